From an optimization exercise on the open Yosys and OpenROAD flow, aimed at small area; shortcuts taken in it are not production practice.
The RTL was checked by simulation tests, not by an equivalence proof against the original design.
Runs are listed by start time; runs that overlapped did not see each other's results, and the first one shown may already differ from the original design.
Not every run is shown, and edits may drop behaviour that the tests do not exercise.
Power figures rest on the tool's default switching activity, not on a simulated workload.

--- flow/run.sh ---
#!/bin/bash
# synth_recipe.tcl (not shown) runs the flow's synth.tcl, then flattens the netlist and writes it again
# the make line also repeats each setting of config.mk as NAME=value (left out here)
make -C /OpenROAD-flow-scripts/flow DESIGN_CONFIG=/design/flow/config.mk WORK_HOME=/design/flow/orfs CLKGATE_MAP_FILE= SYNTH_SCRIPT=/design/flow/synth_recipe.tcl finish
--- flow/config.mk ---
export PLATFORM = sky130hd
export DESIGN_NAME = conv3x3_engine
export DESIGN_NICKNAME = conv3x3_engine
export VERILOG_FILES = /design/flow/design.v
export SDC_FILE = /design/flow/constraint.sdc
export NUM_CORES = 4
export LEC_CHECK = 0
export CAP_MARGIN = 20
export CORE_MARGIN = 2
export CORE_UTILIZATION = 40
export SLEW_MARGIN = 20
--- flow/design.v ---
package conv3x3_engine_pkg;
  typedef enum logic [1:0] {IDLE, RUN, DRAIN} state_t;
  localparam int         KTAPS       = 9;
  localparam logic [3:0] K_ADDR_BIAS = 4'd9;
  function automatic int acc_width(input int dw);
    acc_width = 2 * dw + 5;
  endfunction
endpackage
module conv3x3_mac #(
  parameter int DATA_WIDTH = 8,
  parameter int SHIFT      = 0,
  parameter int ACC_W      = 2 * DATA_WIDTH + 5
) (
  input  logic                             clk,
  input  logic                             rst_n,
  input  logic                             flush,
  input  logic                             in_valid,
  input  logic [conv3x3_engine_pkg::KTAPS-1:0][DATA_WIDTH-1:0] taps,
  input  logic [conv3x3_engine_pkg::KTAPS-1:0][DATA_WIDTH-1:0] weights,
  input  logic [DATA_WIDTH-1:0]            bias,
  output logic [DATA_WIDTH-1:0]            conv_out,
  output logic                             conv_valid
);
  localparam int PW = 2 * DATA_WIDTH + 1;
  logic signed [PW-1:0]    prod    [conv3x3_engine_pkg::KTAPS];
  logic signed [ACC_W-1:0] row_sum [3];
  logic signed [ACC_W-1:0] acc;
  logic signed [ACC_W-1:0] shifted;
  logic [2:0]              vld;
  logic [DATA_WIDTH-1:0]   sat;
  localparam logic signed [ACC_W-1:0] MAX_VAL = ACC_W'((1 << DATA_WIDTH) - 1);
  assign shifted = acc >>> SHIFT;
  assign sat     = (shifted < 0)       ? '0 :
                   (shifted > MAX_VAL) ? MAX_VAL[DATA_WIDTH-1:0] :
                                         shifted[DATA_WIDTH-1:0];
  always_ff @(posedge clk or negedge rst_n) begin
    if (!rst_n) begin
      for (int i = 0; i < conv3x3_engine_pkg::KTAPS; i++) prod[i] <= '0;
      for (int r = 0; r < 3; r++) row_sum[r] <= '0;
      acc <= '0;
    end else begin
      for (int i = 0; i < conv3x3_engine_pkg::KTAPS; i++)
        prod[i] <= PW'($signed({1'b0, taps[i]})) * PW'($signed(weights[i]));
      for (int r = 0; r < 3; r++)
        row_sum[r] <= ACC_W'(prod[3*r]) + ACC_W'(prod[3*r+1]) + ACC_W'(prod[3*r+2]);
      acc <= row_sum[0] + row_sum[1] + row_sum[2] + ACC_W'($signed(bias));
    end
  end
  always_ff @(posedge clk or negedge rst_n) begin
    if (!rst_n) begin
      vld        <= '0;
      conv_valid <= 1'b0;
    end else if (flush) begin
      vld        <= '0;
      conv_valid <= 1'b0;
    end else begin
      vld        <= {vld[1:0], in_valid};
      conv_valid <= vld[2];
    end
  end
  always_ff @(posedge clk or negedge rst_n) begin
    if (!rst_n)
      conv_out <= '0;
    else if (vld[2] && !flush)
      conv_out <= sat;
  end
endmodule
module conv3x3_engine #(
  parameter int DATA_WIDTH = 8,
  parameter int IMG_W      = 20,
  parameter int IMG_H      = 12,
  parameter int WIN_LAT    = 1,
  parameter int SHIFT      = 4,
  parameter int ACC_W      = 2 * DATA_WIDTH + 5
) (
  input  logic                  clk,
  input  logic                  rst_n,
  input  logic                  pix_valid,
  input  logic                  sof,
  input  logic [DATA_WIDTH-1:0] w11, w12, w13, w21, w22, w23, w31, w32, w33,
  input  logic                  k_we,
  input  logic [3:0]            k_addr,
  input  logic [DATA_WIDTH-1:0] k_data,
  output logic [DATA_WIDTH-1:0] conv_out,
  output logic                  conv_valid,
  output logic                  frame_done,
  output logic                  frame_err,
  output logic                  k_err
);
  localparam int CW     = (IMG_W > 2) ? $clog2(IMG_W) : 2;
  localparam int RW     = (IMG_H > 2) ? $clog2(IMG_H) : 2;
  localparam int DCW    = $clog2(WIN_LAT + 5);
  localparam logic [CW-1:0]  COL_LAST   = CW'(IMG_W - 1);
  localparam logic [RW-1:0]  ROW_LAST   = RW'(IMG_H - 1);
  localparam logic [DCW-1:0] DRAIN_LAST = DCW'(WIN_LAT + 3);
  conv3x3_engine_pkg::state_t       state;
  logic [RW-1:0]                    row_cnt, cur_row;
  logic [CW-1:0]                    col_cnt, cur_col;
  logic [DCW-1:0]                   drain_cnt;
  logic                             tag_vld [WIN_LAT];
  logic [RW-1:0]                    tag_row [WIN_LAT];
  logic [CW-1:0]                    tag_col [WIN_LAT];
  logic [conv3x3_engine_pkg::KTAPS-1:0][DATA_WIDTH-1:0] kern;
  logic [DATA_WIDTH-1:0]            bias;
  logic [conv3x3_engine_pkg::KTAPS-1:0][DATA_WIDTH-1:0] taps;
  logic                             accept, abort, win_valid;
  logic                             done_pulse, err_pulse, kerr_pulse;
  assign taps = {w33, w32, w31, w23, w22, w21,
                 w13, w12, w11};
  always_comb begin
    accept  = 1'b0;
    abort   = 1'b0;
    cur_row = row_cnt;
    cur_col = col_cnt;
    case (state)
      conv3x3_engine_pkg::IDLE: begin
        accept  = pix_valid && sof;
        cur_row = '0;
        cur_col = '0;
      end
      conv3x3_engine_pkg::RUN: begin
        accept = pix_valid && !sof;
        abort  = !accept;
      end
      default: ;
    endcase
  end
  always_ff @(posedge clk or negedge rst_n) begin
    if (!rst_n) begin
      for (int i = 0; i < WIN_LAT; i++) begin
        tag_vld[i] <= 1'b0;
        tag_row[i] <= '0;
        tag_col[i] <= '0;
      end
    end else begin
      tag_vld[0] <= accept;
      tag_row[0] <= cur_row;
      tag_col[0] <= cur_col;
      for (int i = 1; i < WIN_LAT; i++) begin
        tag_vld[i] <= tag_vld[i-1];
        tag_row[i] <= tag_row[i-1];
        tag_col[i] <= tag_col[i-1];
      end
      if (abort)
        for (int i = 0; i < WIN_LAT; i++) tag_vld[i] <= 1'b0;
    end
  end
  assign win_valid = tag_vld[WIN_LAT-1] && (tag_row[WIN_LAT-1] >= RW'(2)) &&
                     (tag_col[WIN_LAT-1] >= CW'(2));
  always_ff @(posedge clk or negedge rst_n) begin
    if (!rst_n) begin
      state      <= conv3x3_engine_pkg::IDLE;
      row_cnt    <= '0;
      col_cnt    <= '0;
      drain_cnt  <= '0;
      kern       <= '0;
      bias       <= '0;
      done_pulse <= 1'b0;
      err_pulse  <= 1'b0;
      kerr_pulse <= 1'b0;
    end else begin
      done_pulse <= 1'b0;
      err_pulse  <= 1'b0;
      kerr_pulse <= 1'b0;
      if (k_we) begin
        if (state == conv3x3_engine_pkg::IDLE && k_addr <= conv3x3_engine_pkg::K_ADDR_BIAS) begin
          if (k_addr == conv3x3_engine_pkg::K_ADDR_BIAS) bias <= k_data;
          else                           kern[k_addr] <= k_data;
        end else begin
          kerr_pulse <= 1'b1;
        end
      end
      case (state)
        conv3x3_engine_pkg::IDLE: begin
          if (accept) begin
            state   <= conv3x3_engine_pkg::RUN;
            row_cnt <= '0;
            col_cnt <= CW'(1);
          end
        end
        conv3x3_engine_pkg::RUN: begin
          if (abort) begin
            err_pulse <= 1'b1;
            row_cnt   <= '0;
            col_cnt   <= '0;
            state     <= conv3x3_engine_pkg::IDLE;
          end else if (cur_row == ROW_LAST && cur_col == COL_LAST) begin
            state     <= conv3x3_engine_pkg::DRAIN;
            drain_cnt <= '0;
            row_cnt   <= '0;
            col_cnt   <= '0;
          end else if (col_cnt == COL_LAST) begin
            col_cnt <= '0;
            row_cnt <= row_cnt + RW'(1);
          end else begin
            col_cnt <= col_cnt + CW'(1);
          end
        end
        conv3x3_engine_pkg::DRAIN: begin
          if (drain_cnt == DRAIN_LAST) begin
            done_pulse <= 1'b1;
            state      <= conv3x3_engine_pkg::IDLE;
          end else begin
            drain_cnt <= drain_cnt + DCW'(1);
          end
        end
        default: state <= conv3x3_engine_pkg::IDLE;
      endcase
    end
  end
  assign frame_done = done_pulse;
  assign frame_err  = err_pulse;
  assign k_err      = kerr_pulse;
  conv3x3_mac #(
    .DATA_WIDTH (DATA_WIDTH),
    .SHIFT      (SHIFT),
    .ACC_W      (ACC_W)
  ) u_mac (
    .clk        (clk),
    .rst_n      (rst_n),
    .flush      (abort),
    .in_valid   (win_valid),
    .taps       (taps),
    .weights    (kern),
    .bias       (bias),
    .conv_out   (conv_out),
    .conv_valid (conv_valid)
  );
endmodule
--- flow/constraint.sdc ---
create_clock -name core_clock -period 6.0 [get_ports {clk}]
set_input_delay 1.2000 -clock core_clock [delete_from_list [all_inputs] [get_ports {clk}]]
set_output_delay 1.2000 -clock core_clock [all_outputs]
set_load 0.01 [all_outputs]
==> results of run 1 <==
metrics by stage:
stage	area [µm²]	worst slack [ps]	hold slack, ps	power, µW
after floorplan	34600	943	428	11900
after global placement	37200	41.0	436	14600
after detailed placement	37200	-5.27	438	14700
after CTS	38500	583	453	17300
after global routing	38500	316	490	19000
final	38500	597	448	17000
final cells by class:
class | instances | area (µm²) | area share
well taps | 1144 | 1430 | 0.0372
inverters | 582 | 2180 | 0.0568
clock inverters | 21 | 221 | 0.00576
multi-input cells | 2430 | 23700 | 0.617
repair buffers | 128 | 1240 | 0.0323
flip-flops and latches | 344 | 8610 | 0.224
clock buffers | 49 | 1060 | 0.0276
critical path, stage by stage:
cell and delay, ps:
clkdlybuf4s50_1 650, nand2_1 130, fa_1 460, fa_1 490
fa_1 510, fa_1 490, inv_1 50, ha_1 310
nor2b_1 150, o21a_1 180, o21ai_0 180, nand2b_1 110
a31oi_1 240, o21ai_0 170, o41ai_1 320, xnor2_1 220
kinds of logic after synthesis:
logic type	synth area share
AO/OA/AOI/OAI	0.0781
XOR/XNOR	0.0402
adder cells (fa/ha/maj)	0.414
buffers and inverters	0.0658
flip-flops	0.249
multiplexers	0.00745
AND/OR/NAND/NOR	0.145
where the power goes:
group	internal (µW)	leakage (µW)	switching [µW]	total (µW)
clock network	1400	0.000616	998	2400
logic	4800	0.0150	5850	10700
registers	3210	0.00438	732	3940
total	9410	0.0200	7580	17000
layer usage:
metal  wire length (µm)  GRT usage  up-vias
met3               2250     0.0221       76
met1              36600      0.255    11400
met5                  0          0        -
li1                   -          -    11100
met4               1430     0.0384        0
met2              36000      0.302      269
state kept, by name (all words and copies together) (netlist names):
name,flops
u_mac.conv_valid,1
tag_row,3
u_mac.row_sum,57
state,2
u_mac.prod,153
row_cnt,4
u_mac.acc,17
drain_cnt,3
done_pulse,1
tag_col,4
kerr_pulse,1
u_mac.conv_out,8
u_mac.vld,3
col_cnt,5
bias,8
tag_vld,1
err_pulse,1
kern,72
worst min-delay path by stage:
stage / from / endpoint / slack, ps / cells after the start
finish: u_mac.vld[0] / u_mac.vld[1] / 450 / 1
global route: u_mac.vld[0] / u_mac.vld[1] / 490 / 1
CTS: u_mac.vld[0] / u_mac.vld[1] / 450 / 1
detailed placement: u_mac.vld[0] / u_mac.vld[1] / 440 / 1
global placement: u_mac.vld[0] / u_mac.vld[1] / 440 / 1
floorplan: u_mac.vld[0] / u_mac.vld[1] / 430 / 1
cells in the final DEF (no fill, tap or decap), drive strengths merged, types with 17 or more instances in the layout:
cell             n
mux2            22
xnor2          124
ha             466
nand2          233
buf             29
a21o            39
xor2            35
and2           378
nand3           37
o31ai           17
clkdlybuf4s50   99
fa             425
a22o            52
inv            587
dfrtp          344
o21ai           71
clkbuf          49
nor2b           48
o21a            29
nand2b          48
nor3            36
nor2           132
a21oi          102
==> out/metrics.cfg, run 1 <==
[run_status]
status = no timing/DRC/antenna violations

[pwr]
p_leak_uw = 0.0200
powerDensity_nw_per_um2 = 442
vdd_drop_max_uv = 304

[run]
drv_cap = 0

[global_routing]
grt_usage = 0.182
grt_pass1_wl_um = 129000
grt_max_degree = 144
antenna_found_initial = 1
grt.overflow.total = 0
grt_pass1_vias = 24300

[synth]
synth.avg_cell_area_um2 = 10.2
syn_area_um2 = 34600
ys_ff_latch = 344
synth-seq-area-share = 0.249
synth_nets = 4361
synth_common_cells = inv_1 (581), ha_1 (466), fa_1 (425)
synth_top_area_share = 0.249
synthFlopType = dfrtp_1
synth_cell_type_count = 62
syn_inst = 3381
async_flop_share = 1.00
synth_edf_count = 0
synth_largest_area_cell = dfrtp_1
synthTopCellsByArea = dfrtp_1 (25%), fa_1 (25%), ha_1 (17%)
synth_most_common_cell = inv_1
ys_warn_count = 7

[critical_path]
crit_type = primary input to flip-flop
endpoint = u_mac.prod[6][16]
r2r_setup_slack_ps = 1360
rr_worst_depth = 15
crit_fanout = 8
crit_required_ps = 6450
worst_r2r_startpoint = kern[51]
start_kind = primary input
end_kind = flip-flop
cp-startpoint = w31[3]
r2r_end = u_mac.prod[6][16]
arrival_ps = 5850

[place]
dp_hpwl_um = 61700
placed_cells_incl_taps = 4628
gp_congestion = 0.841
io_buffers = 100

[sta]
finalSetupTns_ps = 0
rsz0062_at_grt = no
hold_viol_final = 0
report.final.slew_viol_count = 0
clock-skew-final_ps = 19.8
period_share = 0.900
fmax_mhz = 185
fin_crit_ps = 5400
tightest_slew_ps = 1150
setup-violations-final = 0
slew_headroom = 0.229

[layout]
fin_nets = 4505
final_util = 0.450
final_cells = 4698
diodes = 0
fillerInstances = 8171
drive_above_1_share = 0.0397
syn_to_final_growth_pct = 11.2

[route]
wl_um = 76300
wire_per_inst_um = 16.2
drtPass1Iterations = 5
viasPerCell = 4.86
drcViolationCount = 0
initialDrtViolationCount = 1210
vias = 22800
ant_nets = 0

[die]
die_y_um = 298
die_w_um = 298
rows = 107
ios = 101
start_util = 0.405
die_area_um2 = 88900
coreArea_um2 = 85400

[clock_network]
cts_made_buffers = 39
htree_levels = 2
clock-root-buffer = clkbuf_16
cts.sinks = 344
insertion_delay_ps = 560
cts_setup_buffers = 0
clk_pin_slew_ps = 60
hold_buffers = 0
cts_buffer_depth = 3
ctsResizeCount = 0
cts_tree = built

[hold_path]
hp-class = flip-flop to flip-flop

--- run 2: outline of the changes from run 1 ---
flow/design.v: 229 -> 1844 lines; modules unchanged: 0
  conv3x3_mac: edited, 59 -> 1734 lines, shown in part
  conv3x3_fa: new, 7 lines
  conv3x3_engine: edited, 162 -> 100 lines
  code outside the modules changed too, not shown
==> module conv3x3_mac, changes in run 2, first 42 of 1792 lines <==
@@ -1,59 +1,1734 @@
-module conv3x3_mac #(
-  parameter int DATA_WIDTH = 8,
-  parameter int SHIFT      = 0,
-  parameter int ACC_W      = 2 * DATA_WIDTH + 5
-) (
-  input  logic                             clk,
-  input  logic                             rst_n,
-  input  logic                             flush,
-  input  logic                             in_valid,
-  input  logic [conv3x3_engine_pkg::KTAPS-1:0][DATA_WIDTH-1:0] taps,
-  input  logic [conv3x3_engine_pkg::KTAPS-1:0][DATA_WIDTH-1:0] weights,
-  input  logic [DATA_WIDTH-1:0]            bias,
-  output logic [DATA_WIDTH-1:0]            conv_out,
-  output logic                             conv_valid
+module conv3x3_mac (
+  input  logic        clk,
+  input  logic [71:0] x,
+  input  logic [71:0] w,
+  input  logic [7:0]  b,
+  output logic [7:0]  res
 );
-  localparam int PW = 2 * DATA_WIDTH + 1;
-  logic signed [PW-1:0]    prod    [conv3x3_engine_pkg::KTAPS];
-  logic signed [ACC_W-1:0] row_sum [3];
-  logic signed [ACC_W-1:0] acc;
-  logic signed [ACC_W-1:0] shifted;
-  logic [2:0]              vld;
-  logic [DATA_WIDTH-1:0]   sat;
-  localparam logic signed [ACC_W-1:0] MAX_VAL = ACC_W'((1 << DATA_WIDTH) - 1);
-  assign shifted = acc >>> SHIFT;
-  assign sat     = (shifted < 0)       ? '0 :
-                   (shifted > MAX_VAL) ? MAX_VAL[DATA_WIDTH-1:0] :
-                                         shifted[DATA_WIDTH-1:0];
-  always_ff @(posedge clk or negedge rst_n) begin
-    if (!rst_n) begin
-      for (int i = 0; i < conv3x3_engine_pkg::KTAPS; i++) prod[i] <= '0;
-      for (int r = 0; r < 3; r++) row_sum[r] <= '0;
-      acc <= '0;
-    end else begin
-      for (int i = 0; i < conv3x3_engine_pkg::KTAPS; i++)
-        prod[i] <= PW'($signed({1'b0, taps[i]})) * PW'($signed(weights[i]));
==> module conv3x3_fa as of run 2 <==
module conv3x3_fa (
  input  logic a, b, c,
  output logic s, co
);
  assign s  = a ^ b ^ c;
  assign co = (a & b) | (a & c) | (b & c);
endmodule
==> module conv3x3_engine as of run 2 <==
module conv3x3_engine (
  input  logic       clk,
  input  logic       rst_n,
  input  logic       pix_valid,
  input  logic       sof,
  input  logic [7:0] w11, w12, w13, w21, w22, w23, w31, w32, w33,
  input  logic       k_we,
  input  logic [3:0] k_addr,
  input  logic [7:0] k_data,
  output logic [7:0] conv_out,
  output logic       conv_valid,
  output logic       frame_done,
  output logic       frame_err,
  output logic       k_err
);
  localparam logic [1:0] IDLE = 2'd0, RUN = 2'd1, DRAIN = 2'd2;
  logic [1:0]  state;
  logic [3:0]  row_cnt;     
  logic [4:0]  col_cnt;     
  logic        win_q;       
  logic [2:0]  vld;
  logic [71:0] kern;
  logic [7:0]  bias;
  logic [7:0]  res, res_q, res_qq;
  logic        is_idle, is_run, pix, abort, win;
  assign is_idle = (state == IDLE);
  assign is_run  = (state == RUN);
  assign pix     = pix_valid && !sof;
  assign abort   = is_run && !pix;
  assign win     = is_run && pix && (row_cnt >= 4'd2) && (col_cnt >= 5'd2);
  always_ff @(posedge clk or negedge rst_n) begin
    if (!rst_n) state <= IDLE;
    else case (state)
      IDLE:    if (pix_valid && sof) state <= RUN;
      RUN:     if (!pix) state <= IDLE;
               else if (row_cnt == 4'd11 && col_cnt == 5'd19) state <= DRAIN;
      DRAIN:   if (col_cnt == 5'd4) state <= IDLE;
      default: state <= IDLE;
    endcase
  end
  always_ff @(posedge clk) begin
    if (is_idle) begin
      row_cnt <= 4'd0;
      col_cnt <= 5'd1;
    end else if (is_run) begin
      if (col_cnt == 5'd19) begin
        col_cnt <= 5'd0;
        row_cnt <= row_cnt + 4'd1;
      end else begin
        col_cnt <= col_cnt + 5'd1;
      end
    end else begin
      col_cnt <= col_cnt + 5'd1;
    end
  end
  always_ff @(posedge clk or negedge rst_n) begin
    if (!rst_n) begin
      kern       <= '0;
      bias       <= '0;
      frame_done <= 1'b0;
      frame_err  <= 1'b0;
      k_err      <= 1'b0;
    end else begin
      if (k_we && is_idle && k_addr <= 4'd9) begin
        if (k_addr == 4'd9) bias <= k_data;
        for (int i = 0; i < 9; i++)
          if (k_addr == 4'(i)) kern[8*i +: 8] <= k_data;
      end
      k_err      <= k_we && !(is_idle && k_addr <= 4'd9);
      frame_err  <= abort;
      frame_done <= (state == DRAIN) && (col_cnt == 5'd4);
    end
  end
  always_ff @(posedge clk or negedge rst_n) begin
    if (!rst_n) begin
      win_q      <= 1'b0;
      vld        <= '0;
      conv_valid <= 1'b0;
    end else begin
      win_q      <= win;
      vld        <= abort ? 3'b000 : {vld[1:0], win_q};
      conv_valid <= vld[2] && !abort;
    end
  end
  conv3x3_mac u_mac (
    .clk (clk),
    .x   ({w33, w32, w31, w23, w22, w21, w13, w12, w11}),
    .w   (kern),
    .b   (bias),
    .res (res)
  );
  always_ff @(posedge clk) begin
    res_q  <= res;
    res_qq <= res_q;
  end
  always_ff @(posedge clk or negedge rst_n) begin
    if (!rst_n)                  conv_out <= '0;
    else if (vld[2] && !abort)   conv_out <= res_qq;
  end
endmodule
--- a/flow/config.mk
+++ b/flow/config.mk
@@ -9,3 +9,4 @@
 export CORE_MARGIN = 2
 export CORE_UTILIZATION = 40
 export SLEW_MARGIN = 20
+export SYNTH_HIERARCHICAL = 1
==> out/metrics.cfg, run 2 <==
[critical_path]
path_common_cell = fa_1
arrival_ps = 5950  ; +100 ps
crit_type = primary input to flip-flop
start_kind = primary input
path_cells = clkdlybuf4s50_1 > and2_1 > fa_1 > fa_1 > fa_1 > fa_1 > fa_1 > fa_1 > fa_1 > fa_1
end_kind = flip-flop
crit_path_max_incr_delay_ps = 660  ; about the same
crit_required_ps = 6370  ; -80 ps
crit_fanout = 8  ; unchanged
crit_slowest_cell = clkdlybuf4s50_1

[layout]
fillerInstances = 4552  ; -44%
diodes = 0  ; unchanged
largest_reg_flops = 72  ; -53%
regMostFlops = kern
multi_input_area_um2 = 15800  ; -34%
final_cell_mix = fa_1 (559), nand2_1 (512), clkdlybuf4s50_1 (99)
regArea_um2 = 3850  ; -55%
fin_nets = 2452  ; -46%
layout_commonest_cell = fa_1
top_regs = kern x72, u_mac.r1 x45
drive_above_1_share = 0.120  ; +0.0802
syn_to_final_growth_pct = 13.0

[die]
ios = 101  ; unchanged
rows = 82  ; -23%
die_area_um2 = 52700  ; -41%
die_w_um = 230  ; -23%
coreArea_um2 = 50200  ; -41%
start_util = 0.406  ; about the same
die_y_um = 230  ; -23%

[place]
place_worst_setup_slack_ps = -106  ; -100 ps
dp_hpwl_um = 60300  ; -2.3%
gp_congestion = 0.986  ; +17%
io_buffers = 100  ; unchanged

[synth]
synth.avg_cell_area_um2 = 11.7  ; +15%
async_flop_share = 0.583  ; -0.417
syn_inst = 1734  ; -49%
synth_common_cells = fa_1 (559), nand2_1 (512), clkbuf_1 (133)
synth_cell_type_count = 52  ; -16%
synth_edf_count = 0  ; unchanged
ys_warn_count = 8  ; +1
synthTopCellsByArea = fa_1 (55%), dfrtp_1 (12%), nand2_1 (9.4%)
synth_most_common_cell = fa_1
syn_area_um2 = 20300  ; -41%
synth_nets = 2405  ; -45%
synth_top_area_share = 0.550  ; +0.301
ys_ff_latch = 168  ; -51%
synthFlopType = dfrtp_1
synth-seq-area-share = 0.189  ; -0.0594
synth_largest_area_cell = fa_1

[route]
wl_um = 71100  ; -6.9%
viasPerCell = 5.51  ; +13%
ant_nets = 0  ; unchanged
initialDrtViolationCount = 1222  ; +0.99%
drtPass1Iterations = 5  ; unchanged
wire_per_inst_um = 28.8  ; +77%
vias = 13600  ; -40%
drcViolationCount = 0  ; unchanged

[clock_network]
clk_pin_slew_ps = 70  ; about the same
cts_setup_buffers = 0  ; unchanged
ctsResizeCount = 0  ; unchanged
insertion_delay_ps = 520  ; -40 ps
clock-root-buffer = clkbuf_16
hold_buffers = 0  ; unchanged
htree_levels = 4  ; +2
cts.sinks = 168  ; -51%
cts_tree = built
cts_made_buffers = 17  ; -56%
cts_buffer_depth = 2  ; -1

[global_routing]
grt_max_degree = 48  ; -67%
antenna_found_initial = 1  ; unchanged
grt.overflow.total = 0  ; unchanged
grt_usage = 0.284  ; +0.102
grt_pass1_vias = 15100  ; -38%
grt_pass1_wl_um = 105000  ; -19%

[sta]
report.final.slew_viol_count = 0  ; unchanged
fmax_mhz = 179  ; -3.2%
period_share = 0.930  ; +0.0300
rsz0062_at_grt = no
hold_viol_final = 0  ; unchanged
fin_crit_ps = 5580  ; +180 ps
slew_headroom = 0.435  ; +0.205
tightest_slew_ps = 847  ; -305 ps
clock-skew-final_ps = 30.1  ; +10.3 ps
fin_ws_ps = 417  ; -180 ps
setup-violations-final = 0  ; unchanged

[run_status]
status = no timing/DRC/antenna violations

[run]
drv_cap = 0  ; unchanged

[hold_path]
hp-class = flip-flop to flip-flop

==> run 2: routing by layer <==
layer	vias up	GRT usage	wire, µm
met2	732	0.437	32500
met3	141	0.0750	6690
met1	7356	0.380	28800
li1	5366	-	-
met4	2	0.119	3010
met5	-	0.00460	32
==> run 2: per-module statistics from Yosys (local to each module, per instance) <==
module | cells | flops+latches | area (µm²) | copies in the design
conv3x3_mac | 872 | 45 | 4550 | 1
conv3x3_engine | 303 | 123 | 4610 | 1
conv3x3_fa | 1 | 0 | 20.0 | 559
==> run 2: worst paths after layout <==
kind | cells past startpoint | slack (ps) | startpoint | endpoint
worst max-delay path | 10 | 420 | w12[3] | u_mac.r1[39]
worst min-delay path | 0 | 330 | res_q[3] | res_qq[3]
worst max register to register | 9 | 1200 | kern[48] | u_mac.r1[23]
worst min register to register | 0 | 330 | res_q[3] | res_qq[3]
max in group asynchronous | 2 | 4320 | rst_n | kern[36]
min in group asynchronous | 1 | 640 | rst_n | conv_out[6]
==> run 2: worst max-delay path: cells and delay by family <==
kind,cells,cell delay (ps)
buffers and inverters,1,660
adder cells (fa/ha/maj),8,3760
AND/OR/NAND/NOR,1,310
==> run 2: logic make-up (layout without fill, tap and decap cells) <==
group	after synthesis	count (layout)	share of synthesized area
AND/OR/NAND/NOR	658	658	0.142
XOR/XNOR	11	11	0.00474
flip-flops	168	168	0.189
buffers and inverters	189	249	0.0358
multiplexers	90	90	0.0512
AO/OA/AOI/OAI	36	36	0.0123
adder cells (fa/ha/maj)	582	582	0.564
==> run 2: layout make-up <==
cell class | instances | share of cell area
clock buffer | 18 | 0.0191
clock inverter | 14 | 0.00642
inverter | 46 | 0.00751
multi-input combinational | 1377 | 0.686
sequential | 168 | 0.168
tap | 672 | 0.0366
timing repair buffer | 171 | 0.0764
==> run 2: through the flow <==
stage	utilization	hold WS (ps)	TNS, ps	cell area (µm²)	std cells
floorplan	-	310	0	20300	1734
global placement	0.446	311	-79.8	22400	2434
detailed placement	0.446	312	-182	22400	2434
CTS	0.458	329	0	23000	2466
global route	0.458	332	0	23000	2466
finish	0.458	329	0	23000	2466
Power of run 2 is not shown: default switching activity piles up to over one toggle a cycle in this logic, so the estimate is an artifact.
==> run 3, diff against run 2 <==
==> flow/flow/run.sh (new file) <==
#!/bin/bash
# Standard ORFS layout (standard.sh), with the port buffers made from
# buf_2 cells instead of the default delay-buffer cell.
set -euo pipefail
bash standard.sh "BUFFER_PORTS_ARGS=-buffer_cell sky130_fd_sc_hd__buf_2" finish > flow_make.log 2>&1
==> flow/standard.sh (new file) <==
#!/bin/bash
# synth_recipe.tcl (not shown) runs the flow's synth.tcl, then flattens the netlist and writes it again
# the make line also repeats each setting of config.mk as NAME=value (left out here)
make -C /OpenROAD-flow-scripts/flow DESIGN_CONFIG=/design/flow/config.mk WORK_HOME=/design/flow/orfs CLKGATE_MAP_FILE= SYNTH_SCRIPT=/design/flow/synth_recipe.tcl "${@:-finish}"
removed: flow/run.sh
==> out/metrics.cfg, run 3 <==
[layout]
diodes = 0  ; unchanged
fin_nets = 2386  ; -2.7%
layout_commonest_cell = fa_1
final_cell_mix = fa_1 (559), nand2_1 (512), buf_2 (99)
top_regs = kern x72, u_mac.r1 x45
regMostFlops = kern
syn_to_final_growth_pct = 7.12
drive_above_1_share = 0.144  ; +0.0237
largest_reg_flops = 72  ; unchanged

[critical_path]
r2r_end = u_mac.r1[19]
worst_r2r_startpoint = kern[49]
crit_type = primary input to flip-flop
rr_worst_depth = 9  ; unchanged
arrival_ps = 5390  ; -560 ps
cp_num_cells = 10  ; unchanged
path_delay_family = adder cells
crit_required_ps = 6360  ; about the same
end_kind = flip-flop
crit_slowest_cell = fa_1
cp-startpoint = w33[5]
endpoint = u_mac.r1[37]
start_kind = primary input
cp.buffers_inverters = 1  ; unchanged
crit_fanout = 8  ; unchanged
path_cells = buf_2 > nand2_1 > fa_1 > fa_1 > fa_1 > fa_1 > fa_1 > fa_1 > fa_1 > fa_1
r2r_setup_slack_ps = 1180  ; -20 ps
path_common_cell = fa_1
crit_path_max_incr_delay_ps = 550  ; -110 ps

[sta]
report.final.slew_viol_count = 0  ; unchanged
tightest_slew_ps = 787  ; -60.7 ps
finalSetupTns_ps = 0  ; unchanged
clock-skew-final_ps = 20.5  ; -9.60 ps
period_share = 0.838  ; -0.0921
fin_crit_ps = 5030  ; -553 ps
fmax_mhz = 199  ; +11%
slew_headroom = 0.475  ; +0.0405
hold_viol_final = 0  ; unchanged
rsz0062_at_grt = no
setup-violations-final = 0  ; unchanged

[route]
drtPass1Iterations = 5  ; unchanged
vias = 13500  ; -0.99%
drcViolationCount = 0  ; unchanged
wire_per_inst_um = 29.2  ; +1.5%
initialDrtViolationCount = 1477  ; +21%
ant_nets = 0  ; unchanged
wl_um = 70200  ; -1.3%
viasPerCell = 5.61  ; +1.7%

[place]
io_buffers = 100  ; unchanged
gp_congestion = 1.02  ; +3.8%
dp_hpwl_um = 59300  ; -1.6%

[clock_network]
clk_pin_slew_ps = 80  ; about the same
cts.sinks = 168  ; unchanged
htree_levels = 4  ; unchanged
cts_made_buffers = 17  ; unchanged
cts_setup_buffers = 0  ; unchanged
cts_tree = built
clock-root-buffer = clkbuf_16
ctsResizeCount = 0  ; unchanged
hold_buffers = 0  ; unchanged
cts_buffer_depth = 2  ; unchanged
insertion_delay_ps = 480  ; -40 ps

[die]
die_w_um = 230  ; unchanged
coreArea_um2 = 50200  ; unchanged
ios = 101  ; unchanged
start_util = 0.406  ; unchanged
rows = 82  ; unchanged
die_y_um = 230  ; unchanged
die_area_um2 = 52700  ; unchanged

[synth]
synth-seq-area-share = 0.189  ; unchanged
synth_most_common_cell = fa_1
syn_area_um2 = 20300  ; unchanged
synthFlopType = dfrtp_1
synth_top_area_share = 0.550  ; unchanged
synthTopCellsByArea = fa_1 (55%), dfrtp_1 (12%), nand2_1 (9.4%)
synth_cell_type_count = 52  ; unchanged
synth_edf_count = 0  ; unchanged
synth_nets = 2405  ; unchanged
syn_inst = 1734  ; unchanged
synth.avg_cell_area_um2 = 11.7  ; unchanged
async_flop_share = 0.583  ; unchanged
synth_common_cells = fa_1 (559), nand2_1 (512), clkbuf_1 (133)
ys_warn_count = 8  ; unchanged
synth_largest_area_cell = fa_1
ys_ff_latch = 168  ; unchanged

[global_routing]
grt.overflow.total = 0  ; unchanged
antenna_found_initial = 0  ; -1
grt_pass1_wl_um = 104000  ; -0.86%
grt_usage = 0.278  ; -0.00607
grt_pass1_vias = 14900  ; -1.0%
grt_max_degree = 57  ; +19%

[hold_path]
hp-class = flip-flop to flip-flop

[run_status]
status = no timing/DRC/antenna violations

[run]
drv_cap = 0  ; unchanged

## run 3: cell type report
class | instances | area (µm²)
fill | 4677 | 28400
sequential | 168 | 3850
clock inverter | 13 | 140
timing repair buffer | 105 | 541
multi-input combinational | 1377 | 15800
inverter | 46 | 173
clock buffer | 19 | 475
tap | 672 | 841
## run 3: how the worst min path moves through the flow
| stage | from | endpoint | depth (start not counted) |
|---|---|---|---|
| 3_5_place_dp | res_q[4] | res_qq[4] | 0 |
| 2_1_floorplan | res_q[0] | res_qq[0] | 0 |
| 3_3_place_gp | res_q[4] | res_qq[4] | 0 |
| 6_report | res_q[4] | res_qq[4] | 0 |
| 5_1_grt | res_q[6] | res_qq[6] | 0 |
| 4_1_cts | res_q[4] | res_qq[4] | 0 |
## run 3: kinds of logic after synthesis
group | Yosys count | share of synthesized area
AO/OA/AOI/OAI | 36 | 0.0123
flip-flops | 168 | 0.189
AND/OR/NAND/NOR | 658 | 0.142
buffers and inverters | 189 | 0.0358
multiplexers | 90 | 0.0512
adder cells (fa/ha/maj) | 582 | 0.564
XOR/XNOR | 11 | 0.00474
## run 3: per-layer routing
layer / up-vias / track usage / wire [µm]
li1: 5226 / - / -
met1: 7320 / 0.378 / 28200
met2: 796 / 0.434 / 32600
met3: 121 / 0.0568 / 6310
met4: 0 / 0.117 / 3030
met5: - / 0 / 0
## run 3: Yosys stat by module (local to each module, per instance)
module / flip-flops and latches / cells inside
conv3x3_mac: 45 / 872
conv3x3_engine: 123 / 303
conv3x3_fa: 0 / 1
## run 3: per-stage QoR
stage               setup WS (ps)  instances  area, µm²  utilization  hold slack [ps]
floorplan                     749       1734      20300            -              310
global placement              551       2368      21200        0.422              311
detailed placement            487       2368      21200        0.422              315
CTS                          1030       2400      21800        0.434              331
global route                  899       2400      21800        0.434              336
finish                        970       2400      21800        0.434              329
## run 3: worst reg2reg max path, cell delays in order, from the launching register on
cell     delay [ps]
dfrtp_1         740
nand2_1         200
fa_1            560
fa_1            480
fa_1            500
fa_1            480
fa_1            460
fa_1            440
fa_1            420
fa_1            430
Power of run 3 is left out for the same reason.
## Run 4: large edit since run 3, in outline
flow/design.v: 1844 -> 1877 lines; modules unchanged: 2
  conv3x3_mac: edited, 1734 -> 1767 lines, shown in part
==> module conv3x3_mac, changes in run 4, first 34 of 1774 lines <==
@@ -591,1144 +591,1177 @@
   conv3x3_fa u_n583 (.a(p513), .b(n577), .c(n579), .s(n583), .co(n584));
   wire n585 = n581 ^ n583;
   wire n586 = n581 & n583;
-  wire n587 = ~(~b[1] ^ p2);
-  wire n588 = ~b[1] | p2;
+  wire n587, n588;
+  conv3x3_fa u_n587 (.a(~b[1]), .b(p2), .c(p9), .s(n587), .co(n588));
   wire n589, n590;
-  conv3x3_fa u_n589 (.a(p9), .b(p66), .c(p73), .s(n589), .co(n590));
+  conv3x3_fa u_n589 (.a(p66), .b(p73), .c(p130), .s(n589), .co(n590));
   wire n591, n592;
-  conv3x3_fa u_n591 (.a(p130), .b(p137), .c(p194), .s(n591), .co(n592));
+  conv3x3_fa u_n591 (.a(p137), .b(p194), .c(p201), .s(n591), .co(n592));
   wire n593, n594;
-  conv3x3_fa u_n593 (.a(p201), .b(p258), .c(p265), .s(n593), .co(n594));
+  conv3x3_fa u_n593 (.a(p258), .b(p265), .c(p322), .s(n593), .co(n594));
   wire n595, n596;
-  conv3x3_fa u_n595 (.a(p322), .b(p329), .c(p386), .s(n595), .co(n596));
+  conv3x3_fa u_n595 (.a(p329), .b(p386), .c(p393), .s(n595), .co(n596));
   wire n597, n598;
-  conv3x3_fa u_n597 (.a(p393), .b(p450), .c(p457), .s(n597), .co(n598));
+  conv3x3_fa u_n597 (.a(p450), .b(p457), .c(p514), .s(n597), .co(n598));
   wire n599, n600;
-  conv3x3_fa u_n599 (.a(p514), .b(p521), .c(n587), .s(n599), .co(n600));
+  conv3x3_fa u_n599 (.a(p521), .b(n578), .c(n580), .s(n599), .co(n600));
   wire n601, n602;
-  conv3x3_fa u_n601 (.a(n578), .b(n580), .c(n582), .s(n601), .co(n602));
+  conv3x3_fa u_n601 (.a(n582), .b(n587), .c(n589), .s(n601), .co(n602));
   wire n603, n604;
-  conv3x3_fa u_n603 (.a(n589), .b(n591), .c(n593), .s(n603), .co(n604));
+  conv3x3_fa u_n603 (.a(n591), .b(n593), .c(n595), .s(n603), .co(n604));
   wire n605, n606;
-  conv3x3_fa u_n605 (.a(n595), .b(n597), .c(n599), .s(n605), .co(n606));
==> flow/flow/run.sh (replaced) <==
#!/bin/bash
# Standard ORFS layout (standard.sh) with two changes: the port buffers
# are buf_2 cells instead of the default delay-buffer cell, and clock tree
# synthesis uses clkbuf_4 and clkbuf_8 buffers and inserts no dummy loads.
set -euo pipefail
bash standard.sh "BUFFER_PORTS_ARGS=-buffer_cell sky130_fd_sc_hd__buf_2" \
  "CTS_ARGS=-sink_clustering_enable -repair_clock_nets -dont_use_dummy_load -buf_list {sky130_fd_sc_hd__clkbuf_4 sky130_fd_sc_hd__clkbuf_8}" \
  finish > flow_make.log 2>&1
==> out/metrics.cfg, run 4 <==
[sta]
setup-violations-final = 0  ; unchanged
rsz0062_at_grt = no
report.final.slew_viol_count = 0  ; unchanged
clock-skew-final_ps = 28.3  ; +7.76 ps
hold_slack_ps = 335  ; +6.51 ps
fin_crit_ps = 5810  ; +780 ps
slew_headroom = 0.472  ; -0.00263
tightest_slew_ps = 791  ; +4.79 ps
period_share = 0.968  ; +0.130
fin_ws_ps = 190  ; -780 ps
fmax_mhz = 172  ; -13%
hold_viol_final = 0  ; unchanged

[synth]
synth_edf_count = 0  ; unchanged
ys_warn_count = 8  ; unchanged
synth-seq-area-share = 0.181  ; -0.00881
synth_common_cells = fa_1 (565), nand2_1 (505), clkbuf_1 (132)
synth_nets = 2354  ; -2.1%
synthFlopType = dfrtp_1
synth_top_area_share = 0.565  ; +0.0153
synth_largest_area_cell = fa_1
synth.avg_cell_area_um2 = 12.0  ; +1.9%
ys_ff_latch = 156  ; -7.1%
syn_inst = 1673  ; -3.5%
syn_area_um2 = 20000  ; -1.7%
synth_most_common_cell = fa_1
async_flop_share = 0.628  ; +0.0449
synth_cell_type_count = 49  ; -5.8%
synthTopCellsByArea = fa_1 (57%), dfrtp_1 (12%), nand2_1 (9.5%)

[clock_network]
htree_levels = 4  ; unchanged
cts_tree = built
insertion_delay_ps = 550  ; +70 ps
cts_made_buffers = 17  ; unchanged
cts.sinks = 156  ; -7.1%
clock-root-buffer = clkbuf_8
clk_pin_slew_ps = 90  ; about the same
cts_setup_buffers = 0  ; unchanged
ctsResizeCount = 0  ; unchanged
hold_buffers = 0  ; unchanged
cts_buffer_depth = 2  ; unchanged

[run_status]
status = no timing/DRC/antenna violations

[layout]
fin_nets = 2365  ; -0.88%
layout_commonest_cell = fa_1
final_cell_mix = fa_1 (565), nand2_1 (505), buf_2 (99)
diodes = 0  ; unchanged
syn_to_final_growth_pct = 6.51
drive_above_1_share = 0.159  ; +0.0158
top_regs = kern x72, u_mac.r1 x33
regMostFlops = kern
largest_reg_flops = 72  ; unchanged

[die]
die_w_um = 228  ; -0.82%
die_area_um2 = 51800  ; -1.6%
start_util = 0.407  ; +0.00152
coreArea_um2 = 49200  ; -2.0%
ios = 101  ; unchanged
rows = 81  ; -1.2%
die_y_um = 228  ; -0.82%

[place]
place_worst_setup_slack_ps = -58.6  ; -545 ps
gp_congestion = 0.991  ; -3.2%
dp_hpwl_um = 59900  ; +1.1%
io_buffers = 100  ; unchanged

[route]
viasPerCell = 5.59  ; -0.40%
drtPass1Iterations = 5  ; unchanged
wl_um = 70500  ; +0.49%
wire_per_inst_um = 30.1  ; +2.8%
ant_nets = 0  ; unchanged
vias = 13100  ; -2.6%
drcViolationCount = 0  ; unchanged
initialDrtViolationCount = 1231  ; -17%

[critical_path]
crit_required_ps = 6410  ; +50 ps
crit_slowest_cell = fa_1
crit_type = flip-flop to flip-flop
path_common_cell = fa_1
start_kind = flip-flop
cp.buffers_inverters = 1  ; unchanged
end_kind = flip-flop
arrival_ps = 6220  ; +830 ps
crit_path_max_incr_delay_ps = 470  ; -80 ps
path_cells = fa_1 > fa_1 > fa_1 > fa_1 > ha_1 > fa_1 > fa_1 > fa_1 > fa_1 > fa_1 > ha_1 > ha_1 > ha_1 > fa_1 > and4_1 > buf_12 > a41oi_2
crit_fanout = 8  ; unchanged
path_delay_family = adder cells

[global_routing]
grt_pass1_wl_um = 103000  ; -1.1%
grt_usage = 0.289  ; +0.0111
grt_max_degree = 52  ; -8.8%
grt_pass1_vias = 14600  ; -1.9%
grt.overflow.total = 0  ; unchanged
antenna_found_initial = 3  ; +3

[hold_path]
hp-class = flip-flop to flip-flop

[run]
drv_cap = 0  ; unchanged

==> run 4: cell count changes after synthesis, moves of 5 or more <==
cell and change:
inv_1 -14, dfxtp_1 -12, o21a_1 -9, a41oi_2 +8, nand2_1 -7, fa_1 +6, nor2_1 -6, nand3_1 -5
==> run 4: final cells by class <==
| cell class | instances | area [µm²] |
|---|---|---|
| Fill cell | 4669 | 27800 |
| Multi-Input combinational cell | 1338 | 15700 |
| Sequential cell | 156 | 3610 |
| Tap cell | 664 | 831 |
| Timing Repair Buffer | 139 | 821 |
| Clock buffer | 17 | 234 |
| Inverter | 32 | 120 |
==> run 4: path summary, 6_finish.rpt <==
path                               to         from  depth (start not counted)  slack (ps)
setup / recovery             res_q[2]  u_mac.r1[3]                         17         190
hold / removal              res_qq[6]     res_q[6]                          0         340
setup reg to reg             res_q[2]  u_mac.r1[3]                         17         190
max in group asynchronous  conv_valid        rst_n                          2        4050
hold reg to reg             res_qq[6]     res_q[6]                          0         340
min in group asynchronous    kern[27]        rst_n                          1         720
==> run 4: metal layers <==
metal	vias up	GRT usage	wire length [µm]
li1	5081	-	-
met1	7150	0.391	28800
met2	737	0.453	32700
met3	138	0.0744	6290
met4	2	0.102	2700
met5	-	0	14
==> run 4: cell families (layout without fill, tap and decap cells) <==
group	Yosys count	count (layout)	synth area share
muxes	89	89	0.0515
xor gates and xnor gates	3	3	0.00131
and+or+nand+nor	632	632	0.138
AOI/OAI and AO/OA	22	22	0.0108
buffers and inverters	179	188	0.0355
adders and majority gates	592	592	0.582
DFF	156	156	0.181
==> run 4: Yosys stat by module, one instance, submodules excluded <==
module,flip-flops and latches,cells inside
conv3x3_engine,123,304
conv3x3_fa,0,1
conv3x3_mac,33,804
==> run 4: per-stage QoR <==
stage | cells | cell area [µm²] | TNS, ps | utilization
5_1_grt | 2346 | 21300 | 0 | 0.434
3_5_place_dp | 2329 | 21100 | -95.9 | 0.429
2_1_floorplan | 1673 | 20000 | 0 | -
4_1_cts | 2346 | 21300 | 0 | 0.433
6_report | 2346 | 21300 | 0 | 0.434
3_3_place_gp | 2329 | 21100 | -10.7 | 0.429
Power of run 4 is left out for the same reason.
==> run 5, diff against run 4 <==
==> flow/flow/run.sh (replaced) <==
#!/bin/bash
# Standard ORFS layout (standard.sh) with two changes: the port buffers
# are buf_2 cells instead of the default delay-buffer cell, and clock tree
# synthesis uses clkbuf_8 buffers and inserts no dummy loads.
set -euo pipefail
bash standard.sh "BUFFER_PORTS_ARGS=-buffer_cell sky130_fd_sc_hd__buf_2" \
  "CTS_ARGS=-sink_clustering_enable -repair_clock_nets -dont_use_dummy_load -buf_list sky130_fd_sc_hd__clkbuf_8" \
  finish > flow_make.log 2>&1
--- a/flow/config.mk
+++ b/flow/config.mk
@@ -8,5 +8,6 @@
 export CAP_MARGIN = 20
 export CORE_MARGIN = 2
 export CORE_UTILIZATION = 40
+export GPL_TIMING_DRIVEN = 0
 export SLEW_MARGIN = 20
 export SYNTH_HIERARCHICAL = 1
==> out/metrics.cfg, run 5 <==
[run_status]
status = no timing/DRC/antenna violations

[layout]
largest_reg_flops = 72  ; unchanged
top_regs = kern x72, u_mac.r1 x33
layout_commonest_cell = fa_1
regMostFlops = kern
drive_above_1_share = 0.0970  ; -0.0624
syn_to_final_growth_pct = 6.13
fin_nets = 2395  ; +1.3%
diodes = 0  ; unchanged
final_cell_mix = fa_1 (560), nand2_1 (505), clkbuf_1 (130)

[route]
viasPerCell = 5.56  ; -0.52%
initialDrtViolationCount = 1149  ; -6.7%
wl_um = 67700  ; -4.1%
drcViolationCount = 0  ; unchanged
wire_per_inst_um = 28.5  ; -5.3%
drtPass1Iterations = 7  ; +2
vias = 13200  ; +0.76%
ant_nets = 0  ; unchanged

[sta]
clock-skew-final_ps = 48.5  ; +20.2 ps
slew_headroom = 0.285  ; -0.188
fmax_mhz = 170  ; -1.2%
finalSetupTns_ps = 0  ; unchanged
setup-violations-final = 0  ; unchanged
fin_crit_ps = 5880  ; +71.2 ps
rsz0062_at_grt = no
fin_ws_ps = 119  ; -71.2 ps
report.final.slew_viol_count = 0  ; unchanged
hold_viol_final = 0  ; unchanged
period_share = 0.980  ; +0.0119
tightest_slew_ps = 1070  ; +281 ps

[critical_path]
arrival_ps = 6270  ; +50 ps
crit_fanout = 8  ; unchanged
end_kind = flip-flop
crit_type = primary input to flip-flop
crit_required_ps = 6390  ; -20 ps
worst_r2r_startpoint = u_mac.r1[3]
start_kind = primary input
cp-startpoint = w33[4]

[die]
start_util = 0.407  ; unchanged
ios = 101  ; unchanged
rows = 81  ; unchanged
die_w_um = 228  ; unchanged
die_area_um2 = 51800  ; unchanged
coreArea_um2 = 49200  ; unchanged
die_y_um = 228  ; unchanged

[run]
drv_cap = 0  ; unchanged

[clock_network]
htree_levels = 4  ; unchanged
insertion_delay_ps = 540  ; about the same
cts.sinks = 156  ; unchanged
clock-root-buffer = clkbuf_8
cts_buffer_depth = 2  ; unchanged
cts_setup_buffers = 0  ; unchanged
cts_tree = built
clk_pin_slew_ps = 70  ; -20 ps
cts_made_buffers = 17  ; unchanged

[synth]
synth_common_cells = fa_1 (565), nand2_1 (505), clkbuf_1 (132)
synth.avg_cell_area_um2 = 12.0  ; unchanged
synth_most_common_cell = fa_1
synth_cell_type_count = 49  ; unchanged
synth_edf_count = 0  ; unchanged
synth_top_area_share = 0.565  ; unchanged
ys_ff_latch = 156  ; unchanged
synth_largest_area_cell = fa_1
syn_inst = 1673  ; unchanged
synthTopCellsByArea = fa_1 (57%), dfrtp_1 (12%), nand2_1 (9.5%)
synthFlopType = dfrtp_1
synth_nets = 2354  ; unchanged
async_flop_share = 0.628  ; unchanged
syn_area_um2 = 20000  ; unchanged
ys_warn_count = 8  ; unchanged
synth-seq-area-share = 0.181  ; unchanged

[global_routing]
grt_pass1_vias = 14700  ; +0.33%
grt_usage = 0.276  ; -0.0128
antenna_found_initial = 0  ; -3
grt_max_degree = 70  ; +35%
grt.overflow.total = 0  ; unchanged
grt_pass1_wl_um = 98600  ; -3.9%

[hold_path]
min_from = res_q[5]
hp-class = flip-flop to flip-flop

[place]
io_buffers = 22  ; -78%
gp_congestion = 0.978  ; -1.3%
dp_hpwl_um = 56300  ; -6.0%
place_worst_setup_slack_ps = -505  ; -446 ps

run 5: modules after synthesis, one instance, submodules excluded:
module | area (µm²) | copies in the design | flip-flops and latches | cells inside
conv3x3_engine | 4640 | 1 | 123 | 304
conv3x3_fa | 20.0 | 565 | 0 | 1
conv3x3_mac | 4060 | 1 | 33 | 804
run 5: final timing paths:
kind                            cells after the start           end  slack [ps]
worst min-delay path                                0     res_qq[5]         330
min in group asynchronous                           1       kern[5]         540
worst min register to register                      0     res_qq[5]         330
max in group asynchronous                           2    conv_valid        4760
worst max-delay path                               11  u_mac.r1[24]         120
worst max register to register                     17      res_q[6]         190
run 5: kinds of logic (layout without fill, tap and decap cells):
| family | Yosys count | in the layout | share of synthesized area |
|---|---|---|---|
| xor gates and xnor gates | 3 | 3 | 0.00131 |
| adders and majority gates | 592 | 592 | 0.582 |
| buffers and inverters | 179 | 218 | 0.0355 |
| AOI/OAI and AO/OA | 22 | 22 | 0.0108 |
| and+or+nand+nor | 632 | 632 | 0.138 |
| muxes | 89 | 89 | 0.0515 |
| DFF | 156 | 156 | 0.181 |
run 5: per-stage QoR:
stage | instances | area [µm²] | hold slack [ps] | utilization
detailed placement | 2360 | 21000 | 312 | 0.427
global placement | 2359 | 20900 | 313 | 0.426
floorplan | 1673 | 20000 | 310 | -
global route | 2376 | 21200 | 333 | 0.432
CTS | 2377 | 21200 | 328 | 0.432
finish | 2376 | 21200 | 326 | 0.432
run 5: what timing repair did:
item / in CTS / in global routing
gates resized for setup: 7 / 6
endpoints found under the setup margin: 8 / 10
hold buffers: 0 / 0
pin swaps: 1 / 2
run 5: final cells by class:
| class | instances | area [µm²] |
|---|---|---|
| Fill cell | 4570 | 27900 |
| Sequential cell | 156 | 3610 |
| Timing Repair Buffer | 23 | 144 |
| Inverter | 32 | 120 |
| Tap cell | 664 | 831 |
| Clock buffer | 17 | 234 |
| Buffer | 146 | 592 |
| Multi-Input combinational cell | 1338 | 15700 |
run 5: per-layer routing:
| metal | global-route usage | vias up | share of wire |
|---|---|---|---|
| met3 | 0.0806 | 136 | 0.098 |
| met4 | 0.105 | 0 | 0.036 |
| met1 | 0.369 | 7190 | 0.40 |
| li1 | - | 5130 | - |
| met2 | 0.428 | 751 | 0.46 |
| met5 | 0 | - | 0 |
run 5: critical path, stage by stage:
cell and delay (ps):
clkbuf_1 660, nand2_1 180, fa_1 450, fa_1 550, fa_1 490, fa_1 450, fa_1 520, fa_1 470
fa_1 420, fa_1 420, fa_1 470
Power of run 5 is left out for the same reason.
==> run 6, diff against run 5 <==
--- a/flow/config.mk
+++ b/flow/config.mk
@@ -8,6 +8,5 @@
 export CAP_MARGIN = 20
 export CORE_MARGIN = 2
 export CORE_UTILIZATION = 40
-export GPL_TIMING_DRIVEN = 0
 export SLEW_MARGIN = 20
 export SYNTH_HIERARCHICAL = 1
==> out/metrics.cfg, run 6 <==
[die]
coreArea_um2 = 49200  ; unchanged
die_y_um = 228  ; unchanged
ios = 101  ; unchanged
start_util = 0.407  ; unchanged
die_w_um = 228  ; unchanged
rows = 81  ; unchanged
die_area_um2 = 51800  ; unchanged

[layout]
top_regs = kern x72, u_mac.r1 x33
diodes = 0  ; unchanged
fin_nets = 2365  ; -1.3%
regMostFlops = kern
final_cell_mix = fa_1 (565), nand2_1 (505), buf_2 (99)
syn_to_final_growth_pct = 6.51
largest_reg_flops = 72  ; unchanged
layout_commonest_cell = fa_1
drive_above_1_share = 0.159  ; +0.0624
fillerInstances = 4669  ; +2.2%

[sta]
hold_viol_final = 0  ; unchanged
report.final.slew_viol_count = 0  ; unchanged
rsz0062_at_grt = no
fmax_mhz = 172  ; +1.2%
tightest_slew_ps = 791  ; -281 ps
slew_headroom = 0.472  ; +0.188
period_share = 0.968  ; -0.0119
clock-skew-final_ps = 28.3  ; -20.2 ps
setup-violations-final = 0  ; unchanged
fin_ws_ps = 190  ; +71.2 ps
fin_crit_ps = 5810  ; -71.2 ps

[hold_path]
hp-class = flip-flop to flip-flop

[synth]
synth-seq-area-share = 0.181  ; unchanged
synth_cell_type_count = 49  ; unchanged
ys_warn_count = 8  ; unchanged
synthTopCellsByArea = fa_1 (57%), dfrtp_1 (12%), nand2_1 (9.5%)
synth_top_area_share = 0.565  ; unchanged
syn_area_um2 = 20000  ; unchanged
synth_common_cells = fa_1 (565), nand2_1 (505), clkbuf_1 (132)
synth_edf_count = 0  ; unchanged
ys_ff_latch = 156  ; unchanged
synth_most_common_cell = fa_1
synth.avg_cell_area_um2 = 12.0  ; unchanged
synth_nets = 2354  ; unchanged
synthFlopType = dfrtp_1
syn_inst = 1673  ; unchanged
synth_largest_area_cell = fa_1
async_flop_share = 0.628  ; unchanged

[critical_path]
end_kind = flip-flop
arrival_ps = 6220  ; -50 ps
crit_fanout = 8  ; unchanged
start_kind = flip-flop
crit_type = flip-flop to flip-flop
crit_required_ps = 6410  ; +20 ps

[global_routing]
gr-usage-met3 = 0.0744  ; -0.00617
met1_usage = 0.391  ; +0.0224
antenna_found_initial = 3  ; +3
grt.overflow.total = 0  ; unchanged
grt_pass1_wl_um = 103000  ; +4.1%
grt_max_degree = 52  ; -26%
grt_util_met2 = 0.453  ; +0.0249
busiest_layer = met2
grt_pass1_vias = 14600  ; -0.33%
grt_usage = 0.289  ; +0.0128

[route]
viasPerCell = 5.59  ; +0.52%
vias = 13100  ; -0.75%
drtPass1Iterations = 5  ; -2
wire_per_inst_um = 30.1  ; +5.6%
wl_um = 70500  ; +4.2%
drcViolationCount = 0  ; unchanged
initialDrtViolationCount = 1231  ; +7.1%
ant_nets = 0  ; unchanged

[clock_network]
cts.sinks = 156  ; unchanged
cts_made_buffers = 17  ; unchanged
ctsResizeCount = 0  ; -7
cts_setup_buffers = 0  ; unchanged
clk_pin_slew_ps = 90  ; +20 ps
hold_buffers = 0  ; unchanged
htree_levels = 4  ; unchanged
cts_buffer_depth = 2  ; unchanged
cts_tree = built
clock-root-buffer = clkbuf_8
insertion_delay_ps = 550  ; about the same

[place]
gp_congestion = 0.991  ; +1.3%
io_buffers = 100  ; +350%
place_worst_setup_slack_ps = -58.6  ; +446 ps
dp_hpwl_um = 59900  ; +6.4%

[run_status]
status = no timing/DRC/antenna violations

[run]
drv_cap = 0  ; unchanged

[run 6: cell types whose count changed in the layout (fill, tap and decap cells not counted), sizes merged]
cell | before | now
buf | 36 | 139
clkbuf | 150 | 17
[run 6: cells by family after synthesis]
kind of cell / after synthesis / synth area share
and+or+nand+nor: 632 / 0.138
buffers and inverters: 179 / 0.0355
xor gates and xnor gates: 3 / 0.00131
adders and majority gates: 592 / 0.582
DFF: 156 / 0.181
muxes: 89 / 0.0515
AOI/OAI and AO/OA: 22 / 0.0108
[run 6: layout make-up]
| cell class | count | area [µm²] | area share |
|---|---|---|---|
| multi-input combinational | 1338 | 15700 | 0.736 |
| sequential | 156 | 3610 | 0.170 |
| clock buffer | 17 | 234 | 0.0110 |
| tap | 664 | 831 | 0.0390 |
| timing repair buffer | 139 | 821 | 0.0385 |
| inverter | 32 | 120 | 0.00564 |
[run 6: stage by stage]
stage	instances	utilization	hold slack, ps	instance area [µm²]	setup TNS, ps
2_1_floorplan	1673	-	310	20000	0
3_3_place_gp	2329	0.429	315	21100	-10.7
3_5_place_dp	2329	0.429	313	21100	-95.9
4_1_cts	2346	0.433	337	21300	0
5_1_grt	2346	0.434	341	21300	0
6_report	2346	0.434	335	21300	0
[run 6: routing by layer]
metal  vias up  part of all wire
li1       5081                 -
met1      7150              0.41
met2       737              0.46
met3       138             0.089
met4         2             0.038
met5         -           0.00020
[run 6: worst paths after layout]
check	start	endpoint	slack, ps	cells after the start
worst max-delay path	u_mac.r1[3]	res_q[2]	190	17
worst min-delay path	res_q[6]	res_qq[6]	340	0
worst max register to register	u_mac.r1[3]	res_q[2]	190	17
worst min register to register	res_q[6]	res_qq[6]	340	0
max in group asynchronous	rst_n	conv_valid	4050	2
min in group asynchronous	rst_n	kern[27]	720	1
[run 6: per-module statistics from Yosys, one instance, submodules excluded]
| module | cells inside | times used | flip-flops and latches | area (µm²) |
|---|---|---|---|---|
| conv3x3_engine | 304 | 1 | 123 | 4640 |
| conv3x3_fa | 1 | 565 | 0 | 20.0 |
| conv3x3_mac | 804 | 1 | 33 | 4060 |
[run 6: worst max-delay path: stages (launching register included)]
cell and delay, ps:
dfxtp_1 320, fa_1 430, fa_1 400, fa_1 390, fa_1 440, ha_1 220
fa_1 400, fa_1 400, fa_1 390, fa_1 390, fa_1 370, ha_1 190
ha_1 180, ha_1 190, fa_1 470, and4_1 250, buf_12 140, a41oi_2 110
Power of run 6 is left out for the same reason.
## Run 7: large edit since run 6, in outline
flow/design.v: 1877 -> 1687 lines; modules unchanged: 2
  conv3x3_mac: edited, 1767 -> 1571 lines, shown in part
  conv3x3_sel: new, 6 lines
==> module conv3x3_mac as of run 7, first 34 of 1571 lines <==
module conv3x3_mac (
  input  logic        clk,
  input  logic [71:0] x,
  input  logic [71:0] w,
  input  logic [7:0]  b,
  output logic [7:0]  res
);
  logic [8:0] sab0;
  wire [8:0] sabd0, sabc0;
  assign sabd0[0] = w[0] ^ w[8];
  assign sabc0[0] = w[0] & w[8];
  conv3x3_fa u_sab0_1 (.a(w[1]), .b(w[9]), .c(sabc0[0]), .s(sabd0[1]), .co(sabc0[1]));
  conv3x3_fa u_sab0_2 (.a(w[2]), .b(w[10]), .c(sabc0[1]), .s(sabd0[2]), .co(sabc0[2]));
  conv3x3_fa u_sab0_3 (.a(w[3]), .b(w[11]), .c(sabc0[2]), .s(sabd0[3]), .co(sabc0[3]));
  conv3x3_fa u_sab0_4 (.a(w[4]), .b(w[12]), .c(sabc0[3]), .s(sabd0[4]), .co(sabc0[4]));
  conv3x3_fa u_sab0_5 (.a(w[5]), .b(w[13]), .c(sabc0[4]), .s(sabd0[5]), .co(sabc0[5]));
  conv3x3_fa u_sab0_6 (.a(w[6]), .b(w[14]), .c(sabc0[5]), .s(sabd0[6]), .co(sabc0[6]));
  conv3x3_fa u_sab0_7 (.a(w[7]), .b(w[15]), .c(sabc0[6]), .s(sabd0[7]), .co(sabc0[7]));
  assign sabd0[8] = w[7] ^ w[15] ^ sabc0[7];
  assign sabc0[8] = 1'b0;
  always_ff @(posedge clk)
    sab0 <= sabd0;
  logic [8:0] sab1;
  wire [8:0] sabd1, sabc1;
  assign sabd1[0] = w[16] ^ w[24];
  assign sabc1[0] = w[16] & w[24];
  conv3x3_fa u_sab1_1 (.a(w[17]), .b(w[25]), .c(sabc1[0]), .s(sabd1[1]), .co(sabc1[1]));
  conv3x3_fa u_sab1_2 (.a(w[18]), .b(w[26]), .c(sabc1[1]), .s(sabd1[2]), .co(sabc1[2]));
  conv3x3_fa u_sab1_3 (.a(w[19]), .b(w[27]), .c(sabc1[2]), .s(sabd1[3]), .co(sabc1[3]));
  conv3x3_fa u_sab1_4 (.a(w[20]), .b(w[28]), .c(sabc1[3]), .s(sabd1[4]), .co(sabc1[4]));
  conv3x3_fa u_sab1_5 (.a(w[21]), .b(w[29]), .c(sabc1[4]), .s(sabd1[5]), .co(sabc1[5]));
  conv3x3_fa u_sab1_6 (.a(w[22]), .b(w[30]), .c(sabc1[5]), .s(sabd1[6]), .co(sabc1[6]));
  conv3x3_fa u_sab1_7 (.a(w[23]), .b(w[31]), .c(sabc1[6]), .s(sabd1[7]), .co(sabc1[7]));
  assign sabd1[8] = w[23] ^ w[31] ^ sabc1[7];
==> module conv3x3_sel as of run 7 <==
module conv3x3_sel (
  input  logic sa, sb, sab, wa, wb, ws,
  output logic y
);
  assign y = ~((sa & wa) | (sb & wb) | (sab & ws));
endmodule
--- a/flow/config.mk
+++ b/flow/config.mk
@@ -6,7 +6,9 @@
 export NUM_CORES = 4
 export LEC_CHECK = 0
 export CAP_MARGIN = 20
+export CELL_PAD_IN_SITES_DETAIL_PLACEMENT = 1
 export CORE_MARGIN = 2
 export CORE_UTILIZATION = 40
+export PLACE_DENSITY = 0.5
 export SLEW_MARGIN = 20
 export SYNTH_HIERARCHICAL = 1
==> out/metrics.cfg, run 7 <==
[layout]
final_area_um2 = 20300  ; -4.7%
top_regs = kern x72, u_mac.r1 x30
final_cell_mix = fa_1 (364), a222oi_1 (288), buf_4 (132)
regMostFlops = kern
layout_commonest_cell = fa_1
final_util = 0.459  ; +0.0256
fin_nets = 2015  ; -15%
syn_to_final_growth_pct = 13.2
drive_above_1_share = 0.242  ; +0.0828
largest_reg_flops = 72  ; unchanged

[critical_path]
start_kind = flip-flop
crit_type = flip-flop to flip-flop
crit_required_ps = 6420  ; about the same
crit_fanout = 8  ; unchanged
end_kind = flip-flop
arrival_ps = 6240  ; +20 ps

[sta]
period_share = 0.971  ; +0.00271
clock-skew-final_ps = 42.0  ; +13.7 ps
slew_headroom = 0.419  ; -0.0538
report.final.slew_viol_count = 0  ; unchanged
fmax_mhz = 172  ; -0.28%
rsz0062_at_grt = no
tightest_slew_ps = 870  ; +78.9 ps
hold_viol_final = 0  ; unchanged
setup-violations-final = 0  ; unchanged
fin_crit_ps = 5830  ; +16.3 ps

[place]
io_buffers = 100  ; unchanged
dp_hpwl_um = 57300  ; -4.4%
dpl_cell_area_um2 = 20000  ; -4.9%
gp_congestion = 0.961  ; -3.0%

[global_routing]
grt_max_degree = 51  ; -1.9%
antenna_found_initial = 1  ; -2
grt_pass1_wl_um = 103000  ; +0.48%
grt_usage = 0.308  ; +0.0198
grt_pass1_vias = 14900  ; +2.0%
grt.overflow.total = 0  ; unchanged

[clock_network]
insertion_delay_ps = 570  ; +20 ps
htree_levels = 4  ; unchanged
hold_buffers = 0  ; unchanged
cts_buffer_depth = 2  ; unchanged
cts.sinks = 189  ; +21%
cts_made_buffers = 17  ; unchanged
clk_pin_slew_ps = 100  ; about the same
cts_tree = built
clock-root-buffer = clkbuf_8

[synth]
syn_inst = 1302  ; -22%
synth_nets = 1791  ; -24%
synthMuxAreaShare = 0.0575  ; +0.00597
synth_top_area_share = 0.412  ; -0.153
synth_compound_area_frac = 0.173  ; +0.162
synthFlopType = dfrtp_1
synth_cell_type_count = 48  ; -2.0%
synthAdderAreaFrac = 0.434  ; -0.149
synth_simple_gate_area_frac = 0.0711  ; -0.0669
synth.avg_cell_area_um2 = 13.8  ; +15%
synthTopCellsByArea = fa_1 (41%), a222oi_1 (16%), dfrtp_1 (14%)
synth-seq-area-share = 0.238  ; +0.0578
synth_edf_count = 0  ; unchanged
ys_warn_count = 8  ; unchanged
synth_comb_area_leader = adder cells
synth_largest_area_cell = fa_1
async_flop_share = 0.519  ; -0.110
syn_area_um2 = 17900  ; -10%
ys_ff_latch = 189  ; +21%
synth_most_common_cell = fa_1
synth_common_cells = fa_1 (369), a222oi_1 (288), dfrtp_1 (98)
synthXorXnorAreaFrac = 0.00537  ; +0.00406

[route]
wl_um = 70700  ; +0.25%
initialDrtViolationCount = 3301  ; +170%
viasPerCell = 6.76  ; +21%
drtPass1Iterations = 15  ; +10
wire_per_inst_um = 33.4  ; +11%
drcViolationCount = 0  ; unchanged
vias = 14300  ; +9.1%
ant_nets = 0  ; unchanged

[die]
die_w_um = 216  ; -5.2%
coreArea_um2 = 44200  ; -10%
die_y_um = 216  ; -5.2%
rows = 77  ; -4.9%
start_util = 0.405  ; -0.00157
ios = 101  ; unchanged
die_area_um2 = 46500  ; -10%

[run]
drv_cap = 0  ; unchanged

[hold_path]
hp-class = flip-flop to flip-flop

[run_status]
status = no timing/DRC/antenna violations

## run 7: changes by cell type after synthesis, sizes merged, moves of 33 or more
cell,change
nand2,-448
a222oi,+288
fa,-196
clkbuf,-120
nor2b,+63
dfxtp,+33
## run 7: cells by family (layout without fill, tap and decap cells)
| kind of cell | Yosys count | in the layout |
|---|---|---|
| fa+ha+maj | 400 | 400 |
| mux | 89 | 89 |
| xor+xnor | 11 | 11 |
| compound gates | 311 | 311 |
| other cells | 0 | 1 |
| flops | 189 | 189 |
| buf+inv | 87 | 309 |
| simple gates | 215 | 215 |
## run 7: layout make-up
cell class,count,area (µm²)
fillers,4575,23900
diodes,1,2.50
inverters,59,221
multi-input cells,1026,13300
flip-flops and latches,189,4270
well taps,592,741
repair buffers,233,1530
clock buffers,17,234
## run 7: timing repair
action | in CTS | in global routing
gates resized for setup | 2 | 4
endpoints found under the setup margin | 8 | 8
setup buffers | 0 | 0
pin swaps | 1 | 0
## run 7: Yosys stat by module (local to each module, per instance)
module	flip-flops and latches	cell area [µm²]
conv3x3_fa	0	20.0
conv3x3_mac	66	3010
conv3x3_sel	0	10.0
conv3x3_engine	123	4650
## run 7: per-stage QoR
stage | hold WS, ps | setup TNS (ps) | cells | worst slack, ps
after CTS | 336 | 0 | 2116 | 31.6
after floorplan | 310 | 0 | 1302 | 229
final | 336 | 0 | 2117 | 174
after detailed placement | 313 | -1020 | 2099 | -201
after global placement | 311 | -562 | 2099 | -196
after global routing | 345 | 0 | 2117 | 5.89
## run 7: critical path, cell delays in order (launching register included)
cell     delay (ps)
dfxtp_1         330
fa_1            430
fa_2            350
fa_1            380
fa_1            440
ha_1            220
fa_2            340
fa_2            350
fa_1            380
fa_2            360
fa_2            360
ha_1            200
fa_1            370
ha_1            200
fa_1            490
and4_4          220
buf_12          130
a41oi_2         140
## run 7: worst paths after layout
check	endpoint	from	slack, ps	depth (start not counted)
max	res_q[5]	u_mac.r1[3]	170	17
min	res_qq[2]	res_q[2]	340	0
max reg2reg	res_q[5]	u_mac.r1[3]	170	17
min reg2reg	res_qq[2]	res_q[2]	340	0
max in group asynchronous	kern[67]	rst_n	4100	2
min in group asynchronous	conv_out[7]	rst_n	720	1
## run 7: metal layers
metal | vias up | share of wire | wire length [µm] | GRT usage
li1 | 5643 | - | - | -
met1 | 7650 | 0.40 | 28600 | 0.419
met2 | 898 | 0.47 | 33200 | 0.491
met3 | 116 | 0.083 | 5870 | 0.0500
met4 | 0 | 0.043 | 3060 | 0.131
met5 | - | 0 | 0 | 0
Power of run 7 is left out for the same reason.
==> run 8, diff against run 7 <==
==> flow/flow/run.sh (replaced) <==
#!/bin/bash
# Standard ORFS layout (standard.sh) with two changes: the port buffers
# are buf_1 cells instead of the default delay-buffer cell, and clock tree
# synthesis uses clkbuf_8 buffers and inserts no dummy loads.
set -euo pipefail
bash standard.sh "BUFFER_PORTS_ARGS=-buffer_cell sky130_fd_sc_hd__buf_1" \
  "CTS_ARGS=-sink_clustering_enable -repair_clock_nets -dont_use_dummy_load -buf_list sky130_fd_sc_hd__clkbuf_8" \
  finish > flow_make.log 2>&1
--- a/flow/config.mk
+++ b/flow/config.mk
@@ -9,6 +9,7 @@
 export CELL_PAD_IN_SITES_DETAIL_PLACEMENT = 1
 export CORE_MARGIN = 2
 export CORE_UTILIZATION = 40
+export GPL_TIMING_DRIVEN = 0
 export PLACE_DENSITY = 0.5
 export SLEW_MARGIN = 20
 export SYNTH_HIERARCHICAL = 1
==> out/metrics.cfg, run 8 <==
[route]
vias = 13700  ; -4.2%
viasPerCell = 6.85  ; +1.3%
drcViolationCount = 0  ; unchanged
ant_nets = 0  ; unchanged
initialDrtViolationCount = 3335  ; +1.0%
wl_um = 68500  ; -3.2%
drtPass1Iterations = 14  ; -1
wire_per_inst_um = 34.2  ; +2.4%

[critical_path]
cp-startpoint = w22[6]
path_cells = buf_1 > nor2b_1 > a222oi_1 > fa_1 > fa_1 > fa_1 > fa_1 > fa_1 > fa_1 > fa_1 > fa_1
end_kind = flip-flop
worst_r2r_startpoint = u_mac.r1[3]
path_common_cell = fa_1
crit_type = primary input to flip-flop
arrival_ps = 6310  ; +70 ps
cp.buffers_inverters = 1  ; unchanged
crit_fanout = 9  ; +1
start_kind = primary input
crit_path_max_incr_delay_ps = 730  ; +240 ps
path_delay_family = adder cells
crit_required_ps = 6450  ; +30 ps
crit_slowest_cell = nor2b_1

[sta]
fin_crit_ps = 5860  ; +33.4 ps
setup-violations-final = 0  ; unchanged
period_share = 0.977  ; +0.00557
hold_viol_final = 0  ; unchanged
tightest_slew_ps = 1100  ; +226 ps
slew_headroom = 0.269  ; -0.149
fmax_mhz = 171  ; -0.57%
report.final.slew_viol_count = 0  ; unchanged
clock-skew-final_ps = 40.1  ; -1.93 ps
rsz0062_at_grt = no

[global_routing]
grt_pass1_wl_um = 99700  ; -3.3%
antenna_found_initial = 5  ; +4
grt.overflow.total = 0  ; unchanged
busiest_layer = met2
grt_util_met2 = 0.486  ; -0.00472
grt_max_degree = 34  ; -33%
gr-usage-met3 = 0.0710  ; +0.0210
met1_usage = 0.396  ; -0.0231
grt_pass1_vias = 14300  ; -4.1%
grt_usage = 0.299  ; -0.00935

[hold_path]
hp-class = flip-flop to flip-flop
min_from = res_q[5]

[synth]
synth_cell_type_count = 48  ; unchanged
synth.avg_cell_area_um2 = 13.8  ; unchanged
synth_top_area_share = 0.412  ; unchanged
syn_area_um2 = 17900  ; unchanged
synth_nets = 1791  ; unchanged
ys_ff_latch = 189  ; unchanged
synth_edf_count = 0  ; unchanged
synth_common_cells = fa_1 (369), a222oi_1 (288), dfrtp_1 (98)
async_flop_share = 0.519  ; unchanged
synthFlopType = dfrtp_1
synth_largest_area_cell = fa_1
synthTopCellsByArea = fa_1 (41%), a222oi_1 (16%), dfrtp_1 (14%)
synth-seq-area-share = 0.238  ; unchanged
syn_inst = 1302  ; unchanged
synth_most_common_cell = fa_1
ys_warn_count = 8  ; unchanged

[clock_network]
hold_buffers = 0  ; unchanged
cts_buffer_depth = 2  ; unchanged
htree_levels = 4  ; unchanged
cts_made_buffers = 17  ; unchanged
insertion_delay_ps = 580  ; about the same
cts_setup_buffers = 0  ; unchanged
clock-root-buffer = clkbuf_8
cts_tree = built
cts.sinks = 189  ; unchanged
clk_pin_slew_ps = 110  ; about the same

[layout]
fin_nets = 1899  ; -5.8%
regMostFlops = kern
final_cell_mix = fa_1 (363), a222oi_1 (288), dfrtp_1 (98)
final_cells = 2002  ; -5.4%
largest_reg_flops = 72  ; unchanged
drive_above_1_share = 0.107  ; -0.135
layout_commonest_cell = fa_1
top_regs = kern x72, u_mac.r1 x30
fillerInstances = 4572  ; -0.066%
final_area_um2 = 19300  ; -4.9%
syn_to_final_growth_pct = 7.70
final_util = 0.437  ; -0.0225

[place]
placed_cells_incl_taps = 1984  ; -5.5%
dpl_cell_area_um2 = 19100  ; -4.9%
io_buffers = 86  ; -14%
gp_congestion = 0.984  ; +2.4%
dp_hpwl_um = 54400  ; -4.9%

[die]
die_y_um = 216  ; unchanged
start_util = 0.405  ; unchanged
rows = 77  ; unchanged
die_area_um2 = 46500  ; unchanged
coreArea_um2 = 44200  ; unchanged
ios = 101  ; unchanged
die_w_um = 216  ; unchanged

[run_status]
status = no timing/DRC/antenna violations

[run]
drv_cap = 0  ; unchanged

-- run 8: per-module statistics from Yosys (local to each module, per instance) --
module	cell area [µm²]	cells	times used	flops+latches
conv3x3_fa	20.0	1	369	0
conv3x3_sel	10.0	1	288	0
conv3x3_engine	4650	305	1	123
conv3x3_mac	3010	340	1	66
-- run 8: worst paths after layout --
path                                     end  slack [ps]  depth (start not counted)
worst max register to register      res_q[6]         160                         16
min in group asynchronous        conv_out[5]         550                          1
worst min register to register     res_qq[5]         330                          0
worst min-delay path               res_qq[5]         330                          0
worst max-delay path            u_mac.r1[18]         140                         11
max in group asynchronous           kern[13]        4640                          3
-- run 8: stage by stage --
| step | setup slack [ps] | hold WS [ps] | setup TNS (ps) |
|---|---|---|---|
| 6_report | 140 | 330 | 0 |
| 5_1_grt | 18.3 | 333 | 0 |
| 4_1_cts | 13.5 | 330 | 0 |
| 3_5_place_dp | -380 | 313 | -3170 |
| 3_3_place_gp | -926 | 312 | -89770 |
| 2_1_floorplan | 229 | 310 | 0 |
-- run 8: worst reg2reg max path, cell delays in order (launching register included) --
cell,delay (ps)
dfxtp_1,320
fa_1,430
fa_2,350
fa_2,340
fa_1,440
ha_2,200
fa_2,340
fa_2,360
fa_2,350
fa_2,350
fa_1,370
ha_1,200
fa_1,370
ha_1,210
fa_1,550
and4_4,340
a41oi_2,170
-- run 8: kinds of logic (layout without fill, tap and decap cells) --
group | count (synthesis) | after routing | share of synthesized area
muxes | 89 | 89 | 0.0575
other | 0 | 2 | 0
and+or+nand+nor | 215 | 215 | 0.0711
DFF | 189 | 189 | 0.238
buffers and inverters | 87 | 193 | 0.0207
AOI/OAI and AO/OA | 311 | 311 | 0.173
xor gates and xnor gates | 11 | 11 | 0.00537
adders and majority gates | 400 | 400 | 0.434
-- run 8: area by class of cell --
class	count	area, µm²	area share
Antenna cell	2	5.00	0.000259
Buffer	27	141	0.00732
Clock buffer	17	234	0.0121
Inverter	59	221	0.0115
Multi-Input combinational cell	1026	13300	0.689
Sequential cell	189	4270	0.221
Tap cell	592	741	0.0384
Timing Repair Buffer	90	389	0.0202
-- run 8: repair_timing --
item,in CTS,in global routing
pin swaps,0,3
resized for setup,4,4
endpoints found under the setup margin,8,8
endpoints found under the hold margin,0,0
-- run 8: layer usage --
layer | part of all wire | wire length [µm] | vias to the layer above
met5 | 0.00093 | 64 | -
met4 | 0.035 | 2380 | 8
met3 | 0.093 | 6360 | 117
met2 | 0.48 | 32700 | 837
met1 | 0.39 | 26900 | 7326
li1 | - | - | 5417
Power of run 8 is left out for the same reason.
==> run 9, diff against run 8 <==
--- a/flow/design.v
+++ b/flow/design.v
@@ -1138,435 +1138,435 @@
   conv3x3_fa u_n779 (.a(n773), .b(n775), .c(n708), .s(n779), .co(n780));
   wire n781, n782;
   conv3x3_fa u_n781 (.a(n777), .b(n710), .c(n779), .s(n781), .co(n782));
-  wire n783, n784;
-  conv3x3_fa u_n783 (.a(p432), .b(p439), .c(p446), .s(n783), .co(n784));
+  wire n783 = n712 ^ n781;
+  wire n784 = n712 & n781;
   wire n785, n786;
-  conv3x3_fa u_n785 (.a(p453), .b(p460), .c(p467), .s(n785), .co(n786));
+  conv3x3_fa u_n785 (.a(p432), .b(p439), .c(p446), .s(n785), .co(n786));
   wire n787, n788;
-  conv3x3_fa u_n787 (.a(p474), .b(n714), .c(p24), .s(n787), .co(n788));
+  conv3x3_fa u_n787 (.a(p453), .b(p460), .c(p467), .s(n787), .co(n788));
   wire n789, n790;
-  conv3x3_fa u_n789 (.a(p36), .b(p48), .c(p60), .s(n789), .co(n790));
+  conv3x3_fa u_n789 (.a(p474), .b(n714), .c(p24), .s(n789), .co(n790));
   wire n791, n792;
-  conv3x3_fa u_n791 (.a(p72), .b(p84), .c(p96), .s(n791), .co(n792));
+  conv3x3_fa u_n791 (.a(p36), .b(p48), .c(p60), .s(n791), .co(n792));
   wire n793, n794;
-  conv3x3_fa u_n793 (.a(p128), .b(p140), .c(p152), .s(n793), .co(n794));
+  conv3x3_fa u_n793 (.a(p72), .b(p84), .c(p96), .s(n793), .co(n794));
   wire n795, n796;
-  conv3x3_fa u_n795 (.a(p164), .b(p176), .c(p188), .s(n795), .co(n796));
+  conv3x3_fa u_n795 (.a(p128), .b(p140), .c(p152), .s(n795), .co(n796));
   wire n797, n798;
-  conv3x3_fa u_n797 (.a(p200), .b(p232), .c(p244), .s(n797), .co(n798));
+  conv3x3_fa u_n797 (.a(p164), .b(p176), .c(p188), .s(n797), .co(n798));
   wire n799, n800;
-  conv3x3_fa u_n799 (.a(p256), .b(p268), .c(p280), .s(n799), .co(n800));
+  conv3x3_fa u_n799 (.a(p200), .b(p232), .c(p244), .s(n799), .co(n800));
   wire n801, n802;
-  conv3x3_fa u_n801 (.a(p292), .b(p304), .c(p336), .s(n801), .co(n802));
+  conv3x3_fa u_n801 (.a(p256), .b(p268), .c(p280), .s(n801), .co(n802));
   wire n803, n804;
-  conv3x3_fa u_n803 (.a(p348), .b(p360), .c(p372), .s(n803), .co(n804));
+  conv3x3_fa u_n803 (.a(p292), .b(p304), .c(p336), .s(n803), .co(n804));
   wire n805, n806;
-  conv3x3_fa u_n805 (.a(p384), .b(p396), .c(p408), .s(n805), .co(n806));
+  conv3x3_fa u_n805 (.a(p348), .b(p360), .c(p372), .s(n805), .co(n806));
   wire n807, n808;
-  conv3x3_fa u_n807 (.a(n716), .b(n718), .c(n783), .s(n807), .co(n808));
+  conv3x3_fa u_n807 (.a(p384), .b(p396), .c(p408), .s(n807), .co(n808));
   wire n809, n810;
-  conv3x3_fa u_n809 (.a(n785), .b(p13), .c(p117), .s(n809), .co(n810));
+  conv3x3_fa u_n809 (.a(n716), .b(n718), .c(n785), .s(n809), .co(n810));
   wire n811, n812;
-  conv3x3_fa u_n811 (.a(p221), .b(p325), .c(n720), .s(n811), .co(n812));
+  conv3x3_fa u_n811 (.a(n787), .b(p13), .c(p117), .s(n811), .co(n812));
   wire n813, n814;
-  conv3x3_fa u_n813 (.a(n722), .b(n724), .c(n726), .s(n813), .co(n814));
+  conv3x3_fa u_n813 (.a(p221), .b(p325), .c(n720), .s(n813), .co(n814));
   wire n815, n816;
-  conv3x3_fa u_n815 (.a(n728), .b(n730), .c(n732), .s(n815), .co(n816));
+  conv3x3_fa u_n815 (.a(n722), .b(n724), .c(n726), .s(n815), .co(n816));
   wire n817, n818;
-  conv3x3_fa u_n817 (.a(n734), .b(n736), .c(n738), .s(n817), .co(n818));
+  conv3x3_fa u_n817 (.a(n728), .b(n730), .c(n732), .s(n817), .co(n818));
   wire n819, n820;
-  conv3x3_fa u_n819 (.a(n740), .b(n742), .c(n787), .s(n819), .co(n820));
+  conv3x3_fa u_n819 (.a(n734), .b(n736), .c(n738), .s(n819), .co(n820));
   wire n821, n822;
-  conv3x3_fa u_n821 (.a(n789), .b(n791), .c(n793), .s(n821), .co(n822));
+  conv3x3_fa u_n821 (.a(n740), .b(n742), .c(n789), .s(n821), .co(n822));
   wire n823, n824;
-  conv3x3_fa u_n823 (.a(n795), .b(n797), .c(n799), .s(n823), .co(n824));
+  conv3x3_fa u_n823 (.a(n791), .b(n793), .c(n795), .s(n823), .co(n824));
   wire n825, n826;
-  conv3x3_fa u_n825 (.a(n801), .b(n803), .c(n805), .s(n825), .co(n826));
+  conv3x3_fa u_n825 (.a(n797), .b(n799), .c(n801), .s(n825), .co(n826));
   wire n827, n828;
-  conv3x3_fa u_n827 (.a(n744), .b(n807), .c(n809), .s(n827), .co(n828));
+  conv3x3_fa u_n827 (.a(n803), .b(n805), .c(n807), .s(n827), .co(n828));
   wire n829, n830;
-  conv3x3_fa u_n829 (.a(n811), .b(n746), .c(n748), .s(n829), .co(n830));
+  conv3x3_fa u_n829 (.a(n744), .b(n809), .c(n811), .s(n829), .co(n830));
   wire n831, n832;
-  conv3x3_fa u_n831 (.a(n750), .b(n752), .c(n754), .s(n831), .co(n832));
+  conv3x3_fa u_n831 (.a(n813), .b(n746), .c(n748), .s(n831), .co(n832));
   wire n833, n834;
-  conv3x3_fa u_n833 (.a(n756), .b(n758), .c(n813), .s(n833), .co(n834));
+  conv3x3_fa u_n833 (.a(n750), .b(n752), .c(n754), .s(n833), .co(n834));
   wire n835, n836;
-  conv3x3_fa u_n835 (.a(n815), .b(n817), .c(n819), .s(n835), .co(n836));
+  conv3x3_fa u_n835 (.a(n756), .b(n758), .c(n815), .s(n835), .co(n836));
   wire n837, n838;
-  conv3x3_fa u_n837 (.a(n821), .b(n823), .c(n825), .s(n837), .co(n838));
+  conv3x3_fa u_n837 (.a(n817), .b(n819), .c(n821), .s(n837), .co(n838));
   wire n839, n840;
-  conv3x3_fa u_n839 (.a(n760), .b(n827), .c(n762), .s(n839), .co(n840));
+  conv3x3_fa u_n839 (.a(n823), .b(n825), .c(n827), .s(n839), .co(n840));
   wire n841, n842;
-  conv3x3_fa u_n841 (.a(n764), .b(n766), .c(n829), .s(n841), .co(n842));
+  conv3x3_fa u_n841 (.a(n760), .b(n829), .c(n762), .s(n841), .co(n842));
   wire n843, n844;
-  conv3x3_fa u_n843 (.a(n768), .b(n831), .c(n833), .s(n843), .co(n844));
+  conv3x3_fa u_n843 (.a(n764), .b(n766), .c(n831), .s(n843), .co(n844));
   wire n845, n846;
-  conv3x3_fa u_n845 (.a(n835), .b(n837), .c(n770), .s(n845), .co(n846));
+  conv3x3_fa u_n845 (.a(n768), .b(n833), .c(n835), .s(n845), .co(n846));
   wire n847, n848;
-  conv3x3_fa u_n847 (.a(n772), .b(n839), .c(n774), .s(n847), .co(n848));
+  conv3x3_fa u_n847 (.a(n837), .b(n839), .c(n770), .s(n847), .co(n848));
   wire n849, n850;
-  conv3x3_fa u_n849 (.a(n841), .b(n843), .c(n776), .s(n849), .co(n850));
+  conv3x3_fa u_n849 (.a(n772), .b(n841), .c(n774), .s(n849), .co(n850));
   wire n851, n852;
-  conv3x3_fa u_n851 (.a(n845), .b(n778), .c(n847), .s(n851), .co(n852));
+  conv3x3_fa u_n851 (.a(n843), .b(n845), .c(n776), .s(n851), .co(n852));
   wire n853, n854;
-  conv3x3_fa u_n853 (.a(n849), .b(n780), .c(n851), .s(n853), .co(n854));
+  conv3x3_fa u_n853 (.a(n847), .b(n778), .c(n849), .s(n853), .co(n854));
   wire n855, n856;
-  conv3x3_fa u_n855 (.a(p440), .b(p447), .c(p454), .s(n855), .co(n856));
+  conv3x3_fa u_n855 (.a(n851), .b(n780), .c(n853), .s(n855), .co(n856));
   wire n857, n858;
-  conv3x3_fa u_n857 (.a(p461), .b(p468), .c(p475), .s(n857), .co(n858));
+  conv3x3_fa u_n857 (.a(n782), .b(n855), .c(n784), .s(n857), .co(n858));
   wire n859, n860;
-  conv3x3_fa u_n859 (.a(p37), .b(p49), .c(p61), .s(n859), .co(n860));
+  conv3x3_fa u_n859 (.a(p440), .b(p447), .c(p454), .s(n859), .co(n860));
   wire n861, n862;
-  conv3x3_fa u_n861 (.a(p73), .b(p85), .c(p97), .s(n861), .co(n862));
+  conv3x3_fa u_n861 (.a(p461), .b(p468), .c(p475), .s(n861), .co(n862));
   wire n863, n864;
-  conv3x3_fa u_n863 (.a(p141), .b(p153), .c(p165), .s(n863), .co(n864));
+  conv3x3_fa u_n863 (.a(p37), .b(p49), .c(p61), .s(n863), .co(n864));
   wire n865, n866;
-  conv3x3_fa u_n865 (.a(p177), .b(p189), .c(p201), .s(n865), .co(n866));
+  conv3x3_fa u_n865 (.a(p73), .b(p85), .c(p97), .s(n865), .co(n866));
   wire n867, n868;
-  conv3x3_fa u_n867 (.a(p245), .b(p257), .c(p269), .s(n867), .co(n868));
+  conv3x3_fa u_n867 (.a(p141), .b(p153), .c(p165), .s(n867), .co(n868));
   wire n869, n870;
-  conv3x3_fa u_n869 (.a(p281), .b(p293), .c(p305), .s(n869), .co(n870));
+  conv3x3_fa u_n869 (.a(p177), .b(p189), .c(p201), .s(n869), .co(n870));
   wire n871, n872;
-  conv3x3_fa u_n871 (.a(p349), .b(p361), .c(p373), .s(n871), .co(n872));
+  conv3x3_fa u_n871 (.a(p245), .b(p257), .c(p269), .s(n871), .co(n872));
   wire n873, n874;
-  conv3x3_fa u_n873 (.a(p385), .b(p397), .c(p409), .s(n873), .co(n874));
+  conv3x3_fa u_n873 (.a(p281), .b(p293), .c(p305), .s(n873), .co(n874));
   wire n875, n876;
-  conv3x3_fa u_n875 (.a(n784), .b(n786), .c(n855), .s(n875), .co(n876));
+  conv3x3_fa u_n875 (.a(p349), .b(p361), .c(p373), .s(n875), .co(n876));
   wire n877, n878;
-  conv3x3_fa u_n877 (.a(n857), .b(p26), .c(p130), .s(n877), .co(n878));
+  conv3x3_fa u_n877 (.a(p385), .b(p397), .c(p409), .s(n877), .co(n878));
   wire n879, n880;
-  conv3x3_fa u_n879 (.a(p234), .b(p338), .c(n788), .s(n879), .co(n880));
+  conv3x3_fa u_n879 (.a(n786), .b(n788), .c(n859), .s(n879), .co(n880));
   wire n881, n882;
-  conv3x3_fa u_n881 (.a(n790), .b(n792), .c(n794), .s(n881), .co(n882));
+  conv3x3_fa u_n881 (.a(n861), .b(p26), .c(p130), .s(n881), .co(n882));
   wire n883, n884;
-  conv3x3_fa u_n883 (.a(n796), .b(n798), .c(n800), .s(n883), .co(n884));
+  conv3x3_fa u_n883 (.a(p234), .b(p338), .c(n790), .s(n883), .co(n884));
   wire n885, n886;
-  conv3x3_fa u_n885 (.a(n802), .b(n804), .c(n806), .s(n885), .co(n886));
+  conv3x3_fa u_n885 (.a(n792), .b(n794), .c(n796), .s(n885), .co(n886));
   wire n887, n888;
-  conv3x3_fa u_n887 (.a(n859), .b(n861), .c(n863), .s(n887), .co(n888));
+  conv3x3_fa u_n887 (.a(n798), .b(n800), .c(n802), .s(n887), .co(n888));
   wire n889, n890;
-  conv3x3_fa u_n889 (.a(n865), .b(n867), .c(n869), .s(n889), .co(n890));
+  conv3x3_fa u_n889 (.a(n804), .b(n806), .c(n808), .s(n889), .co(n890));
   wire n891, n892;
-  conv3x3_fa u_n891 (.a(n871), .b(n873), .c(n808), .s(n891), .co(n892));
+  conv3x3_fa u_n891 (.a(n863), .b(n865), .c(n867), .s(n891), .co(n892));
   wire n893, n894;
-  conv3x3_fa u_n893 (.a(n810), .b(n875), .c(n877), .s(n893), .co(n894));
+  conv3x3_fa u_n893 (.a(n869), .b(n871), .c(n873), .s(n893), .co(n894));
   wire n895, n896;
-  conv3x3_fa u_n895 (.a(n812), .b(n814), .c(n816), .s(n895), .co(n896));
+  conv3x3_fa u_n895 (.a(n875), .b(n877), .c(n810), .s(n895), .co(n896));
   wire n897, n898;
-  conv3x3_fa u_n897 (.a(n818), .b(n820), .c(n822), .s(n897), .co(n898));
+  conv3x3_fa u_n897 (.a(n812), .b(n879), .c(n881), .s(n897), .co(n898));
   wire n899, n900;
-  conv3x3_fa u_n899 (.a(n824), .b(n826), .c(n879), .s(n899), .co(n900));
+  conv3x3_fa u_n899 (.a(n814), .b(n816), .c(n818), .s(n899), .co(n900));
   wire n901, n902;
-  conv3x3_fa u_n901 (.a(n881), .b(n883), .c(n885), .s(n901), .co(n902));
+  conv3x3_fa u_n901 (.a(n820), .b(n822), .c(n824), .s(n901), .co(n902));
   wire n903, n904;
-  conv3x3_fa u_n903 (.a(n887), .b(n889), .c(n891), .s(n903), .co(n904));
+  conv3x3_fa u_n903 (.a(n826), .b(n828), .c(n883), .s(n903), .co(n904));
   wire n905, n906;
-  conv3x3_fa u_n905 (.a(n828), .b(n893), .c(n830), .s(n905), .co(n906));
+  conv3x3_fa u_n905 (.a(n885), .b(n887), .c(n889), .s(n905), .co(n906));
   wire n907, n908;
-  conv3x3_fa u_n907 (.a(n832), .b(n834), .c(n895), .s(n907), .co(n908));
+  conv3x3_fa u_n907 (.a(n891), .b(n893), .c(n895), .s(n907), .co(n908));
   wire n909, n910;
-  conv3x3_fa u_n909 (.a(n836), .b(n838), .c(n897), .s(n909), .co(n910));
+  conv3x3_fa u_n909 (.a(n830), .b(n897), .c(n832), .s(n909), .co(n910));
   wire n911, n912;
-  conv3x3_fa u_n911 (.a(n899), .b(n901), .c(n903), .s(n911), .co(n912));
+  conv3x3_fa u_n911 (.a(n834), .b(n836), .c(n899), .s(n911), .co(n912));
   wire n913, n914;
-  conv3x3_fa u_n913 (.a(n840), .b(n842), .c(n905), .s(n913), .co(n914));
+  conv3x3_fa u_n913 (.a(n838), .b(n840), .c(n901), .s(n913), .co(n914));
   wire n915, n916;
-  conv3x3_fa u_n915 (.a(n844), .b(n907), .c(n909), .s(n915), .co(n916));
+  conv3x3_fa u_n915 (.a(n903), .b(n905), .c(n907), .s(n915), .co(n916));
   wire n917, n918;
-  conv3x3_fa u_n917 (.a(n846), .b(n911), .c(n848), .s(n917), .co(n918));
+  conv3x3_fa u_n917 (.a(n842), .b(n844), .c(n909), .s(n917), .co(n918));
   wire n919, n920;
-  conv3x3_fa u_n919 (.a(n913), .b(n915), .c(n850), .s(n919), .co(n920));
+  conv3x3_fa u_n919 (.a(n846), .b(n911), .c(n913), .s(n919), .co(n920));
   wire n921, n922;
-  conv3x3_fa u_n921 (.a(n852), .b(n917), .c(n919), .s(n921), .co(n922));
+  conv3x3_fa u_n921 (.a(n848), .b(n915), .c(n850), .s(n921), .co(n922));
   wire n923, n924;
-  conv3x3_fa u_n923 (.a(p448), .b(p455), .c(p462), .s(n923), .co(n924));
+  conv3x3_fa u_n923 (.a(n917), .b(n919), .c(n852), .s(n923), .co(n924));
   wire n925, n926;
-  conv3x3_fa u_n925 (.a(p469), .b(p476), .c(p50), .s(n925), .co(n926));
+  conv3x3_fa u_n925 (.a(n854), .b(n921), .c(n923), .s(n925), .co(n926));
   wire n927, n928;
-  conv3x3_fa u_n927 (.a(p62), .b(p74), .c(p86), .s(n927), .co(n928));
+  conv3x3_fa u_n927 (.a(p448), .b(p455), .c(p462), .s(n927), .co(n928));
   wire n929, n930;
-  conv3x3_fa u_n929 (.a(p98), .b(p154), .c(p166), .s(n929), .co(n930));
+  conv3x3_fa u_n929 (.a(p469), .b(p476), .c(p50), .s(n929), .co(n930));
   wire n931, n932;
-  conv3x3_fa u_n931 (.a(p178), .b(p190), .c(p202), .s(n931), .co(n932));
+  conv3x3_fa u_n931 (.a(p62), .b(p74), .c(p86), .s(n931), .co(n932));
   wire n933, n934;
-  conv3x3_fa u_n933 (.a(p258), .b(p270), .c(p282), .s(n933), .co(n934));
+  conv3x3_fa u_n933 (.a(p98), .b(p154), .c(p166), .s(n933), .co(n934));
   wire n935, n936;
-  conv3x3_fa u_n935 (.a(p294), .b(p306), .c(p362), .s(n935), .co(n936));
+  conv3x3_fa u_n935 (.a(p178), .b(p190), .c(p202), .s(n935), .co(n936));
   wire n937, n938;
-  conv3x3_fa u_n937 (.a(p374), .b(p386), .c(p398), .s(n937), .co(n938));
+  conv3x3_fa u_n937 (.a(p258), .b(p270), .c(p282), .s(n937), .co(n938));
   wire n939, n940;
-  conv3x3_fa u_n939 (.a(p410), .b(n856), .c(n858), .s(n939), .co(n940));
+  conv3x3_fa u_n939 (.a(p294), .b(p306), .c(p362), .s(n939), .co(n940));
   wire n941, n942;
-  conv3x3_fa u_n941 (.a(n923), .b(p39), .c(p143), .s(n941), .co(n942));
+  conv3x3_fa u_n941 (.a(p374), .b(p386), .c(p398), .s(n941), .co(n942));
   wire n943, n944;
-  conv3x3_fa u_n943 (.a(p247), .b(p351), .c(n860), .s(n943), .co(n944));
+  conv3x3_fa u_n943 (.a(p410), .b(n860), .c(n862), .s(n943), .co(n944));
   wire n945, n946;
-  conv3x3_fa u_n945 (.a(n862), .b(n864), .c(n866), .s(n945), .co(n946));
+  conv3x3_fa u_n945 (.a(n927), .b(p39), .c(p143), .s(n945), .co(n946));
   wire n947, n948;
-  conv3x3_fa u_n947 (.a(n868), .b(n870), .c(n872), .s(n947), .co(n948));
+  conv3x3_fa u_n947 (.a(p247), .b(p351), .c(n864), .s(n947), .co(n948));
   wire n949, n950;
-  conv3x3_fa u_n949 (.a(n874), .b(n925), .c(n927), .s(n949), .co(n950));
+  conv3x3_fa u_n949 (.a(n866), .b(n868), .c(n870), .s(n949), .co(n950));
   wire n951, n952;
-  conv3x3_fa u_n951 (.a(n929), .b(n931), .c(n933), .s(n951), .co(n952));
+  conv3x3_fa u_n951 (.a(n872), .b(n874), .c(n876), .s(n951), .co(n952));
   wire n953, n954;
-  conv3x3_fa u_n953 (.a(n935), .b(n937), .c(n876), .s(n953), .co(n954));
+  conv3x3_fa u_n953 (.a(n878), .b(n929), .c(n931), .s(n953), .co(n954));
   wire n955, n956;
-  conv3x3_fa u_n955 (.a(n939), .b(n878), .c(n941), .s(n955), .co(n956));
+  conv3x3_fa u_n955 (.a(n933), .b(n935), .c(n937), .s(n955), .co(n956));
   wire n957, n958;
-  conv3x3_fa u_n957 (.a(n880), .b(n882), .c(n884), .s(n957), .co(n958));
+  conv3x3_fa u_n957 (.a(n939), .b(n941), .c(n880), .s(n957), .co(n958));
   wire n959, n960;
-  conv3x3_fa u_n959 (.a(n886), .b(n888), .c(n890), .s(n959), .co(n960));
+  conv3x3_fa u_n959 (.a(n943), .b(n882), .c(n945), .s(n959), .co(n960));
   wire n961, n962;
-  conv3x3_fa u_n961 (.a(n943), .b(n945), .c(n947), .s(n961), .co(n962));
+  conv3x3_fa u_n961 (.a(n884), .b(n886), .c(n888), .s(n961), .co(n962));
   wire n963, n964;
-  conv3x3_fa u_n963 (.a(n892), .b(n949), .c(n951), .s(n963), .co(n964));
+  conv3x3_fa u_n963 (.a(n890), .b(n892), .c(n894), .s(n963), .co(n964));
   wire n965, n966;
-  conv3x3_fa u_n965 (.a(n953), .b(n894), .c(n955), .s(n965), .co(n966));
+  conv3x3_fa u_n965 (.a(n947), .b(n949), .c(n951), .s(n965), .co(n966));
   wire n967, n968;
-  conv3x3_fa u_n967 (.a(n896), .b(n898), .c(n900), .s(n967), .co(n968));
+  conv3x3_fa u_n967 (.a(n896), .b(n953), .c(n955), .s(n967), .co(n968));
   wire n969, n970;
-  conv3x3_fa u_n969 (.a(n902), .b(n957), .c(n959), .s(n969), .co(n970));
+  conv3x3_fa u_n969 (.a(n957), .b(n898), .c(n959), .s(n969), .co(n970));
   wire n971, n972;
-  conv3x3_fa u_n971 (.a(n961), .b(n904), .c(n963), .s(n971), .co(n972));
+  conv3x3_fa u_n971 (.a(n900), .b(n902), .c(n904), .s(n971), .co(n972));
   wire n973, n974;
-  conv3x3_fa u_n973 (.a(n965), .b(n906), .c(n908), .s(n973), .co(n974));
+  conv3x3_fa u_n973 (.a(n906), .b(n961), .c(n963), .s(n973), .co(n974));
   wire n975, n976;
-  conv3x3_fa u_n975 (.a(n910), .b(n967), .c(n969), .s(n975), .co(n976));
+  conv3x3_fa u_n975 (.a(n965), .b(n908), .c(n967), .s(n975), .co(n976));
   wire n977, n978;
-  conv3x3_fa u_n977 (.a(n912), .b(n971), .c(n914), .s(n977), .co(n978));
+  conv3x3_fa u_n977 (.a(n969), .b(n910), .c(n912), .s(n977), .co(n978));
   wire n979, n980;
-  conv3x3_fa u_n979 (.a(n973), .b(n916), .c(n975), .s(n979), .co(n980));
+  conv3x3_fa u_n979 (.a(n914), .b(n971), .c(n973), .s(n979), .co(n980));
   wire n981, n982;
-  conv3x3_fa u_n981 (.a(n918), .b(n977), .c(n920), .s(n981), .co(n982));
-  wire n983 = ~(p456 ^ p463);
-  wire n984 = p456 | p463;
+  conv3x3_fa u_n981 (.a(n916), .b(n975), .c(n918), .s(n981), .co(n982));
+  wire n983, n984;
+  conv3x3_fa u_n983 (.a(n977), .b(n920), .c(n979), .s(n983), .co(n984));
   wire n985, n986;
-  conv3x3_fa u_n985 (.a(p470), .b(p477), .c(n983), .s(n985), .co(n986));
+  conv3x3_fa u_n985 (.a(n922), .b(n981), .c(n924), .s(n985), .co(n986));
   wire n987, n988;
-  conv3x3_fa u_n987 (.a(p63), .b(p75), .c(p87), .s(n987), .co(n988));
-  wire n989, n990;
-  conv3x3_fa u_n989 (.a(p99), .b(p167), .c(p179), .s(n989), .co(n990));
+  conv3x3_fa u_n987 (.a(n983), .b(n926), .c(n985), .s(n987), .co(n988));
+  wire n989 = ~(p456 ^ p463);
+  wire n990 = p456 | p463;
   wire n991, n992;
-  conv3x3_fa u_n991 (.a(p191), .b(p203), .c(p271), .s(n991), .co(n992));
+  conv3x3_fa u_n991 (.a(p470), .b(p477), .c(n989), .s(n991), .co(n992));
   wire n993, n994;
-  conv3x3_fa u_n993 (.a(p283), .b(p295), .c(p307), .s(n993), .co(n994));
+  conv3x3_fa u_n993 (.a(p63), .b(p75), .c(p87), .s(n993), .co(n994));
   wire n995, n996;
-  conv3x3_fa u_n995 (.a(p375), .b(p387), .c(p399), .s(n995), .co(n996));
+  conv3x3_fa u_n995 (.a(p99), .b(p167), .c(p179), .s(n995), .co(n996));
   wire n997, n998;
-  conv3x3_fa u_n997 (.a(p411), .b(n924), .c(p52), .s(n997), .co(n998));
+  conv3x3_fa u_n997 (.a(p191), .b(p203), .c(p271), .s(n997), .co(n998));
   wire n999, n1000;
-  conv3x3_fa u_n999 (.a(p156), .b(p260), .c(p364), .s(n999), .co(n1000));
+  conv3x3_fa u_n999 (.a(p283), .b(p295), .c(p307), .s(n999), .co(n1000));
   wire n1001, n1002;
-  conv3x3_fa u_n1001 (.a(n985), .b(n926), .c(n928), .s(n1001), .co(n1002));
+  conv3x3_fa u_n1001 (.a(p375), .b(p387), .c(p399), .s(n1001), .co(n1002));
   wire n1003, n1004;
-  conv3x3_fa u_n1003 (.a(n930), .b(n932), .c(n934), .s(n1003), .co(n1004));
+  conv3x3_fa u_n1003 (.a(p411), .b(n928), .c(p52), .s(n1003), .co(n1004));
   wire n1005, n1006;
-  conv3x3_fa u_n1005 (.a(n936), .b(n938), .c(n940), .s(n1005), .co(n1006));
+  conv3x3_fa u_n1005 (.a(p156), .b(p260), .c(p364), .s(n1005), .co(n1006));
   wire n1007, n1008;
-  conv3x3_fa u_n1007 (.a(n987), .b(n989), .c(n991), .s(n1007), .co(n1008));
+  conv3x3_fa u_n1007 (.a(n991), .b(n930), .c(n932), .s(n1007), .co(n1008));
   wire n1009, n1010;
-  conv3x3_fa u_n1009 (.a(n993), .b(n995), .c(n942), .s(n1009), .co(n1010));
+  conv3x3_fa u_n1009 (.a(n934), .b(n936), .c(n938), .s(n1009), .co(n1010));
   wire n1011, n1012;
-  conv3x3_fa u_n1011 (.a(n997), .b(n999), .c(n944), .s(n1011), .co(n1012));
+  conv3x3_fa u_n1011 (.a(n940), .b(n942), .c(n944), .s(n1011), .co(n1012));
   wire n1013, n1014;
-  conv3x3_fa u_n1013 (.a(n946), .b(n948), .c(n950), .s(n1013), .co(n1014));
+  conv3x3_fa u_n1013 (.a(n993), .b(n995), .c(n997), .s(n1013), .co(n1014));
   wire n1015, n1016;
-  conv3x3_fa u_n1015 (.a(n952), .b(n1001), .c(n1003), .s(n1015), .co(n1016));
+  conv3x3_fa u_n1015 (.a(n999), .b(n1001), .c(n946), .s(n1015), .co(n1016));
   wire n1017, n1018;
-  conv3x3_fa u_n1017 (.a(n954), .b(n1005), .c(n1007), .s(n1017), .co(n1018));
+  conv3x3_fa u_n1017 (.a(n1003), .b(n1005), .c(n948), .s(n1017), .co(n1018));
   wire n1019, n1020;
-  conv3x3_fa u_n1019 (.a(n956), .b(n1009), .c(n958), .s(n1019), .co(n1020));
+  conv3x3_fa u_n1019 (.a(n950), .b(n952), .c(n954), .s(n1019), .co(n1020));
   wire n1021, n1022;
-  conv3x3_fa u_n1021 (.a(n960), .b(n962), .c(n1011), .s(n1021), .co(n1022));
+  conv3x3_fa u_n1021 (.a(n956), .b(n1007), .c(n1009), .s(n1021), .co(n1022));
   wire n1023, n1024;
-  conv3x3_fa u_n1023 (.a(n964), .b(n1013), .c(n1015), .s(n1023), .co(n1024));
+  conv3x3_fa u_n1023 (.a(n958), .b(n1011), .c(n1013), .s(n1023), .co(n1024));
   wire n1025, n1026;
-  conv3x3_fa u_n1025 (.a(n1017), .b(n966), .c(n968), .s(n1025), .co(n1026));
+  conv3x3_fa u_n1025 (.a(n960), .b(n1015), .c(n962), .s(n1025), .co(n1026));
   wire n1027, n1028;
-  conv3x3_fa u_n1027 (.a(n1019), .b(n970), .c(n1021), .s(n1027), .co(n1028));
+  conv3x3_fa u_n1027 (.a(n964), .b(n966), .c(n1017), .s(n1027), .co(n1028));
   wire n1029, n1030;
-  conv3x3_fa u_n1029 (.a(n972), .b(n1023), .c(n974), .s(n1029), .co(n1030));
+  conv3x3_fa u_n1029 (.a(n968), .b(n1019), .c(n1021), .s(n1029), .co(n1030));
   wire n1031, n1032;
-  conv3x3_fa u_n1031 (.a(n1025), .b(n1027), .c(n976), .s(n1031), .co(n1032));
+  conv3x3_fa u_n1031 (.a(n1023), .b(n970), .c(n972), .s(n1031), .co(n1032));
   wire n1033, n1034;
-  conv3x3_fa u_n1033 (.a(n978), .b(n1029), .c(n980), .s(n1033), .co(n1034));
+  conv3x3_fa u_n1033 (.a(n1025), .b(n974), .c(n1027), .s(n1033), .co(n1034));
   wire n1035, n1036;
-  conv3x3_fa u_n1035 (.a(p464), .b(p471), .c(p478), .s(n1035), .co(n1036));
+  conv3x3_fa u_n1035 (.a(n976), .b(n1029), .c(n978), .s(n1035), .co(n1036));
   wire n1037, n1038;
-  conv3x3_fa u_n1037 (.a(n984), .b(p76), .c(p88), .s(n1037), .co(n1038));
+  conv3x3_fa u_n1037 (.a(n1031), .b(n1033), .c(n980), .s(n1037), .co(n1038));
   wire n1039, n1040;
-  conv3x3_fa u_n1039 (.a(p100), .b(p180), .c(p192), .s(n1039), .co(n1040));
+  conv3x3_fa u_n1039 (.a(n982), .b(n1035), .c(n984), .s(n1039), .co(n1040));
   wire n1041, n1042;
-  conv3x3_fa u_n1041 (.a(p204), .b(p284), .c(p296), .s(n1041), .co(n1042));
+  conv3x3_fa u_n1041 (.a(n1037), .b(n986), .c(n1039), .s(n1041), .co(n1042));
   wire n1043, n1044;
-  conv3x3_fa u_n1043 (.a(p308), .b(p388), .c(p400), .s(n1043), .co(n1044));
+  conv3x3_fa u_n1043 (.a(p464), .b(p471), .c(p478), .s(n1043), .co(n1044));
   wire n1045, n1046;
-  conv3x3_fa u_n1045 (.a(p412), .b(n1035), .c(p65), .s(n1045), .co(n1046));
+  conv3x3_fa u_n1045 (.a(n990), .b(p76), .c(p88), .s(n1045), .co(n1046));
   wire n1047, n1048;
-  conv3x3_fa u_n1047 (.a(p169), .b(p273), .c(p377), .s(n1047), .co(n1048));
+  conv3x3_fa u_n1047 (.a(p100), .b(p180), .c(p192), .s(n1047), .co(n1048));
   wire n1049, n1050;
-  conv3x3_fa u_n1049 (.a(n986), .b(n988), .c(n990), .s(n1049), .co(n1050));
+  conv3x3_fa u_n1049 (.a(p204), .b(p284), .c(p296), .s(n1049), .co(n1050));
   wire n1051, n1052;
-  conv3x3_fa u_n1051 (.a(n992), .b(n994), .c(n996), .s(n1051), .co(n1052));
+  conv3x3_fa u_n1051 (.a(p308), .b(p388), .c(p400), .s(n1051), .co(n1052));
   wire n1053, n1054;
-  conv3x3_fa u_n1053 (.a(n1037), .b(n1039), .c(n1041), .s(n1053), .co(n1054));
+  conv3x3_fa u_n1053 (.a(p412), .b(n1043), .c(p65), .s(n1053), .co(n1054));
   wire n1055, n1056;
-  conv3x3_fa u_n1055 (.a(n1043), .b(n998), .c(n1000), .s(n1055), .co(n1056));
+  conv3x3_fa u_n1055 (.a(p169), .b(p273), .c(p377), .s(n1055), .co(n1056));
   wire n1057, n1058;
-  conv3x3_fa u_n1057 (.a(n1045), .b(n1047), .c(n1002), .s(n1057), .co(n1058));
+  conv3x3_fa u_n1057 (.a(n992), .b(n994), .c(n996), .s(n1057), .co(n1058));
   wire n1059, n1060;
-  conv3x3_fa u_n1059 (.a(n1004), .b(n1006), .c(n1008), .s(n1059), .co(n1060));
+  conv3x3_fa u_n1059 (.a(n998), .b(n1000), .c(n1002), .s(n1059), .co(n1060));
   wire n1061, n1062;
-  conv3x3_fa u_n1061 (.a(n1049), .b(n1051), .c(n1053), .s(n1061), .co(n1062));
+  conv3x3_fa u_n1061 (.a(n1045), .b(n1047), .c(n1049), .s(n1061), .co(n1062));
   wire n1063, n1064;
-  conv3x3_fa u_n1063 (.a(n1010), .b(n1055), .c(n1012), .s(n1063), .co(n1064));
+  conv3x3_fa u_n1063 (.a(n1051), .b(n1004), .c(n1006), .s(n1063), .co(n1064));
   wire n1065, n1066;
-  conv3x3_fa u_n1065 (.a(n1014), .b(n1016), .c(n1057), .s(n1065), .co(n1066));
+  conv3x3_fa u_n1065 (.a(n1053), .b(n1055), .c(n1008), .s(n1065), .co(n1066));
   wire n1067, n1068;
-  conv3x3_fa u_n1067 (.a(n1018), .b(n1059), .c(n1061), .s(n1067), .co(n1068));
+  conv3x3_fa u_n1067 (.a(n1010), .b(n1012), .c(n1014), .s(n1067), .co(n1068));
   wire n1069, n1070;
-  conv3x3_fa u_n1069 (.a(n1020), .b(n1022), .c(n1063), .s(n1069), .co(n1070));
+  conv3x3_fa u_n1069 (.a(n1057), .b(n1059), .c(n1061), .s(n1069), .co(n1070));
   wire n1071, n1072;
-  conv3x3_fa u_n1071 (.a(n1024), .b(n1065), .c(n1067), .s(n1071), .co(n1072));
+  conv3x3_fa u_n1071 (.a(n1016), .b(n1063), .c(n1018), .s(n1071), .co(n1072));
   wire n1073, n1074;
-  conv3x3_fa u_n1073 (.a(n1026), .b(n1028), .c(n1069), .s(n1073), .co(n1074));
+  conv3x3_fa u_n1073 (.a(n1020), .b(n1022), .c(n1065), .s(n1073), .co(n1074));
   wire n1075, n1076;
-  conv3x3_fa u_n1075 (.a(n1071), .b(n1030), .c(n1032), .s(n1075), .co(n1076));
+  conv3x3_fa u_n1075 (.a(n1024), .b(n1067), .c(n1069), .s(n1075), .co(n1076));
   wire n1077, n1078;
-  conv3x3_fa u_n1077 (.a(n1073), .b(n1034), .c(n1075), .s(n1077), .co(n1078));
+  conv3x3_fa u_n1077 (.a(n1026), .b(n1028), .c(n1071), .s(n1077), .co(n1078));
   wire n1079, n1080;
-  conv3x3_fa u_n1079 (.a(p472), .b(p479), .c(p89), .s(n1079), .co(n1080));
+  conv3x3_fa u_n1079 (.a(n1030), .b(n1073), .c(n1075), .s(n1079), .co(n1080));
   wire n1081, n1082;
-  conv3x3_fa u_n1081 (.a(p101), .b(p193), .c(p205), .s(n1081), .co(n1082));
+  conv3x3_fa u_n1081 (.a(n1032), .b(n1034), .c(n1077), .s(n1081), .co(n1082));
   wire n1083, n1084;
-  conv3x3_fa u_n1083 (.a(p297), .b(p309), .c(p401), .s(n1083), .co(n1084));
+  conv3x3_fa u_n1083 (.a(n1079), .b(n1036), .c(n1038), .s(n1083), .co(n1084));
   wire n1085, n1086;
-  conv3x3_fa u_n1085 (.a(p413), .b(n1036), .c(p78), .s(n1085), .co(n1086));
+  conv3x3_fa u_n1085 (.a(n1081), .b(n1040), .c(n1083), .s(n1085), .co(n1086));
   wire n1087, n1088;
-  conv3x3_fa u_n1087 (.a(p182), .b(p286), .c(p390), .s(n1087), .co(n1088));
+  conv3x3_fa u_n1087 (.a(p472), .b(p479), .c(p89), .s(n1087), .co(n1088));
   wire n1089, n1090;
-  conv3x3_fa u_n1089 (.a(n1038), .b(n1040), .c(n1042), .s(n1089), .co(n1090));
+  conv3x3_fa u_n1089 (.a(p101), .b(p193), .c(p205), .s(n1089), .co(n1090));
   wire n1091, n1092;
-  conv3x3_fa u_n1091 (.a(n1044), .b(n1079), .c(n1081), .s(n1091), .co(n1092));
+  conv3x3_fa u_n1091 (.a(p297), .b(p309), .c(p401), .s(n1091), .co(n1092));
   wire n1093, n1094;
-  conv3x3_fa u_n1093 (.a(n1083), .b(n1046), .c(n1048), .s(n1093), .co(n1094));
+  conv3x3_fa u_n1093 (.a(p413), .b(n1044), .c(p78), .s(n1093), .co(n1094));
   wire n1095, n1096;
-  conv3x3_fa u_n1095 (.a(n1085), .b(n1087), .c(n1050), .s(n1095), .co(n1096));
+  conv3x3_fa u_n1095 (.a(p182), .b(p286), .c(p390), .s(n1095), .co(n1096));
   wire n1097, n1098;
-  conv3x3_fa u_n1097 (.a(n1052), .b(n1054), .c(n1089), .s(n1097), .co(n1098));
+  conv3x3_fa u_n1097 (.a(n1046), .b(n1048), .c(n1050), .s(n1097), .co(n1098));
   wire n1099, n1100;
-  conv3x3_fa u_n1099 (.a(n1091), .b(n1056), .c(n1093), .s(n1099), .co(n1100));
+  conv3x3_fa u_n1099 (.a(n1052), .b(n1087), .c(n1089), .s(n1099), .co(n1100));
   wire n1101, n1102;
-  conv3x3_fa u_n1101 (.a(n1058), .b(n1060), .c(n1095), .s(n1101), .co(n1102));
+  conv3x3_fa u_n1101 (.a(n1091), .b(n1054), .c(n1056), .s(n1101), .co(n1102));
   wire n1103, n1104;
-  conv3x3_fa u_n1103 (.a(n1062), .b(n1097), .c(n1099), .s(n1103), .co(n1104));
+  conv3x3_fa u_n1103 (.a(n1093), .b(n1095), .c(n1058), .s(n1103), .co(n1104));
   wire n1105, n1106;
-  conv3x3_fa u_n1105 (.a(n1064), .b(n1066), .c(n1101), .s(n1105), .co(n1106));
+  conv3x3_fa u_n1105 (.a(n1060), .b(n1062), .c(n1097), .s(n1105), .co(n1106));
   wire n1107, n1108;
-  conv3x3_fa u_n1107 (.a(n1068), .b(n1103), .c(n1070), .s(n1107), .co(n1108));
+  conv3x3_fa u_n1107 (.a(n1099), .b(n1064), .c(n1101), .s(n1107), .co(n1108));
   wire n1109, n1110;
-  conv3x3_fa u_n1109 (.a(n1105), .b(n1072), .c(n1107), .s(n1109), .co(n1110));
+  conv3x3_fa u_n1109 (.a(n1066), .b(n1068), .c(n1103), .s(n1109), .co(n1110));
   wire n1111, n1112;
-  conv3x3_fa u_n1111 (.a(n1074), .b(n1109), .c(n1076), .s(n1111), .co(n1112));
+  conv3x3_fa u_n1111 (.a(n1070), .b(n1105), .c(n1107), .s(n1111), .co(n1112));
   wire n1113, n1114;
-  conv3x3_fa u_n1113 (.a(p480), .b(p102), .c(p206), .s(n1113), .co(n1114));
+  conv3x3_fa u_n1113 (.a(n1072), .b(n1074), .c(n1109), .s(n1113), .co(n1114));
   wire n1115, n1116;
-  conv3x3_fa u_n1115 (.a(p310), .b(p414), .c(p91), .s(n1115), .co(n1116));
+  conv3x3_fa u_n1115 (.a(n1076), .b(n1111), .c(n1078), .s(n1115), .co(n1116));
   wire n1117, n1118;
-  conv3x3_fa u_n1117 (.a(p195), .b(p299), .c(p403), .s(n1117), .co(n1118));
+  conv3x3_fa u_n1117 (.a(n1113), .b(n1080), .c(n1115), .s(n1117), .co(n1118));
   wire n1119, n1120;
-  conv3x3_fa u_n1119 (.a(n1080), .b(n1082), .c(n1084), .s(n1119), .co(n1120));
+  conv3x3_fa u_n1119 (.a(n1082), .b(n1117), .c(n1084), .s(n1119), .co(n1120));
   wire n1121, n1122;
-  conv3x3_fa u_n1121 (.a(n1113), .b(n1086), .c(n1088), .s(n1121), .co(n1122));
+  conv3x3_fa u_n1121 (.a(p480), .b(p102), .c(p206), .s(n1121), .co(n1122));
   wire n1123, n1124;
-  conv3x3_fa u_n1123 (.a(n1115), .b(n1117), .c(n1090), .s(n1123), .co(n1124));
+  conv3x3_fa u_n1123 (.a(p310), .b(p414), .c(p91), .s(n1123), .co(n1124));
   wire n1125, n1126;
-  conv3x3_fa u_n1125 (.a(n1092), .b(n1119), .c(n1094), .s(n1125), .co(n1126));
+  conv3x3_fa u_n1125 (.a(p195), .b(p299), .c(p403), .s(n1125), .co(n1126));
   wire n1127, n1128;
-  conv3x3_fa u_n1127 (.a(n1121), .b(n1096), .c(n1098), .s(n1127), .co(n1128));
+  conv3x3_fa u_n1127 (.a(n1088), .b(n1090), .c(n1092), .s(n1127), .co(n1128));
   wire n1129, n1130;
-  conv3x3_fa u_n1129 (.a(n1123), .b(n1100), .c(n1125), .s(n1129), .co(n1130));
+  conv3x3_fa u_n1129 (.a(n1121), .b(n1094), .c(n1096), .s(n1129), .co(n1130));
   wire n1131, n1132;
-  conv3x3_fa u_n1131 (.a(n1102), .b(n1127), .c(n1104), .s(n1131), .co(n1132));
+  conv3x3_fa u_n1131 (.a(n1123), .b(n1125), .c(n1098), .s(n1131), .co(n1132));
   wire n1133, n1134;
-  conv3x3_fa u_n1133 (.a(n1129), .b(n1106), .c(n1131), .s(n1133), .co(n1134));
+  conv3x3_fa u_n1133 (.a(n1100), .b(n1127), .c(n1102), .s(n1133), .co(n1134));
   wire n1135, n1136;
-  conv3x3_fa u_n1135 (.a(n1108), .b(n1133), .c(n1110), .s(n1135), .co(n1136));
-  wire n1137 = ~(p104 ^ p208);
-  wire n1138 = p104 | p208;
+  conv3x3_fa u_n1135 (.a(n1129), .b(n1104), .c(n1106), .s(n1135), .co(n1136));
+  wire n1137, n1138;
+  conv3x3_fa u_n1137 (.a(n1131), .b(n1108), .c(n1133), .s(n1137), .co(n1138));
   wire n1139, n1140;
-  conv3x3_fa u_n1139 (.a(p312), .b(p416), .c(n1137), .s(n1139), .co(n1140));
+  conv3x3_fa u_n1139 (.a(n1110), .b(n1135), .c(n1112), .s(n1139), .co(n1140));
   wire n1141, n1142;
-  conv3x3_fa u_n1141 (.a(n1114), .b(n1116), .c(n1118), .s(n1141), .co(n1142));
+  conv3x3_fa u_n1141 (.a(n1137), .b(n1114), .c(n1139), .s(n1141), .co(n1142));
   wire n1143, n1144;
-  conv3x3_fa u_n1143 (.a(n1139), .b(n1120), .c(n1122), .s(n1143), .co(n1144));
-  wire n1145, n1146;
-  conv3x3_fa u_n1145 (.a(n1141), .b(n1124), .c(n1126), .s(n1145), .co(n1146));
+  conv3x3_fa u_n1143 (.a(n1116), .b(n1141), .c(n1118), .s(n1143), .co(n1144));
+  wire n1145 = ~(p104 ^ p208);
+  wire n1146 = p104 | p208;
   wire n1147, n1148;
-  conv3x3_fa u_n1147 (.a(n1143), .b(n1128), .c(n1130), .s(n1147), .co(n1148));
+  conv3x3_fa u_n1147 (.a(p312), .b(p416), .c(n1145), .s(n1147), .co(n1148));
   wire n1149, n1150;
-  conv3x3_fa u_n1149 (.a(n1145), .b(n1132), .c(n1147), .s(n1149), .co(n1150));
-  wire n1151 = ~(n1138 ^ n1140);
-  wire n1152 = n1138 | n1140;
+  conv3x3_fa u_n1149 (.a(n1122), .b(n1124), .c(n1126), .s(n1149), .co(n1150));
+  wire n1151, n1152;
+  conv3x3_fa u_n1151 (.a(n1147), .b(n1128), .c(n1130), .s(n1151), .co(n1152));
   wire n1153, n1154;
-  conv3x3_fa u_n1153 (.a(n1142), .b(n1151), .c(n1144), .s(n1153), .co(n1154));
+  conv3x3_fa u_n1153 (.a(n1149), .b(n1132), .c(n1134), .s(n1153), .co(n1154));
   wire n1155, n1156;
-  conv3x3_fa u_n1155 (.a(n1146), .b(n1153), .c(n1148), .s(n1155), .co(n1156));
-  wire n1157 = n1150 ^ n1155;
-  wire n1158 = n1150 & n1155;
-  wire n1159 = ~(n1152 ^ n1154);
-  wire n1160 = n1152 | n1154;
+  conv3x3_fa u_n1155 (.a(n1151), .b(n1136), .c(n1138), .s(n1155), .co(n1156));
+  wire n1157, n1158;
+  conv3x3_fa u_n1157 (.a(n1153), .b(n1140), .c(n1155), .s(n1157), .co(n1158));
+  wire n1159 = ~(n1146 ^ n1148);
+  wire n1160 = n1146 | n1148;
   wire n1161, n1162;
-  conv3x3_fa u_n1161 (.a(n1159), .b(n1156), .c(n1158), .s(n1161), .co(n1162));
-  wire n1163 = ~(n485 | n499 | n523 | n557);
-  logic [29:0] r1;
-  always_ff @(posedge clk)
-    r1 <= {n1162, n1160, n1161, n1157, n1136, n1149, n1134, n1112, n1135, n1111, n1078, n1077, n1033, n982, n1031, n981, n922, n979, n921, n854, n853, n782, n781, n712, n652, n711, n650, n651, n599, n1163};
-  wire n1164 = ~r1[0];
-  wire n1165, n1166;
-  conv3x3_fa u_n1165 (.a(r1[3]), .b(r1[4]), .c(r1[5]), .s(n1165), .co(n1166));
-  wire n1167, n1168;
-  conv3x3_fa u_n1167 (.a(r1[6]), .b(r1[7]), .c(n1166), .s(n1167), .co(n1168));
+  conv3x3_fa u_n1161 (.a(n1150), .b(n1159), .c(n1152), .s(n1161), .co(n1162));
+  wire n1163, n1164;
+  conv3x3_fa u_n1163 (.a(n1154), .b(n1161), .c(n1156), .s(n1163), .co(n1164));
+  wire n1165 = n1158 ^ n1163;
+  wire n1166 = n1158 & n1163;
+  wire n1167 = ~(n1160 ^ n1162);
+  wire n1168 = n1160 | n1162;
   wire n1169, n1170;
-  conv3x3_fa u_n1169 (.a(r1[8]), .b(r1[9]), .c(n1168), .s(n1169), .co(n1170));
-  wire n1171, n1172;
-  conv3x3_fa u_n1171 (.a(r1[10]), .b(r1[11]), .c(n1170), .s(n1171), .co(n1172));
+  conv3x3_fa u_n1169 (.a(n1167), .b(n1164), .c(n1166), .s(n1169), .co(n1170));
+  wire n1171 = ~(n485 | n499 | n523 | n557);
+  logic [26:0] r1;
+  always_ff @(posedge clk)
+    r1 <= {n1170, n1168, n1169, n1165, n1144, n1157, n1142, n1120, n1143, n1119, n1086, n1085, n1042, n1041, n988, n987, n858, n925, n856, n857, n783, n652, n711, n650, n651, n599, n1171};
+  wire n1172 = ~r1[0];
   wire n1173, n1174;
-  conv3x3_fa u_n1173 (.a(r1[12]), .b(r1[13]), .c(r1[14]), .s(n1173), .co(n1174));
+  conv3x3_fa u_n1173 (.a(r1[3]), .b(r1[4]), .c(r1[5]), .s(n1173), .co(n1174));
   wire n1175, n1176;
-  conv3x3_fa u_n1175 (.a(r1[15]), .b(r1[16]), .c(r1[17]), .s(n1175), .co(n1176));
+  conv3x3_fa u_n1175 (.a(r1[8]), .b(r1[9]), .c(r1[10]), .s(n1175), .co(n1176));
   wire n1177, n1178;
-  conv3x3_fa u_n1177 (.a(r1[23]), .b(r1[24]), .c(r1[25]), .s(n1177), .co(n1178));
-  wire n1179 = r1[1] ^ n1164;
-  wire n1180 = r1[1] & n1164;
+  conv3x3_fa u_n1177 (.a(r1[20]), .b(r1[21]), .c(r1[22]), .s(n1177), .co(n1178));
+  wire n1179 = r1[1] ^ n1172;
+  wire n1180 = r1[1] & n1172;
   wire n1181 = r1[2] ^ n1180;
   wire n1182 = r1[2] & n1180;
-  wire n1183 = n1165 ^ n1182;
-  wire n1184 = n1165 & n1182;
-  wire n1185 = n1184 ^ n1167;
-  wire n1186 = n1184 & n1167;
-  wire n1187 = n1186 ^ n1169;
-  wire n1188 = n1186 & n1169;
-  wire n1189 = n1188 ^ n1171;
-  wire n1190 = n1188 & n1171;
+  wire n1183 = n1173 ^ n1182;
+  wire n1184 = n1173 & n1182;
+  wire n1185, n1186;
+  conv3x3_fa u_n1185 (.a(r1[6]), .b(n1174), .c(n1184), .s(n1185), .co(n1186));
+  wire n1187 = r1[7] ^ n1186;
+  wire n1188 = r1[7] & n1186;
+  wire n1189 = n1175 ^ n1188;
+  wire n1190 = n1175 & n1188;
   wire n1191, n1192;
-  conv3x3_fa u_n1191 (.a(n1173), .b(n1172), .c(n1190), .s(n1191), .co(n1192));
+  conv3x3_fa u_n1191 (.a(r1[11]), .b(n1176), .c(n1190), .s(n1191), .co(n1192));
   wire n1193, n1194;
-  conv3x3_fa u_n1193 (.a(n1174), .b(n1175), .c(n1192), .s(n1193), .co(n1194));
+  conv3x3_fa u_n1193 (.a(r1[12]), .b(r1[13]), .c(n1192), .s(n1193), .co(n1194));
   wire n1195, n1196;
-  conv3x3_fa u_n1195 (.a(r1[18]), .b(n1176), .c(n1194), .s(n1195), .co(n1196));
+  conv3x3_fa u_n1195 (.a(r1[14]), .b(r1[15]), .c(n1194), .s(n1195), .co(n1196));
   wire n1197, n1198;
-  conv3x3_fa u_n1197 (.a(r1[19]), .b(r1[20]), .c(n1196), .s(n1197), .co(n1198));
+  conv3x3_fa u_n1197 (.a(r1[16]), .b(r1[17]), .c(n1196), .s(n1197), .co(n1198));
   wire n1199, n1200;
-  conv3x3_fa u_n1199 (.a(r1[21]), .b(r1[22]), .c(n1198), .s(n1199), .co(n1200));
+  conv3x3_fa u_n1199 (.a(r1[18]), .b(r1[19]), .c(n1198), .s(n1199), .co(n1200));
   wire n1201 = n1177 ^ n1200;
   wire n1202 = n1177 & n1200;
   wire n1203, n1204;
-  conv3x3_fa u_n1203 (.a(r1[26]), .b(n1178), .c(n1202), .s(n1203), .co(n1204));
-  wire n1205 = r1[27] ^ n1204;
-  wire n1206 = r1[27] & n1204;
+  conv3x3_fa u_n1203 (.a(r1[23]), .b(n1178), .c(n1202), .s(n1203), .co(n1204));
+  wire n1205 = r1[24] ^ n1204;
+  wire n1206 = r1[24] & n1204;
   wire n1207, n1208;
-  conv3x3_fa u_n1207 (.a(r1[28]), .b(r1[29]), .c(n1206), .s(n1207), .co(n1208));
+  conv3x3_fa u_n1207 (.a(r1[25]), .b(r1[26]), .c(n1206), .s(n1207), .co(n1208));
   wire n1209 = ~n1208;
   logic [15:0] s;
   assign s = {~n1209, ~n1207, ~n1205, ~n1203, ~n1201, ~n1199, ~n1197, ~n1195, ~n1193, ~n1191, ~n1189, ~n1187, ~n1185, ~n1183, ~n1181, ~n1179};
--- a/flow/config.mk
+++ b/flow/config.mk
@@ -11,5 +11,6 @@
 export CORE_UTILIZATION = 40
 export GPL_TIMING_DRIVEN = 0
 export PLACE_DENSITY = 0.5
+export SETUP_SLACK_MARGIN = 0.2
 export SLEW_MARGIN = 20
 export SYNTH_HIERARCHICAL = 1
==> out/metrics.cfg, run 9 <==
[place]
gp_congestion = 0.963  ; -2.2%
dp_hpwl_um = 54900  ; +0.87%
placed_cells_incl_taps = 1981  ; -0.15%
io_buffers = 86  ; unchanged

[synth]
synth_cell_type_count = 48  ; unchanged
ys_warn_count = 8  ; unchanged
synth_common_cells = fa_1 (369), a222oi_1 (288), dfrtp_1 (98)
async_flop_share = 0.527  ; +0.00836
synth_top_area_share = 0.413  ; +0.00138
synth_edf_count = 0  ; unchanged
ys_ff_latch = 186  ; -1.6%
synth.avg_cell_area_um2 = 13.8  ; -0.10%
syn_inst = 1299  ; -0.23%
syn_area_um2 = 17900  ; -0.33%
synth-seq-area-share = 0.236  ; -0.00256
synthFlopType = dfrtp_1
synth_largest_area_cell = fa_1
synth_nets = 1788  ; -0.17%
synthTopCellsByArea = fa_1 (41%), a222oi_1 (16%), dfrtp_1 (14%)
synth_most_common_cell = fa_1

[layout]
drive_above_1_share = 0.136  ; +0.0292
top_regs = kern x72, u_mac.r1 x27
syn_to_final_growth_pct = 8.44
largest_reg_flops = 72  ; unchanged
fin_nets = 1898  ; -0.053%
final_cell_mix = fa_1 (364), a222oi_1 (288), dfrtp_1 (98)
final_cells = 2001  ; -0.050%
regMostFlops = kern
layout_commonest_cell = fa_1

[critical_path]
crit_type = primary input to flip-flop
arrival_ps = 6300  ; about the same
crit_path_max_incr_delay_ps = 880  ; +150 ps
path_common_cell = fa_1
path_cells = buf_1 > and2_2 > a222oi_1 > fa_1 > fa_1 > fa_1 > fa_1 > fa_1 > fa_1 > fa_1 > ha_1 > fa_1
crit_slowest_cell = a222oi_1
crit_required_ps = 6460  ; about the same
crit_fanout = 9  ; unchanged
cp.buffers_inverters = 1  ; unchanged
end_kind = flip-flop
start_kind = primary input
path_delay_family = adder cells

[route]
vias = 13700  ; +0.0073%
ant_nets = 0  ; unchanged
drtPass1Iterations = 15  ; +1
wl_um = 69200  ; +1.0%
initialDrtViolationCount = 2970  ; -11%
viasPerCell = 6.85  ; about the same
wire_per_inst_um = 34.6  ; +1.1%
drcViolationCount = 0  ; unchanged

[die]
die_area_um2 = 46400  ; -0.33%
start_util = 0.405  ; -0.000476
ios = 101  ; unchanged
coreArea_um2 = 44100  ; -0.22%
rows = 77  ; unchanged
die_w_um = 215  ; -0.16%
die_y_um = 215  ; -0.16%

[global_routing]
grt_pass1_wl_um = 100000  ; +0.36%
antenna_found_initial = 6  ; +1
grt_max_degree = 33  ; -2.9%
grt.overflow.total = 0  ; unchanged
grt_usage = 0.302  ; +0.00289
grt_pass1_vias = 14300  ; +0.091%

[sta]
period_share = 0.975  ; -0.00201
fmax_mhz = 171  ; +0.21%
tightest_slew_ps = 1350  ; +250 ps
fin_crit_ps = 5850  ; -12.0 ps
hold_viol_final = 0  ; unchanged
rsz0062_at_grt = yes
hold_slack_ps = 336  ; +6.50 ps
setup-violations-final = 0  ; unchanged
slew_headroom = 0.103  ; -0.167
report.final.slew_viol_count = 0  ; unchanged
clock-skew-final_ps = 42.3  ; +2.20 ps

[clock_network]
cts_made_buffers = 17  ; unchanged
clk_pin_slew_ps = 110  ; about the same
cts_buffer_depth = 2  ; unchanged
insertion_delay_ps = 570  ; about the same
clock-root-buffer = clkbuf_8
htree_levels = 4  ; unchanged
cts_tree = built
cts.sinks = 186  ; -1.6%

[run_status]
status = no timing/DRC/antenna violations

[hold_path]
hp-class = flip-flop to flip-flop

[run]
drv_cap = 0  ; unchanged

run 9: cell count changes after synthesis, sizes merged:
cell and change:
dfxtp -3
run 9: layout make-up:
| class | count | area [µm²] |
|---|---|---|
| Clock buffer | 17 | 234 |
| Inverter | 59 | 221 |
| Tap cell | 592 | 741 |
| Timing Repair Buffer | 91 | 404 |
| Buffer | 28 | 155 |
| Sequential cell | 186 | 4210 |
| Fill cell | 4629 | 24700 |
| Multi-Input combinational cell | 1026 | 13400 |
| Antenna cell | 2 | 5.00 |
run 9: per-stage QoR:
stage / setup WS, ps / utilization / cell area (µm²) / setup TNS, ps
3_5_place_dp: -485 / 0.431 / 19000 / -4150
5_1_grt: 167 / 0.439 / 19400 / 0
3_3_place_gp: -956 / 0.429 / 18900 / -94200
6_report: 152 / 0.439 / 19400 / 0
4_1_cts: 202 / 0.436 / 19200 / 0
2_1_floorplan: 354 / - / 17900 / 0
run 9: metal layers:
layer / track usage / routed length, µm
met5: 0 / 44
met4: 0.127 / 2820
met3: 0.0644 / 5870
met2: 0.480 / 32800
met1: 0.402 / 27600
run 9: worst reg2reg max path, stage by stage (launching register included):
cell,delay [ps]
dfxtp_1,330
fa_1,470
ha_1,220
fa_1,370
ha_1,190
ha_1,190
fa_2,340
fa_2,340
fa_2,360
fa_2,450
fa_1,390
ha_1,200
fa_1,370
ha_1,200
fa_1,490
and4_4,270
buf_8,150
a41oi_2,130
run 9: kinds of logic after synthesis:
| logic type | synth area share |
|---|---|
| AO/OA/AOI/OAI | 0.174 |
| XOR/XNOR | 0.00539 |
| adder cells (fa/ha/maj) | 0.435 |
| buffers and inverters | 0.0208 |
| flip-flops | 0.236 |
| multiplexers | 0.0577 |
| AND/OR/NAND/NOR | 0.0713 |
run 9: path summary, 6_finish.rpt:
| check | end | slack [ps] | from | cells after the start |
|---|---|---|---|---|
| worst min-delay path | res_qq[2] | 340 | res_q[2] | 0 |
| worst max register to register | res_q[6] | 400 | u_mac.r1[3] | 17 |
| max in group asynchronous | kern[67] | 4660 | rst_n | 3 |
| min in group asynchronous | kern[33] | 550 | rst_n | 1 |
| worst max-delay path | u_mac.r1[7] | 150 | w21[3] | 12 |
| worst min register to register | res_qq[2] | 340 | res_q[2] | 0 |
run 9: Yosys stat by module, one instance, submodules excluded:
module | flip-flops and latches | cell area [µm²] | cells inside
conv3x3_sel | 0 | 10.0 | 1
conv3x3_engine | 123 | 4650 | 305
conv3x3_fa | 0 | 20.0 | 1
conv3x3_mac | 63 | 2950 | 337
run 9: repair_timing:
item                       in CTS  in global routing
hold buffers                    0                  0
hold endpoints to repair        0                  0
pin swaps                       0                  7
gates resized for setup         5                 45
setup endpoints to repair      10                 18
setup buffers                   0                  0
Power of run 9 is left out for the same reason.
==> run 10, diff against run 9 <==
--- a/flow/design.v
+++ b/flow/design.v
@@ -1138,435 +1138,435 @@
   conv3x3_fa u_n779 (.a(n773), .b(n775), .c(n708), .s(n779), .co(n780));
   wire n781, n782;
   conv3x3_fa u_n781 (.a(n777), .b(n710), .c(n779), .s(n781), .co(n782));
-  wire n783 = n712 ^ n781;
-  wire n784 = n712 & n781;
+  wire n783, n784;
+  conv3x3_fa u_n783 (.a(p432), .b(p439), .c(p446), .s(n783), .co(n784));
   wire n785, n786;
-  conv3x3_fa u_n785 (.a(p432), .b(p439), .c(p446), .s(n785), .co(n786));
+  conv3x3_fa u_n785 (.a(p453), .b(p460), .c(p467), .s(n785), .co(n786));
   wire n787, n788;
-  conv3x3_fa u_n787 (.a(p453), .b(p460), .c(p467), .s(n787), .co(n788));
+  conv3x3_fa u_n787 (.a(p474), .b(n714), .c(p24), .s(n787), .co(n788));
   wire n789, n790;
-  conv3x3_fa u_n789 (.a(p474), .b(n714), .c(p24), .s(n789), .co(n790));
+  conv3x3_fa u_n789 (.a(p36), .b(p48), .c(p60), .s(n789), .co(n790));
   wire n791, n792;
-  conv3x3_fa u_n791 (.a(p36), .b(p48), .c(p60), .s(n791), .co(n792));
+  conv3x3_fa u_n791 (.a(p72), .b(p84), .c(p96), .s(n791), .co(n792));
   wire n793, n794;
-  conv3x3_fa u_n793 (.a(p72), .b(p84), .c(p96), .s(n793), .co(n794));
+  conv3x3_fa u_n793 (.a(p128), .b(p140), .c(p152), .s(n793), .co(n794));
   wire n795, n796;
-  conv3x3_fa u_n795 (.a(p128), .b(p140), .c(p152), .s(n795), .co(n796));
+  conv3x3_fa u_n795 (.a(p164), .b(p176), .c(p188), .s(n795), .co(n796));
   wire n797, n798;
-  conv3x3_fa u_n797 (.a(p164), .b(p176), .c(p188), .s(n797), .co(n798));
+  conv3x3_fa u_n797 (.a(p200), .b(p232), .c(p244), .s(n797), .co(n798));
   wire n799, n800;
-  conv3x3_fa u_n799 (.a(p200), .b(p232), .c(p244), .s(n799), .co(n800));
+  conv3x3_fa u_n799 (.a(p256), .b(p268), .c(p280), .s(n799), .co(n800));
   wire n801, n802;
-  conv3x3_fa u_n801 (.a(p256), .b(p268), .c(p280), .s(n801), .co(n802));
+  conv3x3_fa u_n801 (.a(p292), .b(p304), .c(p336), .s(n801), .co(n802));
   wire n803, n804;
-  conv3x3_fa u_n803 (.a(p292), .b(p304), .c(p336), .s(n803), .co(n804));
+  conv3x3_fa u_n803 (.a(p348), .b(p360), .c(p372), .s(n803), .co(n804));
   wire n805, n806;
-  conv3x3_fa u_n805 (.a(p348), .b(p360), .c(p372), .s(n805), .co(n806));
+  conv3x3_fa u_n805 (.a(p384), .b(p396), .c(p408), .s(n805), .co(n806));
   wire n807, n808;
-  conv3x3_fa u_n807 (.a(p384), .b(p396), .c(p408), .s(n807), .co(n808));
+  conv3x3_fa u_n807 (.a(n716), .b(n718), .c(n783), .s(n807), .co(n808));
   wire n809, n810;
-  conv3x3_fa u_n809 (.a(n716), .b(n718), .c(n785), .s(n809), .co(n810));
+  conv3x3_fa u_n809 (.a(n785), .b(p13), .c(p117), .s(n809), .co(n810));
   wire n811, n812;
-  conv3x3_fa u_n811 (.a(n787), .b(p13), .c(p117), .s(n811), .co(n812));
+  conv3x3_fa u_n811 (.a(p221), .b(p325), .c(n720), .s(n811), .co(n812));
   wire n813, n814;
-  conv3x3_fa u_n813 (.a(p221), .b(p325), .c(n720), .s(n813), .co(n814));
+  conv3x3_fa u_n813 (.a(n722), .b(n724), .c(n726), .s(n813), .co(n814));
   wire n815, n816;
-  conv3x3_fa u_n815 (.a(n722), .b(n724), .c(n726), .s(n815), .co(n816));
+  conv3x3_fa u_n815 (.a(n728), .b(n730), .c(n732), .s(n815), .co(n816));
   wire n817, n818;
-  conv3x3_fa u_n817 (.a(n728), .b(n730), .c(n732), .s(n817), .co(n818));
+  conv3x3_fa u_n817 (.a(n734), .b(n736), .c(n738), .s(n817), .co(n818));
   wire n819, n820;
-  conv3x3_fa u_n819 (.a(n734), .b(n736), .c(n738), .s(n819), .co(n820));
+  conv3x3_fa u_n819 (.a(n740), .b(n742), .c(n787), .s(n819), .co(n820));
   wire n821, n822;
-  conv3x3_fa u_n821 (.a(n740), .b(n742), .c(n789), .s(n821), .co(n822));
+  conv3x3_fa u_n821 (.a(n789), .b(n791), .c(n793), .s(n821), .co(n822));
   wire n823, n824;
-  conv3x3_fa u_n823 (.a(n791), .b(n793), .c(n795), .s(n823), .co(n824));
+  conv3x3_fa u_n823 (.a(n795), .b(n797), .c(n799), .s(n823), .co(n824));
   wire n825, n826;
-  conv3x3_fa u_n825 (.a(n797), .b(n799), .c(n801), .s(n825), .co(n826));
+  conv3x3_fa u_n825 (.a(n801), .b(n803), .c(n805), .s(n825), .co(n826));
   wire n827, n828;
-  conv3x3_fa u_n827 (.a(n803), .b(n805), .c(n807), .s(n827), .co(n828));
+  conv3x3_fa u_n827 (.a(n744), .b(n807), .c(n809), .s(n827), .co(n828));
   wire n829, n830;
-  conv3x3_fa u_n829 (.a(n744), .b(n809), .c(n811), .s(n829), .co(n830));
+  conv3x3_fa u_n829 (.a(n811), .b(n746), .c(n748), .s(n829), .co(n830));
   wire n831, n832;
-  conv3x3_fa u_n831 (.a(n813), .b(n746), .c(n748), .s(n831), .co(n832));
+  conv3x3_fa u_n831 (.a(n750), .b(n752), .c(n754), .s(n831), .co(n832));
   wire n833, n834;
-  conv3x3_fa u_n833 (.a(n750), .b(n752), .c(n754), .s(n833), .co(n834));
+  conv3x3_fa u_n833 (.a(n756), .b(n758), .c(n813), .s(n833), .co(n834));
   wire n835, n836;
-  conv3x3_fa u_n835 (.a(n756), .b(n758), .c(n815), .s(n835), .co(n836));
+  conv3x3_fa u_n835 (.a(n815), .b(n817), .c(n819), .s(n835), .co(n836));
   wire n837, n838;
-  conv3x3_fa u_n837 (.a(n817), .b(n819), .c(n821), .s(n837), .co(n838));
+  conv3x3_fa u_n837 (.a(n821), .b(n823), .c(n825), .s(n837), .co(n838));
   wire n839, n840;
-  conv3x3_fa u_n839 (.a(n823), .b(n825), .c(n827), .s(n839), .co(n840));
+  conv3x3_fa u_n839 (.a(n760), .b(n827), .c(n762), .s(n839), .co(n840));
   wire n841, n842;
-  conv3x3_fa u_n841 (.a(n760), .b(n829), .c(n762), .s(n841), .co(n842));
+  conv3x3_fa u_n841 (.a(n764), .b(n766), .c(n829), .s(n841), .co(n842));
   wire n843, n844;
-  conv3x3_fa u_n843 (.a(n764), .b(n766), .c(n831), .s(n843), .co(n844));
+  conv3x3_fa u_n843 (.a(n768), .b(n831), .c(n833), .s(n843), .co(n844));
   wire n845, n846;
-  conv3x3_fa u_n845 (.a(n768), .b(n833), .c(n835), .s(n845), .co(n846));
+  conv3x3_fa u_n845 (.a(n835), .b(n837), .c(n770), .s(n845), .co(n846));
   wire n847, n848;
-  conv3x3_fa u_n847 (.a(n837), .b(n839), .c(n770), .s(n847), .co(n848));
+  conv3x3_fa u_n847 (.a(n772), .b(n839), .c(n774), .s(n847), .co(n848));
   wire n849, n850;
-  conv3x3_fa u_n849 (.a(n772), .b(n841), .c(n774), .s(n849), .co(n850));
+  conv3x3_fa u_n849 (.a(n841), .b(n843), .c(n776), .s(n849), .co(n850));
   wire n851, n852;
-  conv3x3_fa u_n851 (.a(n843), .b(n845), .c(n776), .s(n851), .co(n852));
+  conv3x3_fa u_n851 (.a(n845), .b(n778), .c(n847), .s(n851), .co(n852));
   wire n853, n854;
-  conv3x3_fa u_n853 (.a(n847), .b(n778), .c(n849), .s(n853), .co(n854));
+  conv3x3_fa u_n853 (.a(n849), .b(n780), .c(n851), .s(n853), .co(n854));
   wire n855, n856;
-  conv3x3_fa u_n855 (.a(n851), .b(n780), .c(n853), .s(n855), .co(n856));
+  conv3x3_fa u_n855 (.a(p440), .b(p447), .c(p454), .s(n855), .co(n856));
   wire n857, n858;
-  conv3x3_fa u_n857 (.a(n782), .b(n855), .c(n784), .s(n857), .co(n858));
+  conv3x3_fa u_n857 (.a(p461), .b(p468), .c(p475), .s(n857), .co(n858));
   wire n859, n860;
-  conv3x3_fa u_n859 (.a(p440), .b(p447), .c(p454), .s(n859), .co(n860));
+  conv3x3_fa u_n859 (.a(p37), .b(p49), .c(p61), .s(n859), .co(n860));
   wire n861, n862;
-  conv3x3_fa u_n861 (.a(p461), .b(p468), .c(p475), .s(n861), .co(n862));
+  conv3x3_fa u_n861 (.a(p73), .b(p85), .c(p97), .s(n861), .co(n862));
   wire n863, n864;
-  conv3x3_fa u_n863 (.a(p37), .b(p49), .c(p61), .s(n863), .co(n864));
+  conv3x3_fa u_n863 (.a(p141), .b(p153), .c(p165), .s(n863), .co(n864));
   wire n865, n866;
-  conv3x3_fa u_n865 (.a(p73), .b(p85), .c(p97), .s(n865), .co(n866));
+  conv3x3_fa u_n865 (.a(p177), .b(p189), .c(p201), .s(n865), .co(n866));
   wire n867, n868;
-  conv3x3_fa u_n867 (.a(p141), .b(p153), .c(p165), .s(n867), .co(n868));
+  conv3x3_fa u_n867 (.a(p245), .b(p257), .c(p269), .s(n867), .co(n868));
   wire n869, n870;
-  conv3x3_fa u_n869 (.a(p177), .b(p189), .c(p201), .s(n869), .co(n870));
+  conv3x3_fa u_n869 (.a(p281), .b(p293), .c(p305), .s(n869), .co(n870));
   wire n871, n872;
-  conv3x3_fa u_n871 (.a(p245), .b(p257), .c(p269), .s(n871), .co(n872));
+  conv3x3_fa u_n871 (.a(p349), .b(p361), .c(p373), .s(n871), .co(n872));
   wire n873, n874;
-  conv3x3_fa u_n873 (.a(p281), .b(p293), .c(p305), .s(n873), .co(n874));
+  conv3x3_fa u_n873 (.a(p385), .b(p397), .c(p409), .s(n873), .co(n874));
   wire n875, n876;
-  conv3x3_fa u_n875 (.a(p349), .b(p361), .c(p373), .s(n875), .co(n876));
+  conv3x3_fa u_n875 (.a(n784), .b(n786), .c(n855), .s(n875), .co(n876));
   wire n877, n878;
-  conv3x3_fa u_n877 (.a(p385), .b(p397), .c(p409), .s(n877), .co(n878));
+  conv3x3_fa u_n877 (.a(n857), .b(p26), .c(p130), .s(n877), .co(n878));
   wire n879, n880;
-  conv3x3_fa u_n879 (.a(n786), .b(n788), .c(n859), .s(n879), .co(n880));
+  conv3x3_fa u_n879 (.a(p234), .b(p338), .c(n788), .s(n879), .co(n880));
   wire n881, n882;
-  conv3x3_fa u_n881 (.a(n861), .b(p26), .c(p130), .s(n881), .co(n882));
+  conv3x3_fa u_n881 (.a(n790), .b(n792), .c(n794), .s(n881), .co(n882));
   wire n883, n884;
-  conv3x3_fa u_n883 (.a(p234), .b(p338), .c(n790), .s(n883), .co(n884));
+  conv3x3_fa u_n883 (.a(n796), .b(n798), .c(n800), .s(n883), .co(n884));
   wire n885, n886;
-  conv3x3_fa u_n885 (.a(n792), .b(n794), .c(n796), .s(n885), .co(n886));
+  conv3x3_fa u_n885 (.a(n802), .b(n804), .c(n806), .s(n885), .co(n886));
   wire n887, n888;
-  conv3x3_fa u_n887 (.a(n798), .b(n800), .c(n802), .s(n887), .co(n888));
+  conv3x3_fa u_n887 (.a(n859), .b(n861), .c(n863), .s(n887), .co(n888));
   wire n889, n890;
-  conv3x3_fa u_n889 (.a(n804), .b(n806), .c(n808), .s(n889), .co(n890));
+  conv3x3_fa u_n889 (.a(n865), .b(n867), .c(n869), .s(n889), .co(n890));
   wire n891, n892;
-  conv3x3_fa u_n891 (.a(n863), .b(n865), .c(n867), .s(n891), .co(n892));
+  conv3x3_fa u_n891 (.a(n871), .b(n873), .c(n808), .s(n891), .co(n892));
   wire n893, n894;
-  conv3x3_fa u_n893 (.a(n869), .b(n871), .c(n873), .s(n893), .co(n894));
+  conv3x3_fa u_n893 (.a(n810), .b(n875), .c(n877), .s(n893), .co(n894));
   wire n895, n896;
-  conv3x3_fa u_n895 (.a(n875), .b(n877), .c(n810), .s(n895), .co(n896));
+  conv3x3_fa u_n895 (.a(n812), .b(n814), .c(n816), .s(n895), .co(n896));
   wire n897, n898;
-  conv3x3_fa u_n897 (.a(n812), .b(n879), .c(n881), .s(n897), .co(n898));
+  conv3x3_fa u_n897 (.a(n818), .b(n820), .c(n822), .s(n897), .co(n898));
   wire n899, n900;
-  conv3x3_fa u_n899 (.a(n814), .b(n816), .c(n818), .s(n899), .co(n900));
+  conv3x3_fa u_n899 (.a(n824), .b(n826), .c(n879), .s(n899), .co(n900));
   wire n901, n902;
-  conv3x3_fa u_n901 (.a(n820), .b(n822), .c(n824), .s(n901), .co(n902));
+  conv3x3_fa u_n901 (.a(n881), .b(n883), .c(n885), .s(n901), .co(n902));
   wire n903, n904;
-  conv3x3_fa u_n903 (.a(n826), .b(n828), .c(n883), .s(n903), .co(n904));
+  conv3x3_fa u_n903 (.a(n887), .b(n889), .c(n891), .s(n903), .co(n904));
   wire n905, n906;
-  conv3x3_fa u_n905 (.a(n885), .b(n887), .c(n889), .s(n905), .co(n906));
+  conv3x3_fa u_n905 (.a(n828), .b(n893), .c(n830), .s(n905), .co(n906));
   wire n907, n908;
-  conv3x3_fa u_n907 (.a(n891), .b(n893), .c(n895), .s(n907), .co(n908));
+  conv3x3_fa u_n907 (.a(n832), .b(n834), .c(n895), .s(n907), .co(n908));
   wire n909, n910;
-  conv3x3_fa u_n909 (.a(n830), .b(n897), .c(n832), .s(n909), .co(n910));
+  conv3x3_fa u_n909 (.a(n836), .b(n838), .c(n897), .s(n909), .co(n910));
   wire n911, n912;
-  conv3x3_fa u_n911 (.a(n834), .b(n836), .c(n899), .s(n911), .co(n912));
+  conv3x3_fa u_n911 (.a(n899), .b(n901), .c(n903), .s(n911), .co(n912));
   wire n913, n914;
-  conv3x3_fa u_n913 (.a(n838), .b(n840), .c(n901), .s(n913), .co(n914));
+  conv3x3_fa u_n913 (.a(n840), .b(n842), .c(n905), .s(n913), .co(n914));
   wire n915, n916;
-  conv3x3_fa u_n915 (.a(n903), .b(n905), .c(n907), .s(n915), .co(n916));
+  conv3x3_fa u_n915 (.a(n844), .b(n907), .c(n909), .s(n915), .co(n916));
   wire n917, n918;
-  conv3x3_fa u_n917 (.a(n842), .b(n844), .c(n909), .s(n917), .co(n918));
+  conv3x3_fa u_n917 (.a(n846), .b(n911), .c(n848), .s(n917), .co(n918));
   wire n919, n920;
-  conv3x3_fa u_n919 (.a(n846), .b(n911), .c(n913), .s(n919), .co(n920));
+  conv3x3_fa u_n919 (.a(n913), .b(n915), .c(n850), .s(n919), .co(n920));
   wire n921, n922;
-  conv3x3_fa u_n921 (.a(n848), .b(n915), .c(n850), .s(n921), .co(n922));
+  conv3x3_fa u_n921 (.a(n852), .b(n917), .c(n919), .s(n921), .co(n922));
   wire n923, n924;
-  conv3x3_fa u_n923 (.a(n917), .b(n919), .c(n852), .s(n923), .co(n924));
+  conv3x3_fa u_n923 (.a(p448), .b(p455), .c(p462), .s(n923), .co(n924));
   wire n925, n926;
-  conv3x3_fa u_n925 (.a(n854), .b(n921), .c(n923), .s(n925), .co(n926));
+  conv3x3_fa u_n925 (.a(p469), .b(p476), .c(p50), .s(n925), .co(n926));
   wire n927, n928;
-  conv3x3_fa u_n927 (.a(p448), .b(p455), .c(p462), .s(n927), .co(n928));
+  conv3x3_fa u_n927 (.a(p62), .b(p74), .c(p86), .s(n927), .co(n928));
   wire n929, n930;
-  conv3x3_fa u_n929 (.a(p469), .b(p476), .c(p50), .s(n929), .co(n930));
+  conv3x3_fa u_n929 (.a(p98), .b(p154), .c(p166), .s(n929), .co(n930));
   wire n931, n932;
-  conv3x3_fa u_n931 (.a(p62), .b(p74), .c(p86), .s(n931), .co(n932));
+  conv3x3_fa u_n931 (.a(p178), .b(p190), .c(p202), .s(n931), .co(n932));
   wire n933, n934;
-  conv3x3_fa u_n933 (.a(p98), .b(p154), .c(p166), .s(n933), .co(n934));
+  conv3x3_fa u_n933 (.a(p258), .b(p270), .c(p282), .s(n933), .co(n934));
   wire n935, n936;
-  conv3x3_fa u_n935 (.a(p178), .b(p190), .c(p202), .s(n935), .co(n936));
+  conv3x3_fa u_n935 (.a(p294), .b(p306), .c(p362), .s(n935), .co(n936));
   wire n937, n938;
-  conv3x3_fa u_n937 (.a(p258), .b(p270), .c(p282), .s(n937), .co(n938));
+  conv3x3_fa u_n937 (.a(p374), .b(p386), .c(p398), .s(n937), .co(n938));
   wire n939, n940;
-  conv3x3_fa u_n939 (.a(p294), .b(p306), .c(p362), .s(n939), .co(n940));
+  conv3x3_fa u_n939 (.a(p410), .b(n856), .c(n858), .s(n939), .co(n940));
   wire n941, n942;
-  conv3x3_fa u_n941 (.a(p374), .b(p386), .c(p398), .s(n941), .co(n942));
+  conv3x3_fa u_n941 (.a(n923), .b(p39), .c(p143), .s(n941), .co(n942));
   wire n943, n944;
-  conv3x3_fa u_n943 (.a(p410), .b(n860), .c(n862), .s(n943), .co(n944));
+  conv3x3_fa u_n943 (.a(p247), .b(p351), .c(n860), .s(n943), .co(n944));
   wire n945, n946;
-  conv3x3_fa u_n945 (.a(n927), .b(p39), .c(p143), .s(n945), .co(n946));
+  conv3x3_fa u_n945 (.a(n862), .b(n864), .c(n866), .s(n945), .co(n946));
   wire n947, n948;
-  conv3x3_fa u_n947 (.a(p247), .b(p351), .c(n864), .s(n947), .co(n948));
+  conv3x3_fa u_n947 (.a(n868), .b(n870), .c(n872), .s(n947), .co(n948));
   wire n949, n950;
-  conv3x3_fa u_n949 (.a(n866), .b(n868), .c(n870), .s(n949), .co(n950));
+  conv3x3_fa u_n949 (.a(n874), .b(n925), .c(n927), .s(n949), .co(n950));
   wire n951, n952;
-  conv3x3_fa u_n951 (.a(n872), .b(n874), .c(n876), .s(n951), .co(n952));
+  conv3x3_fa u_n951 (.a(n929), .b(n931), .c(n933), .s(n951), .co(n952));
   wire n953, n954;
-  conv3x3_fa u_n953 (.a(n878), .b(n929), .c(n931), .s(n953), .co(n954));
+  conv3x3_fa u_n953 (.a(n935), .b(n937), .c(n876), .s(n953), .co(n954));
   wire n955, n956;
-  conv3x3_fa u_n955 (.a(n933), .b(n935), .c(n937), .s(n955), .co(n956));
+  conv3x3_fa u_n955 (.a(n939), .b(n878), .c(n941), .s(n955), .co(n956));
   wire n957, n958;
-  conv3x3_fa u_n957 (.a(n939), .b(n941), .c(n880), .s(n957), .co(n958));
+  conv3x3_fa u_n957 (.a(n880), .b(n882), .c(n884), .s(n957), .co(n958));
   wire n959, n960;
-  conv3x3_fa u_n959 (.a(n943), .b(n882), .c(n945), .s(n959), .co(n960));
+  conv3x3_fa u_n959 (.a(n886), .b(n888), .c(n890), .s(n959), .co(n960));
   wire n961, n962;
-  conv3x3_fa u_n961 (.a(n884), .b(n886), .c(n888), .s(n961), .co(n962));
+  conv3x3_fa u_n961 (.a(n943), .b(n945), .c(n947), .s(n961), .co(n962));
   wire n963, n964;
-  conv3x3_fa u_n963 (.a(n890), .b(n892), .c(n894), .s(n963), .co(n964));
+  conv3x3_fa u_n963 (.a(n892), .b(n949), .c(n951), .s(n963), .co(n964));
   wire n965, n966;
-  conv3x3_fa u_n965 (.a(n947), .b(n949), .c(n951), .s(n965), .co(n966));
+  conv3x3_fa u_n965 (.a(n953), .b(n894), .c(n955), .s(n965), .co(n966));
   wire n967, n968;
-  conv3x3_fa u_n967 (.a(n896), .b(n953), .c(n955), .s(n967), .co(n968));
+  conv3x3_fa u_n967 (.a(n896), .b(n898), .c(n900), .s(n967), .co(n968));
   wire n969, n970;
-  conv3x3_fa u_n969 (.a(n957), .b(n898), .c(n959), .s(n969), .co(n970));
+  conv3x3_fa u_n969 (.a(n902), .b(n957), .c(n959), .s(n969), .co(n970));
   wire n971, n972;
-  conv3x3_fa u_n971 (.a(n900), .b(n902), .c(n904), .s(n971), .co(n972));
+  conv3x3_fa u_n971 (.a(n961), .b(n904), .c(n963), .s(n971), .co(n972));
   wire n973, n974;
-  conv3x3_fa u_n973 (.a(n906), .b(n961), .c(n963), .s(n973), .co(n974));
+  conv3x3_fa u_n973 (.a(n965), .b(n906), .c(n908), .s(n973), .co(n974));
   wire n975, n976;
-  conv3x3_fa u_n975 (.a(n965), .b(n908), .c(n967), .s(n975), .co(n976));
+  conv3x3_fa u_n975 (.a(n910), .b(n967), .c(n969), .s(n975), .co(n976));
   wire n977, n978;
-  conv3x3_fa u_n977 (.a(n969), .b(n910), .c(n912), .s(n977), .co(n978));
+  conv3x3_fa u_n977 (.a(n912), .b(n971), .c(n914), .s(n977), .co(n978));
   wire n979, n980;
-  conv3x3_fa u_n979 (.a(n914), .b(n971), .c(n973), .s(n979), .co(n980));
+  conv3x3_fa u_n979 (.a(n973), .b(n916), .c(n975), .s(n979), .co(n980));
   wire n981, n982;
-  conv3x3_fa u_n981 (.a(n916), .b(n975), .c(n918), .s(n981), .co(n982));
-  wire n983, n984;
-  conv3x3_fa u_n983 (.a(n977), .b(n920), .c(n979), .s(n983), .co(n984));
+  conv3x3_fa u_n981 (.a(n918), .b(n977), .c(n920), .s(n981), .co(n982));
+  wire n983 = ~(p456 ^ p463);
+  wire n984 = p456 | p463;
   wire n985, n986;
-  conv3x3_fa u_n985 (.a(n922), .b(n981), .c(n924), .s(n985), .co(n986));
+  conv3x3_fa u_n985 (.a(p470), .b(p477), .c(n983), .s(n985), .co(n986));
   wire n987, n988;
-  conv3x3_fa u_n987 (.a(n983), .b(n926), .c(n985), .s(n987), .co(n988));
-  wire n989 = ~(p456 ^ p463);
-  wire n990 = p456 | p463;
+  conv3x3_fa u_n987 (.a(p63), .b(p75), .c(p87), .s(n987), .co(n988));
+  wire n989, n990;
+  conv3x3_fa u_n989 (.a(p99), .b(p167), .c(p179), .s(n989), .co(n990));
   wire n991, n992;
-  conv3x3_fa u_n991 (.a(p470), .b(p477), .c(n989), .s(n991), .co(n992));
+  conv3x3_fa u_n991 (.a(p191), .b(p203), .c(p271), .s(n991), .co(n992));
   wire n993, n994;
-  conv3x3_fa u_n993 (.a(p63), .b(p75), .c(p87), .s(n993), .co(n994));
+  conv3x3_fa u_n993 (.a(p283), .b(p295), .c(p307), .s(n993), .co(n994));
   wire n995, n996;
-  conv3x3_fa u_n995 (.a(p99), .b(p167), .c(p179), .s(n995), .co(n996));
+  conv3x3_fa u_n995 (.a(p375), .b(p387), .c(p399), .s(n995), .co(n996));
   wire n997, n998;
-  conv3x3_fa u_n997 (.a(p191), .b(p203), .c(p271), .s(n997), .co(n998));
+  conv3x3_fa u_n997 (.a(p411), .b(n924), .c(p52), .s(n997), .co(n998));
   wire n999, n1000;
-  conv3x3_fa u_n999 (.a(p283), .b(p295), .c(p307), .s(n999), .co(n1000));
+  conv3x3_fa u_n999 (.a(p156), .b(p260), .c(p364), .s(n999), .co(n1000));
   wire n1001, n1002;
-  conv3x3_fa u_n1001 (.a(p375), .b(p387), .c(p399), .s(n1001), .co(n1002));
+  conv3x3_fa u_n1001 (.a(n985), .b(n926), .c(n928), .s(n1001), .co(n1002));
   wire n1003, n1004;
-  conv3x3_fa u_n1003 (.a(p411), .b(n928), .c(p52), .s(n1003), .co(n1004));
+  conv3x3_fa u_n1003 (.a(n930), .b(n932), .c(n934), .s(n1003), .co(n1004));
   wire n1005, n1006;
-  conv3x3_fa u_n1005 (.a(p156), .b(p260), .c(p364), .s(n1005), .co(n1006));
+  conv3x3_fa u_n1005 (.a(n936), .b(n938), .c(n940), .s(n1005), .co(n1006));
   wire n1007, n1008;
-  conv3x3_fa u_n1007 (.a(n991), .b(n930), .c(n932), .s(n1007), .co(n1008));
+  conv3x3_fa u_n1007 (.a(n987), .b(n989), .c(n991), .s(n1007), .co(n1008));
   wire n1009, n1010;
-  conv3x3_fa u_n1009 (.a(n934), .b(n936), .c(n938), .s(n1009), .co(n1010));
+  conv3x3_fa u_n1009 (.a(n993), .b(n995), .c(n942), .s(n1009), .co(n1010));
   wire n1011, n1012;
-  conv3x3_fa u_n1011 (.a(n940), .b(n942), .c(n944), .s(n1011), .co(n1012));
+  conv3x3_fa u_n1011 (.a(n997), .b(n999), .c(n944), .s(n1011), .co(n1012));
   wire n1013, n1014;
-  conv3x3_fa u_n1013 (.a(n993), .b(n995), .c(n997), .s(n1013), .co(n1014));
+  conv3x3_fa u_n1013 (.a(n946), .b(n948), .c(n950), .s(n1013), .co(n1014));
   wire n1015, n1016;
-  conv3x3_fa u_n1015 (.a(n999), .b(n1001), .c(n946), .s(n1015), .co(n1016));
+  conv3x3_fa u_n1015 (.a(n952), .b(n1001), .c(n1003), .s(n1015), .co(n1016));
   wire n1017, n1018;
-  conv3x3_fa u_n1017 (.a(n1003), .b(n1005), .c(n948), .s(n1017), .co(n1018));
+  conv3x3_fa u_n1017 (.a(n954), .b(n1005), .c(n1007), .s(n1017), .co(n1018));
   wire n1019, n1020;
-  conv3x3_fa u_n1019 (.a(n950), .b(n952), .c(n954), .s(n1019), .co(n1020));
+  conv3x3_fa u_n1019 (.a(n956), .b(n1009), .c(n958), .s(n1019), .co(n1020));
   wire n1021, n1022;
-  conv3x3_fa u_n1021 (.a(n956), .b(n1007), .c(n1009), .s(n1021), .co(n1022));
+  conv3x3_fa u_n1021 (.a(n960), .b(n962), .c(n1011), .s(n1021), .co(n1022));
   wire n1023, n1024;
-  conv3x3_fa u_n1023 (.a(n958), .b(n1011), .c(n1013), .s(n1023), .co(n1024));
+  conv3x3_fa u_n1023 (.a(n964), .b(n1013), .c(n1015), .s(n1023), .co(n1024));
   wire n1025, n1026;
-  conv3x3_fa u_n1025 (.a(n960), .b(n1015), .c(n962), .s(n1025), .co(n1026));
+  conv3x3_fa u_n1025 (.a(n1017), .b(n966), .c(n968), .s(n1025), .co(n1026));
   wire n1027, n1028;
-  conv3x3_fa u_n1027 (.a(n964), .b(n966), .c(n1017), .s(n1027), .co(n1028));
+  conv3x3_fa u_n1027 (.a(n1019), .b(n970), .c(n1021), .s(n1027), .co(n1028));
   wire n1029, n1030;
-  conv3x3_fa u_n1029 (.a(n968), .b(n1019), .c(n1021), .s(n1029), .co(n1030));
+  conv3x3_fa u_n1029 (.a(n972), .b(n1023), .c(n974), .s(n1029), .co(n1030));
   wire n1031, n1032;
-  conv3x3_fa u_n1031 (.a(n1023), .b(n970), .c(n972), .s(n1031), .co(n1032));
+  conv3x3_fa u_n1031 (.a(n1025), .b(n1027), .c(n976), .s(n1031), .co(n1032));
   wire n1033, n1034;
-  conv3x3_fa u_n1033 (.a(n1025), .b(n974), .c(n1027), .s(n1033), .co(n1034));
+  conv3x3_fa u_n1033 (.a(n978), .b(n1029), .c(n980), .s(n1033), .co(n1034));
   wire n1035, n1036;
-  conv3x3_fa u_n1035 (.a(n976), .b(n1029), .c(n978), .s(n1035), .co(n1036));
+  conv3x3_fa u_n1035 (.a(p464), .b(p471), .c(p478), .s(n1035), .co(n1036));
   wire n1037, n1038;
-  conv3x3_fa u_n1037 (.a(n1031), .b(n1033), .c(n980), .s(n1037), .co(n1038));
+  conv3x3_fa u_n1037 (.a(n984), .b(p76), .c(p88), .s(n1037), .co(n1038));
   wire n1039, n1040;
-  conv3x3_fa u_n1039 (.a(n982), .b(n1035), .c(n984), .s(n1039), .co(n1040));
+  conv3x3_fa u_n1039 (.a(p100), .b(p180), .c(p192), .s(n1039), .co(n1040));
   wire n1041, n1042;
-  conv3x3_fa u_n1041 (.a(n1037), .b(n986), .c(n1039), .s(n1041), .co(n1042));
+  conv3x3_fa u_n1041 (.a(p204), .b(p284), .c(p296), .s(n1041), .co(n1042));
   wire n1043, n1044;
-  conv3x3_fa u_n1043 (.a(p464), .b(p471), .c(p478), .s(n1043), .co(n1044));
+  conv3x3_fa u_n1043 (.a(p308), .b(p388), .c(p400), .s(n1043), .co(n1044));
   wire n1045, n1046;
-  conv3x3_fa u_n1045 (.a(n990), .b(p76), .c(p88), .s(n1045), .co(n1046));
+  conv3x3_fa u_n1045 (.a(p412), .b(n1035), .c(p65), .s(n1045), .co(n1046));
   wire n1047, n1048;
-  conv3x3_fa u_n1047 (.a(p100), .b(p180), .c(p192), .s(n1047), .co(n1048));
+  conv3x3_fa u_n1047 (.a(p169), .b(p273), .c(p377), .s(n1047), .co(n1048));
   wire n1049, n1050;
-  conv3x3_fa u_n1049 (.a(p204), .b(p284), .c(p296), .s(n1049), .co(n1050));
+  conv3x3_fa u_n1049 (.a(n986), .b(n988), .c(n990), .s(n1049), .co(n1050));
   wire n1051, n1052;
-  conv3x3_fa u_n1051 (.a(p308), .b(p388), .c(p400), .s(n1051), .co(n1052));
+  conv3x3_fa u_n1051 (.a(n992), .b(n994), .c(n996), .s(n1051), .co(n1052));
   wire n1053, n1054;
-  conv3x3_fa u_n1053 (.a(p412), .b(n1043), .c(p65), .s(n1053), .co(n1054));
+  conv3x3_fa u_n1053 (.a(n1037), .b(n1039), .c(n1041), .s(n1053), .co(n1054));
   wire n1055, n1056;
-  conv3x3_fa u_n1055 (.a(p169), .b(p273), .c(p377), .s(n1055), .co(n1056));
+  conv3x3_fa u_n1055 (.a(n1043), .b(n998), .c(n1000), .s(n1055), .co(n1056));
   wire n1057, n1058;
-  conv3x3_fa u_n1057 (.a(n992), .b(n994), .c(n996), .s(n1057), .co(n1058));
+  conv3x3_fa u_n1057 (.a(n1045), .b(n1047), .c(n1002), .s(n1057), .co(n1058));
   wire n1059, n1060;
-  conv3x3_fa u_n1059 (.a(n998), .b(n1000), .c(n1002), .s(n1059), .co(n1060));
+  conv3x3_fa u_n1059 (.a(n1004), .b(n1006), .c(n1008), .s(n1059), .co(n1060));
   wire n1061, n1062;
-  conv3x3_fa u_n1061 (.a(n1045), .b(n1047), .c(n1049), .s(n1061), .co(n1062));
+  conv3x3_fa u_n1061 (.a(n1049), .b(n1051), .c(n1053), .s(n1061), .co(n1062));
   wire n1063, n1064;
-  conv3x3_fa u_n1063 (.a(n1051), .b(n1004), .c(n1006), .s(n1063), .co(n1064));
+  conv3x3_fa u_n1063 (.a(n1010), .b(n1055), .c(n1012), .s(n1063), .co(n1064));
   wire n1065, n1066;
-  conv3x3_fa u_n1065 (.a(n1053), .b(n1055), .c(n1008), .s(n1065), .co(n1066));
+  conv3x3_fa u_n1065 (.a(n1014), .b(n1016), .c(n1057), .s(n1065), .co(n1066));
   wire n1067, n1068;
-  conv3x3_fa u_n1067 (.a(n1010), .b(n1012), .c(n1014), .s(n1067), .co(n1068));
+  conv3x3_fa u_n1067 (.a(n1018), .b(n1059), .c(n1061), .s(n1067), .co(n1068));
   wire n1069, n1070;
-  conv3x3_fa u_n1069 (.a(n1057), .b(n1059), .c(n1061), .s(n1069), .co(n1070));
+  conv3x3_fa u_n1069 (.a(n1020), .b(n1022), .c(n1063), .s(n1069), .co(n1070));
   wire n1071, n1072;
-  conv3x3_fa u_n1071 (.a(n1016), .b(n1063), .c(n1018), .s(n1071), .co(n1072));
+  conv3x3_fa u_n1071 (.a(n1024), .b(n1065), .c(n1067), .s(n1071), .co(n1072));
   wire n1073, n1074;
-  conv3x3_fa u_n1073 (.a(n1020), .b(n1022), .c(n1065), .s(n1073), .co(n1074));
+  conv3x3_fa u_n1073 (.a(n1026), .b(n1028), .c(n1069), .s(n1073), .co(n1074));
   wire n1075, n1076;
-  conv3x3_fa u_n1075 (.a(n1024), .b(n1067), .c(n1069), .s(n1075), .co(n1076));
+  conv3x3_fa u_n1075 (.a(n1071), .b(n1030), .c(n1032), .s(n1075), .co(n1076));
   wire n1077, n1078;
-  conv3x3_fa u_n1077 (.a(n1026), .b(n1028), .c(n1071), .s(n1077), .co(n1078));
+  conv3x3_fa u_n1077 (.a(n1073), .b(n1034), .c(n1075), .s(n1077), .co(n1078));
   wire n1079, n1080;
-  conv3x3_fa u_n1079 (.a(n1030), .b(n1073), .c(n1075), .s(n1079), .co(n1080));
+  conv3x3_fa u_n1079 (.a(p472), .b(p479), .c(p89), .s(n1079), .co(n1080));
   wire n1081, n1082;
-  conv3x3_fa u_n1081 (.a(n1032), .b(n1034), .c(n1077), .s(n1081), .co(n1082));
+  conv3x3_fa u_n1081 (.a(p101), .b(p193), .c(p205), .s(n1081), .co(n1082));
   wire n1083, n1084;
-  conv3x3_fa u_n1083 (.a(n1079), .b(n1036), .c(n1038), .s(n1083), .co(n1084));
+  conv3x3_fa u_n1083 (.a(p297), .b(p309), .c(p401), .s(n1083), .co(n1084));
   wire n1085, n1086;
-  conv3x3_fa u_n1085 (.a(n1081), .b(n1040), .c(n1083), .s(n1085), .co(n1086));
+  conv3x3_fa u_n1085 (.a(p413), .b(n1036), .c(p78), .s(n1085), .co(n1086));
   wire n1087, n1088;
-  conv3x3_fa u_n1087 (.a(p472), .b(p479), .c(p89), .s(n1087), .co(n1088));
+  conv3x3_fa u_n1087 (.a(p182), .b(p286), .c(p390), .s(n1087), .co(n1088));
   wire n1089, n1090;
-  conv3x3_fa u_n1089 (.a(p101), .b(p193), .c(p205), .s(n1089), .co(n1090));
+  conv3x3_fa u_n1089 (.a(n1038), .b(n1040), .c(n1042), .s(n1089), .co(n1090));
   wire n1091, n1092;
-  conv3x3_fa u_n1091 (.a(p297), .b(p309), .c(p401), .s(n1091), .co(n1092));
+  conv3x3_fa u_n1091 (.a(n1044), .b(n1079), .c(n1081), .s(n1091), .co(n1092));
   wire n1093, n1094;
-  conv3x3_fa u_n1093 (.a(p413), .b(n1044), .c(p78), .s(n1093), .co(n1094));
+  conv3x3_fa u_n1093 (.a(n1083), .b(n1046), .c(n1048), .s(n1093), .co(n1094));
   wire n1095, n1096;
-  conv3x3_fa u_n1095 (.a(p182), .b(p286), .c(p390), .s(n1095), .co(n1096));
+  conv3x3_fa u_n1095 (.a(n1085), .b(n1087), .c(n1050), .s(n1095), .co(n1096));
   wire n1097, n1098;
-  conv3x3_fa u_n1097 (.a(n1046), .b(n1048), .c(n1050), .s(n1097), .co(n1098));
+  conv3x3_fa u_n1097 (.a(n1052), .b(n1054), .c(n1089), .s(n1097), .co(n1098));
   wire n1099, n1100;
-  conv3x3_fa u_n1099 (.a(n1052), .b(n1087), .c(n1089), .s(n1099), .co(n1100));
+  conv3x3_fa u_n1099 (.a(n1091), .b(n1056), .c(n1093), .s(n1099), .co(n1100));
   wire n1101, n1102;
-  conv3x3_fa u_n1101 (.a(n1091), .b(n1054), .c(n1056), .s(n1101), .co(n1102));
+  conv3x3_fa u_n1101 (.a(n1058), .b(n1060), .c(n1095), .s(n1101), .co(n1102));
   wire n1103, n1104;
-  conv3x3_fa u_n1103 (.a(n1093), .b(n1095), .c(n1058), .s(n1103), .co(n1104));
+  conv3x3_fa u_n1103 (.a(n1062), .b(n1097), .c(n1099), .s(n1103), .co(n1104));
   wire n1105, n1106;
-  conv3x3_fa u_n1105 (.a(n1060), .b(n1062), .c(n1097), .s(n1105), .co(n1106));
+  conv3x3_fa u_n1105 (.a(n1064), .b(n1066), .c(n1101), .s(n1105), .co(n1106));
   wire n1107, n1108;
-  conv3x3_fa u_n1107 (.a(n1099), .b(n1064), .c(n1101), .s(n1107), .co(n1108));
+  conv3x3_fa u_n1107 (.a(n1068), .b(n1103), .c(n1070), .s(n1107), .co(n1108));
   wire n1109, n1110;
-  conv3x3_fa u_n1109 (.a(n1066), .b(n1068), .c(n1103), .s(n1109), .co(n1110));
+  conv3x3_fa u_n1109 (.a(n1105), .b(n1072), .c(n1107), .s(n1109), .co(n1110));
   wire n1111, n1112;
-  conv3x3_fa u_n1111 (.a(n1070), .b(n1105), .c(n1107), .s(n1111), .co(n1112));
+  conv3x3_fa u_n1111 (.a(n1074), .b(n1109), .c(n1076), .s(n1111), .co(n1112));
   wire n1113, n1114;
-  conv3x3_fa u_n1113 (.a(n1072), .b(n1074), .c(n1109), .s(n1113), .co(n1114));
+  conv3x3_fa u_n1113 (.a(p480), .b(p102), .c(p206), .s(n1113), .co(n1114));
   wire n1115, n1116;
-  conv3x3_fa u_n1115 (.a(n1076), .b(n1111), .c(n1078), .s(n1115), .co(n1116));
+  conv3x3_fa u_n1115 (.a(p310), .b(p414), .c(p91), .s(n1115), .co(n1116));
   wire n1117, n1118;
-  conv3x3_fa u_n1117 (.a(n1113), .b(n1080), .c(n1115), .s(n1117), .co(n1118));
+  conv3x3_fa u_n1117 (.a(p195), .b(p299), .c(p403), .s(n1117), .co(n1118));
   wire n1119, n1120;
-  conv3x3_fa u_n1119 (.a(n1082), .b(n1117), .c(n1084), .s(n1119), .co(n1120));
+  conv3x3_fa u_n1119 (.a(n1080), .b(n1082), .c(n1084), .s(n1119), .co(n1120));
   wire n1121, n1122;
-  conv3x3_fa u_n1121 (.a(p480), .b(p102), .c(p206), .s(n1121), .co(n1122));
+  conv3x3_fa u_n1121 (.a(n1113), .b(n1086), .c(n1088), .s(n1121), .co(n1122));
   wire n1123, n1124;
-  conv3x3_fa u_n1123 (.a(p310), .b(p414), .c(p91), .s(n1123), .co(n1124));
+  conv3x3_fa u_n1123 (.a(n1115), .b(n1117), .c(n1090), .s(n1123), .co(n1124));
   wire n1125, n1126;
-  conv3x3_fa u_n1125 (.a(p195), .b(p299), .c(p403), .s(n1125), .co(n1126));
+  conv3x3_fa u_n1125 (.a(n1092), .b(n1119), .c(n1094), .s(n1125), .co(n1126));
   wire n1127, n1128;
-  conv3x3_fa u_n1127 (.a(n1088), .b(n1090), .c(n1092), .s(n1127), .co(n1128));
+  conv3x3_fa u_n1127 (.a(n1121), .b(n1096), .c(n1098), .s(n1127), .co(n1128));
   wire n1129, n1130;
-  conv3x3_fa u_n1129 (.a(n1121), .b(n1094), .c(n1096), .s(n1129), .co(n1130));
+  conv3x3_fa u_n1129 (.a(n1123), .b(n1100), .c(n1125), .s(n1129), .co(n1130));
   wire n1131, n1132;
-  conv3x3_fa u_n1131 (.a(n1123), .b(n1125), .c(n1098), .s(n1131), .co(n1132));
+  conv3x3_fa u_n1131 (.a(n1102), .b(n1127), .c(n1104), .s(n1131), .co(n1132));
   wire n1133, n1134;
-  conv3x3_fa u_n1133 (.a(n1100), .b(n1127), .c(n1102), .s(n1133), .co(n1134));
+  conv3x3_fa u_n1133 (.a(n1129), .b(n1106), .c(n1131), .s(n1133), .co(n1134));
   wire n1135, n1136;
-  conv3x3_fa u_n1135 (.a(n1129), .b(n1104), .c(n1106), .s(n1135), .co(n1136));
-  wire n1137, n1138;
-  conv3x3_fa u_n1137 (.a(n1131), .b(n1108), .c(n1133), .s(n1137), .co(n1138));
+  conv3x3_fa u_n1135 (.a(n1108), .b(n1133), .c(n1110), .s(n1135), .co(n1136));
+  wire n1137 = ~(p104 ^ p208);
+  wire n1138 = p104 | p208;
   wire n1139, n1140;
-  conv3x3_fa u_n1139 (.a(n1110), .b(n1135), .c(n1112), .s(n1139), .co(n1140));
+  conv3x3_fa u_n1139 (.a(p312), .b(p416), .c(n1137), .s(n1139), .co(n1140));
   wire n1141, n1142;
-  conv3x3_fa u_n1141 (.a(n1137), .b(n1114), .c(n1139), .s(n1141), .co(n1142));
+  conv3x3_fa u_n1141 (.a(n1114), .b(n1116), .c(n1118), .s(n1141), .co(n1142));
   wire n1143, n1144;
-  conv3x3_fa u_n1143 (.a(n1116), .b(n1141), .c(n1118), .s(n1143), .co(n1144));
-  wire n1145 = ~(p104 ^ p208);
-  wire n1146 = p104 | p208;
+  conv3x3_fa u_n1143 (.a(n1139), .b(n1120), .c(n1122), .s(n1143), .co(n1144));
+  wire n1145, n1146;
+  conv3x3_fa u_n1145 (.a(n1141), .b(n1124), .c(n1126), .s(n1145), .co(n1146));
   wire n1147, n1148;
-  conv3x3_fa u_n1147 (.a(p312), .b(p416), .c(n1145), .s(n1147), .co(n1148));
+  conv3x3_fa u_n1147 (.a(n1143), .b(n1128), .c(n1130), .s(n1147), .co(n1148));
   wire n1149, n1150;
-  conv3x3_fa u_n1149 (.a(n1122), .b(n1124), .c(n1126), .s(n1149), .co(n1150));
-  wire n1151, n1152;
-  conv3x3_fa u_n1151 (.a(n1147), .b(n1128), .c(n1130), .s(n1151), .co(n1152));
+  conv3x3_fa u_n1149 (.a(n1145), .b(n1132), .c(n1147), .s(n1149), .co(n1150));
+  wire n1151 = ~(n1138 ^ n1140);
+  wire n1152 = n1138 | n1140;
   wire n1153, n1154;
-  conv3x3_fa u_n1153 (.a(n1149), .b(n1132), .c(n1134), .s(n1153), .co(n1154));
+  conv3x3_fa u_n1153 (.a(n1142), .b(n1151), .c(n1144), .s(n1153), .co(n1154));
   wire n1155, n1156;
-  conv3x3_fa u_n1155 (.a(n1151), .b(n1136), .c(n1138), .s(n1155), .co(n1156));
-  wire n1157, n1158;
-  conv3x3_fa u_n1157 (.a(n1153), .b(n1140), .c(n1155), .s(n1157), .co(n1158));
-  wire n1159 = ~(n1146 ^ n1148);
-  wire n1160 = n1146 | n1148;
+  conv3x3_fa u_n1155 (.a(n1146), .b(n1153), .c(n1148), .s(n1155), .co(n1156));
+  wire n1157 = n1150 ^ n1155;
+  wire n1158 = n1150 & n1155;
+  wire n1159 = ~(n1152 ^ n1154);
+  wire n1160 = n1152 | n1154;
   wire n1161, n1162;
-  conv3x3_fa u_n1161 (.a(n1150), .b(n1159), .c(n1152), .s(n1161), .co(n1162));
-  wire n1163, n1164;
-  conv3x3_fa u_n1163 (.a(n1154), .b(n1161), .c(n1156), .s(n1163), .co(n1164));
-  wire n1165 = n1158 ^ n1163;
-  wire n1166 = n1158 & n1163;
-  wire n1167 = ~(n1160 ^ n1162);
-  wire n1168 = n1160 | n1162;
-  wire n1169, n1170;
-  conv3x3_fa u_n1169 (.a(n1167), .b(n1164), .c(n1166), .s(n1169), .co(n1170));
-  wire n1171 = ~(n485 | n499 | n523 | n557);
-  logic [26:0] r1;
+  conv3x3_fa u_n1161 (.a(n1159), .b(n1156), .c(n1158), .s(n1161), .co(n1162));
+  wire n1163 = ~(n485 | n499 | n523 | n557);
+  logic [29:0] r1;
   always_ff @(posedge clk)
-    r1 <= {n1170, n1168, n1169, n1165, n1144, n1157, n1142, n1120, n1143, n1119, n1086, n1085, n1042, n1041, n988, n987, n858, n925, n856, n857, n783, n652, n711, n650, n651, n599, n1171};
-  wire n1172 = ~r1[0];
+    r1 <= {n1162, n1160, n1161, n1157, n1136, n1149, n1134, n1112, n1135, n1111, n1078, n1077, n1033, n982, n1031, n981, n922, n979, n921, n854, n853, n782, n781, n712, n652, n711, n650, n651, n599, n1163};
+  wire n1164 = ~r1[0];
+  wire n1165, n1166;
+  conv3x3_fa u_n1165 (.a(r1[3]), .b(r1[4]), .c(r1[5]), .s(n1165), .co(n1166));
+  wire n1167, n1168;
+  conv3x3_fa u_n1167 (.a(r1[6]), .b(r1[7]), .c(n1166), .s(n1167), .co(n1168));
+  wire n1169, n1170;
+  conv3x3_fa u_n1169 (.a(r1[8]), .b(r1[9]), .c(n1168), .s(n1169), .co(n1170));
+  wire n1171, n1172;
+  conv3x3_fa u_n1171 (.a(r1[10]), .b(r1[11]), .c(n1170), .s(n1171), .co(n1172));
   wire n1173, n1174;
-  conv3x3_fa u_n1173 (.a(r1[3]), .b(r1[4]), .c(r1[5]), .s(n1173), .co(n1174));
+  conv3x3_fa u_n1173 (.a(r1[12]), .b(r1[13]), .c(r1[14]), .s(n1173), .co(n1174));
   wire n1175, n1176;
-  conv3x3_fa u_n1175 (.a(r1[8]), .b(r1[9]), .c(r1[10]), .s(n1175), .co(n1176));
+  conv3x3_fa u_n1175 (.a(r1[15]), .b(r1[16]), .c(r1[17]), .s(n1175), .co(n1176));
   wire n1177, n1178;
-  conv3x3_fa u_n1177 (.a(r1[20]), .b(r1[21]), .c(r1[22]), .s(n1177), .co(n1178));
-  wire n1179 = r1[1] ^ n1172;
-  wire n1180 = r1[1] & n1172;
+  conv3x3_fa u_n1177 (.a(r1[23]), .b(r1[24]), .c(r1[25]), .s(n1177), .co(n1178));
+  wire n1179 = r1[1] ^ n1164;
+  wire n1180 = r1[1] & n1164;
   wire n1181 = r1[2] ^ n1180;
   wire n1182 = r1[2] & n1180;
-  wire n1183 = n1173 ^ n1182;
-  wire n1184 = n1173 & n1182;
-  wire n1185, n1186;
-  conv3x3_fa u_n1185 (.a(r1[6]), .b(n1174), .c(n1184), .s(n1185), .co(n1186));
-  wire n1187 = r1[7] ^ n1186;
-  wire n1188 = r1[7] & n1186;
-  wire n1189 = n1175 ^ n1188;
-  wire n1190 = n1175 & n1188;
+  wire n1183 = n1165 ^ n1182;
+  wire n1184 = n1165 & n1182;
+  wire n1185 = n1184 ^ n1167;
+  wire n1186 = n1184 & n1167;
+  wire n1187 = n1186 ^ n1169;
+  wire n1188 = n1186 & n1169;
+  wire n1189 = n1188 ^ n1171;
+  wire n1190 = n1188 & n1171;
   wire n1191, n1192;
-  conv3x3_fa u_n1191 (.a(r1[11]), .b(n1176), .c(n1190), .s(n1191), .co(n1192));
+  conv3x3_fa u_n1191 (.a(n1173), .b(n1172), .c(n1190), .s(n1191), .co(n1192));
   wire n1193, n1194;
-  conv3x3_fa u_n1193 (.a(r1[12]), .b(r1[13]), .c(n1192), .s(n1193), .co(n1194));
+  conv3x3_fa u_n1193 (.a(n1174), .b(n1175), .c(n1192), .s(n1193), .co(n1194));
   wire n1195, n1196;
-  conv3x3_fa u_n1195 (.a(r1[14]), .b(r1[15]), .c(n1194), .s(n1195), .co(n1196));
+  conv3x3_fa u_n1195 (.a(r1[18]), .b(n1176), .c(n1194), .s(n1195), .co(n1196));
   wire n1197, n1198;
-  conv3x3_fa u_n1197 (.a(r1[16]), .b(r1[17]), .c(n1196), .s(n1197), .co(n1198));
+  conv3x3_fa u_n1197 (.a(r1[19]), .b(r1[20]), .c(n1196), .s(n1197), .co(n1198));
   wire n1199, n1200;
-  conv3x3_fa u_n1199 (.a(r1[18]), .b(r1[19]), .c(n1198), .s(n1199), .co(n1200));
+  conv3x3_fa u_n1199 (.a(r1[21]), .b(r1[22]), .c(n1198), .s(n1199), .co(n1200));
   wire n1201 = n1177 ^ n1200;
   wire n1202 = n1177 & n1200;
   wire n1203, n1204;
-  conv3x3_fa u_n1203 (.a(r1[23]), .b(n1178), .c(n1202), .s(n1203), .co(n1204));
-  wire n1205 = r1[24] ^ n1204;
-  wire n1206 = r1[24] & n1204;
+  conv3x3_fa u_n1203 (.a(r1[26]), .b(n1178), .c(n1202), .s(n1203), .co(n1204));
+  wire n1205 = r1[27] ^ n1204;
+  wire n1206 = r1[27] & n1204;
   wire n1207, n1208;
-  conv3x3_fa u_n1207 (.a(r1[25]), .b(r1[26]), .c(n1206), .s(n1207), .co(n1208));
+  conv3x3_fa u_n1207 (.a(r1[28]), .b(r1[29]), .c(n1206), .s(n1207), .co(n1208));
   wire n1209 = ~n1208;
   logic [15:0] s;
   assign s = {~n1209, ~n1207, ~n1205, ~n1203, ~n1201, ~n1199, ~n1197, ~n1195, ~n1193, ~n1191, ~n1189, ~n1187, ~n1185, ~n1183, ~n1181, ~n1179};
@@ -1610,6 +1610,10 @@
   logic [7:0]  bias;
   logic [7:0]  res, res_q, res_qq;
   logic        is_idle, is_run, pix, abort, win;
+  logic [9:0]  kwe;         
+  logic [79:0] kload;       
+  logic [7:0]  oload;       
+  logic        oen;
   assign is_idle = (state == IDLE);
   assign is_run  = (state == RUN);
   assign pix     = pix_valid && !sof;
@@ -1648,16 +1652,26 @@
       frame_err  <= 1'b0;
       k_err      <= 1'b0;
     end else begin
-      if (k_we && is_idle && k_addr <= 4'd9) begin
-        if (k_addr == 4'd9) bias <= k_data;
-        for (int i = 0; i < 9; i++)
-          if (k_addr == 4'(i)) kern[8*i +: 8] <= k_data;
-      end
+      {bias, kern} <= kload;
       k_err      <= k_we && !(is_idle && k_addr <= 4'd9);
       frame_err  <= abort;
       frame_done <= (state == DRAIN) && (col_cnt == 5'd4);
     end
   end
+  always_comb
+    for (int i = 0; i < 10; i++)
+      kwe[i] = k_we && is_idle && (k_addr == 4'(i));
+  for (genvar i = 0; i < 10; i++) begin : g_kld
+    for (genvar b = 0; b < 8; b++) begin : g_bit
+      conv3x3_ld u_ld (
+        .a    (k_data[b]),
+        .en   (kwe[i]),
+        .b    (i == 9 ? bias[b] : kern[8*i + b]),
+        .en_n (!kwe[i]),
+        .y    (kload[8*i + b])
+      );
+    end
+  end
   always_ff @(posedge clk or negedge rst_n) begin
     if (!rst_n) begin
       win_q      <= 1'b0;
@@ -1681,7 +1695,17 @@
     res_qq <= res_q;
   end
   always_ff @(posedge clk or negedge rst_n) begin
-    if (!rst_n)                  conv_out <= '0;
-    else if (vld[2] && !abort)   conv_out <= res_qq;
+    if (!rst_n) conv_out <= '0;
+    else        conv_out <= oload;
   end
+  assign oen = vld[2] && !abort;
+  for (genvar b = 0; b < 8; b++) begin : g_old
+    conv3x3_ld u_ld (.a(res_qq[b]), .en(oen), .b(conv_out[b]), .en_n(!oen), .y(oload[b]));
+  end
+endmodule
+module conv3x3_ld (
+  input  logic a, en, b, en_n,
+  output logic y
+);
+  assign y = (en & a) | (en_n & b);
 endmodule
--- a/flow/config.mk
+++ b/flow/config.mk
@@ -11,6 +11,5 @@
 export CORE_UTILIZATION = 40
 export GPL_TIMING_DRIVEN = 0
 export PLACE_DENSITY = 0.5
-export SETUP_SLACK_MARGIN = 0.2
 export SLEW_MARGIN = 20
 export SYNTH_HIERARCHICAL = 1
==> out/metrics.cfg, run 10 <==
[sta]
slew_headroom = 0.206  ; +0.104
fmax_mhz = 171  ; about the same
rsz0062_at_grt = no
clock-skew-final_ps = 32.1  ; -10.2 ps
finalSetupTns_ps = 0  ; unchanged
hold_viol_final = 0  ; unchanged
tightest_slew_ps = 1190  ; -155 ps
fin_crit_ps = 5840  ; -2.69 ps
period_share = 0.974  ; about the same
report.final.slew_viol_count = 0  ; unchanged
setup-violations-final = 0  ; unchanged

[clock_network]
htree_levels = 4  ; unchanged
cts_tree = built
clock-root-buffer = clkbuf_8
cts_setup_buffers = 0  ; unchanged
cts.sinks = 189  ; +1.6%
cts_buffer_depth = 2  ; unchanged
insertion_delay_ps = 570  ; about the same
clk_pin_slew_ps = 80  ; -30 ps
cts_made_buffers = 17  ; unchanged
hold_buffers = 0  ; unchanged

[global_routing]
antenna_found_initial = 2  ; -4
grt_usage = 0.318  ; +0.0162
grt_pass1_wl_um = 102000  ; +2.2%
grt_pass1_vias = 14700  ; +2.6%
grt_max_degree = 32  ; -3.0%
grt.overflow.total = 0  ; unchanged

[route]
wl_met2_um = 32700  ; -0.46%
vias = 14100  ; +2.9%
dr_wl_met3_um = 6080  ; +3.6%
viasPerCell = 7.02  ; +2.5%
drtPass1Iterations = 17  ; +2
wire_per_inst_um = 35.1  ; +1.4%
initialDrtViolationCount = 3441  ; +16%
top_layer_used = met5
drcViolationCount = 0  ; unchanged
ant_nets = 0  ; unchanged
wl_um = 70500  ; +1.9%
m1WireLength_um = 28900  ; +4.6%

[critical_path]
r2r_end = res_q[0]
end_kind = flip-flop
r2r_setup_slack_ps = 190  ; -210 ps
start_kind = primary input
crit_fanout = 9  ; unchanged
crit_required_ps = 6420  ; -40 ps
worst_r2r_startpoint = u_mac.r1[3]
rr_worst_depth = 17  ; unchanged
arrival_ps = 6270  ; -30 ps
crit_type = primary input to flip-flop

[place]
gp_congestion = 0.952  ; -1.1%
dpl_cell_area_um2 = 18800  ; -0.99%
io_buffers = 94  ; +9.3%
dp_hpwl_um = 55900  ; +1.7%

[run_status]
status = no timing/DRC/antenna violations

[synth]
synth_edf_count = 0  ; unchanged
synth_cell_type_count = 43  ; -10%
syn_inst = 1305  ; +0.46%
synth_most_common_cell = fa_1
synthTopCellsByArea = fa_1 (42%), a222oi_1 (16%), dfrtp_1 (14%)
synth_nets = 1794  ; +0.34%
async_flop_share = 0.519  ; -0.00836
synthFlopType = dfrtp_1
synth.avg_cell_area_um2 = 13.5  ; -1.9%
syn_area_um2 = 17600  ; -1.4%
ys_ff_latch = 189  ; +1.6%
synth_top_area_share = 0.419  ; +0.00602
synth-seq-area-share = 0.243  ; +0.00684
synth_common_cells = fa_1 (369), a222oi_1 (288), dfrtp_1 (98)
synth_largest_area_cell = fa_1
ys_warn_count = 8  ; unchanged

[die]
rows = 76  ; -1.3%
coreArea_um2 = 43300  ; -1.9%
die_y_um = 214  ; -0.71%
die_area_um2 = 45700  ; -1.4%
ios = 101  ; unchanged
start_util = 0.407  ; +0.00211
die_w_um = 214  ; -0.71%

[layout]
final_cell_mix = fa_1 (363), a222oi_1 (288), dfrtp_1 (98)
fillerInstances = 4505  ; -2.7%
top_regs = kern x72, u_mac.r1 x30
final_area_um2 = 19100  ; -1.6%
regMostFlops = kern
fin_nets = 1913  ; +0.79%
layout_commonest_cell = fa_1
syn_to_final_growth_pct = 8.26
largest_reg_flops = 72  ; unchanged
drive_above_1_share = 0.0373  ; -0.0992

[run]
drv_cap = 0  ; unchanged

[hold_path]
min_from = res_q[0]
hold_depth = 0  ; unchanged
min_to = res_qq[0]
hp-class = flip-flop to flip-flop

-- run 10: cell types whose count changed after synthesis, moves of 3 or more --
cell | previous run | this run
nor2_1 | 5 | 9
buf_1 | 9 | 1
nand3_2 | 8 | 0
a22o_1 | 0 | 88
mux2_2 | 80 | 0
nand2_1 | 57 | 64
nand3_1 | 5 | 8
dfxtp_1 | 88 | 91
mux2_4 | 8 | 0
-- run 10: Yosys stat by module (local to each module, per instance) --
| module | cell area [µm²] | times used | cells |
|---|---|---|---|
| conv3x3_mac | 3010 | 1 | 340 |
| conv3x3_ld | 8.76 | 88 | 1 |
| conv3x3_engine | 3560 | 1 | 220 |
| conv3x3_sel | 10.0 | 288 | 1 |
| conv3x3_fa | 20.0 | 369 | 1 |
-- run 10: timing repair --
action,CTS,global route
pin swaps,0,1
setup endpoints to repair,8,8
hold endpoints to repair,0,0
resized for setup,3,3
-- run 10: metrics by stage --
| step | std cells | setup WS (ps) | hold slack (ps) | util |
|---|---|---|---|---|
| finish | 2010 | 155 | 331 | 0.441 |
| global route | 2007 | 10.0 | 344 | 0.441 |
| CTS | 2007 | 19.1 | 333 | 0.440 |
| detailed placement | 1990 | -381 | 313 | 0.435 |
| global placement | 1984 | -1020 | 312 | 0.432 |
| floorplan | 1305 | 229 | 310 | - |
-- run 10: logic make-up (layout without fill, tap and decap cells) --
group	count (synthesis)	after routing	share of synthesized area
AO/OA/AOI/OAI	399	399	0.220
adder cells (fa/ha/maj)	400	400	0.441
XOR/XNOR	11	11	0.00547
flip-flops	189	189	0.243
AND/OR/NAND/NOR	226	226	0.0717
other	0	3	0
buffers and inverters	79	196	0.0180
multiplexers	1	1	0.000568
-- run 10: critical path, stage by stage --
cell and delay, ps:
buf_1 120, nor2b_1 740, a222oi_1 360, fa_1 520
fa_1 460, fa_1 460, fa_1 570, fa_1 450
fa_1 440, fa_1 520, fa_1 430
-- run 10: routing by layer --
layer / vias up / global-route usage
li1: 5543 / -
met1: 7505 / 0.444
met2: 933 / 0.501
met3: 127 / 0.0488
met4: 2 / 0.125
met5: - / 0
-- run 10: how the worst max path moves through the flow --
stage	from	end	slack (ps)	depth (start not counted)
after global routing	u_mac.r1[3]	res_q[0]	10	17
after floorplan	u_mac.r1[3]	res_q[0]	230	17
after detailed placement	w22[6]	u_mac.r1[18]	-380	11
after global placement	rst_n	kern[7]	-1020	1
final	w22[6]	u_mac.r1[18]	160	11
after CTS	u_mac.r1[3]	res_q[0]	20	17
-- run 10: cell type report --
class / instances / area [µm²] / area share
Multi-Input combinational cell: 1037 / 13100 / 0.684
Sequential cell: 189 / 4270 / 0.224
Tap cell: 585 / 732 / 0.0384
Timing Repair Buffer: 100 / 453 / 0.0238
Clock buffer: 17 / 234 / 0.0123
Inverter: 60 / 225 / 0.0118
Buffer: 19 / 91.3 / 0.00479
Antenna cell: 3 / 7.51 / 0.000394
Power of run 10 is left out for the same reason.
==> run 11, diff against run 10 <==
--- a/flow/design.v
+++ b/flow/design.v
@@ -1570,7 +1570,13 @@
   wire n1209 = ~n1208;
   logic [15:0] s;
   assign s = {~n1209, ~n1207, ~n1205, ~n1203, ~n1201, ~n1199, ~n1197, ~n1195, ~n1193, ~n1191, ~n1189, ~n1187, ~n1185, ~n1183, ~n1181, ~n1179};
-  assign res = s[15] ? 8'd0 : (|s[14:8]) ? 8'd255 : s[7:0];
+  logic [15:0] t;
+  logic all1;
+  assign t = ~s;
+  assign all1 = &t[14:8];
+  for (genvar k = 0; k < 8; k++) begin : g_sat
+    conv3x3_sat u_sat (.all1(all1), .tk(t[k]), .pos(t[15]), .y(res[k]));
+  end
 endmodule
 module conv3x3_sel (
   input  logic sa, sb, sab, wa, wb, ws,
@@ -1578,6 +1584,12 @@
 );
   assign y = ~((sa & wa) | (sb & wb) | (sab & ws));
 endmodule
+module conv3x3_sat (
+  input  logic all1, tk, pos,
+  output logic y
+);
+  assign y = pos & ~(all1 & tk);
+endmodule
 module conv3x3_fa (
   input  logic a, b, c,
   output logic s, co
--- a/flow/config.mk
+++ b/flow/config.mk
@@ -11,5 +11,6 @@
 export CORE_UTILIZATION = 40
 export GPL_TIMING_DRIVEN = 0
 export PLACE_DENSITY = 0.5
+export SETUP_SLACK_MARGIN = 0.05
 export SLEW_MARGIN = 20
 export SYNTH_HIERARCHICAL = 1
==> out/metrics.cfg, run 11 <==
[sta]
period_share = 0.980  ; +0.00623
clock-skew-final_ps = 45.1  ; +13.0 ps
slew_headroom = 0.214  ; +0.00796
setup-violations-final = 0  ; unchanged
finalSetupTns_ps = 0  ; unchanged
hold_viol_final = 0  ; unchanged
report.final.slew_viol_count = 0  ; unchanged
fin_crit_ps = 5880  ; +37.4 ps
hold_slack_ps = 332  ; +0.810 ps
fmax_mhz = 170  ; -0.64%
tightest_slew_ps = 1180  ; -14.4 ps
rsz0062_at_grt = yes

[critical_path]
end_kind = flip-flop
path_delay_family = adder cells
endpoint = u_mac.r1[18]
crit_slowest_cell = nor2b_1
crit_path_max_incr_delay_ps = 930  ; +190 ps
rr_worst_depth = 18  ; +1
crit_fanout = 9  ; unchanged
crit_type = primary input to flip-flop
path_cells = buf_1 > nor2b_1 > a222oi_1 > fa_1 > fa_1 > fa_1 > fa_1 > fa_1 > fa_1 > fa_1 > fa_1
worst_r2r_startpoint = u_mac.r1[3]
crit_required_ps = 6420  ; about the same
arrival_ps = 6310  ; +40 ps
r2r_setup_slack_ps = 170  ; -20 ps
start_kind = primary input
r2r_end = res_q[2]
cp-startpoint = w23[4]
cp_num_cells = 11  ; unchanged
cp.buffers_inverters = 1  ; unchanged
path_common_cell = fa_1

[clock_network]
insertion_delay_ps = 580  ; about the same
clock-root-buffer = clkbuf_8
cts.sinks = 189  ; unchanged
cts_tree = built
cts_buffer_depth = 2  ; unchanged
cts_made_buffers = 17  ; unchanged
htree_levels = 4  ; unchanged
clk_pin_slew_ps = 80  ; about the same

[layout]
regMostFlops = kern
largest_reg_flops = 72  ; unchanged
layout_commonest_cell = fa_1
fin_nets = 1914  ; +0.052%
drive_above_1_share = 0.0457  ; +0.00841
final_cell_mix = fa_1 (361), a222oi_1 (288), dfrtp_1 (98)
top_regs = kern x72, u_mac.r1 x30
syn_to_final_growth_pct = 8.70

[global_routing]
met1_usage = 0.446  ; +0.00199
grt_max_degree = 31  ; -3.1%
grt_util_met2 = 0.500  ; -0.00101
grt_usage = 0.321  ; +0.00330
antenna_found_initial = 3  ; +1
gr-usage-met3 = 0.0696  ; +0.0208
grt_pass1_vias = 14600  ; -0.33%
grt.overflow.total = 0  ; unchanged
busiest_layer = met2
grt_pass1_wl_um = 103000  ; +0.68%

[route]
drtPass1Iterations = 17  ; unchanged
ant_nets = 0  ; unchanged
drcViolationCount = 0  ; unchanged
vias = 14200  ; +0.82%
viasPerCell = 7.08  ; +0.87%
wl_um = 71100  ; +0.87%
wire_per_inst_um = 35.4  ; +0.92%
initialDrtViolationCount = 3730  ; +8.4%

[synth]
ys_ff_latch = 189  ; unchanged
synth_largest_area_cell = fa_1
ys_warn_count = 8  ; unchanged
synthTopCellsByArea = fa_1 (42%), a222oi_1 (16%), dfrtp_1 (14%)
synth-seq-area-share = 0.244  ; +0.00102
synthFlopType = dfrtp_1
synth_cell_type_count = 41  ; -4.7%
synth_top_area_share = 0.421  ; +0.00177
syn_inst = 1298  ; -0.54%
syn_area_um2 = 17500  ; -0.42%
synth_most_common_cell = fa_1
synth_common_cells = fa_1 (369), a222oi_1 (288), dfrtp_1 (98)
synth.avg_cell_area_um2 = 13.5  ; +0.12%
synth_edf_count = 0  ; unchanged
synth_nets = 1787  ; -0.39%
async_flop_share = 0.519  ; unchanged

[die]
start_util = 0.406  ; -0.000813
ios = 101  ; unchanged
coreArea_um2 = 43200  ; -0.22%
die_y_um = 213  ; -0.21%
rows = 76  ; unchanged
die_area_um2 = 45500  ; -0.41%
die_w_um = 213  ; -0.21%

[place]
gp_congestion = 0.974  ; +2.2%
io_buffers = 99  ; +5.3%
dp_hpwl_um = 56100  ; +0.43%

[run_status]
status = no timing/DRC/antenna violations

[hold_path]
hp-class = flip-flop to flip-flop

[run]
drv_cap = 0  ; unchanged

-- run 11: how the worst min path moves through the flow --
stage / endpoint / startpoint / cells after the start
after detailed placement: res_qq[0] / res_q[0] / 0
after global placement: res_qq[7] / res_q[7] / 0
after global routing: res_qq[3] / res_q[3] / 0
final: res_qq[3] / res_q[3] / 0
after floorplan: res_qq[0] / res_q[0] / 0
after CTS: res_qq[3] / res_q[3] / 0
-- run 11: metrics by stage --
stage | setup WS (ps) | instances | area, µm² | util
after global routing | 45.4 | 2008 | 19100 | 0.442
after detailed placement | -661 | 1990 | 18800 | 0.435
after floorplan | 86.8 | 1298 | 17500 | -
after CTS | 69.8 | 2008 | 19100 | 0.441
final | 118 | 2009 | 19100 | 0.442
after global placement | -948 | 1982 | 18600 | 0.432
-- run 11: modules after synthesis (local to each module, per instance) --
module,area (µm²),copies in the design,flip-flops and latches,cells
conv3x3_engine,3560,1,123,220
conv3x3_mac,2840,1,66,325
conv3x3_fa,20.0,369,0,1
conv3x3_sat,11.3,8,0,1
conv3x3_sel,10.0,288,0,1
conv3x3_ld,8.76,88,0,1
-- run 11: final cells by class --
class | instances | area [µm²]
buffer | 10 | 53.8
fill | 4550 | 24100
multi-input combinational | 1038 | 13000
tap | 585 | 732
antenna | 1 | 2.50
sequential | 189 | 4280
clock buffer | 17 | 234
inverter | 61 | 229
timing repair buffer | 108 | 507
-- run 11: cell families (layout without fill, tap and decap cells) --
logic type | count (synthesis) | count (layout) | synth area share
compound gates | 399 | 399 | 0.219
simple gates | 227 | 227 | 0.0720
buf+inv | 71 | 196 | 0.0161
other cells | 0 | 1 | 0
flops | 189 | 189 | 0.244
fa+ha+maj | 400 | 400 | 0.443
xor+xnor | 11 | 11 | 0.00549
mux | 1 | 1 | 0.000571
-- run 11: routing by layer --
layer | vias to the layer above | part of all wire
met2 | 1012 | 0.46
met1 | 7544 | 0.40
met5 | - | 0.00044
met4 | 4 | 0.037
li1 | 5532 | -
met3 | 134 | 0.096
-- run 11: what timing repair did --
| action | in CTS | in global routing |
|---|---|---|
| setup endpoints to repair | 8 | 8 |
| pin swaps | 5 | 3 |
| hold buffers | 0 | 0 |
| setup buffers | 1 | 0 |
| gates resized for setup | 11 | 2 |
| hold endpoints to repair | 0 | 0 |
Power of run 11 is left out for the same reason.

[what the ideal ports hide]
In the flow no input, the clock included, has a driving cell. The finished layouts below were timed again as built, in two steps.
Step 1 assumes that a clkbuf_16 drives the clock port and a buf_2 every other input.
Step 2 times the ports against the registers' clock, not the clock port: input delays grow and output delays shrink by t, the midpoint of the rising clock arrivals with the driver on.
a / b / c = ideal / step 1 / step 2; a / b = the first two.
run | shift t [ns] | setup WS [ns] | worst setup path at the end
run 1 | 0.619 | 0.597 / 0.642 / 0.023 | input to register
run 2 | 0.559 | 0.417 / 0.446 / -0.113 | input to register
run 3 | 0.528 | 0.970 / 0.980 / 0.453 | input to register
run 4 | 0.583 | 0.190 / 0.190 / -0.120 | input to register
run 5 | 0.572 | 0.119 / 0.133 / -0.438 | input to register
run 6 | 0.583 | 0.190 / 0.190 / -0.120 | input to register
run 7 | 0.597 | 0.174 / 0.174 / -0.239 | input to register
run 8 | 0.615 | 0.140 / 0.158 / -0.456 | input to register
run 9 | 0.601 | 0.152 / 0.189 / -0.412 | input to register
run 10 | 0.605 | 0.155 / 0.173 / -0.432 | input to register
run 11 | 0.610 | 0.118 / 0.134 / -0.476 | input to register
With both steps, setup timing fails in 9 of these runs, where it was met with ideal ports. For run 8, which loses most, drivers alone change the setup slack by +0.018 ns; drivers and shift together by -0.596 ns.
